This is an optimization exercise on Yosys and OpenROAD, whose aim is small area, a short achievable clock period and few clock cycles per item, not a production implementation. Only simulation tests tie the RTL to the original design; equivalence was not proved. Order is by start time. A run may have started before the one above it ended, and the first run may already hold edits. Some runs may be left out. An edit can pass the tests and still lose a function that they never use. Power is estimated from default activity; no workload was simulated.

**design/flow/design.v**
```verilog
`timescale 1ns / 1ps
package wss_pkg;
    localparam int SIG_BYTES     = 24;
    localparam int LEN_W         = 5;
    localparam int SKIP_W        = 16;
    localparam int OFFSET_W      = 24;
    localparam int SEEN_W        = 25;
    localparam int CFG_INDEX_W   = 3;
    localparam int CFG_DATA_W    = 64;
    typedef enum logic [CFG_INDEX_W-1:0] {
        REG_PATTERN_LOW     = 3'd0,
        REG_PATTERN_MID     = 3'd1,
        REG_PATTERN_HIGH    = 3'd2,
        REG_CARE_MASK       = 3'd3,
        REG_PATTERN_LENGTH  = 3'd4,
        REG_SKIP_COUNT      = 3'd5,
        REG_SEARCH_DISTANCE = 3'd6
    } reg_index_t;
    typedef struct packed {
        logic [SIG_BYTES*8-1:0] pattern;
        logic [SIG_BYTES-1:0]   care;
        logic [LEN_W-1:0]       length;
        logic [SKIP_W-1:0]      skip;
        logic [OFFSET_W-1:0]    distance;
    } cfg_t;
    localparam logic [SIG_BYTES-1:0] CARE_RESET     = '1;
    localparam logic [LEN_W-1:0]     LENGTH_RESET   = 5'd1;
    localparam logic [OFFSET_W-1:0]  DISTANCE_RESET = 24'd1;
    localparam logic [SEEN_W-1:0]    SEEN_MAX       = '1;
endpackage
`timescale 1ns / 1ps
module wss_cfg_regs
(
    input  logic                               clk,
    input  logic                               rst_n,
    input  logic                               cfg_valid,
    output logic                               cfg_ready,
    input  logic [wss_pkg::CFG_INDEX_W-1:0]    cfg_index,
    input  logic [wss_pkg::CFG_DATA_W-1:0]     cfg_data,
    output wss_pkg::cfg_t                      cfg
);
    wss_pkg::cfg_t cfg_reg;
    assign cfg_ready = 1'b1;
    assign cfg       = cfg_reg;
    always_ff @(posedge clk or negedge rst_n)
    begin
        if (!rst_n)
        begin
            cfg_reg.pattern  <= '0;
            cfg_reg.care     <= wss_pkg::CARE_RESET;
            cfg_reg.length   <= wss_pkg::LENGTH_RESET;
            cfg_reg.skip     <= '0;
            cfg_reg.distance <= wss_pkg::DISTANCE_RESET;
        end
        else if (cfg_valid && cfg_ready)
        begin
            case (cfg_index)
                wss_pkg::REG_PATTERN_LOW:
                    cfg_reg.pattern[63:0] <= cfg_data;
                wss_pkg::REG_PATTERN_MID:
                    cfg_reg.pattern[127:64] <= cfg_data;
                wss_pkg::REG_PATTERN_HIGH:
                    cfg_reg.pattern[191:128] <= cfg_data;
                wss_pkg::REG_CARE_MASK:
                    cfg_reg.care <= cfg_data[wss_pkg::SIG_BYTES-1:0];
                wss_pkg::REG_PATTERN_LENGTH:
                    cfg_reg.length <= cfg_data[wss_pkg::LEN_W-1:0];
                wss_pkg::REG_SKIP_COUNT:
                    cfg_reg.skip <= cfg_data[wss_pkg::SKIP_W-1:0];
                wss_pkg::REG_SEARCH_DISTANCE:
                    cfg_reg.distance <= cfg_data[wss_pkg::OFFSET_W-1:0];
                default:
                    ;
            endcase
        end
    end
endmodule
`timescale 1ns / 1ps
module wss_match
#(
    parameter int PATTERN_BYTES = 24
)
(
    input  logic [PATTERN_BYTES*8-1:0]       window,
    input  logic [wss_pkg::LEN_W-1:0]        len,
    input  wss_pkg::cfg_t                    cfg,
    output logic                             hit
);
    always_comb
    begin
        logic [wss_pkg::LEN_W-1:0] idx;
        logic [7:0]                sig;
        logic                      care;
        hit = 1'b1;
        for (int j = 0; j < PATTERN_BYTES; j++)
        begin
            idx  = len - wss_pkg::LEN_W'(j) - wss_pkg::LEN_W'(1);
            sig  = '0;
            care = 1'b0;
            if (wss_pkg::LEN_W'(j) < len)
            begin
                sig  = cfg.pattern[idx*8 +: 8];
                care = cfg.care[idx];
            end
            if (care && (window[j*8 +: 8] != sig))
            begin
                hit = 1'b0;
            end
        end
    end
endmodule
`timescale 1ns / 1ps
module wildcard_signature_scanner_core
#(
    parameter int PATTERN_BYTES = 24
)
(
    input  logic                              clk,
    input  logic                              rst_n,
    input  logic                              cfg_valid,
    output logic                              cfg_ready,
    input  logic [wss_pkg::CFG_INDEX_W-1:0]   cfg_index,
    input  logic [wss_pkg::CFG_DATA_W-1:0]    cfg_data,
    input  logic                              item_valid,
    output logic                              item_stall,
    input  logic [7:0]                        data_byte,
    input  logic                              last_byte,
    output logic                              result_valid,
    input  logic                              result_stall,
    output logic                              found,
    output logic [wss_pkg::OFFSET_W-1:0]      match_offset
);
    localparam logic [wss_pkg::LEN_W-1:0] MAX_LEN = wss_pkg::LEN_W'(PATTERN_BYTES);
    localparam int WIN_W = PATTERN_BYTES * 8;
    wss_pkg::cfg_t                     cfg;
    logic                              item_full_reg;
    logic [7:0]                        byte_reg;
    logic                              last_reg;
    logic [PATTERN_BYTES*8-1:0]        window_reg;
    logic [PATTERN_BYTES*8-1:0]        window_next;
    logic [wss_pkg::SEEN_W-1:0]        seen_reg;
    logic [wss_pkg::SEEN_W-1:0]        seen_next;
    logic [wss_pkg::SKIP_W-1:0]        skipped_reg;
    logic [wss_pkg::SKIP_W-1:0]        skipped_next;
    logic                              done_reg;
    logic                              done_next;
    logic                              res_valid_reg;
    logic                              res_valid_next;
    logic                              found_reg;
    logic                              found_next;
    logic [wss_pkg::OFFSET_W-1:0]      offset_reg;
    logic [wss_pkg::OFFSET_W-1:0]      offset_next;
    logic [wss_pkg::LEN_W-1:0]         eff_len;
    logic [wss_pkg::SEEN_W-1:0]        seen_inc;
    logic [wss_pkg::SEEN_W-1:0]        start;
    logic                              candidate;
    logic                              hit;
    logic                              advance;
    logic                              item_take;
    wss_cfg_regs u_cfg
    (
        .clk       (clk),
        .rst_n     (rst_n),
        .cfg_valid (cfg_valid),
        .cfg_ready (cfg_ready),
        .cfg_index (cfg_index),
        .cfg_data  (cfg_data),
        .cfg       (cfg)
    );
    wss_match #(.PATTERN_BYTES(PATTERN_BYTES)) u_match
    (
        .window (window_next),
        .len    (eff_len),
        .cfg    (cfg),
        .hit    (hit)
    );
    assign advance    = item_full_reg && (!res_valid_reg || !result_stall);
    assign item_stall = item_full_reg && !advance;
    assign item_take  = item_valid && !item_stall;
    assign result_valid = res_valid_reg;
    assign found        = found_reg;
    assign match_offset = offset_reg;
    always_comb
    begin
        if (cfg.length == '0)
        begin
            eff_len = wss_pkg::LEN_W'(1);
        end
        else if (cfg.length > MAX_LEN)
        begin
            eff_len = MAX_LEN;
        end
        else
        begin
            eff_len = cfg.length;
        end
    end
    always_comb
    begin
        window_next = WIN_W'({window_reg, byte_reg});
        seen_inc    = (seen_reg == wss_pkg::SEEN_MAX) ? seen_reg : seen_reg + 1'b1;
        start       = seen_inc - wss_pkg::SEEN_W'(eff_len);
        candidate   = (seen_inc >= wss_pkg::SEEN_W'(eff_len)) &&
                      (start < wss_pkg::SEEN_W'(cfg.distance));
    end
    always_comb
    begin
        seen_next      = seen_reg;
        skipped_next   = skipped_reg;
        done_next      = done_reg;
        found_next     = found_reg;
        offset_next    = offset_reg;
        res_valid_next = res_valid_reg && result_stall;
        if (advance)
        begin
            res_valid_next = 1'b0;
            if (!done_reg)
            begin
                seen_next = seen_inc;
                if (candidate && hit)
                begin
                    if (skipped_reg >= cfg.skip)
                    begin
                        done_next      = 1'b1;
                        res_valid_next = 1'b1;
                        found_next     = 1'b1;
                        offset_next    = start[wss_pkg::OFFSET_W-1:0];
                    end
                    else
                    begin
                        skipped_next = skipped_reg + 1'b1;
                    end
                end
                if (last_reg && !done_next)
                begin
                    res_valid_next = 1'b1;
                    found_next     = 1'b0;
                    offset_next    = '0;
                end
            end
            if (last_reg)
            begin
                seen_next    = '0;
                skipped_next = '0;
                done_next    = 1'b0;
            end
        end
    end
    always_ff @(posedge clk or negedge rst_n)
    begin
        if (!rst_n)
        begin
            item_full_reg <= 1'b0;
            seen_reg      <= '0;
            skipped_reg   <= '0;
            done_reg      <= 1'b0;
            res_valid_reg <= 1'b0;
        end
        else
        begin
            if (item_take)
            begin
                item_full_reg <= 1'b1;
            end
            else if (advance)
            begin
                item_full_reg <= 1'b0;
            end
            seen_reg      <= seen_next;
            skipped_reg   <= skipped_next;
            done_reg      <= done_next;
            res_valid_reg <= res_valid_next;
        end
    end
    always_ff @(posedge clk)
    begin
        if (item_take)
        begin
            byte_reg <= data_byte;
            last_reg <= last_byte;
        end
        if (advance && !done_reg)
        begin
            window_reg <= window_next;
        end
        found_reg  <= found_next;
        offset_reg <= offset_next;
    end
endmodule
```
**design/flow/run.sh**
```bash
#!/bin/bash
# synth_recipe.tcl (not shown) runs the flow's synth.tcl, then flattens the netlist and writes it again
# the make line also repeats each setting of config.mk as NAME=value (left out here)
make -C /OpenROAD-flow-scripts/flow DESIGN_CONFIG=/design/flow/config.mk WORK_HOME=/design/flow/orfs CLKGATE_MAP_FILE= SYNTH_SCRIPT=/design/flow/synth_recipe.tcl finish
```
**design/flow/config.mk**
```make
export PLATFORM = sky130hd
export DESIGN_NAME = wildcard_signature_scanner_core
export DESIGN_NICKNAME = wildcard_signature_scanner_core
export VERILOG_FILES = /design/flow/design.v
export SDC_FILE = /design/flow/constraint.sdc
export NUM_CORES = 4
export LEC_CHECK = 0
export CAP_MARGIN = 20
export CORE_MARGIN = 2
export CORE_UTILIZATION = 30
export SLEW_MARGIN = 20
```
**design/flow/constraint.sdc**
```tcl
create_clock -name core_clock -period 11.0 [get_ports {clk}]
set_input_delay 2.2000 -clock core_clock [delete_from_list [all_inputs] [get_ports {clk}]]
set_output_delay 2.2000 -clock core_clock [all_outputs]
set_load 0.01 [all_outputs]
```
==> results_dict.tcl, run 1 <==
set metrics [dict create \
    globalplace.congestion 1.10 \
    path_delay_family "simple AND/OR/NAND/NOR gates" \
    gr-max-usage-layer "met2" \
    final.setup.tns_ps 0 \
    worstPathMaxFanout 59 \
    worstPathRequired_ps 11340 \
    timing.max_cap.violations 0 \
    status "complete, no violations" \
    crit_end "offset_reg[16]" \
    hold_slack_ps 480 \
    reg2reg_from "u_cfg.cfg_reg[41]" \
    dr.first_iter.drc_count 7923 \
    hp-class "reg -> reg" \
    synth.area.top_cells "dfrtp_1 15%, edfxtp_1 14%, mux2_2 8.2%" \
    cts_root_buf "clkbuf_16" \
    crit_arrival_ps 9670 \
    ys_seq_area_frac 0.305 \
    async_flop_share 0.583 \
    synthFlopType "dfrtp_1" \
    path_clk_slew_ps 60 \
    post-cts-setup-buffers 0 \
    syn_area_um2 46600 \
    grtUsageMet1 0.402 \
    worstMarginPinSlew_ps 1330 \
    grt_pass1_vias 43300 \
    max-slew-margin-rel 0.111 \
    start_kind "flip-flop" \
    cp-end-kind "flip-flop" \
    largest_reg_flops 261 \
    p_per_area_nw_per_um2 288 \
    r2r-end "offset_reg[16]" \
    final.setup.worst_slack_ps 1680 \
    synth_edf_count 218 \
    path_depth 32 \
    leakagePower_uw 0.0194 \
    slew_violations 0 \
    htree_levels 3 \
    layout-area-overhead-vs-synth_pct 12.0 \
    grtUsageMet2 0.451 \
    timing.final.crit_share 0.848 \
    io_pins 109 \
    path_buf_inv 5 \
    cts_max_path_buffers 3 \
    post-place-ws_ps 1900 \
    worstRegToRegCells 32 \
    setup_viol 0 \
    track_usage 0.316 \
    drt-wirelength-per-cell_um 36.2 \
    finalCriticalPeriod_ps 9320 \
    fmax_mhz 107 \
    initial_utilization 0.302 \
    layout-drive-gt1-share 0.169 \
    via_count 47600 \
    clock_skew_ps 26.5 \
    rows 144 \
    cts_hold_buffers 0 \
    yosys.area.top_type "dfrtp_1" \
    crit_top_cell "a21o_1" \
    slowest_stage "dfrtp_4" \
    synth_cells 5128 \
    overflow 0 \
    synth_top_area_share 0.150 \
    synth_seq_cells 523 \
    portBuffers 107 \
    cts_num_sinks 523 \
    synth.distinct_cells 111 \
    dr.pass1.iters 8 \
    core_area_um2 154000 \
    nets 5167 \
    numCtsBuffers 66 \
    post_cts_resized 0 \
    die_h_um 398 \
    hold_violations 0 \
    crit_type "reg -> reg" \
    syn_avg_cell_area_um2 9.09 \
    drc 0 \
    dp_hpwl_um 198000 \
    cts_tree "done" \
    fin_total_pwr_uw 15000 \
    clock_latency_ps 680 \
    synth_warnings 3 \
    die-width_um 398 \
    drtAntennaViolNets 0 \
    crit_path_start "u_cfg.cfg_reg[41]" \
    grt_first_pass_wirelength_um 355000 \
    rrSetupSlack_ps 1680 \
    grt_max_degree 208 \
    use_met3 0.0825 \
    die_area_um2 159000 \
    nFillCells 15900 \
    critPathMaxStageDelay_ps 750 \
    final_core_util 0.339 \
    viasPerCell 6.67 \
    rsz0062_at_grt "no" \
    wl_um 258000 \
    antenna_found_initial 16 \
    ir_drop_mv 0.140 \
]
cells by family (layout without fill, tap and decap cells):
family / count (synthesis) / count (layout) / share of synthesized area
AO/OA/AOI/OAI: 1563 / 1563 / 0.243
buffers and inverters: 561 / 511 / 0.0520
AND/OR/NAND/NOR: 1590 / 1590 / 0.190
multiplexers: 661 / 661 / 0.162
adder cells (fa/ha/maj): 59 / 59 / 0.0158
XOR/XNOR: 170 / 170 / 0.0321
flip-flops: 523 / 523 / 0.305
other: 1 / 11 / 0.0000804
cells in the final DEF (no fill, tap or decap), drive strengths merged, types with 49 or more instances in the layout:
| master | instances |
|---|---|
| mux2 | 347 |
| o21ai | 275 |
| buf | 165 |
| o22ai | 67 |
| clkbuf | 85 |
| nor2 | 256 |
| xor2 | 62 |
| and3 | 52 |
| nor4 | 50 |
| a221oi | 101 |
| inv | 124 |
| or4b | 56 |
| xnor2 | 108 |
| dfrtp | 279 |
| edfxtp | 218 |
| a21o | 50 |
| a22oi | 86 |
| ha | 58 |
| nand3b | 49 |
| nor2b | 126 |
| a21oi | 205 |
| nand2 | 398 |
| mux2i | 274 |
| a211oi | 69 |
| nor3 | 93 |
| clkdlybuf4s50 | 106 |
| nand3 | 161 |
| nand4 | 70 |
| o211ai | 163 |
| or4bb | 54 |
per-stage QoR:
step | cells | cell area, um2
3_5_place_dp | 7004 | 49900
6_report | 7132 | 52200
5_1_grt | 7122 | 52200
3_3_place_gp | 6999 | 49800
2_1_floorplan | 5128 | 46600
4_1_cts | 7122 | 52200
layout make-up:
type                    count  area (um2)  area share
multi-input cells        4044       30300       0.580
flip-flops and latches    523       14200       0.272
well taps                2044        2560      0.0490
repair buffers            271        2390      0.0458
clock buffers              85        1820      0.0348
inverters                 122         459     0.00879
clock inverters            33         457     0.00874
diodes                     10        25.0    0.000479
metal layers:
| layer | up-vias | routed length (um) |
|---|---|---|
| met5 | - | 76 |
| li1 | 19900 | - |
| met4 | 10 | 25800 |
| met1 | 23900 | 99100 |
| met2 | 3113 | 105000 |
| met3 | 717 | 27800 |
synthesized netlist by cell type (all sizes together) (32+ instances only):
master  instances
nand2         398
mux2          347
dfrtp         279
o21ai         275
mux2i         274
nor2          256
clkbuf        233
edfxtp        218
buf           206
a21oi         205
o211ai        163
nand3         161
nor2b         126
inv           120
xnor2         108
a221oi        101
nor3           93
a22oi          86
nand4          70
a211oi         69
o22ai          67
xor2           62
ha             58
or4b           56
or4bb          54
and3           52
a21o           50
nor4           50
nand3b         49
a31oi          48
o221ai         46
o21a           44
a221o          40
mux4           40
nand2b         39
o211a          38
a32oi          33
or3            32
worst min path at each step:
stage / from / to / cells after the start
2_1_floorplan: window_reg[107] / window_reg[115] / 0
3_3_place_gp: window_reg[107] / window_reg[115] / 0
3_5_place_dp: window_reg[107] / window_reg[115] / 0
4_1_cts: window_reg[147] / window_reg[155] / 0
5_1_grt: window_reg[149] / window_reg[157] / 0
6_report: byte_reg[1] / window_reg[1] / 0
power by group:
group	internal [uW]	total (uW)	switching [uW]
Sequential	2400	3100	693
Clock	1390	2340	951
Combinational	3110	9600	6490
worst register-to-register path, delay by kind of cell (launching register included):
family                     cells  cell delay, ps
AOI/OAI and AO/OA             12            2310
xor gates and xnor gates       1             250
adders and majority gates      4             980
buffers and inverters          5            1270
DFF                            1             750
and+or+nand+nor               10            3390
Testbench counts, summed over its fixed seeds: cycles 72,766, bytes 72,386.
==> run 2, diff against run 1 <==
==> design/flow/design.v (replaced) <==
`timescale 1ns / 1ps
package wss_pkg;
    localparam int SIG_BYTES     = 24;
    localparam int LEN_W         = 5;
    localparam int SKIP_W        = 16;
    localparam int OFFSET_W      = 24;
    localparam int SEEN_W        = 25;
    localparam int CFG_INDEX_W   = 3;
    localparam int CFG_DATA_W    = 64;
    typedef enum logic [CFG_INDEX_W-1:0] {
        REG_PATTERN_LOW     = 3'd0,
        REG_PATTERN_MID     = 3'd1,
        REG_PATTERN_HIGH    = 3'd2,
        REG_CARE_MASK       = 3'd3,
        REG_PATTERN_LENGTH  = 3'd4,
        REG_SKIP_COUNT      = 3'd5,
        REG_SEARCH_DISTANCE = 3'd6
    } reg_index_t;
    typedef struct packed {
        logic [SIG_BYTES*8-1:0] pattern;
        logic [SIG_BYTES-1:0]   care;
        logic [LEN_W-1:0]       length;
        logic [SKIP_W-1:0]      skip;
        logic [OFFSET_W-1:0]    distance;
    } cfg_t;
    localparam logic [SIG_BYTES-1:0] CARE_RESET     = '1;
    localparam logic [LEN_W-1:0]     LENGTH_RESET   = 5'd1;
    localparam logic [OFFSET_W-1:0]  DISTANCE_RESET = 24'd1;
    localparam logic [SEEN_W-1:0]    SEEN_MAX       = '1;
endpackage
`timescale 1ns / 1ps
module wss_cfg_regs
(
    input  logic                               clk,
    input  logic                               rst_n,
    input  logic                               cfg_valid,
    output logic                               cfg_ready,
    input  logic [wss_pkg::CFG_INDEX_W-1:0]    cfg_index,
    input  logic [wss_pkg::CFG_DATA_W-1:0]     cfg_data,
    output wss_pkg::cfg_t                      cfg
);
    wss_pkg::cfg_t cfg_reg;
    assign cfg_ready = 1'b1;
    assign cfg       = cfg_reg;
    always_ff @(posedge clk or negedge rst_n)
    begin
        if (!rst_n)
        begin
            cfg_reg.pattern  <= '0;
            cfg_reg.care     <= wss_pkg::CARE_RESET;
            cfg_reg.length   <= wss_pkg::LENGTH_RESET;
            cfg_reg.skip     <= '0;
            cfg_reg.distance <= wss_pkg::DISTANCE_RESET;
        end
        else if (cfg_valid && cfg_ready)
        begin
            case (cfg_index)
                wss_pkg::REG_PATTERN_LOW:
                    cfg_reg.pattern[63:0] <= cfg_data;
                wss_pkg::REG_PATTERN_MID:
                    cfg_reg.pattern[127:64] <= cfg_data;
                wss_pkg::REG_PATTERN_HIGH:
                    cfg_reg.pattern[191:128] <= cfg_data;
                wss_pkg::REG_CARE_MASK:
                    cfg_reg.care <= cfg_data[wss_pkg::SIG_BYTES-1:0];
                wss_pkg::REG_PATTERN_LENGTH:
                    cfg_reg.length <= cfg_data[wss_pkg::LEN_W-1:0];
                wss_pkg::REG_SKIP_COUNT:
                    cfg_reg.skip <= cfg_data[wss_pkg::SKIP_W-1:0];
                wss_pkg::REG_SEARCH_DISTANCE:
                    cfg_reg.distance <= cfg_data[wss_pkg::OFFSET_W-1:0];
                default:
                    ;
            endcase
        end
    end
endmodule
`timescale 1ns / 1ps
module wss_match
#(
    parameter int PATTERN_BYTES = 24
)
(
    input  logic [7:0]                       data,
    input  logic [PATTERN_BYTES*8-1:0]       pattern,
    input  logic [PATTERN_BYTES-1:0]         care,
    output logic [PATTERN_BYTES-1:0]         hit_pos
);
    always_comb
    begin
        for (int k = 0; k < PATTERN_BYTES; k++)
        begin
            hit_pos[k] = !care[k] || (data == pattern[k*8 +: 8]);
        end
    end
endmodule
`timescale 1ns / 1ps
module wildcard_signature_scanner_core
#(
    parameter int PATTERN_BYTES = 24
)
(
    input  logic                              clk,
    input  logic                              rst_n,
    input  logic                              cfg_valid,
    output logic                              cfg_ready,
    input  logic [wss_pkg::CFG_INDEX_W-1:0]   cfg_index,
    input  logic [wss_pkg::CFG_DATA_W-1:0]    cfg_data,
    input  logic                              item_valid,
    output logic                              item_stall,
    input  logic [7:0]                        data_byte,
    input  logic                              last_byte,
    output logic                              result_valid,
    input  logic                              result_stall,
    output logic                              found,
    output logic [wss_pkg::OFFSET_W-1:0]      match_offset
);
    localparam int OW = wss_pkg::OFFSET_W;
    localparam int CW = OW + 1;
    wss_pkg::cfg_t                     cfg;
    logic                              a_valid;
    logic [7:0]                        a_byte;
    logic                              a_last;
    logic                              stall_reg;
    logic                              first_reg;
    logic                              done_reg;
    logic                              past_reg;
    logic [PATTERN_BYTES-1:0]          prefix_reg;
    logic [wss_pkg::SKIP_W-1:0]        skipped_reg;
    logic [CW-1:0]                     start_reg;
    logic                              res_valid_reg;
    logic                              found_reg;
    logic [OW-1:0]                     offset_reg;
    logic [4:0]                        last_pos;
    logic [CW-1:0]                     start_init;
    logic                              first_can_hit;
    logic [PATTERN_BYTES-1:0]          hit_pos;
    logic [PATTERN_BYTES-1:0]          prefix_prev;
    logic [PATTERN_BYTES-1:0]          prefix_next;
    logic                              done_eff;
    logic                              past_eff;
    logic [wss_pkg::SKIP_W-1:0]        skipped_eff;
    logic                              at_distance;
    logic                              hit;
    logic                              skip_reached;
    logic                              accept;
    logic                              produce;
    logic                              blocked;
    logic                              proc;
    logic                              take_item;
    logic                              res_valid_next;
    logic                              first_next;
    logic                              done_next;
    logic                              might_produce;
    wss_cfg_regs u_cfg
    (
        .clk       (clk),
        .rst_n     (rst_n),
        .cfg_valid (cfg_valid),
        .cfg_ready (cfg_ready),
        .cfg_index (cfg_index),
        .cfg_data  (cfg_data),
        .cfg       (cfg)
    );
    wss_match #(.PATTERN_BYTES(PATTERN_BYTES)) u_match
    (
        .data    (a_byte),
        .pattern (cfg.pattern),
        .care    (cfg.care),
        .hit_pos (hit_pos)
    );
    assign item_stall   = stall_reg;
    assign result_valid = res_valid_reg;
    assign found        = found_reg;
    assign match_offset = offset_reg;
    always_comb
    begin
        if (cfg.length == '0)
        begin
            last_pos = 5'd0;
        end
        else if (cfg.length > 5'(PATTERN_BYTES))
        begin
            last_pos = 5'(PATTERN_BYTES - 1);
        end
        else
        begin
            last_pos = cfg.length - 5'd1;
        end
        start_init    = CW'(0) - CW'(last_pos);
        first_can_hit = (last_pos == 5'd0) && (cfg.skip == '0);
    end
    always_comb
    begin
        blocked      = stall_reg && result_stall;
        proc         = a_valid && !blocked;
        take_item    = item_valid && !stall_reg;
        prefix_prev  = first_reg ? '0 : prefix_reg;
        done_eff     = done_reg && !first_reg;
        past_eff     = past_reg && !first_reg;
        skipped_eff  = first_reg ? '0 : skipped_reg;
        prefix_next  = {prefix_prev[PATTERN_BYTES-2:0], 1'b1} & hit_pos;
        at_distance  = (start_reg == {1'b0, cfg.distance});
        hit          = prefix_next[last_pos] && !past_eff && !at_distance && !done_eff;
        skip_reached = (skipped_eff == cfg.skip);
        accept       = hit && skip_reached;
        produce      = accept || (a_last && !done_eff);
        res_valid_next = (res_valid_reg && result_stall) || (proc && produce);
        first_next     = proc ? a_last : first_reg;
        done_next      = proc ? (done_eff || accept) : done_reg;
        might_produce  = !(done_next && !first_next) &&
                         (last_byte || !first_next || first_can_hit);
    end
    always_ff @(posedge clk or negedge rst_n)
    begin
        if (!rst_n)
        begin
            a_valid       <= 1'b0;
            stall_reg     <= 1'b0;
            first_reg     <= 1'b1;
            res_valid_reg <= 1'b0;
        end
        else
        begin
            a_valid       <= take_item || (a_valid && blocked);
            stall_reg     <= (a_valid && blocked) ||
                             (take_item && res_valid_next && might_produce);
            first_reg     <= first_next;
            res_valid_reg <= res_valid_next;
        end
    end
    always_ff @(posedge clk)
    begin
        if (!stall_reg)
        begin
            a_byte <= data_byte;
            a_last <= last_byte;
        end
        if (proc)
        begin
            prefix_reg  <= prefix_next;
            past_reg    <= past_eff || at_distance;
            done_reg    <= done_eff || accept;
            skipped_reg <= (hit && !skip_reached) ? skipped_eff + 1'b1 : skipped_eff;
        end
        if (proc ? a_last : first_reg)
        begin
            start_reg <= start_init;
        end
        else if (proc)
        begin
            start_reg <= start_reg + 1'b1;
        end
        if (proc && produce)
        begin
            found_reg  <= accept;
            offset_reg <= accept ? start_reg[OW-1:0] : '0;
        end
    end
endmodule
==> results_dict.tcl, run 2 <==
set metrics [dict create \
    status "complete, no violations" \
    post_cts_resized 0 \
    diodes 0 \
    p_per_area_nw_per_um2 224 \
    syn_area_um2 18100 \
    yosysMostFrequentCell "mux2_2" \
    via_count 11200 \
    layout-drive-gt1-share 0.258 \
    worstMarginPinSlew_ps 1160 \
    nFillCells 5811 \
    die-width_um 249 \
    final_core_util 0.355 \
    cts_num_sinks 365 \
    synthFlopType "dfrtp_1" \
    portBuffers 107 \
    max-slew-margin-rel 0.224 \
    hp-class "reg -> reg" \
    slew_violations 0 \
    setup_viol 0 \
    timing.max_cap.violations 0 \
    htree_levels 2 \
    grtUsageMet1 0.205 \
    synth.distinct_cells 65 \
    worstPathMaxFanout 17 \
    finalCriticalPeriod_ps 4370 \
    cts_max_path_buffers 3 \
    regArea_um2 9660 \
    crit_type "reg -> reg" \
    largest_reg_flops 261 \
    nets 1578 \
    dp_hpwl_um 30000 \
    synth_top_area_share 0.330 \
    die_h_um 249 \
    synth.area.top_cells "dfrtp_1 33%, mux2_2 17%, edfxtp_1 16%" \
    grt_max_degree 146 \
    finalNonFillerCells 2295 \
    track_usage 0.143 \
    timing.final.crit_share 0.398 \
    viasPerCell 4.90 \
    grt_pass1_vias 11300 \
    initial_utilization 0.305 \
    synth_common_cells "268 x mux2_2, 238 x dfrtp_1, 215 x xnor2_1" \
    globalplace.congestion 0.841 \
    gr-max-usage-layer "met2" \
    drc 0 \
    design_area_um2 21000 \
    rows 89 \
    cp-end-kind "flip-flop" \
    async_flop_share 0.726 \
    dr.pass1.iters 5 \
    clock_skew_ps 22.5 \
    wl_um 45300 \
    grtUsageMet2 0.229 \
    core_area_um2 59200 \
    final.setup.tns_ps 0 \
    cts_tree "done" \
    cts_root_buf "clkbuf_16" \
    layout-area-overhead-vs-synth_pct 16.4 \
    grt_first_pass_wirelength_um 69400 \
    synth_warnings 3 \
    dp.cells 2223 \
    ys_seq_area_frac 0.534 \
    start_kind "flip-flop" \
    final_common_cell "mux2_2" \
    syn_avg_cell_area_um2 12.9 \
    crit_arrival_ps 4660 \
    synth_edf_count 99 \
    overflow 0 \
    rsz0062_at_grt "no" \
    numCtsBuffers 39 \
    drt-wirelength-per-cell_um 19.7 \
    io_pins 109 \
    dr.first_iter.drc_count 857 \
    multiInputGateArea_um2 7850 \
    ir_drop_mv 0.111 \
    placed_cell_area_um2 19700 \
    drtAntennaViolNets 0 \
    clock_latency_ps 550 \
    fmax_mhz 229 \
    leakagePower_uw 0.00785 \
    synth_seq_cells 365 \
    yosys.area.top_type "dfrtp_1" \
    cts_hold_buffers 0 \
    post-cts-setup-buffers 0 \
    use_met3 0.0214 \
    antenna_found_initial 1 \
    die_area_um2 62200 \
    synth_cells 1406 \
    worstPathRequired_ps 11290 \
    path_clk_slew_ps 60 \
    hold_violations 0 \
    final_cell_mix "268 x mux2_2, 238 x dfrtp_1, 215 x xnor2_1" \
]
==> run 2: worst paths after layout <==
kind	from	endpoint	slack (ps)	cells past startpoint
max in group asynchronous	rst_n	u_cfg.cfg_reg[204]	7840	2
setup / recovery	a_byte[2]	skipped_reg[15]	6630	10
hold reg to reg	u_cfg.cfg_reg[119]	u_cfg.cfg_reg[119]	520	1
setup reg to reg	a_byte[2]	skipped_reg[15]	6630	10
min in group asynchronous	rst_n	u_cfg.cfg_reg[115]	1770	1
hold / removal	u_cfg.cfg_reg[119]	u_cfg.cfg_reg[119]	520	1
==> run 2: cell families (layout without fill, tap and decap cells) <==
| logic type | Yosys count | count (layout) | synth area share |
|---|---|---|---|
| AO/OA/AOI/OAI | 103 | 103 | 0.0361 |
| XOR/XNOR | 257 | 257 | 0.125 |
| adder cells (fa/ha/maj) | 6 | 6 | 0.00415 |
| buffers and inverters | 94 | 210 | 0.0332 |
| flip-flops | 365 | 365 | 0.534 |
| multiplexers | 272 | 272 | 0.169 |
| other | 1 | 1 | 0.000208 |
| AND/OR/NAND/NOR | 308 | 308 | 0.0971 |
==> run 2: layer usage <==
metal / wire [um] / vias to the layer above
li1: - / 5193
met1: 21600 / 5764
met2: 21100 / 219
met3: 1790 / 59
met4: 807 / 2
met5: 13 / -
==> run 2: where the power goes <==
group          leakage (uW)  switching (uW)  internal [uW]
logic               0.00309             626            634
registers           0.00413             322           1810
clock network      0.000637             553            778
==> run 2: critical path, stage by stage (launching register included) <==
cell and delay, ps:
edfxtp_1 650, buf_4 450, xnor2_1 170, nand4_1 190
o21ai_0 400, and4_1 260, a211o_1 110, a32oi_1 260
a221oi_1 1060, nand3_1 230, mux2_2 330
==> run 2: cell type report <==
cell class              instances  area share
flip-flops and latches        365       0.459
clock buffers                  64      0.0576
well taps                     773      0.0460
inverters                      15     0.00268
repair buffers                123      0.0575
clock inverters                 8     0.00393
multi-input cells             947       0.373
==> run 2: metrics by stage <==
stage,total power (uW),hold slack (ps),worst slack [ps]
floorplan,3040,473,5370
global placement,3370,488,5990
detailed placement,3420,502,5810
CTS,4760,520,6310
global route,4980,538,6380
finish,4720,524,6630
Testbench counts for the RTL of run 2, summed over its fixed seeds: cycles 72,767, bytes 72,386.
==> run 3, diff against run 2 <==
--- a/design/flow/design.v
+++ b/design/flow/design.v
@@ -37,7 +37,9 @@
     output logic                               cfg_ready,
     input  logic [wss_pkg::CFG_INDEX_W-1:0]    cfg_index,
     input  logic [wss_pkg::CFG_DATA_W-1:0]     cfg_data,
-    output wss_pkg::cfg_t                      cfg
+    output wss_pkg::cfg_t                      cfg,
+    output logic [2:0]                         pattern_written,
+    output logic                               care_written
 );
     wss_pkg::cfg_t cfg_reg;
     assign cfg_ready = 1'b1;
@@ -46,13 +48,37 @@
     begin
         if (!rst_n)
         begin
-            cfg_reg.pattern  <= '0;
-            cfg_reg.care     <= wss_pkg::CARE_RESET;
+            pattern_written  <= '0;
+            care_written     <= 1'b0;
             cfg_reg.length   <= wss_pkg::LENGTH_RESET;
             cfg_reg.skip     <= '0;
             cfg_reg.distance <= wss_pkg::DISTANCE_RESET;
         end
         else if (cfg_valid && cfg_ready)
+        begin
+            case (cfg_index)
+                wss_pkg::REG_PATTERN_LOW:
+                    pattern_written[0] <= 1'b1;
+                wss_pkg::REG_PATTERN_MID:
+                    pattern_written[1] <= 1'b1;
+                wss_pkg::REG_PATTERN_HIGH:
+                    pattern_written[2] <= 1'b1;
+                wss_pkg::REG_CARE_MASK:
+                    care_written <= 1'b1;
+                wss_pkg::REG_PATTERN_LENGTH:
+                    cfg_reg.length <= cfg_data[wss_pkg::LEN_W-1:0];
+                wss_pkg::REG_SKIP_COUNT:
+                    cfg_reg.skip <= cfg_data[wss_pkg::SKIP_W-1:0];
+                wss_pkg::REG_SEARCH_DISTANCE:
+                    cfg_reg.distance <= cfg_data[wss_pkg::OFFSET_W-1:0];
+                default:
+                    ;
+            endcase
+        end
+    end
+    always_ff @(posedge clk)
+    begin
+        if (cfg_valid && cfg_ready)
         begin
             case (cfg_index)
                 wss_pkg::REG_PATTERN_LOW:
@@ -63,12 +89,6 @@
                     cfg_reg.pattern[191:128] <= cfg_data;
                 wss_pkg::REG_CARE_MASK:
                     cfg_reg.care <= cfg_data[wss_pkg::SIG_BYTES-1:0];
-                wss_pkg::REG_PATTERN_LENGTH:
-                    cfg_reg.length <= cfg_data[wss_pkg::LEN_W-1:0];
-                wss_pkg::REG_SKIP_COUNT:
-                    cfg_reg.skip <= cfg_data[wss_pkg::SKIP_W-1:0];
-                wss_pkg::REG_SEARCH_DISTANCE:
-                    cfg_reg.distance <= cfg_data[wss_pkg::OFFSET_W-1:0];
                 default:
                     ;
             endcase
@@ -84,13 +104,18 @@
     input  logic [7:0]                       data,
     input  logic [PATTERN_BYTES*8-1:0]       pattern,
     input  logic [PATTERN_BYTES-1:0]         care,
+    input  logic [2:0]                       pattern_written,
+    input  logic                             care_written,
     output logic [PATTERN_BYTES-1:0]         hit_pos
 );
+    logic data_zero;
     always_comb
     begin
+        data_zero = (data == 8'd0);
         for (int k = 0; k < PATTERN_BYTES; k++)
         begin
-            hit_pos[k] = !care[k] || (data == pattern[k*8 +: 8]);
+            hit_pos[k] = (care_written && !care[k]) ||
+                         (pattern_written[k / 8] ? (data == pattern[k*8 +: 8]) : data_zero);
         end
     end
 endmodule
@@ -119,10 +144,11 @@
     localparam int CW = OW + 1;
     wss_pkg::cfg_t                     cfg;
     logic                              a_valid;
-    logic [7:0]                        a_byte;
+    logic [PATTERN_BYTES-1:0]          a_pos;
     logic                              a_last;
     logic                              stall_reg;
     logic                              first_reg;
+    logic                              second_reg;
     logic                              done_reg;
     logic                              past_reg;
     logic [PATTERN_BYTES-1:0]          prefix_reg;
@@ -130,10 +156,13 @@
     logic [CW-1:0]                     start_reg;
     logic                              res_valid_reg;
     logic                              found_reg;
-    logic [OW-1:0]                     offset_reg;
     logic [4:0]                        last_pos;
     logic [CW-1:0]                     start_init;
+    logic [CW-1:0]                     start_init2;
     logic                              first_can_hit;
+    logic [CW-1:0]                     start_cur;
+    logic [2:0]                        pattern_written;
+    logic                              care_written;
     logic [PATTERN_BYTES-1:0]          hit_pos;
     logic [PATTERN_BYTES-1:0]          prefix_prev;
     logic [PATTERN_BYTES-1:0]          prefix_next;
@@ -145,7 +174,6 @@
     logic                              skip_reached;
     logic                              accept;
     logic                              produce;
-    logic                              blocked;
     logic                              proc;
     logic                              take_item;
     logic                              res_valid_next;
@@ -160,19 +188,23 @@
         .cfg_ready (cfg_ready),
         .cfg_index (cfg_index),
         .cfg_data  (cfg_data),
-        .cfg       (cfg)
+        .cfg       (cfg),
+        .pattern_written (pattern_written),
+        .care_written    (care_written)
     );
     wss_match #(.PATTERN_BYTES(PATTERN_BYTES)) u_match
     (
-        .data    (a_byte),
+        .data    (data_byte),
         .pattern (cfg.pattern),
         .care    (cfg.care),
+        .pattern_written (pattern_written),
+        .care_written    (care_written),
         .hit_pos (hit_pos)
     );
     assign item_stall   = stall_reg;
     assign result_valid = res_valid_reg;
     assign found        = found_reg;
-    assign match_offset = offset_reg;
+    assign match_offset = start_reg[OW-1:0];
     always_comb
     begin
         if (cfg.length == '0)
@@ -188,19 +220,20 @@
             last_pos = cfg.length - 5'd1;
         end
         start_init    = CW'(0) - CW'(last_pos);
+        start_init2   = CW'(1) - CW'(last_pos);
         first_can_hit = (last_pos == 5'd0) && (cfg.skip == '0);
     end
     always_comb
     begin
-        blocked      = stall_reg && result_stall;
-        proc         = a_valid && !blocked;
+        proc         = a_valid && !stall_reg;
         take_item    = item_valid && !stall_reg;
         prefix_prev  = first_reg ? '0 : prefix_reg;
         done_eff     = done_reg && !first_reg;
         past_eff     = past_reg && !first_reg;
         skipped_eff  = first_reg ? '0 : skipped_reg;
-        prefix_next  = {prefix_prev[PATTERN_BYTES-2:0], 1'b1} & hit_pos;
-        at_distance  = (start_reg == {1'b0, cfg.distance});
+        start_cur    = first_reg ? start_init : (second_reg ? start_init2 : start_reg);
+        prefix_next  = {prefix_prev[PATTERN_BYTES-2:0], 1'b1} & a_pos;
+        at_distance  = (start_cur == {1'b0, cfg.distance});
         hit          = prefix_next[last_pos] && !past_eff && !at_distance && !done_eff;
         skip_reached = (skipped_eff == cfg.skip);
         accept       = hit && skip_reached;
@@ -209,7 +242,7 @@
         first_next     = proc ? a_last : first_reg;
         done_next      = proc ? (done_eff || accept) : done_reg;
         might_produce  = !(done_next && !first_next) &&
-                         (last_byte || !first_next || first_can_hit);
+                         (!first_next || last_byte || first_can_hit);
     end
     always_ff @(posedge clk or negedge rst_n)
     begin
@@ -218,14 +251,19 @@
             a_valid       <= 1'b0;
             stall_reg     <= 1'b0;
             first_reg     <= 1'b1;
+            second_reg    <= 1'b0;
             res_valid_reg <= 1'b0;
         end
         else
         begin
-            a_valid       <= take_item || (a_valid && blocked);
-            stall_reg     <= (a_valid && blocked) ||
+            a_valid       <= take_item || (a_valid && stall_reg);
+            stall_reg     <= (a_valid && stall_reg && res_valid_next) ||
                              (take_item && res_valid_next && might_produce);
             first_reg     <= first_next;
+            if (proc)
+            begin
+                second_reg <= first_reg && !a_last;
+            end
             res_valid_reg <= res_valid_next;
         end
     end
@@ -233,7 +271,7 @@
     begin
         if (!stall_reg)
         begin
-            a_byte <= data_byte;
+            a_pos  <= hit_pos;
             a_last <= last_byte;
         end
         if (proc)
@@ -243,18 +281,24 @@
             done_reg    <= done_eff || accept;
             skipped_reg <= (hit && !skip_reached) ? skipped_eff + 1'b1 : skipped_eff;
         end
-        if (proc ? a_last : first_reg)
-        begin
-            start_reg <= start_init;
-        end
-        else if (proc)
-        begin
-            start_reg <= start_reg + 1'b1;
+        if (proc && !done_eff && !(first_reg && !produce))
+        begin
+            if (accept)
+            begin
+                start_reg <= start_cur;
+            end
+            else if (a_last)
+            begin
+                start_reg <= '0;
+            end
+            else
+            begin
+                start_reg <= start_cur + 1'b1;
+            end
         end
         if (proc && produce)
         begin
-            found_reg  <= accept;
-            offset_reg <= accept ? start_reg[OW-1:0] : '0;
+            found_reg <= accept;
         end
     end
 endmodule
==> results_dict.tcl, run 3 <==
set metrics [dict create \
    status "complete, no violations" \
    timing.max_cap.violations 0 \
    drt-wirelength-per-cell_um 21.3 \
    critPathMaxStageDelay_ps 700 \
    nFillCells 5613 \
    worstMarginPinSlew_ps 978 \
    ys_seq_area_frac 0.604 \
    synthFlopType "edfxtp_1" \
    cts_hold_buffers 0 \
    htree_levels 2 \
    layout-drive-gt1-share 0.106 \
    path_depth 16 \
    initial_utilization 0.304 \
    die-width_um 246 \
    path_delay_family "simple AND/OR/NAND/NOR gates" \
    rrSetupSlack_ps 5110 \
    crit_chain "inv_1, ha_1, nor4b_4, nor3_2, clkinv_1, ha_1, o31a_1, nand4_1, o21ai_0, a211o_1, nor4_4, nand4b_4, nand2_4, inv_2, o21ai_1, o21ba_2" \
    synth_top_area_share 0.526 \
    syn_avg_cell_area_um2 12.5 \
    post-cts-setup-buffers 0 \
    path_buf_inv 3 \
    switchingPower_uw 1450 \
    cp-end-kind "flip-flop" \
    yosys.area.top_type "edfxtp_1" \
    via_count 11700 \
    rsz0062_at_grt "no" \
    synth_warnings 3 \
    yosysMostFrequentCell "edfxtp_1" \
    crit_arrival_ps 6190 \
    intPower_uw 2860 \
    clock_skew_ps 20.2 \
    largest_reg_flops 261 \
    layout-area-overhead-vs-synth_pct 16.5 \
    synth_common_cells "307 x edfxtp_1, 124 x xor2_1, 92 x xnor2_1" \
    slowest_stage "nor3_2" \
    syn_area_um2 17500 \
    drc 0 \
    drtAntennaViolNets 0 \
    dr.first_iter.drc_count 993 \
    nets 1561 \
    power_frac_seq 0.448 \
    cts_root_buf "clkbuf_16" \
    final_cell_mix "307 x edfxtp_1, 124 x xor2_1, 104 x clkdlybuf4s50_1" \
    numCtsBuffers 37 \
    synth.distinct_cells 86 \
    portBuffers 107 \
    grt_max_degree 66 \
    viasPerCell 5.17 \
    worstPathRequired_ps 11300 \
    crit_path_start "u_cfg.cfg_reg[40]" \
    post_cts_resized 0 \
    die_h_um 246 \
    setup_viol 0 \
    worstPathMaxFanout 19 \
    start_kind "flip-flop" \
    slew_violations 0 \
    final.setup.tns_ps 0 \
    ir_drop_mv 0.104 \
    finalCriticalPeriod_ps 5890 \
    gr-max-usage-layer "met2" \
    reg2reg_from "u_cfg.cfg_reg[40]" \
    p_per_area_nw_per_um2 211 \
    overflow 0 \
    leakagePower_uw 0.00691 \
    path_clk_slew_ps 60 \
    grtUsageMet2 0.261 \
    crit_end "start_reg[15]" \
    grtUsageMet1 0.221 \
    synth.area.top_cells "edfxtp_1 53%, dfrtp_1 7.3%, xor2_1 6.2%" \
    fin_total_pwr_uw 4310 \
    io_pins 109 \
    globalplace.congestion 0.868 \
    r2r-end "start_reg[15]" \
    fmax_mhz 170 \
    die_area_um2 60400 \
    rows 88 \
    crit_type "reg -> reg" \
    worstRegToRegCells 16 \
    clock_latency_ps 550 \
    grt_first_pass_wirelength_um 73600 \
    async_flop_share 0.149 \
    dp_hpwl_um 32400 \
    clockPowerShare 0.283 \
    crit_top_cell "ha_1" \
    hp-class "reg -> reg" \
    hold_violations 0 \
    swShare 0.336 \
    track_usage 0.159 \
    cts_tree "done" \
    dr.pass1.iters 5 \
    synth_cells 1406 \
    antenna_found_initial 2 \
    cts_max_path_buffers 3 \
    core_area_um2 57700 \
    combPwrFrac 0.269 \
    final_common_cell "edfxtp_1" \
    wl_um 48300 \
    synth_seq_cells 362 \
    cts_num_sinks 362 \
    max-slew-margin-rel 0.343 \
    synth_edf_count 307 \
    timing.final.crit_share 0.535 \
    use_met3 0.0205 \
    grt_pass1_vias 11600 \
]
==> run 3: cell families after synthesis <==
logic type / count (synthesis) / synth area share
flip-flops: 362 / 0.604
XOR/XNOR: 216 / 0.108
buffers and inverters: 133 / 0.0345
other: 1 / 0.000214
AND/OR/NAND/NOR: 395 / 0.122
adder cells (fa/ha/maj): 7 / 0.00500
AO/OA/AOI/OAI: 239 / 0.0926
multiplexers: 53 / 0.0338
==> run 3: power groups by stage <==
stage / logic [uW] / registers (uW) / clock network [uW]
after floorplan: 878 / 1840 / 0
after global placement: 1130 / 1950 / 0
after detailed placement: 1150 / 1960 / 0
after CTS: 1160 / 1930 / 1250
after global routing: 1280 / 1960 / 1290
final: 1160 / 1930 / 1220
==> run 3: through the flow <==
stage	utilization	setup slack (ps)	instance area, um2	hold slack (ps)	instances
final	0.354	5110	20400	503	2267
after global routing	0.354	4800	20400	527	2267
after CTS	0.354	5270	20400	509	2265
after detailed placement	0.333	5250	19200	494	2198
after global placement	0.333	5470	19200	496	2198
after floorplan	-	3250	17500	426	1406
==> run 3: layer usage <==
layer | up-vias | share of wire
met5 | - | 0
met4 | 0 | 0.021
met3 | 67 | 0.054
met2 | 364 | 0.48
met1 | 5942 | 0.45
li1 | 5356 | -
==> run 3: worst min-delay path by stage <==
stage                            startpoint                end  slack [ps]  cells after the start
after floorplan                    a_pos[0]      prefix_reg[0]         430                      0
after global placement    u_cfg.cfg_reg[22]  u_cfg.cfg_reg[22]         500                      1
after detailed placement           a_pos[0]      prefix_reg[0]         490                      0
after CTS                          a_pos[0]      prefix_reg[0]         510                      0
after global routing      u_cfg.cfg_reg[22]  u_cfg.cfg_reg[22]         530                      1
final                     u_cfg.cfg_reg[22]  u_cfg.cfg_reg[22]         500                      1
==> run 3: area by class of cell <==
type	count	area [um2]	area share
Timing Repair Buffer	127	1210	0.0593
Clock buffer	46	1010	0.0496
Multi-Input combinational cell	911	6350	0.311
Tap cell	765	957	0.0469
Sequential cell	362	10600	0.519
Antenna cell	1	2.50	0.000123
Inverter	34	130	0.00637
Clock inverter	21	154	0.00754
Testbench counts for the RTL of run 3, summed over its fixed seeds: cycles 72,767, bytes 72,386.
==> run 4, diff against run 3 <==
--- a/design/flow/config.mk
+++ b/design/flow/config.mk
@@ -7,5 +7,5 @@
 export LEC_CHECK = 0
 export CAP_MARGIN = 20
 export CORE_MARGIN = 2
-export CORE_UTILIZATION = 30
+export CORE_UTILIZATION = 60
 export SLEW_MARGIN = 20
==> results_dict.tcl, run 4 <==
set metrics [dict create \
    wl_um 43600 \
    synth_common_cells "307 x edfxtp_1, 124 x xor2_1, 92 x xnor2_1" \
    timing.final.crit_share 0.540 \
    start_kind "flip-flop" \
    synth-simple-area-share 0.122 \
    post-place-ws_ps 5210 \
    wl_met3_um 3950 \
    synth_xor_area_frac 0.108 \
    grt_pass1_vias 11600 \
    ys_seq_area_frac 0.604 \
    synth.distinct_cells 86 \
    worstPathRequired_ps 11290 \
    nFillCells 2091 \
    yosys.area.top_type "edfxtp_1" \
    io_pins 109 \
    async_flop_share 0.149 \
    via_count 11900 \
    leakagePower_uw 0.00692 \
    post_cts_resized 0 \
    hp-class "reg -> reg" \
    path_clk_slew_ps 60 \
    fin_total_pwr_uw 4310 \
    viasPerCell 6.32 \
    regArea_um2 10600 \
    die-width_um 175 \
    cp-end-kind "flip-flop" \
    top_layer "met5" \
    post-cts-setup-buffers 0 \
    cts_tree "done" \
    synthMuxAreaShare 0.0338 \
    wl_met2_um 20400 \
    grt_first_pass_wirelength_um 67500 \
    numCtsBuffers 38 \
    layout-drive-gt1-share 0.106 \
    timing.max_cap.violations 0 \
    dp_hpwl_um 28500 \
    slew_violations 0 \
    fmax_mhz 169 \
    synth_compound_area_frac 0.0926 \
    nets 1564 \
    synth.area.top_cells "edfxtp_1 53%, dfrtp_1 7.3%, xor2_1 6.2%" \
    final.setup.tns_ps 0 \
    initial_utilization 0.611 \
    final_common_cell "edfxtp_1" \
    cts_hold_buffers 0 \
    synthAdderAreaFrac 0.00500 \
    multiInputGateArea_um2 6360 \
    max-slew-margin-rel 0.366 \
    grt_max_degree 66 \
    clock_latency_ps 540 \
    syn_avg_cell_area_um2 12.5 \
    antenna_found_initial 2 \
    syn_area_um2 17500 \
    portBuffers 107 \
    synth_top_area_share 0.526 \
    yosysMostFrequentCell "edfxtp_1" \
    track_usage 0.289 \
    layout-area-overhead-vs-synth_pct 14.0 \
    largest_reg_flops 261 \
    drc 0 \
    die_h_um 175 \
    final.setup.worst_slack_ps 5070 \
    cts_root_buf "clkbuf_16" \
    synth_warnings 3 \
    hold_slack_ps 476 \
    hold_violations 0 \
    finalCriticalPeriod_ps 5930 \
    die_area_um2 30600 \
    core_area_um2 28700 \
    rows 62 \
    clock_skew_ps 16.4 \
    crit_arrival_ps 6230 \
    synth_comb_area_leader "simple AND/OR/NAND/NOR gates" \
    wl_met1_um 18400 \
    worstMarginPinSlew_ps 946 \
    dr.first_iter.drc_count 1212 \
    cts_num_sinks 362 \
    crit_type "reg -> reg" \
    ir_drop_mv 0.141 \
    p_per_area_nw_per_um2 216 \
    setup_viol 0 \
    status "complete, no violations" \
    final_cell_mix "307 x edfxtp_1, 124 x xor2_1, 104 x clkdlybuf4s50_1" \
    drt-wirelength-per-cell_um 23.0 \
    cts_max_path_buffers 3 \
    synth_edf_count 307 \
    drtAntennaViolNets 0 \
    globalplace.congestion 0.907 \
    htree_levels 2 \
    rsz0062_at_grt "no" \
    dr.pass1.iters 5 \
    worstPathMaxFanout 19 \
    synthFlopType "edfxtp_1" \
    synth_seq_cells 362 \
    overflow 0 \
    synth_cells 1406 \
]
-- run 4: worst paths after layout --
check / slack, ps / start / cells past startpoint / to
setup / recovery: 5070 / u_cfg.cfg_reg[40] / 16 / start_reg[15]
hold / removal: 480 / a_pos[0] / 0 / prefix_reg[0]
setup reg to reg: 5070 / u_cfg.cfg_reg[40] / 16 / start_reg[15]
hold reg to reg: 480 / a_pos[0] / 0 / prefix_reg[0]
max in group asynchronous: 8680 / rst_n / 2 / u_cfg.cfg_reg[16]
min in group asynchronous: 1810 / rst_n / 2 / u_cfg.cfg_reg[33]
-- run 4: cell families after synthesis --
kind of cell               after synthesis
xor gates and xnor gates               216
adders and majority gates                7
other                                    1
muxes                                   53
buffers and inverters                  133
and+or+nand+nor                        395
DFF                                    362
AOI/OAI and AO/OA                      239
-- run 4: power by group --
part,switching [uW],internal [uW]
Clock,535,695
Sequential,205,1720
Combinational,690,466
Total,1430,2880
-- run 4: layout make-up --
class	instances	share of cell area
Antenna cell	1	0.000125
Clock buffer	49	0.0497
Clock inverter	21	0.00996
Inverter	34	0.00651
Multi-Input combinational cell	911	0.318
Sequential cell	362	0.530
Tap cell	384	0.0241
Timing Repair Buffer	129	0.0611
-- run 4: routing by layer --
| layer | track usage | vias to the layer above |
|---|---|---|
| met3 | 0.0587 | 77 |
| met2 | 0.459 | 581 |
| li1 | - | 5385 |
| met1 | 0.413 | 5899 |
| met5 | 0 | - |
| met4 | 0.0691 | 2 |
-- run 4: critical path: stages (launching register included) --
cell and delay, ps:
dfstp_2 560, inv_1 70, ha_1 290, nor4b_4 190, nor3_2 700, clkinv_1 460, ha_1 430, o31a_1 150
and4_1 410, a221o_1 400, a211o_1 260, nor4_4 180, nand4b_4 290, nand2_4 300, inv_2 170, o21ai_1 580
o21ba_2 250
-- run 4: through the flow --
stage                     cells  utilization  instance area [um2]
after floorplan            1406            -                17500
after global placement     1820        0.654                18800
after detailed placement   1820        0.654                18800
after CTS                  1890        0.696                20000
after global routing       1890        0.696                20000
final                      1891        0.696                20000
==> run 5, diff against run 4 <==
--- a/design/flow/design.v
+++ b/design/flow/design.v
@@ -4,7 +4,6 @@
     localparam int LEN_W         = 5;
     localparam int SKIP_W        = 16;
     localparam int OFFSET_W      = 24;
-    localparam int SEEN_W        = 25;
     localparam int CFG_INDEX_W   = 3;
     localparam int CFG_DATA_W    = 64;
     typedef enum logic [CFG_INDEX_W-1:0] {
@@ -19,14 +18,12 @@
     typedef struct packed {
         logic [SIG_BYTES*8-1:0] pattern;
         logic [SIG_BYTES-1:0]   care;
-        logic [LEN_W-1:0]       length;
+        logic [LEN_W-1:0]       last_pos;
         logic [SKIP_W-1:0]      skip;
         logic [OFFSET_W-1:0]    distance;
     } cfg_t;
-    localparam logic [SIG_BYTES-1:0] CARE_RESET     = '1;
-    localparam logic [LEN_W-1:0]     LENGTH_RESET   = 5'd1;
+    localparam logic [LEN_W-1:0]     LAST_POS_RESET = 5'd0;
     localparam logic [OFFSET_W-1:0]  DISTANCE_RESET = 24'd1;
-    localparam logic [SEEN_W-1:0]    SEEN_MAX       = '1;
 endpackage
 `timescale 1ns / 1ps
 module wss_cfg_regs
@@ -41,16 +38,34 @@
     output logic [2:0]                         pattern_written,
     output logic                               care_written
 );
-    wss_pkg::cfg_t cfg_reg;
+    wss_pkg::cfg_t              cfg_reg;
+    logic [wss_pkg::LEN_W-1:0]  len_in;
+    logic [wss_pkg::LEN_W-1:0]  last_pos_in;
     assign cfg_ready = 1'b1;
     assign cfg       = cfg_reg;
+    always_comb
+    begin
+        len_in = cfg_data[wss_pkg::LEN_W-1:0];
+        if (len_in == '0)
+        begin
+            last_pos_in = '0;
+        end
+        else if (len_in > wss_pkg::LEN_W'(wss_pkg::SIG_BYTES))
+        begin
+            last_pos_in = wss_pkg::LEN_W'(wss_pkg::SIG_BYTES - 1);
+        end
+        else
+        begin
+            last_pos_in = len_in - 1'b1;
+        end
+    end
     always_ff @(posedge clk or negedge rst_n)
     begin
         if (!rst_n)
         begin
             pattern_written  <= '0;
             care_written     <= 1'b0;
-            cfg_reg.length   <= wss_pkg::LENGTH_RESET;
+            cfg_reg.last_pos <= wss_pkg::LAST_POS_RESET;
             cfg_reg.skip     <= '0;
             cfg_reg.distance <= wss_pkg::DISTANCE_RESET;
         end
@@ -66,7 +81,7 @@
                 wss_pkg::REG_CARE_MASK:
                     care_written <= 1'b1;
                 wss_pkg::REG_PATTERN_LENGTH:
-                    cfg_reg.length <= cfg_data[wss_pkg::LEN_W-1:0];
+                    cfg_reg.last_pos <= last_pos_in;
                 wss_pkg::REG_SKIP_COUNT:
                     cfg_reg.skip <= cfg_data[wss_pkg::SKIP_W-1:0];
                 wss_pkg::REG_SEARCH_DISTANCE:
@@ -142,36 +157,40 @@
 );
     localparam int OW = wss_pkg::OFFSET_W;
     localparam int CW = OW + 1;
+    localparam int SW = wss_pkg::SKIP_W;
     wss_pkg::cfg_t                     cfg;
+    logic [2:0]                        pattern_written;
+    logic                              care_written;
     logic                              a_valid;
     logic [PATTERN_BYTES-1:0]          a_pos;
     logic                              a_last;
     logic                              stall_reg;
     logic                              first_reg;
-    logic                              second_reg;
     logic                              done_reg;
     logic                              past_reg;
     logic [PATTERN_BYTES-1:0]          prefix_reg;
-    logic [wss_pkg::SKIP_W-1:0]        skipped_reg;
+    logic [SW-1:0]                     skipped_reg;
+    logic                              reached_reg;
     logic [CW-1:0]                     start_reg;
+    logic                              at_dist_reg;
     logic                              res_valid_reg;
     logic                              found_reg;
-    logic [4:0]                        last_pos;
+    logic [OW-1:0]                     offset_reg;
     logic [CW-1:0]                     start_init;
-    logic [CW-1:0]                     start_init2;
+    logic [CW-1:0]                     dist_less1;
+    logic [SW-1:0]                     skip_less1;
+    logic                              skip_zero;
+    logic                              at_dist_first;
     logic                              first_can_hit;
-    logic [CW-1:0]                     start_cur;
-    logic [2:0]                        pattern_written;
-    logic                              care_written;
     logic [PATTERN_BYTES-1:0]          hit_pos;
     logic [PATTERN_BYTES-1:0]          prefix_prev;
     logic [PATTERN_BYTES-1:0]          prefix_next;
     logic                              done_eff;
     logic                              past_eff;
-    logic [wss_pkg::SKIP_W-1:0]        skipped_eff;
-    logic                              at_distance;
+    logic [SW-1:0]                     skipped_eff;
+    logic                              reached_eff;
+    logic                              at_dist_eff;
     logic                              hit;
-    logic                              skip_reached;
     logic                              accept;
     logic                              produce;
     logic                              proc;
@@ -182,46 +201,37 @@
     logic                              might_produce;
     wss_cfg_regs u_cfg
     (
-        .clk       (clk),
-        .rst_n     (rst_n),
-        .cfg_valid (cfg_valid),
-        .cfg_ready (cfg_ready),
-        .cfg_index (cfg_index),
-        .cfg_data  (cfg_data),
-        .cfg       (cfg),
+        .clk             (clk),
+        .rst_n           (rst_n),
+        .cfg_valid       (cfg_valid),
+        .cfg_ready       (cfg_ready),
+        .cfg_index       (cfg_index),
+        .cfg_data        (cfg_data),
+        .cfg             (cfg),
         .pattern_written (pattern_written),
         .care_written    (care_written)
     );
     wss_match #(.PATTERN_BYTES(PATTERN_BYTES)) u_match
     (
-        .data    (data_byte),
-        .pattern (cfg.pattern),
-        .care    (cfg.care),
+        .data            (data_byte),
+        .pattern         (cfg.pattern),
+        .care            (cfg.care),
         .pattern_written (pattern_written),
         .care_written    (care_written),
-        .hit_pos (hit_pos)
+        .hit_pos         (hit_pos)
     );
     assign item_stall   = stall_reg;
     assign result_valid = res_valid_reg;
     assign found        = found_reg;
-    assign match_offset = start_reg[OW-1:0];
+    assign match_offset = offset_reg;
     always_comb
     begin
-        if (cfg.length == '0)
-        begin
-            last_pos = 5'd0;
-        end
-        else if (cfg.length > 5'(PATTERN_BYTES))
-        begin
-            last_pos = 5'(PATTERN_BYTES - 1);
-        end
-        else
-        begin
-            last_pos = cfg.length - 5'd1;
-        end
-        start_init    = CW'(0) - CW'(last_pos);
-        start_init2   = CW'(1) - CW'(last_pos);
-        first_can_hit = (last_pos == 5'd0) && (cfg.skip == '0);
+        start_init    = CW'(0) - CW'(cfg.last_pos);
+        dist_less1    = {1'b0, cfg.distance} - 1'b1;
+        skip_less1    = cfg.skip - 1'b1;
+        skip_zero     = (cfg.skip == '0);
+        at_dist_first = (cfg.last_pos == '0) && (cfg.distance == '0);
+        first_can_hit = (cfg.last_pos == '0) && skip_zero;
     end
     always_comb
     begin
@@ -231,12 +241,11 @@
         done_eff     = done_reg && !first_reg;
         past_eff     = past_reg && !first_reg;
         skipped_eff  = first_reg ? '0 : skipped_reg;
-        start_cur    = first_reg ? start_init : (second_reg ? start_init2 : start_reg);
+        reached_eff  = first_reg ? skip_zero : reached_reg;
+        at_dist_eff  = first_reg ? at_dist_first : at_dist_reg;
         prefix_next  = {prefix_prev[PATTERN_BYTES-2:0], 1'b1} & a_pos;
-        at_distance  = (start_cur == {1'b0, cfg.distance});
-        hit          = prefix_next[last_pos] && !past_eff && !at_distance && !done_eff;
-        skip_reached = (skipped_eff == cfg.skip);
-        accept       = hit && skip_reached;
+        hit          = prefix_next[cfg.last_pos] && !past_eff && !at_dist_eff && !done_eff;
+        accept       = hit && reached_eff;
         produce      = accept || (a_last && !done_eff);
         res_valid_next = (res_valid_reg && result_stall) || (proc && produce);
         first_next     = proc ? a_last : first_reg;
@@ -251,7 +260,6 @@
             a_valid       <= 1'b0;
             stall_reg     <= 1'b0;
             first_reg     <= 1'b1;
-            second_reg    <= 1'b0;
             res_valid_reg <= 1'b0;
         end
         else
@@ -260,10 +268,6 @@
             stall_reg     <= (a_valid && stall_reg && res_valid_next) ||
                              (take_item && res_valid_next && might_produce);
             first_reg     <= first_next;
-            if (proc)
-            begin
-                second_reg <= first_reg && !a_last;
-            end
             res_valid_reg <= res_valid_next;
         end
     end
@@ -277,28 +281,32 @@
         if (proc)
         begin
             prefix_reg  <= prefix_next;
-            past_reg    <= past_eff || at_distance;
+            past_reg    <= past_eff || at_dist_eff;
             done_reg    <= done_eff || accept;
-            skipped_reg <= (hit && !skip_reached) ? skipped_eff + 1'b1 : skipped_eff;
-        end
-        if (proc && !done_eff && !(first_reg && !produce))
-        begin
-            if (accept)
-            begin
-                start_reg <= start_cur;
-            end
-            else if (a_last)
+            at_dist_reg <= (start_reg == dist_less1);
+            if (hit && !reached_eff)
             begin
-                start_reg <= '0;
+                skipped_reg <= skipped_eff + 1'b1;
+                reached_reg <= (skipped_eff == skip_less1);
             end
             else
             begin
-                start_reg <= start_cur + 1'b1;
+                skipped_reg <= skipped_eff;
+                reached_reg <= reached_eff;
             end
         end
+        if (proc ? a_last : first_reg)
+        begin
+            start_reg <= start_init;
+        end
+        else if (proc)
+        begin
+            start_reg <= start_reg + 1'b1;
+        end
         if (proc && produce)
         begin
-            found_reg <= accept;
+            found_reg  <= accept;
+            offset_reg <= accept ? start_reg[OW-1:0] : '0;
         end
     end
 endmodule
--- a/design/flow/config.mk
+++ b/design/flow/config.mk
@@ -7,5 +7,5 @@
 export LEC_CHECK = 0
 export CAP_MARGIN = 20
 export CORE_MARGIN = 2
-export CORE_UTILIZATION = 60
+export CORE_UTILIZATION = 30
 export SLEW_MARGIN = 20
==> results_dict.tcl, run 5 <==
set metrics [dict create \
    swShare 0.306 \
    worstPathRequired_ps 11410 \
    switchingPower_uw 1340 \
    max-slew-margin-rel 0.300 \
    yosys.area.top_type "edfxtp_1" \
    crit_end "a_pos[23]" \
    crit_chain "clkdlybuf4s50_1, buf_4, nor4_1, nand2_1, nor2_1, a21oi_1, o21ai_0" \
    cts_root_buf "clkbuf_16" \
    critPathMaxStageDelay_ps 680 \
    globalplace.congestion 0.823 \
    worstRegToRegCells 9 \
    clockPowerShare 0.307 \
    io_pins 109 \
    path_depth 7 \
    wl_um 45800 \
    die_h_um 250 \
    final_cell_mix "333 x edfxtp_1, 154 x xnor2_1, 122 x xor2_1" \
    hold_slack_ps 458 \
    portBuffers 107 \
    drt-wirelength-per-cell_um 20.0 \
    initial_utilization 0.302 \
    dp_hpwl_um 30500 \
    cts_hold_buffers 0 \
    synth_seq_cells 387 \
    grt_max_degree 66 \
    numCtsBuffers 40 \
    overflow 0 \
    combPwrFrac 0.206 \
    dr.pass1.iters 6 \
    leakagePower_uw 0.00707 \
    crit_arrival_ps 4450 \
    synthFlopType "edfxtp_1" \
    post_cts_resized 0 \
    path_buf_inv 2 \
    status "complete, no violations" \
    via_count 11400 \
    synth.area.top_cells "edfxtp_1 55%, xnor2_1 7.4%, dfrtp_1 7.0%" \
    hold_violations 0 \
    core_area_um2 60000 \
    path_clk_slew_ps 60 \
    start_kind "input port" \
    die_area_um2 62400 \
    crit_path_start "data_byte[4]" \
    viasPerCell 4.95 \
    layout-area-overhead-vs-synth_pct 17.9 \
    reg2reg_from "first_reg" \
    slowest_stage "nor2_1" \
    path_delay_family "simple AND/OR/NAND/NOR gates" \
    synth_edf_count 333 \
    slew_violations 0 \
    syn_area_um2 18100 \
    clock_latency_ps 580 \
    worstPathMaxFanout 25 \
    synth.distinct_cells 74 \
    rsz0062_at_grt "no" \
    grt_first_pass_wirelength_um 69500 \
    hp-class "reg -> reg" \
    nets 1570 \
    cts_max_path_buffers 3 \
    htree_levels 2 \
    finalCriticalPeriod_ps 4040 \
    layout-drive-gt1-share 0.109 \
    clock_skew_ps 34.5 \
    final_common_cell "edfxtp_1" \
    post-cts-setup-buffers 0 \
    antenna_found_initial 3 \
    setup_viol 0 \
    synth_common_cells "333 x edfxtp_1, 154 x xnor2_1, 122 x xor2_1" \
    worstMarginPinSlew_ps 1050 \
    largest_reg_flops 261 \
    synth_warnings 3 \
    async_flop_share 0.137 \
    r2r-end "offset_reg[2]" \
    die-width_um 250 \
    final.setup.tns_ps 0 \
    timing.max_cap.violations 0 \
    cts_tree "done" \
    grt_pass1_vias 11300 \
    cts_num_sinks 387 \
    drc 0 \
    track_usage 0.145 \
    synth_cells 1380 \
    crit_type "in -> reg" \
    cp-end-kind "flip-flop" \
    ys_seq_area_frac 0.626 \
    power_frac_seq 0.487 \
    ir_drop_mv 0.117 \
    rrSetupSlack_ps 7320 \
    syn_avg_cell_area_um2 13.1 \
    nFillCells 5824 \
    fmax_mhz 248 \
    drtAntennaViolNets 0 \
    intPower_uw 3050 \
    rows 90 \
    dr.first_iter.drc_count 1028 \
    yosysMostFrequentCell "edfxtp_1" \
    p_per_area_nw_per_um2 205 \
    synth_top_area_share 0.552 \
    timing.final.crit_share 0.367 \
]
run 5: layer usage:
metal,vias up,global-route usage,part of all wire
li1,5251,-,-
met1,5709,0.208,0.47
met2,343,0.230,0.46
met3,68,0.0221,0.053
met4,0,0.0370,0.020
met5,-,0,0
run 5: kinds of logic after synthesis:
logic type / after synthesis / share of synthesized area
and+or+nand+nor: 390 / 0.118
other: 1 / 0.000207
adders and majority gates: 9 / 0.00621
xor gates and xnor gates: 276 / 0.133
DFF: 387 / 0.626
buffers and inverters: 101 / 0.0215
muxes: 51 / 0.0337
AOI/OAI and AO/OA: 165 / 0.0611
run 5: worst min path at each step:
stage,start,end,depth (start not counted)
after floorplan,done_reg,done_reg,2
after global placement,done_reg,done_reg,2
after detailed placement,done_reg,done_reg,2
after CTS,done_reg,done_reg,2
after global routing,done_reg,done_reg,2
final,done_reg,done_reg,2
run 5: tightest hold or removal path, cell delays in order, from the launching register on:
cell,delay [ps]
dfxtp_1,300
o21ai_0,70
nand2_1,50
run 5: power by group through the flow:
| stage | clock [uW] | sequential [uW] | combinational (uW) |
|---|---|---|---|
| 2_1_floorplan | 0 | 2060 | 666 |
| 3_3_place_gp | 0 | 2160 | 877 |
| 3_5_place_dp | 0 | 2160 | 897 |
| 4_1_cts | 1370 | 2130 | 902 |
| 5_1_grt | 1430 | 2170 | 1000 |
| 6_report | 1350 | 2140 | 903 |
run 5: per-stage QoR:
step | instance area (um2) | total power [uW] | utilization | setup WS, ps | cells
floorplan | 18100 | 2730 | - | 3240 | 1380
global placement | 20100 | 3030 | 0.334 | 6520 | 2220
detailed placement | 20100 | 3060 | 0.334 | 6460 | 2220
CTS | 21400 | 4410 | 0.356 | 7000 | 2294
global route | 21400 | 4600 | 0.356 | 6880 | 2294
finish | 21400 | 4390 | 0.356 | 6960 | 2295
run 5: cell type report:
| cell class | count | area (um2) | share of cell area |
|---|---|---|---|
| diodes | 1 | 2.50 | 0.000117 |
| clock buffers | 47 | 1050 | 0.0490 |
| clock inverters | 27 | 259 | 0.0121 |
| inverters | 37 | 139 | 0.00650 |
| multi-input cells | 892 | 6440 | 0.301 |
| flip-flops and latches | 387 | 11300 | 0.531 |
| well taps | 782 | 978 | 0.0458 |
| repair buffers | 122 | 1160 | 0.0542 |
Testbench counts for the RTL of run 5, summed over its fixed seeds: cycles 72,767, bytes 72,386.
==> run 6, diff against run 5 <==
--- a/design/flow/design.v
+++ b/design/flow/design.v
@@ -162,14 +162,14 @@
     logic [2:0]                        pattern_written;
     logic                              care_written;
     logic                              a_valid;
-    logic [PATTERN_BYTES-1:0]          a_pos;
+    logic                              in_first_reg;
     logic                              a_last;
     logic                              stall_reg;
     logic                              first_reg;
     logic                              done_reg;
     logic                              past_reg;
     logic [PATTERN_BYTES-1:0]          prefix_reg;
-    logic [SW-1:0]                     skipped_reg;
+    logic [SW-1:0]                     remain_reg;
     logic                              reached_reg;
     logic [CW-1:0]                     start_reg;
     logic                              at_dist_reg;
@@ -177,8 +177,6 @@
     logic                              found_reg;
     logic [OW-1:0]                     offset_reg;
     logic [CW-1:0]                     start_init;
-    logic [CW-1:0]                     dist_less1;
-    logic [SW-1:0]                     skip_less1;
     logic                              skip_zero;
     logic                              at_dist_first;
     logic                              first_can_hit;
@@ -187,7 +185,8 @@
     logic [PATTERN_BYTES-1:0]          prefix_next;
     logic                              done_eff;
     logic                              past_eff;
-    logic [SW-1:0]                     skipped_eff;
+    logic [SW-1:0]                     remain_eff;
+    logic [CW-1:0]                     start_inc;
     logic                              reached_eff;
     logic                              at_dist_eff;
     logic                              hit;
@@ -227,8 +226,6 @@
     always_comb
     begin
         start_init    = CW'(0) - CW'(cfg.last_pos);
-        dist_less1    = {1'b0, cfg.distance} - 1'b1;
-        skip_less1    = cfg.skip - 1'b1;
         skip_zero     = (cfg.skip == '0);
         at_dist_first = (cfg.last_pos == '0) && (cfg.distance == '0);
         first_can_hit = (cfg.last_pos == '0) && skip_zero;
@@ -237,14 +234,15 @@
     begin
         proc         = a_valid && !stall_reg;
         take_item    = item_valid && !stall_reg;
-        prefix_prev  = first_reg ? '0 : prefix_reg;
+        prefix_prev  = in_first_reg ? '0 : prefix_reg;
+        prefix_next  = {prefix_prev[PATTERN_BYTES-2:0], 1'b1} & hit_pos;
         done_eff     = done_reg && !first_reg;
         past_eff     = past_reg && !first_reg;
-        skipped_eff  = first_reg ? '0 : skipped_reg;
+        remain_eff   = first_reg ? cfg.skip : remain_reg;
         reached_eff  = first_reg ? skip_zero : reached_reg;
         at_dist_eff  = first_reg ? at_dist_first : at_dist_reg;
-        prefix_next  = {prefix_prev[PATTERN_BYTES-2:0], 1'b1} & a_pos;
-        hit          = prefix_next[cfg.last_pos] && !past_eff && !at_dist_eff && !done_eff;
+        start_inc    = start_reg + 1'b1;
+        hit          = prefix_reg[cfg.last_pos] && !past_eff && !at_dist_eff && !done_eff;
         accept       = hit && reached_eff;
         produce      = accept || (a_last && !done_eff);
         res_valid_next = (res_valid_reg && result_stall) || (proc && produce);
@@ -260,6 +258,7 @@
             a_valid       <= 1'b0;
             stall_reg     <= 1'b0;
             first_reg     <= 1'b1;
+            in_first_reg  <= 1'b1;
             res_valid_reg <= 1'b0;
         end
         else
@@ -268,6 +267,10 @@
             stall_reg     <= (a_valid && stall_reg && res_valid_next) ||
                              (take_item && res_valid_next && might_produce);
             first_reg     <= first_next;
+            if (take_item)
+            begin
+                in_first_reg <= last_byte;
+            end
             res_valid_reg <= res_valid_next;
         end
     end
@@ -275,23 +278,25 @@
     begin
         if (!stall_reg)
         begin
-            a_pos  <= hit_pos;
             a_last <= last_byte;
         end
+        if (take_item)
+        begin
+            prefix_reg <= prefix_next;
+        end
         if (proc)
         begin
-            prefix_reg  <= prefix_next;
             past_reg    <= past_eff || at_dist_eff;
             done_reg    <= done_eff || accept;
-            at_dist_reg <= (start_reg == dist_less1);
+            at_dist_reg <= (start_inc == {1'b0, cfg.distance});
             if (hit && !reached_eff)
             begin
-                skipped_reg <= skipped_eff + 1'b1;
-                reached_reg <= (skipped_eff == skip_less1);
+                remain_reg  <= remain_eff - 1'b1;
+                reached_reg <= (remain_eff == SW'(1));
             end
             else
             begin
-                skipped_reg <= skipped_eff;
+                remain_reg  <= remain_eff;
                 reached_reg <= reached_eff;
             end
         end
@@ -301,7 +306,7 @@
         end
         else if (proc)
         begin
-            start_reg <= start_reg + 1'b1;
+            start_reg <= start_inc;
         end
         if (proc && produce)
         begin
==> results_dict.tcl, run 6 <==
set metrics [dict create \
    dr.pass1.iters 5 \
    synth_warnings 3 \
    hp-class "reg -> reg" \
    yosysMostFrequentCell "edfxtp_1" \
    synth.distinct_cells 62 \
    worstMarginPinSlew_ps 1110 \
    nets 1387 \
    htree_levels 2 \
    worstRegToRegCells 11 \
    synth_seq_cells 365 \
    final_cell_mix "310 x edfxtp_1, 146 x xnor2_1, 104 x xor2_1" \
    post_cts_resized 0 \
    worstPathMaxFanout 29 \
    async_flop_share 0.148 \
    cts_hold_buffers 0 \
    rrSetupSlack_ps 6780 \
    crit_arrival_ps 4380 \
    ir_drop_mv 0.0979 \
    grt_first_pass_wirelength_um 64200 \
    regArea_um2 10700 \
    setup_viol 0 \
    dp.cells 1962 \
    diodes 0 \
    layout-drive-gt1-share 0.107 \
    final.setup.tns_ps 0 \
    p_per_area_nw_per_um2 208 \
    die_area_um2 57300 \
    synth_top_area_share 0.561 \
    largest_reg_flops 261 \
    numCtsBuffers 38 \
    cts_num_sinks 365 \
    synth.area.top_cells "edfxtp_1 56%, xnor2_1 7.7%, dfrtp_1 7.7%" \
    ys_seq_area_frac 0.643 \
    reg2reg_from "u_cfg.cfg_reg[41]" \
    clock_latency_ps 540 \
    clock_skew_ps 20.5 \
    wl_um 42000 \
    synthFlopType "edfxtp_1" \
    grt_max_degree 66 \
    drc 0 \
    cp-end-kind "flip-flop" \
    rows 86 \
    dp_hpwl_um 27300 \
    cts_max_path_buffers 3 \
    r2r-end "offset_reg[21]" \
    wl_met1_um 18300 \
    finalNonFillerCells 2032 \
    top_layer "met5" \
    timing.final.crit_share 0.384 \
    die_h_um 239 \
    portBuffers 107 \
    multiInputGateArea_um2 5610 \
    cts_tree "done" \
    drtAntennaViolNets 0 \
    track_usage 0.147 \
    core_area_um2 54900 \
    globalplace.congestion 0.839 \
    overflow 0 \
    cts_root_buf "clkbuf_16" \
    yosys.area.top_type "edfxtp_1" \
    grt_pass1_vias 10400 \
    antenna_found_initial 1 \
    io_pins 109 \
    start_kind "flip-flop" \
    initial_utilization 0.303 \
    via_count 10000 \
    wl_met3_um 1890 \
    rsz0062_at_grt "no" \
    syn_area_um2 16600 \
    hold_violations 0 \
    synth_edf_count 310 \
    final_common_cell "edfxtp_1" \
    final_core_util 0.357 \
    worstPathRequired_ps 11160 \
    timing.max_cap.violations 0 \
    fmax_mhz 237 \
    viasPerCell 4.93 \
    nFillCells 5245 \
    die-width_um 239 \
    dr.first_iter.drc_count 822 \
    slew_violations 0 \
    post-cts-setup-buffers 0 \
    max-slew-margin-rel 0.254 \
    status "complete, no violations" \
    crit_path_start "u_cfg.cfg_reg[41]" \
    crit_end "offset_reg[21]" \
    synth_common_cells "310 x edfxtp_1, 146 x xnor2_1, 104 x xor2_1" \
    synth_cells 1205 \
    wl_met2_um 20800 \
    finalCriticalPeriod_ps 4220 \
    hold_slack_ps 522 \
    crit_type "reg -> reg" \
    path_clk_slew_ps 60 \
    layout-area-overhead-vs-synth_pct 17.8 \
    leakagePower_uw 0.00645 \
    syn_avg_cell_area_um2 13.8 \
    drt-wirelength-per-cell_um 20.6 \
]
[run 6: cell types whose count changed after synthesis, moves of 20 or more]
cell,delta
nor2_1,-40
nand2_1,-23
nand3_1,-31
edfxtp_1,-23
a21oi_1,-20
nor3b_1,+20
[run 6: where the power goes]
part           internal (uW)  switching (uW)
registers               1780             238
logic                    373             458
clock network            688             532
[run 6: final cells by class]
class | instances | area share
clock buffer | 45 | 0.0520
clock inverter | 24 | 0.00786
inverter | 17 | 0.00326
multi-input combinational | 756 | 0.287
sequential | 365 | 0.546
tap | 704 | 0.0450
timing repair buffer | 121 | 0.0593
[run 6: worst min-delay path by stage]
stage / start / endpoint / slack [ps] / depth (start not counted)
3_5_place_dp: u_cfg.cfg_reg[0] / u_cfg.cfg_reg[0] / 520 / 2
4_1_cts: u_cfg.cfg_reg[0] / u_cfg.cfg_reg[0] / 530 / 2
3_3_place_gp: u_cfg.cfg_reg[0] / u_cfg.cfg_reg[0] / 500 / 2
2_1_floorplan: done_reg / done_reg / 470 / 1
6_report: u_cfg.cfg_reg[0] / u_cfg.cfg_reg[0] / 520 / 2
5_1_grt: u_cfg.cfg_reg[25] / u_cfg.cfg_reg[25] / 540 / 2
[run 6: worst max-delay path: stages, from the launching register on]
cell,delay (ps)
dfrtp_1,740
inv_1,140
ha_1,230
nor3b_1,150
ha_1,220
nor4bb_1,140
and4_1,230
a221oi_2,240
o21ai_2,190
nor2b_2,750
a21oi_1,190
nor2_4,590
[run 6: layer usage]
metal / track usage / vias up
met2: 0.251 / 245
met3: 0.0229 / 64
met5: 0 / -
li1: - / 4634
met4: 0.0443 / 2
met1: 0.191 / 5065
[run 6: metrics by stage]
step	area [um2]	setup WS, ps	total power (uW)
3_3_place_gp	18400	6410	2860
6_report	19600	6780	4070
4_1_cts	19600	6690	4100
5_1_grt	19600	6320	4270
3_5_place_dp	18400	6500	2880
2_1_floorplan	16600	3240	2560
[run 6: logic make-up after synthesis]
kind of cell,count (synthesis),synth area share
DFF,365,0.643
and+or+nand+nor,301,0.104
xor gates and xnor gates,251,0.133
AOI/OAI and AO/OA,129,0.0472
buffers and inverters,84,0.0206
muxes,67,0.0463
adders and majority gates,7,0.00527
other,1,0.000226
Testbench counts for the RTL of run 6, summed over its fixed seeds: cycles 72,767, bytes 72,386.
==> run 7, diff against run 6 <==
==> design/flow/design.v: back to that of run 5 <==
==> design/flow/flow/run.sh (new file) <==
#!/bin/bash
# Layout flow: the standard layout (standard synthesis, floorplan, placement,
# CTS, routing) with one change: timing repair aims at a larger setup slack than
# the default of 0, so that the achieved period, not just the 11 ns clock, is
# optimised. The SDC, the clock period and every other step are the standard flow's own.
set -euo pipefail
export SETUP_SLACK_MARGIN="${WSS_SETUP_MARGIN:-7.5}"
bash standard.sh finish > orfs_make.log 2>&1
==> design/flow/standard.sh (new file) <==
#!/bin/bash
# synth_recipe.tcl (not shown) runs the flow's synth.tcl, then flattens the netlist and writes it again
# the make line also repeats each setting of config.mk as NAME=value (left out here)
make -C /OpenROAD-flow-scripts/flow DESIGN_CONFIG=/design/flow/config.mk WORK_HOME=/design/flow/orfs CLKGATE_MAP_FILE= SYNTH_SCRIPT=/design/flow/synth_recipe.tcl "${@:-finish}"
removed: design/flow/run.sh
==> results_dict.tcl, run 7 <==
set metrics [dict create \
    die-width_um 250 \
    switchingPower_uw 1340 \
    crit_chain "clkdlybuf4s50_1, buf_12, nor4_4, nand2_2, nor2_4, buf_12, a311o_1" \
    slew_violations 0 \
    synth.area.top_cells "edfxtp_1 55%, xnor2_1 7.4%, dfrtp_1 7.0%" \
    final.setup.tns_ps 0 \
    crit_end "a_pos[0]" \
    wl_met1_um 20500 \
    path_depth 7 \
    setup_viol 0 \
    clock_latency_ps 560 \
    dp_hpwl_um 30100 \
    ir_drop_mv 0.121 \
    htree_levels 2 \
    drc 0 \
    layout-drive-gt1-share 0.124 \
    die_area_um2 62400 \
    cts_tree "done" \
    grt_first_pass_wirelength_um 69200 \
    multiInputGateArea_um2 6540 \
    synth_top_area_share 0.552 \
    cts_hold_buffers 0 \
    wl_met2_um 20800 \
    worstPathRequired_ps 11300 \
    ys_seq_area_frac 0.626 \
    power_frac_seq 0.473 \
    numCtsBuffers 41 \
    nets 1587 \
    combPwrFrac 0.203 \
    synth_edf_count 333 \
    die_h_um 250 \
    antenna_found_initial 2 \
    cp-end-kind "flip-flop" \
    synth_seq_cells 387 \
    status "complete, no violations" \
    portBuffers 107 \
    overflow 0 \
    io_pins 109 \
    viasPerCell 4.90 \
    dr.first_iter.drc_count 959 \
    placed_cell_area_um2 20100 \
    crit_type "in -> reg" \
    top_layer "met4" \
    synth.distinct_cells 74 \
    p_per_area_nw_per_um2 206 \
    syn_avg_cell_area_um2 13.1 \
    crit_arrival_ps 3780 \
    synth_warnings 3 \
    core_area_um2 60000 \
    rrSetupSlack_ps 7700 \
    path_clk_slew_ps 60 \
    rows 90 \
    intPower_uw 3170 \
    cts_max_path_buffers 3 \
    clock_skew_ps 19.1 \
    drtAntennaViolNets 0 \
    design_area_um2 21900 \
    rsz0062_at_grt "yes" \
    finalCriticalPeriod_ps 3480 \
    crit_top_cell "buf_12" \
    path_delay_family "buffers and inverters" \
    slowest_stage "clkdlybuf4s50_1" \
    worstRegToRegCells 11 \
    largest_reg_flops 261 \
    syn_area_um2 18100 \
    grt_pass1_vias 11300 \
    leakagePower_uw 0.00736 \
    final_common_cell "edfxtp_1" \
    r2r-end "offset_reg[12]" \
    cts_root_buf "clkbuf_16" \
    clockPowerShare 0.324 \
    synthFlopType "edfxtp_1" \
    timing.final.crit_share 0.316 \
    synth_common_cells "333 x edfxtp_1, 154 x xnor2_1, 122 x xor2_1" \
    cts_num_sinks 387 \
    critPathMaxStageDelay_ps 500 \
    crit_path_start "data_byte[0]" \
    max-slew-margin-rel 0.377 \
    synth_cells 1380 \
    worstMarginPinSlew_ps 935 \
    reg2reg_from "u_cfg.cfg_reg[24]" \
    globalplace.congestion 0.814 \
    diodes 0 \
    layout-area-overhead-vs-synth_pct 20.7 \
    yosysMostFrequentCell "edfxtp_1" \
    hp-class "reg -> reg" \
    start_kind "input port" \
    via_count 11300 \
    fin_total_pwr_uw 4510 \
    wl_met3_um 2950 \
    yosys.area.top_type "edfxtp_1" \
    initial_utilization 0.302 \
    swShare 0.298 \
    path_buf_inv 3 \
    worstPathMaxFanout 25 \
    timing.max_cap.violations 0 \
    nFillCells 5809 \
    regArea_um2 11300 \
    async_flop_share 0.137 \
    track_usage 0.143 \
    fmax_mhz 287 \
    dr.pass1.iters 5 \
    hold_violations 0 \
    final_cell_mix "333 x edfxtp_1, 154 x xnor2_1, 122 x xor2_1" \
    wl_um 45200 \
    grt_max_degree 66 \
    drt-wirelength-per-cell_um 19.6 \
]
[run 7: timing repair]
| action | in CTS | in global routing |
|---|---|---|
| resized for setup | 60 | 21 |
| endpoints found under the hold margin | 0 | 0 |
| pin swaps | 2 | 4 |
| cloned | 0 | 2 |
| setup buffers | 3 | 4 |
| setup endpoints to repair | 293 | 233 |
[run 7: stage by stage]
step	util	worst slack [ps]	instances	hold slack [ps]
final	0.365	7520	2311	462
after global routing	0.365	7470	2311	497
after CTS	0.361	7450	2304	465
after detailed placement	0.335	6520	2226	457
after global placement	0.335	6530	2225	443
after floorplan	-	6530	1380	435
[run 7: routing by layer]
layer  GRT usage  vias to the layer above
li1            -                     5289
met1       0.201                     5614
met4      0.0377                        0
met5           0                        -
met3      0.0246                       66
met2       0.226                      361
[run 7: tightest hold or removal path, stage by stage, from the launching register on]
cell	delay (ps)
dfxtp_1	310
o21ai_0	70
nand2_1	50
[run 7: final cells by class]
cell class,count,area share
clock inverters,21,0.0117
multi-input cells,892,0.299
inverters,37,0.00635
clock buffers,54,0.0539
flip-flops and latches,387,0.519
well taps,782,0.0447
repair buffers,138,0.0656
[run 7: cells by family (layout without fill, tap and decap cells)]
logic type	count (synthesis)	in the layout	synth area share
xor+xnor	276	276	0.133
buf+inv	101	250	0.0215
compound gates	165	165	0.0611
simple gates	390	390	0.118
fa+ha+maj	9	9	0.00621
other cells	1	1	0.000207
mux	51	51	0.0337
flops	387	387	0.626
[run 7: how the worst min path moves through the flow]
stage,startpoint,slack (ps),to,cells after the start
after floorplan,done_reg,430,done_reg,2
after global placement,done_reg,440,done_reg,2
after detailed placement,done_reg,460,done_reg,2
after CTS,done_reg,470,done_reg,2
after global routing,done_reg,500,done_reg,2
final,done_reg,460,done_reg,2
[run 7: power by group through the flow]
stage	Combinational, uW	Sequential [uW]	Clock (uW)
finish	916	2130	1460
floorplan	673	2060	0
detailed placement	906	2160	0
global route	1020	2170	1550
CTS	908	2130	1490
global placement	879	2160	0
Testbench counts for the RTL of run 7, summed over its fixed seeds: cycles 72,767, bytes 72,386.
==> run 8, diff against run 7 <==
==> design/flow/design.v: back to that of run 6 <==
==> design/flow/flow/run.sh (replaced) <==
#!/bin/bash
# Layout flow: the standard layout (standard synthesis, floorplan, placement,
# CTS, routing) with two changes: timing repair aims at a larger setup slack than
# the default of 0, so that the achieved period, not just the 11 ns clock, is
# optimised; and the port buffers are plain buf_4 cells. The SDC, the clock
# period and every other step are the standard flow's own.
set -euo pipefail
export SETUP_SLACK_MARGIN=7.6
export BUFFER_PORTS_ARGS="-buffer_cell sky130_fd_sc_hd__buf_4"
bash standard.sh finish > orfs_make.log 2>&1
==> results_dict.tcl, run 8 <==
set metrics [dict create \
    path_delay_family "flip-flops" \
    numCtsBuffers 39 \
    synth_cells 1205 \
    layout-drive-gt1-share 0.195 \
    max-slew-margin-rel 0.320 \
    cts_hold_buffers 0 \
    die_area_um2 57300 \
    syn_area_um2 16600 \
    antenna_found_initial 1 \
    worstPathRequired_ps 8800 \
    nets 1388 \
    async_flop_share 0.148 \
    track_usage 0.150 \
    cts_root_buf "clkbuf_16" \
    largest_reg_flops 261 \
    io_pins 109 \
    core_area_um2 54900 \
    dp_hpwl_um 27400 \
    dr.pass1.iters 5 \
    grt_pass1_vias 10400 \
    synth.area.top_cells "edfxtp_1 56%, xnor2_1 7.7%, dfrtp_1 7.7%" \
    drc 0 \
    crit_type "reg -> out" \
    syn_avg_cell_area_um2 13.8 \
    p_per_area_nw_per_um2 217 \
    ys_seq_area_frac 0.643 \
    die_h_um 239 \
    crit_chain "buf_4" \
    hold_violations 0 \
    synth_common_cells "310 x edfxtp_1, 146 x xnor2_1, 104 x xor2_1" \
    globalplace.congestion 0.855 \
    synth_seq_cells 365 \
    cts_tree "done" \
    yosysMostFrequentCell "edfxtp_1" \
    grt_max_degree 66 \
    dr.first_iter.drc_count 917 \
    worstRegToRegCells 11 \
    timing.max_cap.violations 0 \
    cts_num_sinks 365 \
    final_cell_mix "310 x edfxtp_1, 146 x xnor2_1, 110 x buf_4" \
    yosys.area.top_type "edfxtp_1" \
    fin_total_pwr_uw 4260 \
    worstMarginPinSlew_ps 1020 \
    grt_first_pass_wirelength_um 64800 \
    finalCriticalPeriod_ps 3310 \
    die-width_um 239 \
    cp-end-kind "output pin" \
    overflow 0 \
    path_clk_slew_ps 60 \
    worstPathMaxFanout 1 \
    synth_warnings 3 \
    start_kind "flip-flop" \
    slew_violations 0 \
    crit_arrival_ps 1110 \
    timing.final.crit_share 0.301 \
    critPathMaxStageDelay_ps 410 \
    slowest_stage "edfxtp_1" \
    via_count 10200 \
    synth.distinct_cells 62 \
    final.setup.tns_ps 0 \
    drtAntennaViolNets 0 \
    htree_levels 2 \
    wl_um 42800 \
    ir_drop_mv 0.130 \
    synth_edf_count 310 \
    clock_latency_ps 540 \
    leakagePower_uw 0.00668 \
    hold_slack_ps 506 \
    rows 86 \
    whs_path_depth 2 \
    synthFlopType "edfxtp_1" \
    rsz0062_at_grt "yes" \
    status "complete, no violations" \
    path_depth 1 \
    hp-class "reg -> reg" \
    final_common_cell "edfxtp_1" \
    setup_viol 0 \
    viasPerCell 5.03 \
    diodes 0 \
    initial_utilization 0.303 \
    clock_skew_ps 13.0 \
    path_buf_inv 1 \
    cts_max_path_buffers 3 \
    drt-wirelength-per-cell_um 21.0 \
    fmax_mhz 302 \
    layout-area-overhead-vs-synth_pct 18.3 \
    portBuffers 107 \
    synth_top_area_share 0.561 \
]
run 8: cells by family (layout without fill, tap and decap cells):
kind of cell,Yosys count,in the layout,share of synthesized area
flip-flops,365,365,0.643
adder cells (fa/ha/maj),7,7,0.00527
AND/OR/NAND/NOR,301,303,0.104
other,1,1,0.000226
buffers and inverters,84,208,0.0206
XOR/XNOR,251,251,0.133
AO/OA/AOI/OAI,129,129,0.0472
multiplexers,67,67,0.0463
run 8: power by group:
group	leakage (uW)	total (uW)	switching, uW	internal (uW)
combinational	0.00248	845	476	369
sequential	0.00353	2030	242	1780
clock	0.000669	1390	555	836
run 8: per-layer routing:
metal,track usage,part of all wire,up-vias
met4,0.0350,0.019,2
met3,0.0244,0.057,64
met5,0,0.00028,-
met1,0.212,0.46,5193
met2,0.240,0.47,332
li1,-,-,4652
run 8: stage by stage:
| step | std cells | cell area, um2 | setup WS, ps | util |
|---|---|---|---|---|
| floorplan | 1205 | 16800 | 6520 | - |
| global placement | 1956 | 18100 | 6750 | 0.331 |
| detailed placement | 1956 | 18100 | 6480 | 0.331 |
| CTS | 2032 | 19600 | 7640 | 0.357 |
| global route | 2035 | 19600 | 7600 | 0.358 |
| finish | 2035 | 19600 | 7690 | 0.358 |
run 8: worst paths after layout:
path | start | endpoint | slack (ps)
max | offset_reg[17] | match_offset[17] | 7690
max reg2reg | u_cfg.cfg_reg[41] | remain_reg[15] | 7770
max in group asynchronous | rst_n | u_cfg.cfg_reg[40] | 8710
min | u_cfg.cfg_reg[0] | u_cfg.cfg_reg[0] | 510
min in group asynchronous | rst_n | u_cfg.cfg_reg[34] | 1710
min reg2reg | u_cfg.cfg_reg[0] | u_cfg.cfg_reg[0] | 510
run 8: what timing repair did:
action | 4_1_cts | 5_1_grt
setup buffers | 2 | 3
gates resized for setup | 11 | 7
gates cloned | 2 | 0
pin swaps | 1 | 1
hold endpoints to repair | 0 | 0
endpoints found under the setup margin | 49 | 29
run 8: layout make-up:
cell class / count / area [um2]
Fill cell: 5294 / 35200
Sequential cell: 365 / 10700
Multi-Input combinational cell: 758 / 5730
Clock buffer: 56 / 1130
Timing Repair Buffer: 119 / 936
Tap cell: 704 / 881
Clock inverter: 16 / 223
Inverter: 17 / 63.8
Testbench counts for the RTL of run 8, summed over its fixed seeds: cycles 72,767, bytes 72,386.
==> run 9, diff against run 8 <==
--- a/design/flow/flow/run.sh
+++ b/design/flow/flow/run.sh
@@ -5,6 +5,6 @@
 # optimised; and the port buffers are plain buf_4 cells. The SDC, the clock
 # period and every other step are the standard flow's own.
 set -euo pipefail
-export SETUP_SLACK_MARGIN=7.6
+export SETUP_SLACK_MARGIN=7.8
 export BUFFER_PORTS_ARGS="-buffer_cell sky130_fd_sc_hd__buf_4"
 bash standard.sh finish > orfs_make.log 2>&1
==> results_dict.tcl, run 9 <==
set metrics [dict create \
    status "complete, no violations" \
    setup_viol 0 \
    layout-area-overhead-vs-synth_pct 19.2 \
    syn_area_um2 16600 \
    clock_skew_ps 31.4 \
    hold_violations 0 \
    io_pins 109 \
    clock_latency_ps 550 \
    synth_warnings 3 \
    rows 86 \
    synth_edf_count 310 \
    cts_root_buf "clkbuf_16" \
    ir_drop_mv 0.100 \
    nFillCells 5262 \
    numCtsBuffers 37 \
    final.setup.tns_ps 0 \
    path_buf_inv 1 \
    final_core_util 0.361 \
    synth_top_area_share 0.561 \
    dp.cells 1956 \
    slew_violations 0 \
    drc 0 \
    wl_um 42600 \
    slowest_stage "edfxtp_1" \
    path_clk_slew_ps 60 \
    yosysMostFrequentCell "edfxtp_1" \
    grt_max_degree 66 \
    critPathMaxStageDelay_ps 410 \
    synth_cells 1205 \
    htree_levels 2 \
    hp-class "reg -> reg" \
    die-width_um 239 \
    nets 1394 \
    diodes 0 \
    viasPerCell 4.97 \
    synthFlopType "edfxtp_1" \
    antenna_found_initial 1 \
    finalNonFillerCells 2038 \
    cts_tree "done" \
    ys_seq_area_frac 0.643 \
    portBuffers 107 \
    crit_type "reg -> out" \
    layout-drive-gt1-share 0.208 \
    initial_utilization 0.303 \
    start_kind "flip-flop" \
    dp_hpwl_um 27300 \
    die_h_um 239 \
    p_per_area_nw_per_um2 209 \
    crit_arrival_ps 1090 \
    timing.final.crit_share 0.299 \
    die_area_um2 57300 \
    synth_seq_cells 365 \
    cts_num_sinks 365 \
    finalCriticalPeriod_ps 3290 \
    worstMarginPinSlew_ps 1080 \
    rrSetupSlack_ps 7960 \
    final_common_cell "edfxtp_1" \
    core_area_um2 54900 \
    dr.pass1.iters 5 \
    worstPathMaxFanout 1 \
    leakagePower_uw 0.00669 \
    globalplace.congestion 0.808 \
    synth.distinct_cells 62 \
    fmax_mhz 304 \
    grt_pass1_vias 10200 \
    via_count 10100 \
    final_cell_mix "310 x edfxtp_1, 146 x xnor2_1, 104 x xor2_1" \
    yosys.area.top_type "edfxtp_1" \
    cts_max_path_buffers 3 \
    largest_reg_flops 261 \
    dr.first_iter.drc_count 775 \
    drt-wirelength-per-cell_um 20.9 \
    cts_hold_buffers 0 \
    overflow 0 \
    grt_first_pass_wirelength_um 64200 \
    track_usage 0.148 \
    cp-end-kind "output pin" \
    async_flop_share 0.148 \
    syn_avg_cell_area_um2 13.8 \
    synth.area.top_cells "edfxtp_1 56%, xnor2_1 7.7%, dfrtp_1 7.7%" \
    max-slew-margin-rel 0.282 \
    crit_chain "buf_6" \
    rsz0062_at_grt "yes" \
    worstPathRequired_ps 8800 \
    synth_common_cells "310 x edfxtp_1, 146 x xnor2_1, 104 x xor2_1" \
    drtAntennaViolNets 0 \
    path_delay_family "flip-flops" \
    timing.max_cap.violations 0 \
]
[run 9: cell counts after synthesis]
Identical to the previous run, type by type.
[run 9: path summary, 6_finish.rpt]
check,start,endpoint,depth (start not counted)
max,offset_reg[10],match_offset[10],1
min,u_cfg.cfg_reg[0],u_cfg.cfg_reg[0],2
max reg2reg,u_cfg.cfg_reg[40],remain_reg[10],11
min reg2reg,u_cfg.cfg_reg[0],u_cfg.cfg_reg[0],2
max in group asynchronous,rst_n,u_cfg.cfg_reg[41],1
min in group asynchronous,rst_n,u_cfg.cfg_reg[37],1
[run 9: logic make-up after synthesis]
| family | share of synthesized area |
|---|---|
| flops | 0.643 |
| simple gates | 0.104 |
| xor+xnor | 0.133 |
| compound gates | 0.0472 |
| buf+inv | 0.0206 |
| mux | 0.0463 |
| fa+ha+maj | 0.00527 |
| other cells | 0.000226 |
[run 9: layout make-up]
cell class,count,area (um2),area share
flip-flops and latches,365,10700,0.540
inverters,17,63.8,0.00322
well taps,704,881,0.0445
multi-input cells,758,5850,0.295
clock inverters,23,200,0.0101
repair buffers,127,1140,0.0575
clock buffers,44,973,0.0492
[run 9: per-layer routing]
layer  vias up  GRT usage  wire length, um  share of wire
li1       4647          -                -              -
met1      5109      0.203            18900           0.44
met2       310      0.245            20300           0.48
met3        58     0.0285             2650          0.062
met4         0     0.0313              750          0.018
met5         -          0                0              0
[run 9: worst register-to-register path, delay by kind of cell, from the launching register on]
kind / cells / cell delay [ps]
fa+ha+maj: 2 / 460
compound gates: 2 / 530
simple gates: 5 / 1210
flops: 1 / 380
xor+xnor: 1 / 90
buf+inv: 1 / 130
[run 9: repair_timing]
item                                    CTS  global route
pin swaps                                 2             3
setup buffers                             8             5
gates cloned                              2             0
endpoints found under the setup margin  320            87
resized for setup                        58            26
[run 9: metrics by stage]
stage / power [uW] / hold slack (ps) / worst slack [ps] / cell area (um2)
2_1_floorplan: 2570 / 466 / 6520 / 17000
3_3_place_gp: 2850 / 501 / 6880 / 18200
3_5_place_dp: 2860 / 501 / 6800 / 18200
4_1_cts: 4160 / 526 / 7690 / 19600
5_1_grt: 4350 / 559 / 7660 / 19800
6_report: 4140 / 520 / 7710 / 19800
[run 9: report_power, final]
| group | internal, uW | total [uW] | switching, uW |
|---|---|---|---|
| Combinational | 397 | 894 | 497 |
| Sequential | 1780 | 2020 | 233 |
| Clock | 688 | 1230 | 547 |
| Total | 2870 | 4140 | 1280 |
==> run 10, diff against run 9 <==
--- a/design/flow/config.mk
+++ b/design/flow/config.mk
@@ -8,4 +8,6 @@
 export CAP_MARGIN = 20
 export CORE_MARGIN = 2
 export CORE_UTILIZATION = 30
+export CTS_CLUSTER_DIAMETER = 100
+export CTS_CLUSTER_SIZE = 30
 export SLEW_MARGIN = 20
==> results_dict.tcl, run 10 <==
set metrics [dict create \
    timing.max_cap.violations 0 \
    largest_reg_flops 261 \
    crit_path_start "stall_reg" \
    cts_num_sinks 365 \
    leakagePower_uw 0.00634 \
    hold_violations 0 \
    fmax_mhz 301 \
    crit_arrival_ps 1120 \
    synth_common_cells "310 x edfxtp_1, 146 x xnor2_1, 104 x xor2_1" \
    synth.area.top_cells "edfxtp_1 56%, xnor2_1 7.7%, dfrtp_1 7.7%" \
    placed_cell_area_um2 18200 \
    overflow 0 \
    rrSetupSlack_ps 7950 \
    timing.final.crit_share 0.302 \
    drtAntennaViolNets 0 \
    max-slew-margin-rel 0.278 \
    hp-class "reg -> reg" \
    async_flop_share 0.148 \
    start_kind "flip-flop" \
    die_area_um2 57300 \
    synth.distinct_cells 62 \
    final_common_cell "edfxtp_1" \
    die-width_um 239 \
    slowest_stage "dfrtp_1" \
    grt_pass1_vias 10000 \
    via_count 10000 \
    antenna_found_initial 1 \
    synth_cells 1205 \
    final_cell_mix "310 x edfxtp_1, 146 x xnor2_1, 104 x xor2_1" \
    track_usage 0.146 \
    path_buf_inv 1 \
    globalplace.congestion 0.808 \
    syn_avg_cell_area_um2 13.8 \
    synth_edf_count 310 \
    io_pins 109 \
    hold_end "u_cfg.cfg_reg[0]" \
    synth_seq_cells 365 \
    viasPerCell 5.02 \
    worstRegToRegCells 11 \
    synthFlopType "edfxtp_1" \
    drc 0 \
    nets 1371 \
    worstPathMaxFanout 3 \
    clock_skew_ps 24.3 \
    crit_chain "buf_6" \
    cts_tree "done" \
    finalCriticalPeriod_ps 3320 \
    grt_first_pass_wirelength_um 63400 \
    whs_path_depth 2 \
    cp-end-kind "output pin" \
    ys_seq_area_frac 0.643 \
    portBuffers 107 \
    yosys.area.top_type "edfxtp_1" \
    rsz0062_at_grt "yes" \
    cts_root_buf "clkbuf_16" \
    clock_latency_ps 540 \
    reg2reg_from "u_cfg.cfg_reg[40]" \
    dr.pass1.iters 5 \
    dr.first_iter.drc_count 731 \
    worstPathRequired_ps 8800 \
    ir_drop_mv 0.0980 \
    layout-area-overhead-vs-synth_pct 14.9 \
    dp_hpwl_um 27300 \
    worstMarginPinSlew_ps 1080 \
    numCtsBuffers 16 \
    drt-wirelength-per-cell_um 21.2 \
    yosysMostFrequentCell "edfxtp_1" \
    syn_area_um2 16600 \
    fin_total_pwr_uw 3630 \
    htree_levels 1 \
    core_area_um2 54900 \
    critPathMaxStageDelay_ps 450 \
    path_clk_slew_ps 120 \
    die_h_um 239 \
    diodes 0 \
    cts_hold_buffers 0 \
    r2r-end "remain_reg[11]" \
    final.setup.tns_ps 0 \
    grt_max_degree 66 \
    path_delay_family "flip-flops" \
    layout-drive-gt1-share 0.184 \
    status "complete, no violations" \
    initial_utilization 0.303 \
    slew_violations 0 \
    design_area_um2 19100 \
    synth_warnings 3 \
    cts_max_path_buffers 3 \
    wl_um 42300 \
    rows 86 \
    setup_viol 0 \
    p_per_area_nw_per_um2 190 \
    synth_top_area_share 0.561 \
    crit_type "reg -> out" \
    min-delay-start "u_cfg.cfg_reg[0]" \
]
-- run 10: cell counts after synthesis --
No cell type changed its count.
-- run 10: what timing repair did --
| item | in CTS | in global routing |
|---|---|---|
| resized for setup | 55 | 31 |
| gates cloned | 2 | 0 |
| setup endpoints to repair | 322 | 53 |
| setup buffers | 8 | 3 |
| pin swaps | 2 | 9 |
-- run 10: final cells by class --
type                       instances  area (um2)
clock buffer                      24         452
clock inverter                     2        32.5
fill                            5317       35800
inverter                          17        63.8
multi-input combinational        758        5840
sequential                       365       10700
tap                              704         881
timing repair buffer             125        1130
-- run 10: logic make-up (layout without fill, tap and decap cells) --
| kind of cell | count (synthesis) | in the layout | synth area share |
|---|---|---|---|
| buf+inv | 84 | 168 | 0.0206 |
| simple gates | 301 | 303 | 0.104 |
| mux | 67 | 67 | 0.0463 |
| fa+ha+maj | 7 | 7 | 0.00527 |
| compound gates | 129 | 129 | 0.0472 |
| other cells | 1 | 1 | 0.000226 |
| xor+xnor | 251 | 251 | 0.133 |
| flops | 365 | 365 | 0.643 |
-- run 10: worst max-delay path by stage --
stage          slack (ps)            endpoint  cells after the start
2_1_floorplan        6520  u_cfg.cfg_reg[133]                      2
3_3_place_gp         6880      offset_reg[20]                     11
3_5_place_dp         6800      offset_reg[20]                     11
4_1_cts              7660    match_offset[10]                      1
5_1_grt              7640          item_stall                      1
6_report             7680          item_stall                      1
-- run 10: where the power goes --
group          leakage, uW  switching [uW]  internal [uW]
Combinational      0.00258             500            396
Sequential         0.00353             232           1780
Clock             0.000232             431            296
-- run 10: layer usage --
layer,up-vias,GRT usage,wire length (um)
met5,-,0,0
met4,0,0.0252,672
met3,34,0.0196,2350
met2,311,0.245,20200
met1,5079,0.204,19000
li1,4581,-,-
-- run 10: stage by stage --
stage          hold slack [ps]  std cells  setup WS [ps]   util
6_report                   515       1995           7680  0.348
3_3_place_gp               501       1956           6880  0.331
2_1_floorplan              466       1205           6520      -
3_5_place_dp               501       1956           6800  0.331
4_1_cts                    519       1992           7660  0.345
5_1_grt                    552       1995           7640  0.348
==> run 11, diff against run 10 <==
--- a/design/flow/config.mk
+++ b/design/flow/config.mk
@@ -8,6 +8,6 @@
 export CAP_MARGIN = 20
 export CORE_MARGIN = 2
 export CORE_UTILIZATION = 30
-export CTS_CLUSTER_DIAMETER = 100
-export CTS_CLUSTER_SIZE = 30
+export CTS_BUF_LIST = sky130_fd_sc_hd__clkbuf_8
+export CTS_CLUSTER_SIZE = 24
 export SLEW_MARGIN = 20
==> results_dict.tcl, run 11 <==
set metrics [dict create \
    worstMarginPinSlew_ps 1090 \
    placed_cell_area_um2 18200 \
    clock_skew_ps 26.5 \
    synth_cells 1205 \
    worstPathMaxFanout 1 \
    crit_type "reg -> out" \
    antenna_found_initial 2 \
    synth_seq_cells 365 \
    synth.area.top_cells "edfxtp_1 56%, xnor2_1 7.7%, dfrtp_1 7.7%" \
    wl_um 42800 \
    ys_seq_area_frac 0.643 \
    rows 86 \
    nets 1412 \
    final.setup.tns_ps 0 \
    syn_area_um2 16600 \
    viasPerCell 4.93 \
    final_cell_mix "310 x edfxtp_1, 146 x xnor2_1, 104 x xor2_1" \
    yosysMostFrequentCell "edfxtp_1" \
    path_clk_slew_ps 70 \
    async_flop_share 0.148 \
    ir_drop_mv 0.111 \
    leakagePower_uw 0.00677 \
    synth_common_cells "310 x edfxtp_1, 146 x xnor2_1, 104 x xor2_1" \
    synth_edf_count 310 \
    initial_utilization 0.303 \
    final_common_cell "edfxtp_1" \
    timing.max_cap.violations 0 \
    setup_viol 0 \
    rsz0062_at_grt "yes" \
    cts_num_sinks 365 \
    status "complete, no violations" \
    overflow 0 \
    track_usage 0.149 \
    clock_latency_ps 620 \
    syn_avg_cell_area_um2 13.8 \
    dr.first_iter.drc_count 860 \
    numCtsBuffers 56 \
    fin_total_pwr_uw 4050 \
    dp_hpwl_um 27300 \
    htree_levels 2 \
    hold_violations 0 \
    portBuffers 107 \
    grt_max_degree 66 \
    via_count 10200 \
    globalplace.congestion 0.808 \
    core_area_um2 54900 \
    synth_warnings 3 \
    drt-wirelength-per-cell_um 20.6 \
    cp-end-kind "output pin" \
    layout-area-overhead-vs-synth_pct 18.5 \
    crit_chain "buf_6" \
    cts_root_buf "clkbuf_8" \
    slowest_stage "edfxtp_1" \
    fmax_mhz 295 \
    cts_max_path_buffers 3 \
    die_h_um 239 \
    synth.distinct_cells 62 \
    path_delay_family "flip-flops" \
    critPathMaxStageDelay_ps 420 \
    drtAntennaViolNets 0 \
    p_per_area_nw_per_um2 206 \
    die_area_um2 57300 \
    dr.pass1.iters 5 \
    slew_violations 0 \
    timing.final.crit_share 0.308 \
    synth_top_area_share 0.561 \
    io_pins 109 \
    drc 0 \
    die-width_um 239 \
    finalCriticalPeriod_ps 3390 \
    largest_reg_flops 261 \
    grt_pass1_vias 10400 \
    design_area_um2 19700 \
    yosys.area.top_type "edfxtp_1" \
    path_buf_inv 1 \
    worstPathRequired_ps 8800 \
    synthFlopType "edfxtp_1" \
    cts_hold_buffers 0 \
    crit_arrival_ps 1190 \
    cts_tree "done" \
    start_kind "flip-flop" \
    hp-class "reg -> reg" \
    grt_first_pass_wirelength_um 64400 \
    layout-drive-gt1-share 0.214 \
    max-slew-margin-rel 0.274 \
]
==> run 11: cell types whose count changed in the layout (fill, tap and decap cells not counted), moves of 3 or more <==
cell       before  now
buf_12          4    1
clkbuf_1        7    0
clkbuf_8        0   71
buf_8           4    0
clkinv_2        0    7
clkbuf_16      17    0
nor4_1         36   39
inv_1          17   40
buf_6          31   37
==> run 11: what timing repair did <==
| action | CTS | global route |
|---|---|---|
| pin swaps | 2 | 0 |
| setup buffers | 7 | 5 |
| resized for setup | 47 | 17 |
| setup endpoints to repair | 191 | 129 |
| gates cloned | 2 | 0 |
==> run 11: area by class of cell <==
type	count	area (um2)
fillers	5295	35200
flip-flops and latches	365	10700
multi-input cells	758	5790
well taps	704	881
inverters	17	63.8
clock inverters	35	183
diodes	2	5.00
clock buffers	70	963
repair buffers	126	1100
==> run 11: tightest hold or removal path, delay by kind of cell, from the launching register on <==
| family | cells | cell delay, ps |
|---|---|---|
| AOI/OAI and AO/OA | 1 | 60 |
| DFF | 1 | 390 |
| and+or+nand+nor | 1 | 50 |
==> run 11: path summary, 6_finish.rpt <==
kind / start / endpoint / slack, ps / depth (start not counted)
min in group asynchronous: rst_n / u_cfg.cfg_reg[38] / 1670 / 1
setup reg to reg: u_cfg.cfg_reg[40] / remain_reg[10] / 7980 / 11
setup / recovery: offset_reg[10] / match_offset[10] / 7610 / 1
hold / removal: u_cfg.cfg_reg[0] / u_cfg.cfg_reg[0] / 510 / 2
max in group asynchronous: rst_n / u_cfg.cfg_reg[41] / 8710 / 1
hold reg to reg: u_cfg.cfg_reg[0] / u_cfg.cfg_reg[0] / 510 / 2
==> run 11: power by group <==
| part | internal, uW | switching, uW |
|---|---|---|
| clock network | 599 | 538 |
| registers | 1780 | 233 |
| logic | 397 | 496 |
| total | 2780 | 1270 |
==> run 11: per-layer routing <==
metal	routed length, um	vias to the layer above	share of wire	GRT usage
li1	-	4702	-	-
met5	0	-	0	0
met2	20400	339	0.48	0.244
met1	18700	5114	0.44	0.201
met3	2870	76	0.067	0.0322
met4	878	0	0.020	0.0381
==> run 11: metrics by stage <==
stage,worst slack [ps],cells,hold slack [ps],util
finish,7610,2077,507,0.359
global route,7560,2075,523,0.359
CTS,7570,2070,509,0.357
detailed placement,6800,1956,501,0.331
global placement,6880,1956,501,0.331
floorplan,6520,1205,466,-
==> run 11: cell families (layout without fill, tap and decap cells) <==
kind of cell	after synthesis	count (layout)	share of synthesized area
XOR/XNOR	251	251	0.133
other	1	3	0.000226
AO/OA/AOI/OAI	129	129	0.0472
flip-flops	365	365	0.643
multiplexers	67	67	0.0463
buffers and inverters	84	248	0.0206
adder cells (fa/ha/maj)	7	7	0.00527
AND/OR/NAND/NOR	301	303	0.104
==> run 12, diff against run 11 <==
--- a/design/flow/config.mk
+++ b/design/flow/config.mk
@@ -8,6 +8,6 @@
 export CAP_MARGIN = 20
 export CORE_MARGIN = 2
 export CORE_UTILIZATION = 30
-export CTS_BUF_LIST = sky130_fd_sc_hd__clkbuf_8
+export CTS_CLUSTER_DIAMETER = 70
 export CTS_CLUSTER_SIZE = 24
 export SLEW_MARGIN = 20
==> results_dict.tcl, run 12 <==
set metrics [dict create \
    status "complete, no violations" \
    final_cell_mix "310 x edfxtp_1, 146 x xnor2_1, 104 x xor2_1" \
    finalCriticalPeriod_ps 3310 \
    nFillCells 5311 \
    synth.area.top_cells "edfxtp_1 56%, xnor2_1 7.7%, dfrtp_1 7.7%" \
    synth_warnings 3 \
    htree_levels 1 \
    drc 0 \
    dr.pass1.iters 5 \
    worstRegToRegCells 11 \
    drt-wirelength-per-cell_um 21.1 \
    grt_max_degree 66 \
    slew_violations 0 \
    cts_tree "done" \
    layout-area-overhead-vs-synth_pct 16.1 \
    worstPathRequired_ps 8800 \
    whs_path_depth 2 \
    wl_um 42400 \
    async_flop_share 0.148 \
    regArea_um2 10700 \
    cts_hold_buffers 0 \
    placed_cell_area_um2 18200 \
    crit_chain "buf_6" \
    ys_seq_area_frac 0.643 \
    synth_top_area_share 0.561 \
    diodes 0 \
    hp-class "reg -> reg" \
    clock_skew_ps 15.2 \
    die-width_um 239 \
    ir_drop_mv 0.112 \
    worstPathMaxFanout 3 \
    synthFlopType "edfxtp_1" \
    fin_total_pwr_uw 3780 \
    cts_root_buf "clkbuf_16" \
    setup_viol 0 \
    timing.max_cap.violations 0 \
    max-slew-margin-rel 0.271 \
    crit_arrival_ps 1110 \
    hold_slack_ps 511 \
    path_buf_inv 1 \
    worstMarginPinSlew_ps 1090 \
    critPathMaxStageDelay_ps 430 \
    crit_type "reg -> out" \
    dr.first_iter.drc_count 829 \
    rows 86 \
    portBuffers 107 \
    rsz0062_at_grt "yes" \
    via_count 10100 \
    timing.final.crit_share 0.301 \
    largest_reg_flops 261 \
    layout-drive-gt1-share 0.194 \
    grt_first_pass_wirelength_um 63400 \
    cp-end-kind "output pin" \
    io_pins 109 \
    yosysMostFrequentCell "edfxtp_1" \
    syn_area_um2 16600 \
    grt_pass1_vias 10000 \
    dp_hpwl_um 27300 \
    die_area_um2 57300 \
    final.setup.tns_ps 0 \
    start_kind "flip-flop" \
    viasPerCell 5.02 \
    synth_cells 1205 \
    syn_avg_cell_area_um2 13.8 \
    final_common_cell "edfxtp_1" \
    fmax_mhz 302 \
    yosys.area.top_type "edfxtp_1" \
    track_usage 0.146 \
    final_core_util 0.351 \
    design_area_um2 19300 \
    multiInputGateArea_um2 5840 \
    path_delay_family "flip-flops" \
    die_h_um 239 \
    cts_max_path_buffers 3 \
    slowest_stage "dfrtp_1" \
    p_per_area_nw_per_um2 196 \
    initial_utilization 0.303 \
    numCtsBuffers 21 \
    synth.distinct_cells 62 \
    leakagePower_uw 0.00644 \
    overflow 0 \
    synth_edf_count 310 \
    path_depth 1 \
    nets 1376 \
    globalplace.congestion 0.808 \
    clock_latency_ps 550 \
    core_area_um2 54900 \
    synth_common_cells "310 x edfxtp_1, 146 x xnor2_1, 104 x xor2_1" \
    hold_violations 0 \
    drtAntennaViolNets 0 \
    synth_seq_cells 365 \
    path_clk_slew_ps 100 \
    antenna_found_initial 1 \
    cts_num_sinks 365 \
]
-- run 12: final timing paths --
path                                        start           endpoint  slack (ps)
worst max-delay path                    stall_reg         item_stall        7690
worst min-delay path             u_cfg.cfg_reg[0]   u_cfg.cfg_reg[0]         510
worst max register to register  u_cfg.cfg_reg[40]     remain_reg[15]        7970
worst min register to register   u_cfg.cfg_reg[0]   u_cfg.cfg_reg[0]         510
max in group asynchronous                   rst_n  u_cfg.cfg_reg[41]        8660
min in group asynchronous                   rst_n  u_cfg.cfg_reg[35]        1730
-- run 12: layout make-up --
type                       instances  area share
clock buffer                      24      0.0289
clock inverter                    11     0.00604
inverter                          17     0.00331
multi-input combinational        758       0.303
sequential                       365       0.554
tap                              704      0.0457
timing repair buffer             125      0.0585
-- run 12: kinds of logic after synthesis --
| group | Yosys count | synth area share |
|---|---|---|
| fa+ha+maj | 7 | 0.00527 |
| compound gates | 129 | 0.0472 |
| mux | 67 | 0.0463 |
| other cells | 1 | 0.000226 |
| simple gates | 301 | 0.104 |
| xor+xnor | 251 | 0.133 |
| buf+inv | 84 | 0.0206 |
| flops | 365 | 0.643 |
-- run 12: per-stage QoR --
step                      setup slack, ps  instances
after CTS                            7650       1999
after floorplan                      6520       1205
after detailed placement             6800       1956
after global routing                 7640       2004
final                                7690       2004
after global placement               6880       1956
-- run 12: power by group --
part / leakage (uW) / switching [uW] / internal (uW) / total [uW]
Sequential: 0.00353 / 233 / 1780 / 2010
Combinational: 0.00258 / 498 / 397 / 895
Clock: 0.000336 / 468 / 402 / 870
Total: 0.00644 / 1200 / 2580 / 3780
-- run 12: repair_timing --
item                       in CTS  in global routing
pin swaps                       2                  1
cloned                          2                  0
setup endpoints to repair     319                 78
resized for setup              53                 28
setup buffers                   6                  5
-- run 12: routing by layer --
metal  global-route usage  part of all wire  routed length (um)
met1                0.201              0.45               18900
met2                0.246              0.48               20500
met3               0.0241             0.053                2250
met4               0.0233             0.015                 638
met5                    0                 0                   0
==> run 13, diff against run 12 <==
--- a/design/flow/config.mk
+++ b/design/flow/config.mk
@@ -8,6 +8,6 @@
 export CAP_MARGIN = 20
 export CORE_MARGIN = 2
 export CORE_UTILIZATION = 30
-export CTS_CLUSTER_DIAMETER = 70
-export CTS_CLUSTER_SIZE = 24
+export CTS_CLUSTER_DIAMETER = 50
+export CTS_CLUSTER_SIZE = 30
 export SLEW_MARGIN = 20
==> results_dict.tcl, run 13 <==
set metrics [dict create \
    wl_um 42500 \
    final_common_cell "edfxtp_1" \
    synth_common_cells "310 x edfxtp_1, 146 x xnor2_1, 104 x xor2_1" \
    finalNonFillerCells 2027 \
    viasPerCell 4.96 \
    rsz0062_at_grt "yes" \
    diodes 0 \
    clock_skew_ps 17.1 \
    max-slew-margin-rel 0.277 \
    nets 1386 \
    path_buf_inv 1 \
    synth.distinct_cells 62 \
    via_count 10100 \
    final.setup.tns_ps 0 \
    hp-class "reg -> reg" \
    layout-drive-gt1-share 0.201 \
    min-delay-start "u_cfg.cfg_reg[0]" \
    portBuffers 107 \
    crit_arrival_ps 1180 \
    htree_levels 1 \
    cts_tree "done" \
    yosys.area.top_type "edfxtp_1" \
    die-width_um 239 \
    ir_drop_mv 0.147 \
    clock_latency_ps 610 \
    initial_utilization 0.303 \
    dr.first_iter.drc_count 732 \
    setup_viol 0 \
    cp-end-kind "output pin" \
    path_delay_family "flip-flops" \
    io_pins 109 \
    start_kind "flip-flop" \
    die_area_um2 57300 \
    drt-wirelength-per-cell_um 21.0 \
    grt_max_degree 66 \
    layout-area-overhead-vs-synth_pct 18.2 \
    drc 0 \
    crit_chain "buf_6" \
    core_area_um2 54900 \
    cts_root_buf "clkbuf_16" \
    cts_num_sinks 365 \
    syn_area_um2 16600 \
    reg2reg_from "u_cfg.cfg_reg[40]" \
    placed_cell_area_um2 18200 \
    track_usage 0.148 \
    synth_seq_cells 365 \
    dp.cells 1956 \
    globalplace.congestion 0.808 \
    crit_type "reg -> out" \
    synth_cells 1205 \
    largest_reg_flops 261 \
    worstPathMaxFanout 3 \
    grt_first_pass_wirelength_um 64300 \
    p_per_area_nw_per_um2 207 \
    grt_pass1_vias 10100 \
    worstMarginPinSlew_ps 1080 \
    hold_violations 0 \
    yosysMostFrequentCell "edfxtp_1" \
    numCtsBuffers 31 \
    final_cell_mix "310 x edfxtp_1, 146 x xnor2_1, 104 x xor2_1" \
    drtAntennaViolNets 0 \
    design_area_um2 19600 \
    ys_seq_area_frac 0.643 \
    async_flop_share 0.148 \
    nFillCells 5264 \
    slowest_stage "dfrtp_1" \
    path_clk_slew_ps 80 \
    overflow 0 \
    worstPathRequired_ps 8800 \
    slew_violations 0 \
    cts_max_path_buffers 3 \
    crit_path_start "stall_reg" \
    finalCriticalPeriod_ps 3380 \
    synth.area.top_cells "edfxtp_1 56%, xnor2_1 7.7%, dfrtp_1 7.7%" \
    die_h_um 239 \
    status "complete, no violations" \
    rows 86 \
    synthFlopType "edfxtp_1" \
    timing.max_cap.violations 0 \
    critPathMaxStageDelay_ps 430 \
    dp_hpwl_um 27300 \
    cts_hold_buffers 0 \
    synth_warnings 3 \
    synth_top_area_share 0.561 \
    syn_avg_cell_area_um2 13.8 \
    fmax_mhz 296 \
    dr.pass1.iters 5 \
    antenna_found_initial 2 \
    synth_edf_count 310 \
    fin_total_pwr_uw 4070 \
    leakagePower_uw 0.00662 \
    timing.final.crit_share 0.307 \
]
run 13: layout make-up:
| class | instances | area (um2) | share of cell area |
|---|---|---|---|
| sequential | 365 | 10700 | 0.544 |
| multi-input combinational | 758 | 5800 | 0.295 |
| timing repair buffer | 125 | 1120 | 0.0569 |
| tap | 704 | 881 | 0.0449 |
| clock buffer | 33 | 783 | 0.0399 |
| clock inverter | 25 | 307 | 0.0156 |
| inverter | 17 | 63.8 | 0.00325 |
run 13: cell families after synthesis:
| family | Yosys count | synth area share |
|---|---|---|
| AOI/OAI and AO/OA | 129 | 0.0472 |
| xor gates and xnor gates | 251 | 0.133 |
| adders and majority gates | 7 | 0.00527 |
| buffers and inverters | 84 | 0.0206 |
| DFF | 365 | 0.643 |
| muxes | 67 | 0.0463 |
| other | 1 | 0.000226 |
| and+or+nand+nor | 301 | 0.104 |
run 13: what timing repair did:
action | in CTS | in global routing
gates resized for setup | 50 | 20
cloned | 2 | 0
pin swaps | 2 | 2
setup buffers | 9 | 2
hold endpoints to repair | 0 | 0
endpoints found under the setup margin | 241 | 102
run 13: worst paths after layout:
kind | to | slack, ps | depth (start not counted)
worst min-delay path | u_cfg.cfg_reg[0] | 510 | 2
min in group asynchronous | u_cfg.cfg_reg[37] | 1670 | 1
max in group asynchronous | u_cfg.cfg_reg[41] | 8770 | 1
worst max-delay path | item_stall | 7620 | 1
worst min register to register | u_cfg.cfg_reg[0] | 510 | 2
worst max register to register | remain_reg[10] | 7920 | 11
run 13: metrics by stage:
step                      hold WS (ps)  setup slack [ps]  utilization
after floorplan                    466              6520            -
after global placement             501              6880        0.331
after detailed placement           501              6800        0.331
after CTS                          512              7600        0.356
after global routing               544              7590        0.358
final                              507              7620        0.358
run 13: layer usage:
layer  routed length, um  part of all wire  up-vias  track usage
li1                    -                 -     4636            -
met1               19100              0.45     5076        0.204
met2               20300              0.48      291        0.247
met3                2320             0.055       52       0.0229
met4                 729             0.017        2       0.0282
met5                  13           0.00031        -            0
run 13: power by group:
group          switching, uW  total [uW]  internal (uW)
clock network            584        1160            578
registers                233        2010           1780
logic                    496         895            399
==> run 14, diff against run 13 <==
--- a/design/flow/config.mk
+++ b/design/flow/config.mk
@@ -7,7 +7,7 @@
 export LEC_CHECK = 0
 export CAP_MARGIN = 20
 export CORE_MARGIN = 2
-export CORE_UTILIZATION = 30
-export CTS_CLUSTER_DIAMETER = 50
-export CTS_CLUSTER_SIZE = 30
+export CORE_UTILIZATION = 50
+export CTS_CLUSTER_DIAMETER = 70
+export CTS_CLUSTER_SIZE = 24
 export SLEW_MARGIN = 20
==> results_dict.tcl, run 14 <==
set metrics [dict create \
    critPathMaxStageDelay_ps 430 \
    track_usage 0.233 \
    hold_slack_ps 523 \
    grt_pass1_vias 9845 \
    p_per_area_nw_per_um2 201 \
    cts_hold_buffers 0 \
    syn_area_um2 16600 \
    nets 1377 \
    worstPathRequired_ps 8800 \
    nFillCells 2614 \
    cts_root_buf "clkbuf_16" \
    drt-wirelength-per-cell_um 22.8 \
    leakagePower_uw 0.00649 \
    yosys.area.top_type "edfxtp_1" \
    cts_tree "done" \
    clock_skew_ps 28.8 \
    synth_top_area_share 0.561 \
    die_h_um 186 \
    numCtsBuffers 23 \
    drtAntennaViolNets 0 \
    slowest_stage "dfrtp_1" \
    crit_arrival_ps 1100 \
    globalplace.congestion 0.853 \
    synthFlopType "edfxtp_1" \
    final.setup.tns_ps 0 \
    io_pins 109 \
    multiInputGateArea_um2 5860 \
    dr.pass1.iters 6 \
    core_area_um2 32600 \
    rrSetupSlack_ps 8000 \
    ys_seq_area_frac 0.643 \
    setup_viol 0 \
    path_clk_slew_ps 90 \
    fmax_mhz 303 \
    cts_max_path_buffers 3 \
    final_common_cell "edfxtp_1" \
    diodes 0 \
    via_count 10000 \
    crit_chain "buf_6" \
    finalCriticalPeriod_ps 3300 \
    cts_num_sinks 365 \
    crit_type "reg -> out" \
    yosysMostFrequentCell "edfxtp_1" \
    worstMarginPinSlew_ps 958 \
    wl_um 39800 \
    regArea_um2 10700 \
    rows 66 \
    async_flop_share 0.148 \
    synth_cells 1205 \
    portBuffers 107 \
    initial_utilization 0.509 \
    synth_edf_count 310 \
    synth.distinct_cells 62 \
    timing.final.crit_share 0.300 \
    dp_hpwl_um 25200 \
    synth_seq_cells 365 \
    die-width_um 186 \
    synth_warnings 3 \
    clock_latency_ps 550 \
    overflow 0 \
    status "complete, no violations" \
    syn_avg_cell_area_um2 13.8 \
    largest_reg_flops 261 \
    worstPathMaxFanout 3 \
    hp-class "reg -> reg" \
    max-slew-margin-rel 0.361 \
    synth.area.top_cells "edfxtp_1 56%, xnor2_1 7.7%, dfrtp_1 7.7%" \
    path_buf_inv 1 \
    layout-area-overhead-vs-synth_pct 15.1 \
    final_cell_mix "310 x edfxtp_1, 146 x xnor2_1, 104 x xor2_1" \
    dr.first_iter.drc_count 767 \
    grt_first_pass_wirelength_um 60200 \
    slew_violations 0 \
    synth_common_cells "310 x edfxtp_1, 146 x xnor2_1, 104 x xor2_1" \
    path_delay_family "flip-flops" \
    antenna_found_initial 0 \
    layout-drive-gt1-share 0.202 \
    hold_violations 0 \
    grt_max_degree 66 \
    final_core_util 0.586 \
    fin_total_pwr_uw 3850 \
    start_kind "flip-flop" \
    cp-end-kind "output pin" \
    htree_levels 1 \
    timing.max_cap.violations 0 \
    ir_drop_mv 0.144 \
    viasPerCell 5.74 \
    die_area_um2 34700 \
    drc 0 \
    rsz0062_at_grt "yes" \
]
-- run 14: metrics by stage --
step,cell area (um2),setup WS (ps),instances
final,19100,7700,1748
after global routing,19100,7660,1748
after CTS,18900,7670,1745
after detailed placement,17800,7050,1694
after global placement,17800,7060,1694
after floorplan,17000,6520,1205
-- run 14: worst paths after layout --
kind / cells after the start / to / startpoint
max reg2reg: 13 / offset_reg[0] / u_cfg.cfg_reg[40]
min in group asynchronous: 1 / u_cfg.cfg_reg[29] / rst_n
max in group asynchronous: 1 / u_cfg.cfg_reg[40] / rst_n
min reg2reg: 2 / u_cfg.cfg_reg[0] / u_cfg.cfg_reg[0]
min: 2 / u_cfg.cfg_reg[0] / u_cfg.cfg_reg[0]
max: 1 / item_stall / stall_reg
-- run 14: layout make-up --
| type | count | area share |
|---|---|---|
| sequential | 365 | 0.559 |
| multi-input combinational | 757 | 0.307 |
| timing repair buffer | 125 | 0.0604 |
| clock buffer | 28 | 0.0311 |
| tap | 442 | 0.0289 |
| clock inverter | 14 | 0.0105 |
| inverter | 17 | 0.00353 |
-- run 14: logic make-up after synthesis --
| kind of cell | synth area share |
|---|---|
| other cells | 0.000226 |
| buf+inv | 0.0206 |
| fa+ha+maj | 0.00527 |
| xor+xnor | 0.133 |
| mux | 0.0463 |
| simple gates | 0.104 |
| compound gates | 0.0472 |
| flops | 0.643 |
-- run 14: report_power, final --
part	switching (uW)	total, uW	internal (uW)
sequential	239	2020	1780
combinational	481	879	398
clock	495	953	458
total	1220	3850	2640
-- run 14: routing by layer --
| layer | global-route usage | share of wire |
|---|---|---|
| met2 | 0.387 | 0.49 |
| met5 | 0 | 0 |
| met4 | 0.0570 | 0.021 |
| met1 | 0.329 | 0.44 |
| met3 | 0.0280 | 0.049 |
-- run 14: what timing repair did --
| action | in CTS | in global routing |
|---|---|---|
| pin swaps | 2 | 12 |
| gates cloned | 1 | 0 |
| endpoints found under the setup margin | 288 | 64 |
| gates resized for setup | 49 | 48 |
| setup buffers | 8 | 3 |
==> run 15, diff against run 14 <==
==> design/flow/flow/run.sh (replaced) <==
#!/bin/bash
# Layout flow: the standard layout (standard synthesis, floorplan, placement,
# CTS, routing) with two changes: timing repair aims at a larger setup slack than
# the default of 0, so that the achieved period, not just the 11 ns clock, is
# optimised; and the port buffers are plain buf_2 cells. The SDC, the clock
# period and every other step are the standard flow's own.
set -euo pipefail
export SETUP_SLACK_MARGIN=7.8
export BUFFER_PORTS_ARGS="-buffer_cell sky130_fd_sc_hd__buf_2"
bash standard.sh finish > orfs_make.log 2>&1
--- a/design/flow/config.mk
+++ b/design/flow/config.mk
@@ -7,7 +7,7 @@
 export LEC_CHECK = 0
 export CAP_MARGIN = 20
 export CORE_MARGIN = 2
-export CORE_UTILIZATION = 50
+export CORE_UTILIZATION = 30
 export CTS_CLUSTER_DIAMETER = 70
 export CTS_CLUSTER_SIZE = 24
 export SLEW_MARGIN = 20
==> results_dict.tcl, run 15 <==
set metrics [dict create \
    worstPathRequired_ps 8800 \
    drc 0 \
    synth_cells 1205 \
    path_delay_family "flip-flops" \
    worstMarginPinSlew_ps 1030 \
    hold_violations 0 \
    cts_root_buf "clkbuf_16" \
    grt_first_pass_wirelength_um 63600 \
    final_common_cell "edfxtp_1" \
    grt_max_degree 66 \
    wl_um 42100 \
    final.setup.worst_slack_ps 7680 \
    post-place-ws_ps 6670 \
    yosysMostFrequentCell "edfxtp_1" \
    diodes 0 \
    crit_type "reg -> out" \
    synth_seq_cells 365 \
    rsz0062_at_grt "yes" \
    cp-end-kind "output pin" \
    synth_common_cells "310 x edfxtp_1, 146 x xnor2_1, 104 x xor2_1" \
    syn_area_um2 16600 \
    ys_seq_area_frac 0.643 \
    rows 86 \
    final.setup.tns_ps 0 \
    grt_pass1_vias 10000 \
    synthFlopType "edfxtp_1" \
    numCtsBuffers 22 \
    die_area_um2 57300 \
    power_frac_seq 0.529 \
    die_h_um 239 \
    path_buf_inv 1 \
    globalplace.congestion 0.832 \
    finalNonFillerCells 2010 \
    crit_chain "buf_2" \
    combPwrFrac 0.227 \
    dp.cells 1957 \
    async_flop_share 0.148 \
    yosys.area.top_type "edfxtp_1" \
    max-slew-margin-rel 0.314 \
    intPower_uw 2570 \
    crit_arrival_ps 1120 \
    worstPathMaxFanout 1 \
    p_per_area_nw_per_um2 199 \
    antenna_found_initial 0 \
    cts_tree "done" \
    dr.pass1.iters 5 \
    swShare 0.321 \
    finalCriticalPeriod_ps 3320 \
    io_pins 109 \
    drt-wirelength-per-cell_um 20.9 \
    status "complete, no violations" \
    final_core_util 0.347 \
    multiInputGateArea_um2 5840 \
    layout-area-overhead-vs-synth_pct 14.6 \
    slowest_stage "edfxtp_1" \
    largest_reg_flops 261 \
    synth_warnings 3 \
    via_count 10100 \
    nets 1378 \
    path_clk_slew_ps 90 \
    cts_num_sinks 365 \
    clock_skew_ps 24.4 \
    hold_slack_ps 510 \
    regArea_um2 10700 \
    start_kind "flip-flop" \
    track_usage 0.146 \
    critPathMaxStageDelay_ps 400 \
    nFillCells 5308 \
    die-width_um 239 \
    overflow 0 \
    setup_viol 0 \
    switchingPower_uw 1220 \
    synth_top_area_share 0.561 \
    syn_avg_cell_area_um2 13.8 \
    cts_max_path_buffers 3 \
    timing.final.crit_share 0.302 \
    layout-drive-gt1-share 0.194 \
    synth.area.top_cells "edfxtp_1 56%, xnor2_1 7.7%, dfrtp_1 7.7%" \
    synth.distinct_cells 62 \
    ir_drop_mv 0.104 \
    timing.max_cap.violations 0 \
    clockPowerShare 0.244 \
    portBuffers 107 \
    leakagePower_uw 0.00636 \
    dr.first_iter.drc_count 696 \
    initial_utilization 0.303 \
    clock_latency_ps 570 \
    hp-class "reg -> reg" \
    slew_violations 0 \
    drtAntennaViolNets 0 \
    viasPerCell 5.00 \
    fmax_mhz 301 \
    htree_levels 1 \
    synth_edf_count 310 \
    final_cell_mix "310 x edfxtp_1, 146 x xnor2_1, 104 x xor2_1" \
    dp_hpwl_um 27100 \
    core_area_um2 54900 \
]
==> run 15: cell types whose count changed in the layout (fill, tap and decap cells not counted), moves of 5 or more <==
cell	previous run	this run
o21ai_0	49	54
buf_2	0	98
o21ai_2	6	1
buf_4	84	15
buf_6	32	5
nor4_2	15	10
==> run 15: final timing paths <==
check                                   from  slack [ps]                end  depth (start not counted)
max in group asynchronous              rst_n        8610  u_cfg.cfg_reg[41]                          2
min in group asynchronous              rst_n        1780  u_cfg.cfg_reg[37]                          2
min reg2reg                 u_cfg.cfg_reg[0]         510   u_cfg.cfg_reg[0]                          2
max                            offset_reg[4]        7680    match_offset[4]                          1
min                         u_cfg.cfg_reg[0]         510   u_cfg.cfg_reg[0]                          2
max reg2reg                u_cfg.cfg_reg[40]        7940     remain_reg[15]                         11
==> run 15: cell families (layout without fill, tap and decap cells) <==
kind of cell / after synthesis / after routing / synth area share
DFF: 365 / 365 / 0.643
and+or+nand+nor: 301 / 303 / 0.104
xor gates and xnor gates: 251 / 251 / 0.133
AOI/OAI and AO/OA: 129 / 129 / 0.0472
buffers and inverters: 84 / 183 / 0.0206
muxes: 67 / 67 / 0.0463
adders and majority gates: 7 / 7 / 0.00527
other: 1 / 1 / 0.000226
==> run 15: area by class of cell <==
cell class,count,area share
clock inverter,12,0.00855
clock buffer,28,0.0312
timing repair buffer,126,0.0423
inverter,17,0.00335
sequential,365,0.562
multi-input combinational,758,0.307
tap,704,0.0463
==> run 15: layer usage <==
metal  track usage  part of all wire
met1         0.203              0.46
met2         0.246              0.48
met3        0.0176             0.042
met4        0.0252             0.015
met5             0                 0
==> run 15: power groups by stage <==
stage	Combinational [uW]	Clock, uW	Sequential (uW)
after floorplan	651	0	1920
after global placement	788	0	2040
after detailed placement	798	0	2040
after CTS	851	947	2010
after global routing	947	993	2040
final	859	925	2010
==> run 15: metrics by stage <==
| stage | area, um2 | total power, uW |
|---|---|---|
| 2_1_floorplan | 17000 | 2570 |
| 3_3_place_gp | 17900 | 2830 |
| 3_5_place_dp | 17900 | 2840 |
| 4_1_cts | 18900 | 3800 |
| 5_1_grt | 19000 | 3980 |
| 6_report | 19000 | 3790 |
==> run 15: repair_timing <==
action	in CTS	in global routing
endpoints found under the setup margin	262	113
cloned	2	0
hold endpoints to repair	0	0
gates resized for setup	34	33
setup buffers	9	2
hold buffers	0	0
pin swaps	3	4
==> run 16, diff against run 15 <==
==> design/flow/flow/run.sh (replaced) <==
#!/bin/bash
# Layout flow: the standard layout (standard synthesis, floorplan, placement,
# CTS, routing) with two changes: timing repair aims at a larger setup slack than
# the default of 0, so that the achieved period, not just the 11 ns clock, is
# optimised; and the port buffers are plain buf_1 cells. The SDC, the clock
# period and every other step are the standard flow's own.
set -euo pipefail
export SETUP_SLACK_MARGIN=7.8
export BUFFER_PORTS_ARGS="-buffer_cell sky130_fd_sc_hd__buf_1"
bash standard.sh finish > orfs_make.log 2>&1
==> results_dict.tcl, run 16 <==
set metrics [dict create \
    status "complete, no violations" \
    crit_chain "clkbuf_4, buf_12, buf_4, xnor2_1, nand4_1, nor4_1, a31oi_1, nor3b_1" \
    overflow 0 \
    portBuffers 107 \
    crit_type "in -> reg" \
    min-delay-start "u_cfg.cfg_reg[0]" \
    synth.area.top_cells "edfxtp_1 56%, xnor2_1 7.7%, dfrtp_1 7.7%" \
    combPwrFrac 0.230 \
    hp-class "reg -> reg" \
    clock_skew_ps 15.4 \
    io_pins 109 \
    numCtsBuffers 22 \
    drc 0 \
    synth_top_area_share 0.561 \
    reg2reg_from "u_cfg.cfg_reg[40]" \
    hold_violations 0 \
    htree_levels 1 \
    synthFlopType "edfxtp_1" \
    dr.first_iter.drc_count 1001 \
    layout-area-overhead-vs-synth_pct 15.1 \
    syn_avg_cell_area_um2 13.8 \
    dp.cells 1961 \
    start_kind "input port" \
    r2r-end "remain_reg[12]" \
    die_area_um2 57300 \
    via_count 10200 \
    clock_latency_ps 560 \
    worstPathMaxFanout 7 \
    async_flop_share 0.148 \
    max-slew-margin-rel 0.330 \
    grt_first_pass_wirelength_um 64400 \
    nFillCells 5356 \
    switchingPower_uw 1230 \
    design_area_um2 19100 \
    cts_num_sinks 365 \
    intPower_uw 2580 \
    cts_hold_buffers 0 \
    fmax_mhz 301 \
    initial_utilization 0.303 \
    nets 1393 \
    worstPathRequired_ps 11390 \
    finalNonFillerCells 2023 \
    final_common_cell "edfxtp_1" \
    post-place-ws_ps 6670 \
    grtUsageMet2 0.243 \
    grt_pass1_vias 9963 \
    cts_tree "done" \
    synth.distinct_cells 62 \
    path_buf_inv 3 \
    dp_hpwl_um 27800 \
    worstMarginPinSlew_ps 1000 \
    timing.max_cap.violations 0 \
    timing.final.crit_share 0.302 \
    viasPerCell 5.06 \
    worstRegToRegCells 11 \
    ys_seq_area_frac 0.643 \
    ir_drop_mv 0.124 \
    final.setup.worst_slack_ps 7670 \
    synth_warnings 3 \
    rrSetupSlack_ps 8030 \
    die-width_um 239 \
    synth_seq_cells 365 \
    wl_um 44200 \
    path_clk_slew_ps 90 \
    dr.pass1.iters 5 \
    cp-end-kind "flip-flop" \
    hold_end "u_cfg.cfg_reg[0]" \
    gr-max-usage-layer "met2" \
    globalplace.congestion 0.826 \
    use_met3 0.0186 \
    grt_max_degree 66 \
    synth_edf_count 310 \
    p_per_area_nw_per_um2 199 \
    largest_reg_flops 261 \
    layout-drive-gt1-share 0.146 \
    cts_root_buf "clkbuf_16" \
    antenna_found_initial 1 \
    yosys.area.top_type "edfxtp_1" \
    drt-wirelength-per-cell_um 21.8 \
    whs_path_depth 2 \
    slew_violations 0 \
    final_cell_mix "310 x edfxtp_1, 146 x xnor2_1, 104 x xor2_1" \
    path_delay_family "simple AND/OR/NAND/NOR gates" \
    rsz0062_at_grt "yes" \
    fin_total_pwr_uw 3810 \
    final.setup.tns_ps 0 \
    core_area_um2 54900 \
    die_h_um 239 \
    leakagePower_uw 0.00626 \
    synth_common_cells "310 x edfxtp_1, 146 x xnor2_1, 104 x xor2_1" \
    placed_cell_area_um2 17800 \
    grtUsageMet1 0.214 \
    critPathMaxStageDelay_ps 360 \
    syn_area_um2 16600 \
    synth_cells 1205 \
    clockPowerShare 0.241 \
    cts_max_path_buffers 3 \
    finalCriticalPeriod_ps 3330 \
    power_frac_seq 0.530 \
    rows 86 \
    drtAntennaViolNets 0 \
    track_usage 0.148 \
    swShare 0.323 \
    yosysMostFrequentCell "edfxtp_1" \
    crit_arrival_ps 3720 \
    setup_viol 0 \
    slowest_stage "nor4_1" \
]
## run 16: cell counts after synthesis
No cell type changed its count.
## run 16: metrics by stage
stage | hold slack, ps | utilization
6_report | 523 | 0.348
4_1_cts | 528 | 0.343
2_1_floorplan | 466 | -
3_3_place_gp | 502 | 0.324
3_5_place_dp | 514 | 0.324
5_1_grt | 566 | 0.348
## run 16: metal layers
metal	wire, um	vias up	share of wire
met2	21100	322	0.48
met3	2370	42	0.054
met4	637	0	0.014
met5	0	-	0
met1	20100	5229	0.46
li1	-	4649	-
## run 16: worst max path at each step
stage                              start                  to  slack [ps]  depth (start not counted)
after floorplan             cfg_index[2]  u_cfg.cfg_reg[133]        6520                          2
after global routing       offset_reg[0]     match_offset[0]        7630                          1
final                       data_byte[0]      prefix_reg[21]        7670                          8
after detailed placement    data_byte[1]       prefix_reg[4]        6670                          6
after global placement      data_byte[3]       prefix_reg[4]        6670                          6
after CTS                 offset_reg[20]    match_offset[20]        7650                          1
## run 16: final cells by class
cell class,instances,area (um2),share of cell area
inverters,17,67.6,0.00353
flip-flops and latches,365,10700,0.559
multi-input cells,758,5860,0.307
diodes,1,2.50,0.000131
clock inverters,9,133,0.00694
clock buffers,28,594,0.0311
repair buffers,141,883,0.0462
well taps,704,881,0.0461
## run 16: worst min-delay path, stage by stage (launching register included)
cell and delay (ps):
dfstp_2 400, nand2_1 60, o21ai_0 70
## run 16: timing repair
item                       4_1_cts  5_1_grt
setup endpoints to repair      325      205
pin swaps                        4        8
gates cloned                     2        4
setup buffers                   10        8
resized for setup               43       59
## run 16: power by group through the flow
stage,Combinational (uW),Clock (uW),Sequential (uW)
after floorplan,651,0,1920
after global placement,777,0,2040
after detailed placement,788,0,2050
after CTS,851,938,2010
after global routing,965,987,2050
final,874,917,2020
## run 16: cells by family (layout without fill, tap and decap cells)
group	Yosys count	count (layout)	share of synthesized area
mux	67	67	0.0463
xor+xnor	251	251	0.133
compound gates	129	129	0.0472
other cells	1	2	0.000226
fa+ha+maj	7	7	0.00527
buf+inv	84	195	0.0206
flops	365	365	0.643
simple gates	301	303	0.104
==> run 17, diff against run 16 <==
--- a/design/flow/design.v
+++ b/design/flow/design.v
@@ -36,7 +36,9 @@
     input  logic [wss_pkg::CFG_DATA_W-1:0]     cfg_data,
     output wss_pkg::cfg_t                      cfg,
     output logic [2:0]                         pattern_written,
-    output logic                               care_written
+    output logic                               care_written,
+    output logic                               skip_written,
+    output logic                               distance_written
 );
     wss_pkg::cfg_t              cfg_reg;
     logic [wss_pkg::LEN_W-1:0]  len_in;
@@ -65,9 +67,9 @@
         begin
             pattern_written  <= '0;
             care_written     <= 1'b0;
+            skip_written     <= 1'b0;
+            distance_written <= 1'b0;
             cfg_reg.last_pos <= wss_pkg::LAST_POS_RESET;
-            cfg_reg.skip     <= '0;
-            cfg_reg.distance <= wss_pkg::DISTANCE_RESET;
         end
         else if (cfg_valid && cfg_ready)
         begin
@@ -83,9 +85,9 @@
                 wss_pkg::REG_PATTERN_LENGTH:
                     cfg_reg.last_pos <= last_pos_in;
                 wss_pkg::REG_SKIP_COUNT:
-                    cfg_reg.skip <= cfg_data[wss_pkg::SKIP_W-1:0];
+                    skip_written <= 1'b1;
                 wss_pkg::REG_SEARCH_DISTANCE:
-                    cfg_reg.distance <= cfg_data[wss_pkg::OFFSET_W-1:0];
+                    distance_written <= 1'b1;
                 default:
                     ;
             endcase
@@ -104,6 +106,10 @@
                     cfg_reg.pattern[191:128] <= cfg_data;
                 wss_pkg::REG_CARE_MASK:
                     cfg_reg.care <= cfg_data[wss_pkg::SIG_BYTES-1:0];
+                wss_pkg::REG_SKIP_COUNT:
+                    cfg_reg.skip <= cfg_data[wss_pkg::SKIP_W-1:0];
+                wss_pkg::REG_SEARCH_DISTANCE:
+                    cfg_reg.distance <= cfg_data[wss_pkg::OFFSET_W-1:0];
                 default:
                     ;
             endcase
@@ -161,6 +167,9 @@
     wss_pkg::cfg_t                     cfg;
     logic [2:0]                        pattern_written;
     logic                              care_written;
+    logic                              skip_written;
+    logic                              distance_written;
+    logic [SW-1:0]                     skip;
     logic                              a_valid;
     logic                              in_first_reg;
     logic                              a_last;
@@ -180,6 +189,7 @@
     logic                              skip_zero;
     logic                              at_dist_first;
     logic                              first_can_hit;
+    logic [PATTERN_BYTES-1:0]          last_onehot;
     logic [PATTERN_BYTES-1:0]          hit_pos;
     logic [PATTERN_BYTES-1:0]          prefix_prev;
     logic [PATTERN_BYTES-1:0]          prefix_next;
@@ -208,7 +218,9 @@
         .cfg_data        (cfg_data),
         .cfg             (cfg),
         .pattern_written (pattern_written),
-        .care_written    (care_written)
+        .care_written    (care_written),
+        .skip_written    (skip_written),
+        .distance_written(distance_written)
     );
     wss_match #(.PATTERN_BYTES(PATTERN_BYTES)) u_match
     (
@@ -226,9 +238,14 @@
     always_comb
     begin
         start_init    = CW'(0) - CW'(cfg.last_pos);
-        skip_zero     = (cfg.skip == '0);
-        at_dist_first = (cfg.last_pos == '0) && (cfg.distance == '0);
+        skip          = skip_written ? cfg.skip : '0;
+        skip_zero     = !skip_written || (cfg.skip == '0);
+        at_dist_first = (cfg.last_pos == '0) && distance_written && (cfg.distance == '0);
         first_can_hit = (cfg.last_pos == '0) && skip_zero;
+        for (int k = 0; k < PATTERN_BYTES; k++)
+        begin
+            last_onehot[k] = (cfg.last_pos == 5'(k));
+        end
     end
     always_comb
     begin
@@ -238,11 +255,11 @@
         prefix_next  = {prefix_prev[PATTERN_BYTES-2:0], 1'b1} & hit_pos;
         done_eff     = done_reg && !first_reg;
         past_eff     = past_reg && !first_reg;
-        remain_eff   = first_reg ? cfg.skip : remain_reg;
+        remain_eff   = first_reg ? skip : remain_reg;
         reached_eff  = first_reg ? skip_zero : reached_reg;
         at_dist_eff  = first_reg ? at_dist_first : at_dist_reg;
         start_inc    = start_reg + 1'b1;
-        hit          = prefix_reg[cfg.last_pos] && !past_eff && !at_dist_eff && !done_eff;
+        hit          = |(prefix_reg & last_onehot) && !past_eff && !at_dist_eff && !done_eff;
         accept       = hit && reached_eff;
         produce      = accept || (a_last && !done_eff);
         res_valid_next = (res_valid_reg && result_stall) || (proc && produce);
@@ -288,7 +305,8 @@
         begin
             past_reg    <= past_eff || at_dist_eff;
             done_reg    <= done_eff || accept;
-            at_dist_reg <= (start_inc == {1'b0, cfg.distance});
+            at_dist_reg <= distance_written ? (start_inc == {1'b0, cfg.distance}) :
+                                              (start_inc == CW'(1));
             if (hit && !reached_eff)
             begin
                 remain_reg  <= remain_eff - 1'b1;
==> design/flow/flow/run.sh (replaced) <==
#!/bin/bash
# Layout flow: the standard layout (standard synthesis, floorplan, placement,
# CTS, routing) with two changes: timing repair aims at a larger setup slack than
# the default of 0, so that the achieved period, not just the 11 ns clock, is
# optimised; and the port buffers are plain buf_2 cells. The SDC, the clock
# period and every other step are the standard flow's own.
set -euo pipefail
export SETUP_SLACK_MARGIN=7.8
export BUFFER_PORTS_ARGS="-buffer_cell sky130_fd_sc_hd__buf_2"
bash standard.sh finish > orfs_make.log 2>&1
==> results_dict.tcl, run 17 <==
set metrics [dict create \
    status "complete, no violations" \
    track_usage 0.144 \
    crit_arrival_ps 1100 \
    portBuffers 107 \
    grt_pass1_vias 9735 \
    viasPerCell 5.06 \
    grt_max_degree 66 \
    p_per_area_nw_per_um2 203 \
    worstPathMaxFanout 2 \
    cts_hold_buffers 0 \
    path_clk_slew_ps 90 \
    worstPathRequired_ps 8800 \
    initial_utilization 0.305 \
    dp_hpwl_um 27000 \
    die_area_um2 56800 \
    clock_latency_ps 560 \
    path_delay_family "flip-flops" \
    synth_top_area_share 0.638 \
    globalplace.congestion 0.870 \
    fmax_mhz 303 \
    cp-end-kind "output pin" \
    grt_first_pass_wirelength_um 62000 \
    yosysMostFrequentCell "edfxtp_1" \
    syn_avg_cell_area_um2 14.1 \
    clock_skew_ps 20.6 \
    synth_seq_cells 367 \
    drt-wirelength-per-cell_um 21.2 \
    final_cell_mix "350 x edfxtp_1, 144 x xnor2_1, 98 x buf_2" \
    drtAntennaViolNets 0 \
    synth.area.top_cells "edfxtp_1 64%, xnor2_1 7.7%, xor2_1 4.7%" \
    worstRegToRegCells 7 \
    yosys.area.top_type "edfxtp_1" \
    nets 1365 \
    synth.distinct_cells 73 \
    numCtsBuffers 22 \
    via_count 10000 \
    cts_tree "done" \
    nFillCells 5203 \
    cts_root_buf "clkbuf_16" \
    slowest_stage "dfrtp_2" \
    cts_num_sinks 367 \
    syn_area_um2 16500 \
    finalCriticalPeriod_ps 3300 \
    ys_seq_area_frac 0.663 \
    die_h_um 238 \
    final_common_cell "edfxtp_1" \
    synth_warnings 3 \
    cts_max_path_buffers 3 \
    overflow 0 \
    hp-class "reg -> reg" \
    wl_um 42100 \
    r2r-end "at_dist_reg" \
    synth_cells 1165 \
    synth_edf_count 350 \
    whs_path_depth 1 \
    final.setup.worst_slack_ps 7700 \
    worstMarginPinSlew_ps 922 \
    async_flop_share 0.0436 \
    crit_end "item_stall" \
    slew_violations 0 \
    timing.max_cap.violations 0 \
    timing.final.crit_share 0.300 \
    hold_violations 0 \
    critPathMaxStageDelay_ps 430 \
    reg2reg_from "start_reg[2]" \
    core_area_um2 54000 \
    dr.first_iter.drc_count 956 \
    ir_drop_mv 0.125 \
    rsz0062_at_grt "yes" \
    dr.pass1.iters 5 \
    drc 0 \
    setup_viol 0 \
    htree_levels 1 \
    path_depth 1 \
    die-width_um 238 \
    antenna_found_initial 5 \
    leakagePower_uw 0.00620 \
    regArea_um2 10900 \
    start_kind "flip-flop" \
    synth_common_cells "350 x edfxtp_1, 144 x xnor2_1, 88 x xor2_1" \
    crit_chain "buf_6" \
    path_buf_inv 1 \
    layout-area-overhead-vs-synth_pct 15.9 \
    rrSetupSlack_ps 7910 \
    synthFlopType "edfxtp_1" \
    rows 85 \
    crit_type "reg -> out" \
    max-slew-margin-rel 0.384 \
    layout-drive-gt1-share 0.196 \
    multiInputGateArea_um2 5610 \
    io_pins 109 \
    largest_reg_flops 261 \
    post-place-ws_ps 6500 \
    final.setup.tns_ps 0 \
    crit_path_start "stall_reg" \
]
run 17: changes by cell type after synthesis, moves of 14 or more:
cell	change
edfxtp_1	+40
dfrtp_1	-37
nor4_1	-14
mux2i_1	-23
xor2_1	-16
mux2_2	-33
a22oi_1	+17
run 17: how the worst min path moves through the flow:
| stage | slack, ps | startpoint | to |
|---|---|---|---|
| 3_5_place_dp | 500 | done_reg | done_reg |
| 3_3_place_gp | 500 | done_reg | done_reg |
| 4_1_cts | 520 | done_reg | done_reg |
| 2_1_floorplan | 470 | done_reg | done_reg |
| 6_report | 530 | done_reg | done_reg |
| 5_1_grt | 540 | done_reg | done_reg |
run 17: routing by layer:
| layer | global-route usage | vias up | wire length (um) |
|---|---|---|---|
| met5 | 0 | - | 11 |
| met4 | 0.0362 | 2 | 870 |
| met3 | 0.0213 | 50 | 2650 |
| met2 | 0.234 | 317 | 20000 |
| met1 | 0.202 | 5056 | 18600 |
| li1 | - | 4609 | - |
run 17: cells by family (layout without fill, tap and decap cells):
logic type / after synthesis / in the layout / share of synthesized area
flip-flops: 367 / 367 / 0.663
AND/OR/NAND/NOR: 292 / 293 / 0.107
XOR/XNOR: 237 / 237 / 0.130
AO/OA/AOI/OAI: 168 / 169 / 0.0667
buffers and inverters: 82 / 199 / 0.0195
adder cells (fa/ha/maj): 11 / 11 / 0.00835
multiplexers: 7 / 7 / 0.00463
other: 1 / 3 / 0.000227
run 17: where the power goes:
| part | internal [uW] | leakage (uW) | switching (uW) |
|---|---|---|---|
| registers | 1800 | 0.00343 | 168 |
| clock network | 401 | 0.000336 | 486 |
| logic | 424 | 0.00244 | 591 |
run 17: per-stage QoR:
step                      hold slack [ps]  cells  total power (uW)   util  instance area, um2
after floorplan                       466   1165              2570      -               16800
after global placement                498   1915              2830  0.330               17800
after detailed placement              498   1915              2840  0.330               17800
after CTS                             521   1965              3810  0.348               18800
after global routing                  544   1981              4060  0.353               19100
final                                 527   1982              3870  0.354               19100
run 17: cell type report:
cell class                      count  share of cell area
Tap cell                          696              0.0456
Clock inverter                      9             0.00531
Multi-Input combinational cell    718               0.294
Sequential cell                   367               0.572
Timing Repair Buffer              142              0.0472
Clock buffer                       26              0.0307
Antenna cell                        2            0.000262
Inverter                           22             0.00445
run 17: repair_timing:
action | 4_1_cts | 5_1_grt
endpoints found under the hold margin | 0 | 0
pin swaps | 7 | 8
endpoints found under the setup margin | 315 | 103
gates cloned | 1 | 1
setup buffers | 14 | 14
gates resized for setup | 46 | 34
Testbench counts for the RTL of run 17, summed over its fixed seeds: cycles 72,767, bytes 72,386.
==> run 18, diff against run 17 <==
--- a/design/flow/config.mk
+++ b/design/flow/config.mk
@@ -10,4 +10,5 @@
 export CORE_UTILIZATION = 30
 export CTS_CLUSTER_DIAMETER = 70
 export CTS_CLUSTER_SIZE = 24
+export PLACE_DENSITY = 0.9
 export SLEW_MARGIN = 20
==> results_dict.tcl, run 18 <==
set metrics [dict create \
    die_area_um2 56800 \
    finalCriticalPeriod_ps 3330 \
    leakagePower_uw 0.00613 \
    finalNonFillerCells 1966 \
    wl_um 42400 \
    layout-drive-gt1-share 0.189 \
    dp_hpwl_um 27800 \
    cp-end-kind "output pin" \
    grt_pass1_vias 10400 \
    timing.max_cap.violations 0 \
    die-width_um 238 \
    synth_common_cells "350 x edfxtp_1, 144 x xnor2_1, 88 x xor2_1" \
    synth.distinct_cells 73 \
    htree_levels 1 \
    synth_warnings 3 \
    r2r-end "stall_reg" \
    cts_num_sinks 367 \
    via_count 10700 \
    slew_violations 0 \
    worstMarginPinSlew_ps 904 \
    crit_end "match_offset[18]" \
    drtAntennaViolNets 0 \
    async_flop_share 0.0436 \
    final.setup.tns_ps 0 \
    cts_root_buf "clkbuf_16" \
    drt-wirelength-per-cell_um 21.6 \
    core_area_um2 54000 \
    fin_total_pwr_uw 3740 \
    path_depth 1 \
    path_buf_inv 1 \
    antenna_found_initial 5 \
    worstPathRequired_ps 8800 \
    fmax_mhz 300 \
    start_kind "flip-flop" \
    yosysMostFrequentCell "edfxtp_1" \
    ir_drop_mv 0.126 \
    timing.final.crit_share 0.303 \
    diodes 0 \
    worstRegToRegCells 7 \
    overflow 0 \
    layout-area-overhead-vs-synth_pct 15.1 \
    portBuffers 107 \
    nets 1356 \
    final_cell_mix "350 x edfxtp_1, 144 x xnor2_1, 98 x buf_2" \
    p_per_area_nw_per_um2 197 \
    status "complete, no violations" \
    clock_latency_ps 550 \
    critPathMaxStageDelay_ps 430 \
    track_usage 0.143 \
    clock_skew_ps 13.6 \
    ys_seq_area_frac 0.663 \
    numCtsBuffers 19 \
    worstPathMaxFanout 1 \
    crit_type "reg -> out" \
    slowest_stage "edfxtp_1" \
    initial_utilization 0.305 \
    grt_first_pass_wirelength_um 62500 \
    path_delay_family "flip-flops" \
    hp-class "reg -> reg" \
    setup_viol 0 \
    crit_arrival_ps 1130 \
    final_common_cell "edfxtp_1" \
    syn_area_um2 16500 \
    path_clk_slew_ps 90 \
    viasPerCell 5.43 \
    largest_reg_flops 261 \
    crit_chain "buf_2" \
    die_h_um 238 \
    grt_max_degree 66 \
    synth.area.top_cells "edfxtp_1 64%, xnor2_1 7.7%, xor2_1 4.7%" \
    synthFlopType "edfxtp_1" \
    nFillCells 4993 \
    crit_path_start "offset_reg[18]" \
    cts_max_path_buffers 3 \
    hold_violations 0 \
    syn_avg_cell_area_um2 14.1 \
    synth_cells 1165 \
    min-delay-start "done_reg" \
    final_core_util 0.351 \
    synth_seq_cells 367 \
    reg2reg_from "u_cfg.cfg_reg[28]" \
    dp.cells 1914 \
    yosys.area.top_type "edfxtp_1" \
    dr.first_iter.drc_count 1470 \
    drc 0 \
    rsz0062_at_grt "yes" \
    synth_top_area_share 0.638 \
    globalplace.congestion 0.910 \
    rrSetupSlack_ps 7850 \
    max-slew-margin-rel 0.396 \
    dr.pass1.iters 6 \
    rows 85 \
    cts_tree "done" \
    hold_slack_ps 526 \
    io_pins 109 \
    synth_edf_count 350 \
]
-- run 18: stage by stage --
step / area (um2) / worst slack (ps)
6_report: 19000 / 7670
5_1_grt: 19000 / 7630
4_1_cts: 18600 / 7650
3_5_place_dp: 17800 / 6690
3_3_place_gp: 17800 / 6820
2_1_floorplan: 16800 / 6620
-- run 18: what timing repair did --
item                       in CTS  in global routing
resized for setup              45                 46
setup endpoints to repair     246                118
hold buffers                    0                  0
cloned                          1                  1
setup buffers                   5                 18
pin swaps                       3                 16
-- run 18: cell families (layout without fill, tap and decap cells) --
group,after synthesis,in the layout,synth area share
other,1,1,0.000227
DFF,367,367,0.663
muxes,7,7,0.00463
adders and majority gates,11,11,0.00835
xor gates and xnor gates,237,237,0.130
buffers and inverters,82,186,0.0195
AOI/OAI and AO/OA,168,168,0.0667
and+or+nand+nor,292,293,0.107
-- run 18: where the power goes --
group	internal, uW	total, uW	switching, uW
clock	324	755	431
combinational	412	1010	595
sequential	1810	1980	176
total	2540	3740	1200
-- run 18: area by class of cell --
class,count,area (um2),share of cell area
clock buffer,24,494,0.0260
clock inverter,3,28.8,0.00152
inverter,22,83.8,0.00442
multi-input combinational,717,5650,0.298
sequential,367,10900,0.576
tap,696,871,0.0459
timing repair buffer,137,916,0.0483
-- run 18: worst min-delay path by stage --
stage	end	slack [ps]	cells after the start
floorplan	done_reg	470	1
global placement	done_reg	490	1
detailed placement	done_reg	500	1
CTS	done_reg	530	1
global route	done_reg	540	1
finish	done_reg	530	1
-- run 18: metal layers --
layer | vias up | global-route usage | part of all wire
li1 | 4587 | - | -
met1 | 5251 | 0.186 | 0.38
met2 | 719 | 0.241 | 0.48
met3 | 115 | 0.0294 | 0.11
met4 | 0 | 0.0386 | 0.033
met5 | - | 0 | 0
==> run 19, diff against run 18 <==
--- a/design/flow/config.mk
+++ b/design/flow/config.mk
@@ -8,7 +8,7 @@
 export CAP_MARGIN = 20
 export CORE_MARGIN = 2
 export CORE_UTILIZATION = 30
-export CTS_CLUSTER_DIAMETER = 70
-export CTS_CLUSTER_SIZE = 24
-export PLACE_DENSITY = 0.9
+export CTS_CLUSTER_DIAMETER = 80
+export CTS_CLUSTER_SIZE = 28
+export PLACE_DENSITY = 0.75
 export SLEW_MARGIN = 20
==> results_dict.tcl, run 19 <==
set metrics [dict create \
    leakagePower_uw 0.00609 \
    grt_max_degree 66 \
    die_h_um 238 \
    rrSetupSlack_ps 7910 \
    path_buf_inv 1 \
    hp-class "reg -> reg" \
    cts_root_buf "clkbuf_16" \
    cts_tree "done" \
    setup_viol 0 \
    antenna_found_initial 3 \
    max-slew-margin-rel 0.390 \
    largest_reg_flops 261 \
    final.setup.tns_ps 0 \
    clock_skew_ps 39.8 \
    hold_violations 0 \
    path_clk_slew_ps 110 \
    drtAntennaViolNets 0 \
    rsz0062_at_grt "yes" \
    timing.max_cap.violations 0 \
    clock_latency_ps 560 \
    syn_area_um2 16500 \
    status "complete, no violations" \
    synth.area.top_cells "edfxtp_1 64%, xnor2_1 7.7%, xor2_1 4.7%" \
    yosysMostFrequentCell "edfxtp_1" \
    htree_levels 1 \
    layout-area-overhead-vs-synth_pct 14.9 \
    die-width_um 238 \
    drc 0 \
    fmax_mhz 303 \
    synth_common_cells "350 x edfxtp_1, 144 x xnor2_1, 88 x xor2_1" \
    async_flop_share 0.0436 \
    synth_cells 1165 \
    syn_avg_cell_area_um2 14.1 \
    critPathMaxStageDelay_ps 430 \
    finalCriticalPeriod_ps 3300 \
    io_pins 109 \
    path_depth 1 \
    track_usage 0.142 \
    initial_utilization 0.305 \
    start_kind "flip-flop" \
    timing.final.crit_share 0.300 \
    die_area_um2 56800 \
    viasPerCell 5.23 \
    layout-drive-gt1-share 0.188 \
    synth.distinct_cells 73 \
    regArea_um2 10900 \
    core_area_um2 54000 \
    synth_edf_count 350 \
    rows 85 \
    overflow 0 \
    cts_num_sinks 367 \
    synth_warnings 3 \
    grt_first_pass_wirelength_um 62000 \
    via_count 10300 \
    slew_violations 0 \
    worstPathRequired_ps 8800 \
    path_delay_family "flip-flops" \
    crit_chain "buf_6" \
    synth_seq_cells 367 \
    reg2reg_from "first_reg" \
    crit_type "reg -> out" \
    crit_arrival_ps 1100 \
    yosys.area.top_type "edfxtp_1" \
    crit_end "item_stall" \
    p_per_area_nw_per_um2 199 \
    dr.first_iter.drc_count 1028 \
    slowest_stage "dfrtp_2" \
    cp-end-kind "output pin" \
    synthFlopType "edfxtp_1" \
    hold_slack_ps 552 \
    wl_um 41600 \
    multiInputGateArea_um2 5630 \
    worstPathMaxFanout 2 \
    dr.pass1.iters 8 \
    numCtsBuffers 18 \
    drt-wirelength-per-cell_um 21.1 \
    final_common_cell "edfxtp_1" \
    nets 1352 \
    cts_max_path_buffers 3 \
    ir_drop_mv 0.131 \
    crit_path_start "stall_reg" \
    cts_hold_buffers 0 \
    worstRegToRegCells 7 \
    r2r-end "remain_reg[15]" \
    portBuffers 107 \
    worstMarginPinSlew_ps 914 \
    final_cell_mix "350 x edfxtp_1, 144 x xnor2_1, 97 x buf_2" \
    dp_hpwl_um 27100 \
    grt_pass1_vias 10200 \
    globalplace.congestion 0.877 \
    nFillCells 5141 \
    synth_top_area_share 0.638 \
    ys_seq_area_frac 0.663 \
]
==> run 19: cell counts after synthesis <==
No cell type changed its count.
==> run 19: timing repair <==
| action | CTS | global route |
|---|---|---|
| setup buffers | 10 | 10 |
| endpoints found under the setup margin | 230 | 123 |
| resized for setup | 51 | 33 |
| gates cloned | 1 | 0 |
| pin swaps | 5 | 7 |
==> run 19: routing by layer <==
| metal | share of wire | track usage | up-vias |
|---|---|---|---|
| met5 | 0.00017 | 0 | - |
| met4 | 0.029 | 0.0415 | 2 |
| met3 | 0.071 | 0.0223 | 78 |
| met2 | 0.48 | 0.236 | 443 |
| met1 | 0.42 | 0.193 | 5200 |
| li1 | - | - | 4578 |
==> run 19: power breakdown <==
group	switching, uW	internal (uW)
Sequential	162	1800
Combinational	597	412
Clock	456	331
Total	1220	2550
==> run 19: layout make-up <==
type / count / share of cell area
sequential: 367 / 0.577
multi-input combinational: 717 / 0.297
tap: 696 / 0.0460
timing repair buffer: 134 / 0.0446
clock buffer: 27 / 0.0261
inverter: 22 / 0.00442
clock inverter: 5 / 0.00429
antenna: 2 / 0.000264
==> run 19: cell families (layout without fill, tap and decap cells) <==
family                   after synthesis  in the layout  share of synthesized area
other                                  1              3                   0.000227
XOR/XNOR                             237            237                      0.130
multiplexers                           7              7                    0.00463
flip-flops                           367            367                      0.663
AND/OR/NAND/NOR                      292            293                      0.107
AO/OA/AOI/OAI                        168            168                     0.0667
buffers and inverters                 82            188                     0.0195
adder cells (fa/ha/maj)               11             11                    0.00835
==> run 19: how the worst min path moves through the flow <==
| stage | slack (ps) | cells after the start | from | endpoint |
|---|---|---|---|---|
| detailed placement | 530 | 1 | done_reg | done_reg |
| finish | 550 | 1 | done_reg | done_reg |
| floorplan | 470 | 1 | done_reg | done_reg |
| CTS | 550 | 1 | done_reg | done_reg |
| global route | 570 | 1 | res_valid_reg | res_valid_reg |
| global placement | 480 | 1 | done_reg | done_reg |
==> run 19: worst register-to-register path: cells and delay by family, from the launching register on <==
family                    cells  cell delay (ps)
buffers and inverters         1              330
and+or+nand+nor               4             1230
xor gates and xnor gates      1              170
DFF                           1              750
AOI/OAI and AO/OA             1              350
==> run 19: stage by stage <==
stage	setup slack (ps)	instances	instance area (um2)	utilization	total power, uW
floorplan	6620	1165	16800	-	2570
global placement	6660	1915	17800	0.330	2810
detailed placement	6480	1915	17800	0.330	2850
CTS	7670	1958	18700	0.346	3700
global route	7660	1969	18900	0.351	3930
finish	7700	1970	18900	0.351	3760
==> run 20, diff against run 19 <==
==> design/flow/flow/run.sh (replaced) <==
#!/bin/bash
# Layout flow: the standard layout (standard synthesis, floorplan, placement,
# CTS, routing) with these changes: timing repair aims at a larger setup slack
# than the default of 0, so that the achieved period, not just the 11 ns clock,
# is optimised; the port buffers are plain buf_2 cells; and the buffers Yosys/ABC
# put into the netlist are removed at floorplan, leaving buffering to the
# placement and timing repair steps. The SDC, the clock period and every other
# step are the standard flow's own.
set -euo pipefail
export SETUP_SLACK_MARGIN=7.8
export BUFFER_PORTS_ARGS="-buffer_cell sky130_fd_sc_hd__buf_2"
export REMOVE_ABC_BUFFERS=1
bash standard.sh finish > orfs_make.log 2>&1
--- a/design/flow/config.mk
+++ b/design/flow/config.mk
@@ -8,7 +8,7 @@
 export CAP_MARGIN = 20
 export CORE_MARGIN = 2
 export CORE_UTILIZATION = 30
-export CTS_CLUSTER_DIAMETER = 80
-export CTS_CLUSTER_SIZE = 28
+export CTS_CLUSTER_DIAMETER = 70
+export CTS_CLUSTER_SIZE = 24
 export PLACE_DENSITY = 0.75
 export SLEW_MARGIN = 20
==> results_dict.tcl, run 20 <==
set metrics [dict create \
    rrSetupSlack_ps 7850 \
    grt_pass1_vias 10300 \
    rows 85 \
    post-place-ws_ps 6530 \
    portBuffers 107 \
    io_pins 109 \
    hold_violations 0 \
    slew_violations 0 \
    track_usage 0.141 \
    path_clk_slew_ps 90 \
    yosysMostFrequentCell "edfxtp_1" \
    layout-drive-gt1-share 0.186 \
    cts_num_sinks 367 \
    initial_utilization 0.305 \
    rsz0062_at_grt "yes" \
    globalplace.congestion 0.907 \
    timing.max_cap.violations 0 \
    hp-class "reg -> reg" \
    drtAntennaViolNets 0 \
    final_core_util 0.352 \
    ys_seq_area_frac 0.663 \
    htree_levels 1 \
    worstPathRequired_ps 8800 \
    p_per_area_nw_per_um2 201 \
    yosys.area.top_type "edfxtp_1" \
    numCtsBuffers 21 \
    clock_latency_ps 560 \
    cts_hold_buffers 0 \
    timing.final.crit_share 0.302 \
    viasPerCell 5.21 \
    crit_arrival_ps 1120 \
    nets 1360 \
    path_delay_family "flip-flops" \
    worstMarginPinSlew_ps 882 \
    syn_avg_cell_area_um2 14.1 \
    synth_edf_count 350 \
    die-width_um 238 \
    status "complete, no violations" \
    grt_first_pass_wirelength_um 61900 \
    wl_um 41100 \
    fmax_mhz 301 \
    cts_max_path_buffers 3 \
    synth_warnings 3 \
    start_kind "flip-flop" \
    path_buf_inv 1 \
    crit_chain "buf_6" \
    cts_tree "done" \
    core_area_um2 54000 \
    final.setup.worst_slack_ps 7680 \
    largest_reg_flops 261 \
    synthFlopType "edfxtp_1" \
    nFillCells 5095 \
    async_flop_share 0.0436 \
    final.setup.tns_ps 0 \
    final_cell_mix "350 x edfxtp_1, 144 x xnor2_1, 98 x buf_2" \
    synth.area.top_cells "edfxtp_1 64%, xnor2_1 7.7%, xor2_1 4.7%" \
    dr.pass1.iters 6 \
    layout-area-overhead-vs-synth_pct 15.3 \
    synth_seq_cells 367 \
    synth_common_cells "350 x edfxtp_1, 144 x xnor2_1, 88 x xor2_1" \
    leakagePower_uw 0.00613 \
    setup_viol 0 \
    final_common_cell "edfxtp_1" \
    synth.distinct_cells 73 \
    placed_cell_area_um2 17700 \
    overflow 0 \
    cp-end-kind "output pin" \
    synth_cells 1165 \
    crit_type "reg -> out" \
    syn_area_um2 16500 \
    drc 0 \
    critPathMaxStageDelay_ps 440 \
    clock_skew_ps 28.4 \
    grt_max_degree 66 \
    max-slew-margin-rel 0.411 \
    slowest_stage "dfrtp_2" \
    antenna_found_initial 5 \
    drt-wirelength-per-cell_um 20.8 \
    die_area_um2 56800 \
    via_count 10300 \
    worstPathMaxFanout 2 \
    die_h_um 238 \
    dp_hpwl_um 26600 \
    ir_drop_mv 0.109 \
    synth_top_area_share 0.638 \
    design_area_um2 19000 \
    hold_slack_ps 578 \
    dr.first_iter.drc_count 1111 \
    finalCriticalPeriod_ps 3320 \
    cts_root_buf "clkbuf_16" \
]
==> run 20: cell counts after synthesis <==
Identical to the previous run, type by type.
==> run 20: worst min-delay path: cells and delay by family (launching register included) <==
family           cells  cell delay, ps
AND/OR/NAND/NOR      2             150
flip-flops           1             400
==> run 20: final timing paths <==
check / endpoint / startpoint / cells past startpoint
min in group asynchronous: u_cfg.cfg_reg[44] / rst_n / 1
max in group asynchronous: u_cfg.cfg_reg[40] / rst_n / 1
worst max register to register: stall_reg / u_cfg.cfg_reg[40] / 12
worst min-delay path: flip-flop / flip-flop / 2
worst max-delay path: item_stall / stall_reg / 1
worst min register to register: flip-flop / flip-flop / 2
==> run 20: kinds of logic after synthesis <==
kind of cell,count (synthesis),share of synthesized area
flops,367,0.663
simple gates,292,0.107
xor+xnor,237,0.130
compound gates,168,0.0667
buf+inv,82,0.0195
fa+ha+maj,11,0.00835
mux,7,0.00463
other cells,1,0.000227
==> run 20: per-stage QoR <==
stage,std cells,power (uW)
2_1_floorplan,1105,2520
5_1_grt,1980,3990
3_5_place_dp,1916,2830
4_1_cts,1967,3770
6_report,1982,3820
3_3_place_gp,1916,2800
==> run 20: final cells by class <==
cell class                 instances  area (um2)  area share
sequential                       367       10900       0.576
clock buffer                      31         583      0.0307
antenna                            3        7.51    0.000395
inverter                          22        83.8     0.00441
timing repair buffer             139         882      0.0464
tap                              696         871      0.0458
multi-input combinational        717        5550       0.292
clock inverter                     7        86.3     0.00454
==> run 20: power by group <==
group / switching, uW / internal, uW
logic: 583 / 410
clock network: 474 / 386
registers: 165 / 1800
total: 1220 / 2600
==> run 20: routing by layer <==
layer | part of all wire | track usage | vias up
met3 | 0.084 | 0.0265 | 77
li1 | - | - | 4603
met4 | 0.024 | 0.0335 | 4
met1 | 0.41 | 0.188 | 5129
met2 | 0.48 | 0.239 | 516
met5 | 0.00056 | 0 | -
==> run 20: timing repair <==
action	4_1_cts	5_1_grt
resized for setup	55	33
gates cloned	1	0
setup endpoints to repair	341	175
hold endpoints to repair	0	0
setup buffers	12	12
pin swaps	3	8
==> run 21, diff against run 20 <==
==> design/flow/flow/run.sh (replaced) <==
#!/bin/bash
# Layout flow: the standard layout (standard synthesis, floorplan, placement,
# CTS, routing) with two changes: timing repair aims at a larger setup slack than
# the default of 0, so that the achieved period, not just the 11 ns clock, is
# optimised; and the port buffers are plain buf_2 cells. The SDC, the clock
# period and every other step are the standard flow's own.
set -euo pipefail
export SETUP_SLACK_MARGIN=7.8
export BUFFER_PORTS_ARGS="-buffer_cell sky130_fd_sc_hd__buf_2"
bash standard.sh finish > orfs_make.log 2>&1
--- a/design/flow/config.mk
+++ b/design/flow/config.mk
@@ -5,10 +5,10 @@
 export SDC_FILE = /design/flow/constraint.sdc
 export NUM_CORES = 4
 export LEC_CHECK = 0
-export CAP_MARGIN = 20
+export CAP_MARGIN = 10
 export CORE_MARGIN = 2
 export CORE_UTILIZATION = 30
 export CTS_CLUSTER_DIAMETER = 70
 export CTS_CLUSTER_SIZE = 24
 export PLACE_DENSITY = 0.75
-export SLEW_MARGIN = 20
+export SLEW_MARGIN = 10
==> results_dict.tcl, run 21 <==
set metrics [dict create \
    status "complete, no violations" \
    path_buf_inv 1 \
    die_area_um2 56800 \
    synth.area.top_cells "edfxtp_1 64%, xnor2_1 7.7%, xor2_1 4.7%" \
    path_delay_family "flip-flops" \
    cts_num_sinks 367 \
    hold_violations 0 \
    timing.max_cap.violations 0 \
    final.setup.worst_slack_ps 7730 \
    viasPerCell 5.21 \
    path_depth 1 \
    crit_arrival_ps 1070 \
    clock_latency_ps 540 \
    dp_hpwl_um 27100 \
    slew_violations 0 \
    rsz0062_at_grt "yes" \
    largest_reg_flops 261 \
    worstPathRequired_ps 8800 \
    synth_common_cells "350 x edfxtp_1, 144 x xnor2_1, 88 x xor2_1" \
    yosys.area.top_type "edfxtp_1" \
    globalplace.congestion 0.877 \
    die-width_um 238 \
    critPathMaxStageDelay_ps 420 \
    synth_edf_count 350 \
    synthFlopType "edfxtp_1" \
    p_per_area_nw_per_um2 199 \
    fmax_mhz 306 \
    async_flop_share 0.0436 \
    worstRegToRegCells 7 \
    layout-drive-gt1-share 0.189 \
    whs_path_depth 1 \
    path_clk_slew_ps 90 \
    final_cell_mix "350 x edfxtp_1, 144 x xnor2_1, 97 x buf_2" \
    timing.final.crit_share 0.297 \
    rows 85 \
    nets 1355 \
    nFillCells 5121 \
    final.setup.tns_ps 0 \
    wl_um 41800 \
    cts_hold_buffers 0 \
    portBuffers 107 \
    dr.first_iter.drc_count 1077 \
    max-slew-margin-rel 0.381 \
    crit_type "reg -> out" \
    synth.distinct_cells 73 \
    synth_warnings 3 \
    start_kind "flip-flop" \
    syn_avg_cell_area_um2 14.1 \
    cts_max_path_buffers 3 \
    leakagePower_uw 0.00614 \
    crit_chain "buf_6" \
    die_h_um 238 \
    core_area_um2 54000 \
    yosysMostFrequentCell "edfxtp_1" \
    grt_max_degree 66 \
    slowest_stage "dfrtp_2" \
    grt_pass1_vias 10200 \
    grt_first_pass_wirelength_um 61800 \
    synth_top_area_share 0.638 \
    antenna_found_initial 5 \
    synth_cells 1165 \
    overflow 0 \
    drt-wirelength-per-cell_um 21.3 \
    cts_tree "done" \
    synth_seq_cells 367 \
    io_pins 109 \
    drtAntennaViolNets 0 \
    post-place-ws_ps 6480 \
    initial_utilization 0.305 \
    ir_drop_mv 0.125 \
    finalCriticalPeriod_ps 3270 \
    track_usage 0.142 \
    syn_area_um2 16500 \
    cts_root_buf "clkbuf_16" \
    dr.pass1.iters 5 \
    via_count 10200 \
    hp-class "reg -> reg" \
    setup_viol 0 \
    worstPathMaxFanout 2 \
    htree_levels 1 \
    clock_skew_ps 13.4 \
    worstMarginPinSlew_ps 927 \
    drc 0 \
    final_common_cell "edfxtp_1" \
    cp-end-kind "output pin" \
    numCtsBuffers 20 \
    layout-area-overhead-vs-synth_pct 15.3 \
    ys_seq_area_frac 0.663 \
]
==> run 21: changes by cell type in the layout (fill, tap and decap cells not counted), sizes merged <==
cell      change
diode         -2
clkinv        -1
inv           -1
bufinv        +1
clkbuf        -6
clkinvlp      -1
buf           -5
==> run 21: final cells by class <==
type / count / area, um2 / share of cell area
diodes: 1 / 2.50 / 0.000132
clock buffers: 24 / 537 / 0.0282
clock inverters: 5 / 73.8 / 0.00388
well taps: 696 / 871 / 0.0458
flip-flops and latches: 367 / 10900 / 0.575
repair buffers: 135 / 876 / 0.0461
multi-input cells: 717 / 5630 / 0.296
inverters: 22 / 83.8 / 0.00441
==> run 21: cell families (layout without fill, tap and decap cells) <==
| family | count (synthesis) | count (layout) | share of synthesized area |
|---|---|---|---|
| AO/OA/AOI/OAI | 168 | 168 | 0.0667 |
| XOR/XNOR | 237 | 237 | 0.130 |
| adder cells (fa/ha/maj) | 11 | 11 | 0.00835 |
| buffers and inverters | 82 | 186 | 0.0195 |
| flip-flops | 367 | 367 | 0.663 |
| multiplexers | 7 | 7 | 0.00463 |
| other | 1 | 2 | 0.000227 |
| AND/OR/NAND/NOR | 292 | 293 | 0.107 |
==> run 21: power breakdown <==
group	total, uW	switching [uW]	leakage, uW	internal (uW)
combinational	998	596	0.00241	402
clock	820	441	0.000299	379
sequential	1970	161	0.00343	1800
==> run 21: per-layer routing <==
| metal | vias up | routed length, um | share of wire | GRT usage |
|---|---|---|---|---|
| met5 | - | 16 | 0.00038 | 0 |
| li1 | 4583 | - | - | - |
| met2 | 488 | 20400 | 0.49 | 0.236 |
| met3 | 75 | 3600 | 0.086 | 0.0270 |
| met1 | 5099 | 16700 | 0.40 | 0.188 |
| met4 | 4 | 1140 | 0.027 | 0.0458 |
==> run 21: stage by stage <==
step / area [um2] / power (uW) / cells / util / hold slack, ps
floorplan: 16800 / 2570 / 1165 / - / 466
global placement: 17800 / 2810 / 1915 / 0.330 / 484
detailed placement: 17800 / 2850 / 1915 / 0.330 / 525
CTS: 18700 / 3740 / 1956 / 0.347 / 549
global route: 19000 / 3950 / 1967 / 0.352 / 567
finish: 19000 / 3780 / 1967 / 0.352 / 539
==> run 21: worst register-to-register path: stages, from the launching register on <==
cell and delay [ps]:
edfxtp_1 500, nand4_2 230, or4_1 670, nor3_2 270
xnor2_1 190, a31o_1 260, or4_1 500, nor4b_2 330
==> run 21: repair_timing <==
action / in CTS / in global routing
resized for setup: 55 / 40
gates cloned: 1 / 1
setup endpoints to repair: 314 / 125
pin swaps: 7 / 11
setup buffers: 11 / 9
==> run 21: final timing paths <==
| kind | from | end | slack [ps] |
|---|---|---|---|
| worst max-delay path | stall_reg | item_stall | 7730 |
| worst min-delay path | done_reg | done_reg | 540 |
| worst max register to register | start_reg[8] | at_dist_reg | 7850 |
| worst min register to register | done_reg | done_reg | 540 |
| max in group asynchronous | rst_n | u_cfg.cfg_reg[40] | 9030 |
| min in group asynchronous | rst_n | res_valid_reg | 1610 |
==> run 22, diff against run 21 <==
--- a/design/flow/config.mk
+++ b/design/flow/config.mk
@@ -5,10 +5,10 @@
 export SDC_FILE = /design/flow/constraint.sdc
 export NUM_CORES = 4
 export LEC_CHECK = 0
-export CAP_MARGIN = 10
+export CAP_MARGIN = 20
 export CORE_MARGIN = 2
 export CORE_UTILIZATION = 30
 export CTS_CLUSTER_DIAMETER = 70
 export CTS_CLUSTER_SIZE = 24
 export PLACE_DENSITY = 0.75
-export SLEW_MARGIN = 10
+export SLEW_MARGIN = 20
==> results_dict.tcl, run 22 <==
set metrics [dict create \
    status "complete, no violations" \
    finalCriticalPeriod_ps 3270 \
    layout-drive-gt1-share 0.189 \
    syn_area_um2 16500 \
    slowest_stage "dfrtp_2" \
    cts_num_sinks 367 \
    wl_um 41800 \
    timing.final.crit_share 0.297 \
    cts_max_path_buffers 3 \
    dp_hpwl_um 27100 \
    regArea_um2 10900 \
    cp-end-kind "output pin" \
    r2r-end "at_dist_reg" \
    nets 1355 \
    yosysMostFrequentCell "edfxtp_1" \
    io_pins 109 \
    crit_arrival_ps 1070 \
    p_per_area_nw_per_um2 199 \
    rsz0062_at_grt "yes" \
    hold_violations 0 \
    crit_end "item_stall" \
    final_cell_mix "350 x edfxtp_1, 144 x xnor2_1, 97 x buf_2" \
    grt_max_degree 66 \
    synth_cells 1165 \
    crit_path_start "stall_reg" \
    dr.pass1.iters 5 \
    async_flop_share 0.0436 \
    path_depth 1 \
    reg2reg_from "start_reg[8]" \
    synth.area.top_cells "edfxtp_1 64%, xnor2_1 7.7%, xor2_1 4.7%" \
    max-slew-margin-rel 0.381 \
    worstPathRequired_ps 8800 \
    layout-area-overhead-vs-synth_pct 15.3 \
    numCtsBuffers 20 \
    rows 85 \
    worstPathMaxFanout 2 \
    crit_type "reg -> out" \
    synthFlopType "edfxtp_1" \
    portBuffers 107 \
    worstRegToRegCells 7 \
    fin_total_pwr_uw 3780 \
    clock_skew_ps 13.4 \
    cts_root_buf "clkbuf_16" \
    track_usage 0.142 \
    htree_levels 1 \
    synth_seq_cells 367 \
    yosys.area.top_type "edfxtp_1" \
    synth_top_area_share 0.638 \
    grt_pass1_vias 10200 \
    ir_drop_mv 0.125 \
    die-width_um 238 \
    globalplace.congestion 0.877 \
    largest_reg_flops 261 \
    overflow 0 \
    start_kind "flip-flop" \
    initial_utilization 0.305 \
    die_area_um2 56800 \
    antenna_found_initial 5 \
    worstMarginPinSlew_ps 927 \
    viasPerCell 5.21 \
    design_area_um2 19000 \
    path_clk_slew_ps 90 \
    via_count 10200 \
    hp-class "reg -> reg" \
    critPathMaxStageDelay_ps 420 \
    synth_warnings 3 \
    min-delay-start "done_reg" \
    placed_cell_area_um2 17800 \
    dr.first_iter.drc_count 1077 \
    rrSetupSlack_ps 7850 \
    final.setup.tns_ps 0 \
    clock_latency_ps 540 \
    hold_slack_ps 539 \
    final_common_cell "edfxtp_1" \
    synth_edf_count 350 \
    synth.distinct_cells 73 \
    cts_hold_buffers 0 \
    core_area_um2 54000 \
    nFillCells 5121 \
    timing.max_cap.violations 0 \
    syn_avg_cell_area_um2 14.1 \
    grt_first_pass_wirelength_um 61800 \
    ys_seq_area_frac 0.663 \
    setup_viol 0 \
    die_h_um 238 \
    slew_violations 0 \
    multiInputGateArea_um2 5630 \
    leakagePower_uw 0.00614 \
    fmax_mhz 306 \
    drt-wirelength-per-cell_um 21.3 \
    synth_common_cells "350 x edfxtp_1, 144 x xnor2_1, 88 x xor2_1" \
    crit_chain "buf_6" \
    drc 0 \
    path_delay_family "flip-flops" \
    path_buf_inv 1 \
    drtAntennaViolNets 0 \
    cts_tree "done" \
]
## run 22: worst min-delay path by stage
| stage | to | slack, ps | depth (start not counted) |
|---|---|---|---|
| after detailed placement | done_reg | 530 | 1 |
| after global placement | done_reg | 480 | 1 |
| after global routing | res_valid_reg | 570 | 1 |
| final | done_reg | 540 | 1 |
| after floorplan | done_reg | 470 | 1 |
| after CTS | done_reg | 550 | 1 |
## run 22: cells by family after synthesis
family | share of synthesized area
compound gates | 0.0667
xor+xnor | 0.130
fa+ha+maj | 0.00835
buf+inv | 0.0195
flops | 0.663
mux | 0.00463
other cells | 0.000227
simple gates | 0.107
## run 22: area by class of cell
cell class              instances  share of cell area
well taps                     696              0.0458
inverters                      22             0.00441
clock inverters                 5             0.00388
multi-input cells             717               0.296
repair buffers                135              0.0461
diodes                          1            0.000132
clock buffers                  24              0.0282
flip-flops and latches        367               0.575
## run 22: layer usage
metal,part of all wire,track usage,vias up
li1,-,-,4583
met1,0.40,0.188,5099
met2,0.49,0.236,488
met3,0.086,0.0270,75
met4,0.027,0.0458,4
met5,0.00038,0,-
## run 22: power by group
part	internal, uW	switching (uW)	total [uW]
clock	379	441	820
sequential	1800	161	1970
combinational	402	596	998
## run 22: repair_timing
| item | 4_1_cts | 5_1_grt |
|---|---|---|
| setup endpoints to repair | 314 | 125 |
| endpoints found under the hold margin | 0 | 0 |
| gates cloned | 1 | 1 |
| setup buffers | 11 | 9 |
| resized for setup | 55 | 40 |
| pin swaps | 7 | 11 |
## run 22: through the flow
stage / instances / setup WS [ps] / utilization
floorplan: 1165 / 6620 / -
global placement: 1915 / 6660 / 0.330
detailed placement: 1915 / 6480 / 0.330
CTS: 1956 / 7700 / 0.347
global route: 1967 / 7640 / 0.352
finish: 1967 / 7730 / 0.352
==> run 23, diff against run 22 <==
--- a/design/flow/flow/run.sh
+++ b/design/flow/flow/run.sh
@@ -5,6 +5,6 @@
 # optimised; and the port buffers are plain buf_2 cells. The SDC, the clock
 # period and every other step are the standard flow's own.
 set -euo pipefail
-export SETUP_SLACK_MARGIN=7.8
+export SETUP_SLACK_MARGIN=7.9
 export BUFFER_PORTS_ARGS="-buffer_cell sky130_fd_sc_hd__buf_2"
 bash standard.sh finish > orfs_make.log 2>&1
==> results_dict.tcl, run 23 <==
set metrics [dict create \
    path_delay_family "flip-flops" \
    largest_reg_flops 261 \
    synth_common_cells "350 x edfxtp_1, 144 x xnor2_1, 88 x xor2_1" \
    cts_root_buf "clkbuf_16" \
    core_area_um2 54000 \
    dp.cells 1915 \
    finalCriticalPeriod_ps 3290 \
    cts_max_path_buffers 3 \
    clock_skew_ps 21.2 \
    initial_utilization 0.305 \
    final.setup.tns_ps 0 \
    slew_violations 0 \
    die_h_um 238 \
    final_cell_mix "350 x edfxtp_1, 139 x xnor2_1, 97 x buf_2" \
    hold_violations 0 \
    crit_type "reg -> out" \
    status "complete, no violations" \
    synth_xor_area_frac 0.130 \
    worstPathMaxFanout 2 \
    die_area_um2 56800 \
    drt-wirelength-per-cell_um 22.0 \
    grt_first_pass_wirelength_um 61800 \
    start_kind "flip-flop" \
    synth.area.top_cells "edfxtp_1 64%, xnor2_1 7.7%, xor2_1 4.7%" \
    setup_viol 0 \
    antenna_found_initial 3 \
    worstPathRequired_ps 8800 \
    synth_seq_cells 367 \
    portBuffers 107 \
    max-slew-margin-rel 0.332 \
    async_flop_share 0.0436 \
    layout-area-overhead-vs-synth_pct 19.1 \
    timing.final.crit_share 0.299 \
    nFillCells 5044 \
    rsz0062_at_grt "yes" \
    fmax_mhz 304 \
    synthMuxAreaShare 0.00463 \
    drc 0 \
    grt_pass1_vias 9959 \
    path_buf_inv 1 \
    cts_tree "done" \
    layout-drive-gt1-share 0.222 \
    diodes 0 \
    synth_cells 1165 \
    dp_hpwl_um 27200 \
    dr.pass1.iters 6 \
    synthFlopType "edfxtp_1" \
    cts_hold_buffers 0 \
    viasPerCell 5.28 \
    globalplace.congestion 0.882 \
    final_common_cell "edfxtp_1" \
    crit_chain "buf_6" \
    yosysMostFrequentCell "edfxtp_1" \
    htree_levels 1 \
    crit_arrival_ps 1090 \
    track_usage 0.142 \
    wl_um 44100 \
    die-width_um 238 \
    syn_area_um2 16500 \
    yosys.area.top_type "edfxtp_1" \
    synth_warnings 3 \
    overflow 0 \
    critPathMaxStageDelay_ps 430 \
    synth.distinct_cells 73 \
    worstMarginPinSlew_ps 1000 \
    finalNonFillerCells 2005 \
    synth_edf_count 350 \
    synth-simple-area-share 0.107 \
    via_count 10600 \
    synth_top_area_share 0.638 \
    leakagePower_uw 0.00642 \
    drtAntennaViolNets 0 \
    timing.max_cap.violations 0 \
    ir_drop_mv 0.140 \
    synthAdderAreaFrac 0.00835 \
    slowest_stage "dfrtp_2" \
    cp-end-kind "output pin" \
    io_pins 109 \
    dr.first_iter.drc_count 1265 \
    hp-class "reg -> reg" \
    cts_num_sinks 367 \
    ys_seq_area_frac 0.663 \
    synth_comb_area_leader "XOR/XNOR gates" \
    clock_latency_ps 550 \
    synth_compound_area_frac 0.0667 \
    nets 1388 \
    rows 85 \
    syn_avg_cell_area_um2 14.1 \
    path_clk_slew_ps 100 \
    numCtsBuffers 19 \
    p_per_area_nw_per_um2 193 \
    grt_max_degree 66 \
]
[run 23: layout make-up]
type,count,area [um2],share of cell area
Multi-Input combinational cell,717,5820,0.296
Inverter,22,87.6,0.00446
Sequential cell,367,10900,0.557
Timing Repair Buffer,169,1370,0.0696
Clock inverter,4,30.0,0.00153
Tap cell,696,871,0.0444
Clock buffer,30,527,0.0268
[run 23: cells by family (layout without fill, tap and decap cells)]
family | after synthesis | in the layout
mux | 7 | 7
fa+ha+maj | 11 | 11
other cells | 1 | 1
xor+xnor | 237 | 237
buf+inv | 82 | 225
simple gates | 292 | 293
flops | 367 | 367
compound gates | 168 | 168
[run 23: through the flow]
step | worst slack (ps) | total power [uW] | hold slack, ps | area, um2 | utilization
finish | 7710 | 3800 | 540 | 19600 | 0.363
global route | 7670 | 3950 | 560 | 19600 | 0.363
CTS | 7680 | 3690 | 532 | 18800 | 0.348
detailed placement | 6710 | 2840 | 505 | 17800 | 0.330
global placement | 6720 | 2800 | 492 | 17800 | 0.330
floorplan | 6620 | 2570 | 466 | 16800 | -
[run 23: power breakdown]
group | internal (uW) | switching, uW
logic | 436 | 606
clock network | 338 | 443
registers | 1810 | 170
[run 23: what timing repair did]
item / in CTS / in global routing
setup buffers: 14 / 33
gates cloned: 1 / 8
gates resized for setup: 61 / 67
endpoints found under the setup margin: 317 / 147
pin swaps: 9 / 31
[run 23: path summary, 6_finish.rpt]
path	from	to	slack, ps	cells past startpoint
min in group asynchronous	rst_n	res_valid_reg	1600	1
worst min register to register	done_reg	done_reg	540	1
worst min-delay path	done_reg	done_reg	540	1
worst max register to register	start_reg[2]	at_dist_reg	7960	7
max in group asynchronous	rst_n	in_first_reg	9030	1
worst max-delay path	stall_reg	item_stall	7710	1
[run 23: routing by layer]
layer  vias to the layer above  wire length [um]  global-route usage
li1                       4646                 -                   -
met1                      5308             17700               0.190
met2                       551             21700               0.239
met3                        83              3730              0.0271
met4                         4               972              0.0303
met5                         -                23                   0
==> run 24, diff against run 23 <==
--- a/design/flow/flow/run.sh
+++ b/design/flow/flow/run.sh
@@ -5,6 +5,6 @@
 # optimised; and the port buffers are plain buf_2 cells. The SDC, the clock
 # period and every other step are the standard flow's own.
 set -euo pipefail
-export SETUP_SLACK_MARGIN=7.9
+export SETUP_SLACK_MARGIN=7.8
 export BUFFER_PORTS_ARGS="-buffer_cell sky130_fd_sc_hd__buf_2"
 bash standard.sh finish > orfs_make.log 2>&1
--- a/design/flow/config.mk
+++ b/design/flow/config.mk
@@ -10,5 +10,5 @@
 export CORE_UTILIZATION = 30
 export CTS_CLUSTER_DIAMETER = 70
 export CTS_CLUSTER_SIZE = 24
-export PLACE_DENSITY = 0.75
+export PLACE_DENSITY = 0.8
 export SLEW_MARGIN = 20
==> results_dict.tcl, run 24 <==
set metrics [dict create \
    status "complete, no violations" \
    timing.max_cap.violations 0 \
    hold_end "done_reg" \
    synth_edf_count 350 \
    switchingPower_uw 1230 \
    reg2reg_from "u_cfg.cfg_reg[40]" \
    cts_max_path_buffers 3 \
    portBuffers 107 \
    yosys.area.top_type "edfxtp_1" \
    rrSetupSlack_ps 7820 \
    die-width_um 238 \
    via_count 10300 \
    cts_num_sinks 367 \
    whs_path_depth 1 \
    io_pins 109 \
    synth_top_area_share 0.638 \
    setup_viol 0 \
    worstPathRequired_ps 8800 \
    dr.pass1.iters 6 \
    globalplace.congestion 0.939 \
    layout-drive-gt1-share 0.186 \
    crit_type "reg -> out" \
    p_per_area_nw_per_um2 200 \
    final_common_cell "edfxtp_1" \
    combPwrFrac 0.263 \
    layout-area-overhead-vs-synth_pct 15.1 \
    clock_latency_ps 560 \
    crit_arrival_ps 1120 \
    swShare 0.324 \
    path_depth 1 \
    grt_first_pass_wirelength_um 61100 \
    final_cell_mix "350 x edfxtp_1, 144 x xnor2_1, 98 x buf_2" \
    synth_seq_cells 367 \
    drt-wirelength-per-cell_um 21.1 \
    numCtsBuffers 20 \
    path_delay_family "flip-flops" \
    synth.distinct_cells 73 \
    wl_um 41600 \
    viasPerCell 5.25 \
    power_frac_seq 0.522 \
    ys_seq_area_frac 0.663 \
    worstMarginPinSlew_ps 976 \
    worstPathMaxFanout 2 \
    fin_total_pwr_uw 3790 \
    cts_tree "done" \
    cts_hold_buffers 0 \
    slew_violations 0 \
    path_clk_slew_ps 100 \
    async_flop_share 0.0436 \
    nets 1352 \
    rows 85 \
    htree_levels 1 \
    grt_pass1_vias 9967 \
    clock_skew_ps 18.4 \
    cp-end-kind "output pin" \
    synth_common_cells "350 x edfxtp_1, 144 x xnor2_1, 88 x xor2_1" \
    finalCriticalPeriod_ps 3320 \
    largest_reg_flops 261 \
    ir_drop_mv 0.165 \
    drtAntennaViolNets 0 \
    intPower_uw 2560 \
    hold_violations 0 \
    clockPowerShare 0.214 \
    initial_utilization 0.305 \
    worstRegToRegCells 11 \
    start_kind "flip-flop" \
    final_core_util 0.351 \
    cts_root_buf "clkbuf_16" \
    track_usage 0.141 \
    dr.first_iter.drc_count 1289 \
    yosysMostFrequentCell "edfxtp_1" \
    die_area_um2 56800 \
    synth_warnings 3 \
    grt_max_degree 66 \
    die_h_um 238 \
    min-delay-start "done_reg" \
    overflow 0 \
    synthFlopType "edfxtp_1" \
    max-slew-margin-rel 0.348 \
    critPathMaxStageDelay_ps 440 \
    fmax_mhz 302 \
    syn_avg_cell_area_um2 14.1 \
    final.setup.tns_ps 0 \
    drc 0 \
    crit_path_start "stall_reg" \
    antenna_found_initial 5 \
    slowest_stage "dfrtp_2" \
    syn_area_um2 16500 \
    core_area_um2 54000 \
    leakagePower_uw 0.00611 \
    path_buf_inv 1 \
    timing.final.crit_share 0.301 \
    synth.area.top_cells "edfxtp_1 64%, xnor2_1 7.7%, xor2_1 4.7%" \
    hp-class "reg -> reg" \
    nFillCells 5088 \
    rsz0062_at_grt "yes" \
    dp_hpwl_um 26600 \
    crit_chain "buf_6" \
    r2r-end "remain_reg[5]" \
    synth_cells 1165 \
]
run 24: cell counts after synthesis:
No cell type changed its count.
run 24: kinds of logic after synthesis:
group / share of synthesized area
simple gates: 0.107
mux: 0.00463
xor+xnor: 0.130
fa+ha+maj: 0.00835
buf+inv: 0.0195
flops: 0.663
compound gates: 0.0667
other cells: 0.000227
run 24: worst max path at each step:
stage / to / slack [ps]
floorplan: u_cfg.cfg_reg[100] / 6620
global route: item_stall / 7650
CTS: item_stall / 7670
finish: item_stall / 7680
detailed placement: stall_reg / 6440
global placement: stall_reg / 6660
run 24: cell type report:
| type | count | area, um2 | share of cell area |
|---|---|---|---|
| diodes | 2 | 5.00 | 0.000264 |
| clock buffers | 30 | 538 | 0.0284 |
| clock inverters | 6 | 71.3 | 0.00376 |
| inverters | 22 | 83.8 | 0.00442 |
| multi-input cells | 718 | 5630 | 0.297 |
| flip-flops and latches | 367 | 10900 | 0.576 |
| well taps | 696 | 871 | 0.0459 |
| repair buffers | 131 | 837 | 0.0441 |
run 24: through the flow:
step	cells	instance area [um2]	setup WS (ps)	hold WS, ps
final	1972	19000	7680	528
after CTS	1959	18600	7670	524
after global routing	1970	19000	7650	535
after floorplan	1165	16800	6620	466
after global placement	1914	17800	6660	489
after detailed placement	1914	17800	6440	502
run 24: power by group through the flow:
stage | registers [uW] | clock network, uW | logic, uW
after floorplan | 1930 | 0 | 630
after detailed placement | 2010 | 0 | 833
after global routing | 2000 | 867 | 1080
after CTS | 1970 | 819 | 906
after global placement | 2000 | 0 | 801
final | 1980 | 812 | 997
run 24: repair_timing:
| action | 4_1_cts | 5_1_grt |
|---|---|---|
| endpoints found under the setup margin | 186 | 247 |
| resized for setup | 42 | 50 |
| pin swaps | 5 | 13 |
| cloned | 1 | 1 |
| setup buffers | 8 | 10 |
run 24: per-layer routing:
layer | vias up | part of all wire | wire length [um] | track usage
met5 | - | 0.00031 | 13 | 0
met4 | 2 | 0.028 | 1180 | 0.0369
met3 | 83 | 0.087 | 3610 | 0.0271
met2 | 523 | 0.48 | 20000 | 0.231
met1 | 5156 | 0.40 | 16800 | 0.191
li1 | 4582 | - | - | -
==> run 25, diff against run 24 <==
--- a/design/flow/config.mk
+++ b/design/flow/config.mk
@@ -7,8 +7,8 @@
 export LEC_CHECK = 0
 export CAP_MARGIN = 20
 export CORE_MARGIN = 2
-export CORE_UTILIZATION = 30
+export CORE_UTILIZATION = 40
 export CTS_CLUSTER_DIAMETER = 70
 export CTS_CLUSTER_SIZE = 24
-export PLACE_DENSITY = 0.8
+export PLACE_DENSITY = 0.75
 export SLEW_MARGIN = 20
==> results_dict.tcl, run 25 <==
set metrics [dict create \
    path_clk_slew_ps 90 \
    power_frac_seq 0.516 \
    hold_violations 0 \
    cts_max_path_buffers 3 \
    synthFlopType "edfxtp_1" \
    worstPathMaxFanout 1 \
    dr.pass1.iters 6 \
    hp-class "reg -> reg" \
    drt-wirelength-per-cell_um 22.0 \
    final_cell_mix "350 x edfxtp_1, 144 x xnor2_1, 98 x buf_2" \
    synth_edf_count 350 \
    ys_seq_area_frac 0.663 \
    dp_hpwl_um 25400 \
    max-slew-margin-rel 0.349 \
    final.setup.worst_slack_ps 7720 \
    cts_root_buf "clkbuf_16" \
    finalNonFillerCells 1810 \
    ir_drop_mv 0.125 \
    start_kind "flip-flop" \
    final_core_util 0.463 \
    synth_common_cells "350 x edfxtp_1, 144 x xnor2_1, 88 x xor2_1" \
    p_per_area_nw_per_um2 203 \
    grt_max_degree 66 \
    antenna_found_initial 1 \
    drc 0 \
    crit_type "reg -> out" \
    wl_um 39800 \
    via_count 10400 \
    synth_top_area_share 0.638 \
    slew_violations 0 \
    timing.final.crit_share 0.298 \
    synth_warnings 3 \
    critPathMaxStageDelay_ps 380 \
    grt_pass1_vias 10300 \
    leakagePower_uw 0.00617 \
    combPwrFrac 0.255 \
    dp.cells 1751 \
    slowest_stage "edfxtp_1" \
    die-width_um 207 \
    layout-area-overhead-vs-synth_pct 14.4 \
    yosys.area.top_type "edfxtp_1" \
    viasPerCell 5.72 \
    cts_num_sinks 367 \
    path_buf_inv 1 \
    switchingPower_uw 1220 \
    grt_first_pass_wirelength_um 61100 \
    dr.first_iter.drc_count 1091 \
    layout-drive-gt1-share 0.196 \
    numCtsBuffers 22 \
    timing.max_cap.violations 0 \
    synth_seq_cells 367 \
    swShare 0.319 \
    worstMarginPinSlew_ps 976 \
    final_common_cell "edfxtp_1" \
    rows 74 \
    clock_latency_ps 550 \
    syn_area_um2 16500 \
    htree_levels 1 \
    async_flop_share 0.0436 \
    track_usage 0.181 \
    die_h_um 207 \
    finalCriticalPeriod_ps 3280 \
    intPower_uw 2600 \
    clockPowerShare 0.229 \
    synth.distinct_cells 73 \
    io_pins 109 \
    globalplace.congestion 0.864 \
    crit_arrival_ps 1080 \
    cp-end-kind "output pin" \
    yosysMostFrequentCell "edfxtp_1" \
    portBuffers 107 \
    status "complete, no violations" \
    post-place-ws_ps 6620 \
    crit_chain "buf_2" \
    rsz0062_at_grt "yes" \
    largest_reg_flops 261 \
    setup_viol 0 \
    synth_cells 1165 \
    clock_skew_ps 17.8 \
    synth.area.top_cells "edfxtp_1 64%, xnor2_1 7.7%, xor2_1 4.7%" \
    fmax_mhz 305 \
    final.setup.tns_ps 0 \
    fin_total_pwr_uw 3820 \
    core_area_um2 40700 \
    initial_utilization 0.405 \
    path_delay_family "flip-flops" \
    overflow 0 \
    drtAntennaViolNets 0 \
    cts_hold_buffers 0 \
    worstPathRequired_ps 8800 \
    die_area_um2 42900 \
    nets 1358 \
    syn_avg_cell_area_um2 14.1 \
    cts_tree "done" \
]
-- run 25: cell counts after synthesis --
No cell type changed its count.
-- run 25: power by group through the flow --
stage / registers (uW) / logic [uW] / clock network, uW
floorplan: 1930 / 630 / 0
global placement: 2000 / 798 / 0
detailed placement: 2000 / 827 / 0
CTS: 1970 / 913 / 885
global route: 2000 / 1060 / 933
finish: 1970 / 974 / 874
-- run 25: cell families (layout without fill, tap and decap cells) --
family          after synthesis  in the layout  synth area share
flops                       367            367             0.663
simple gates                292            293             0.107
xor+xnor                    237            237             0.130
compound gates              168            169            0.0667
buf+inv                      82            192            0.0195
fa+ha+maj                    11             11           0.00835
mux                           7              7           0.00463
other cells                   1              2          0.000227
-- run 25: routing by layer --
| metal | global-route usage | wire length (um) |
|---|---|---|
| met1 | 0.236 | 15800 |
| met2 | 0.314 | 20000 |
| met3 | 0.0280 | 2830 |
| met4 | 0.0512 | 1120 |
| met5 | 0 | 0 |
-- run 25: path summary, 6_finish.rpt --
path	start	end	slack, ps	cells after the start
max reg2reg	u_cfg.cfg_reg[27]	offset_reg[0]	7920	5
min reg2reg	done_reg	done_reg	510	1
min	done_reg	done_reg	510	1
max in group asynchronous	rst_n	first_reg	9080	1
max	offset_reg[22]	match_offset[22]	7720	1
min in group asynchronous	rst_n	u_cfg.care_written	1580	1
-- run 25: timing repair --
action | in CTS | in global routing
setup buffers | 10 | 11
setup endpoints to repair | 252 | 98
pin swaps | 6 | 12
gates cloned | 2 | 0
hold endpoints to repair | 0 | 0
gates resized for setup | 44 | 45
-- run 25: final cells by class --
type,instances,area [um2]
antenna,1,2.50
clock buffer,24,579
inverter,22,83.8
multi-input combinational,718,5630
clock inverter,11,113
fill,3511,21900
sequential,367,10900
timing repair buffer,135,850
tap,532,666
-- run 25: through the flow --
step	hold slack (ps)	instance area (um2)
global placement	486	17600
finish	510	18900
detailed placement	491	17600
global route	519	18900
CTS	511	18600
floorplan	466	16800
==> run 26, diff against run 25 <==
--- a/design/flow/flow/run.sh
+++ b/design/flow/flow/run.sh
@@ -5,6 +5,6 @@
 # optimised; and the port buffers are plain buf_2 cells. The SDC, the clock
 # period and every other step are the standard flow's own.
 set -euo pipefail
-export SETUP_SLACK_MARGIN=7.8
+export SETUP_SLACK_MARGIN=7.75
 export BUFFER_PORTS_ARGS="-buffer_cell sky130_fd_sc_hd__buf_2"
 bash standard.sh finish > orfs_make.log 2>&1
--- a/design/flow/config.mk
+++ b/design/flow/config.mk
@@ -7,7 +7,7 @@
 export LEC_CHECK = 0
 export CAP_MARGIN = 20
 export CORE_MARGIN = 2
-export CORE_UTILIZATION = 40
+export CORE_UTILIZATION = 30
 export CTS_CLUSTER_DIAMETER = 70
 export CTS_CLUSTER_SIZE = 24
 export PLACE_DENSITY = 0.75
==> results_dict.tcl, run 26 <==
set metrics [dict create \
    core_area_um2 54000 \
    crit_path_start "stall_reg" \
    cp-end-kind "output pin" \
    async_flop_share 0.0436 \
    die_h_um 238 \
    cts_hold_buffers 0 \
    slowest_stage "dfrtp_2" \
    hp-class "reg -> reg" \
    worstMarginPinSlew_ps 938 \
    initial_utilization 0.305 \
    synth_edf_count 350 \
    worstPathRequired_ps 8800 \
    path_delay_family "flip-flops" \
    finalCriticalPeriod_ps 3300 \
    synth_common_cells "350 x edfxtp_1, 144 x xnor2_1, 88 x xor2_1" \
    die_area_um2 56800 \
    r2r-end "remain_reg[5]" \
    dp.cells 1914 \
    layout-area-overhead-vs-synth_pct 14.7 \
    synthFlopType "edfxtp_1" \
    final_common_cell "edfxtp_1" \
    die-width_um 238 \
    dp_hpwl_um 26800 \
    crit_type "reg -> out" \
    critPathMaxStageDelay_ps 440 \
    finalNonFillerCells 1980 \
    cts_num_sinks 367 \
    wl_um 41500 \
    clock_latency_ps 550 \
    fmax_mhz 303 \
    worstPathMaxFanout 2 \
    crit_arrival_ps 1100 \
    ys_seq_area_frac 0.663 \
    clock_skew_ps 16.0 \
    reg2reg_from "u_cfg.cfg_reg[27]" \
    final_core_util 0.350 \
    path_depth 1 \
    hold_violations 0 \
    dr.first_iter.drc_count 1210 \
    worstRegToRegCells 7 \
    antenna_found_initial 5 \
    grt_pass1_vias 10100 \
    crit_end "item_stall" \
    dr.pass1.iters 6 \
    layout-drive-gt1-share 0.181 \
    synth_cells 1165 \
    leakagePower_uw 0.00612 \
    ir_drop_mv 0.131 \
    final.setup.tns_ps 0 \
    cts_max_path_buffers 3 \
    nFillCells 5150 \
    yosys.area.top_type "edfxtp_1" \
    portBuffers 107 \
    htree_levels 1 \
    globalplace.congestion 0.904 \
    viasPerCell 5.19 \
    synth_top_area_share 0.638 \
    overflow 0 \
    nets 1358 \
    hold_slack_ps 515 \
    drtAntennaViolNets 0 \
    timing.max_cap.violations 0 \
    rsz0062_at_grt "yes" \
    via_count 10300 \
    io_pins 109 \
    syn_avg_cell_area_um2 14.1 \
    drt-wirelength-per-cell_um 20.9 \
    rows 85 \
    synth_seq_cells 367 \
    final.setup.worst_slack_ps 7700 \
    drc 0 \
    max-slew-margin-rel 0.374 \
    numCtsBuffers 20 \
    largest_reg_flops 261 \
    post-place-ws_ps 6490 \
    crit_chain "buf_6" \
    syn_area_um2 16500 \
    final_cell_mix "350 x edfxtp_1, 144 x xnor2_1, 97 x buf_2" \
    grt_first_pass_wirelength_um 61500 \
    synth.area.top_cells "edfxtp_1 64%, xnor2_1 7.7%, xor2_1 4.7%" \
    path_clk_slew_ps 90 \
    timing.final.crit_share 0.300 \
    p_per_area_nw_per_um2 201 \
    slew_violations 0 \
    grt_max_degree 66 \
    start_kind "flip-flop" \
    rrSetupSlack_ps 7820 \
    yosysMostFrequentCell "edfxtp_1" \
    cts_root_buf "clkbuf_16" \
    path_buf_inv 1 \
    synth_warnings 3 \
    cts_tree "done" \
    setup_viol 0 \
    status "complete, no violations" \
    track_usage 0.142 \
    synth.distinct_cells 73 \
]
-- run 26: cell counts after synthesis --
No cell type changed its count.
-- run 26: cell families after synthesis --
family,count (synthesis),synth area share
other,1,0.000227
and+or+nand+nor,292,0.107
buffers and inverters,82,0.0195
muxes,7,0.00463
adders and majority gates,11,0.00835
AOI/OAI and AO/OA,168,0.0667
DFF,367,0.663
xor gates and xnor gates,237,0.130
-- run 26: where the power goes --
part | total (uW) | switching [uW] | internal, uW | leakage (uW)
clock | 841 | 454 | 387 | 0.000309
sequential | 1970 | 163 | 1800 | 0.00343
combinational | 992 | 590 | 402 | 0.00238
-- run 26: worst min path at each step --
stage,cells past startpoint,end,startpoint
final,1,done_reg,done_reg
after detailed placement,1,done_reg,done_reg
after floorplan,1,done_reg,done_reg
after global routing,1,done_reg,done_reg
after CTS,1,done_reg,done_reg
after global placement,1,done_reg,done_reg
-- run 26: routing by layer --
metal  global-route usage  wire, um  vias up
met3               0.0250      3490       58
li1                     -         -     4594
met4               0.0413      1100        2
met2                0.229     19700      501
met1                0.195     17200     5126
met5                    0        13        -
-- run 26: repair_timing --
action                     in CTS  in global routing
pin swaps                       6                  5
setup buffers                   9                 15
setup endpoints to repair     185                151
gates cloned                    1                  1
gates resized for setup        41                 21
-- run 26: area by class of cell --
| class | count | area (um2) | area share |
|---|---|---|---|
| Clock inverter | 3 | 37.5 | 0.00198 |
| Antenna cell | 4 | 10.0 | 0.000529 |
| Sequential cell | 367 | 10900 | 0.578 |
| Tap cell | 696 | 871 | 0.0460 |
| Inverter | 22 | 83.8 | 0.00443 |
| Timing Repair Buffer | 137 | 835 | 0.0441 |
| Clock buffer | 33 | 602 | 0.0318 |
| Multi-Input combinational cell | 718 | 5540 | 0.293 |
-- run 26: metrics by stage --
stage | total power, uW | cell area, um2
after floorplan | 2570 | 16800
after global placement | 2800 | 17800
after detailed placement | 2840 | 17800
after CTS | 3730 | 18700
after global routing | 3970 | 18900
final | 3800 | 18900
==> run 27, diff against run 26 <==
--- a/design/flow/flow/run.sh
+++ b/design/flow/flow/run.sh
@@ -5,6 +5,6 @@
 # optimised; and the port buffers are plain buf_2 cells. The SDC, the clock
 # period and every other step are the standard flow's own.
 set -euo pipefail
-export SETUP_SLACK_MARGIN=7.75
+export SETUP_SLACK_MARGIN=7.8
 export BUFFER_PORTS_ARGS="-buffer_cell sky130_fd_sc_hd__buf_2"
 bash standard.sh finish > orfs_make.log 2>&1
--- a/design/flow/config.mk
+++ b/design/flow/config.mk
@@ -8,7 +8,7 @@
 export CAP_MARGIN = 20
 export CORE_MARGIN = 2
 export CORE_UTILIZATION = 30
-export CTS_CLUSTER_DIAMETER = 70
-export CTS_CLUSTER_SIZE = 24
+export CTS_CLUSTER_DIAMETER = 60
+export CTS_CLUSTER_SIZE = 20
 export PLACE_DENSITY = 0.75
 export SLEW_MARGIN = 20
==> results_dict.tcl, run 27 <==
set metrics [dict create \
    status "complete, no violations" \
    synth_comb_area_leader "XOR/XNOR gates" \
    synth_edf_count 350 \
    regArea_um2 10900 \
    die_area_um2 56800 \
    portBuffers 107 \
    async_flop_share 0.0436 \
    synth-simple-area-share 0.107 \
    finalNonFillerCells 1983 \
    viasPerCell 5.22 \
    p_per_area_nw_per_um2 203 \
    numCtsBuffers 24 \
    synth_seq_cells 367 \
    start_kind "flip-flop" \
    path_buf_inv 1 \
    path_delay_family "flip-flops" \
    ir_drop_mv 0.147 \
    synth_top_area_share 0.638 \
    synthAdderAreaFrac 0.00835 \
    dr.first_iter.drc_count 1090 \
    dr.pass1.iters 7 \
    rsz0062_at_grt "yes" \
    multiInputGateArea_um2 5590 \
    synthMuxAreaShare 0.00463 \
    die_h_um 238 \
    die-width_um 238 \
    grtUsageMet1 0.189 \
    nets 1358 \
    ys_seq_area_frac 0.663 \
    initial_utilization 0.305 \
    nFillCells 5133 \
    critPathMaxStageDelay_ps 410 \
    hold_violations 0 \
    io_pins 109 \
    clock_latency_ps 570 \
    overflow 0 \
    yosysMostFrequentCell "edfxtp_1" \
    path_clk_slew_ps 80 \
    leakagePower_uw 0.00616 \
    gr-max-usage-layer "met2" \
    synth.area.top_cells "edfxtp_1 64%, xnor2_1 7.7%, xor2_1 4.7%" \
    dp.cells 1915 \
    timing.final.crit_share 0.299 \
    layout-area-overhead-vs-synth_pct 15.5 \
    use_met3 0.0271 \
    cp-end-kind "output pin" \
    synth_cells 1165 \
    drt-wirelength-per-cell_um 21.0 \
    rows 85 \
    max-slew-margin-rel 0.391 \
    final_cell_mix "350 x edfxtp_1, 144 x xnor2_1, 97 x buf_2" \
    wl_um 41600 \
    synth_common_cells "350 x edfxtp_1, 144 x xnor2_1, 88 x xor2_1" \
    synth.distinct_cells 73 \
    cts_root_buf "clkbuf_16" \
    timing.max_cap.violations 0 \
    worstMarginPinSlew_ps 911 \
    placed_cell_area_um2 17800 \
    setup_viol 0 \
    design_area_um2 19000 \
    layout-drive-gt1-share 0.187 \
    syn_avg_cell_area_um2 14.1 \
    cts_max_path_buffers 3 \
    final_common_cell "edfxtp_1" \
    globalplace.congestion 0.877 \
    worstPathMaxFanout 2 \
    fmax_mhz 304 \
    cts_num_sinks 367 \
    htree_levels 1 \
    clock_skew_ps 20.1 \
    hp-class "reg -> reg" \
    via_count 10400 \
    grt_pass1_vias 10300 \
    cts_tree "done" \
    crit_chain "buf_6" \
    grt_max_degree 66 \
    finalCriticalPeriod_ps 3280 \
    syn_area_um2 16500 \
    final_core_util 0.352 \
    final.setup.tns_ps 0 \
    crit_type "reg -> out" \
    track_usage 0.143 \
    synthFlopType "edfxtp_1" \
    slowest_stage "dfrtp_2" \
    synth_xor_area_frac 0.130 \
    synth_warnings 3 \
    grtUsageMet2 0.237 \
    antenna_found_initial 5 \
    crit_arrival_ps 1080 \
    worstPathRequired_ps 8800 \
    drc 0 \
    dp_hpwl_um 27100 \
    grt_first_pass_wirelength_um 62100 \
    slew_violations 0 \
    yosys.area.top_type "edfxtp_1" \
    synth_compound_area_frac 0.0667 \
    largest_reg_flops 261 \
    drtAntennaViolNets 0 \
    core_area_um2 54000 \
]
-- run 27: cell counts after synthesis --
No cell type changed its count.
-- run 27: final timing paths --
| path | cells after the start | startpoint | slack (ps) | endpoint |
|---|---|---|---|---|
| min | 1 | done_reg | 540 | done_reg |
| min in group asynchronous | 1 | rst_n | 1600 | u_cfg.pattern_written[1] |
| min reg2reg | 1 | done_reg | 540 | done_reg |
| max | 1 | stall_reg | 7720 | item_stall |
| max reg2reg | 7 | start_reg[8] | 7870 | at_dist_reg |
| max in group asynchronous | 1 | rst_n | 9020 | u_cfg.cfg_reg[40] |
-- run 27: cell families after synthesis --
kind of cell / count (synthesis)
buffers and inverters: 82
flip-flops: 367
AO/OA/AOI/OAI: 168
AND/OR/NAND/NOR: 292
multiplexers: 7
XOR/XNOR: 237
other: 1
adder cells (fa/ha/maj): 11
-- run 27: power breakdown --
group          switching [uW]  internal [uW]  leakage, uW
clock network             476            421     0.000354
registers                 161           1810      0.00343
logic                     593            401      0.00238
-- run 27: repair_timing --
action                     4_1_cts  5_1_grt
setup endpoints to repair      219      184
hold buffers                     0        0
resized for setup               47       27
pin swaps                        6        5
setup buffers                   10       10
cloned                           1        0
-- run 27: per-layer routing --
| layer | share of wire | wire length (um) |
|---|---|---|
| met1 | 0.41 | 16800 |
| met2 | 0.48 | 20000 |
| met3 | 0.085 | 3550 |
| met4 | 0.029 | 1210 |
| met5 | 0.00017 | 7 |
-- run 27: cell type report --
| type | instances | area share |
|---|---|---|
| Sequential cell | 367 | 0.575 |
| Multi-Input combinational cell | 717 | 0.294 |
| Tap cell | 696 | 0.0458 |
| Timing Repair Buffer | 134 | 0.0429 |
| Clock buffer | 36 | 0.0339 |
| Clock inverter | 8 | 0.00447 |
| Inverter | 22 | 0.00440 |
| Antenna cell | 3 | 0.000394 |
-- run 27: through the flow --
step / total power [uW] / hold WS (ps) / worst slack (ps)
6_report: 3860 / 536 / 7720
2_1_floorplan: 2570 / 466 / 6620
4_1_cts: 3810 / 546 / 7690
5_1_grt: 4030 / 562 / 7670
3_3_place_gp: 2810 / 484 / 6660
3_5_place_dp: 2850 / 525 / 6480
==> run 28, diff against run 27 <==
--- a/design/flow/config.mk
+++ b/design/flow/config.mk
@@ -8,7 +8,8 @@
 export CAP_MARGIN = 20
 export CORE_MARGIN = 2
 export CORE_UTILIZATION = 30
-export CTS_CLUSTER_DIAMETER = 60
-export CTS_CLUSTER_SIZE = 20
+export CTS_CLUSTER_DIAMETER = 70
+export CTS_CLUSTER_SIZE = 24
+export GPL_TIMING_DRIVEN = 0
 export PLACE_DENSITY = 0.75
 export SLEW_MARGIN = 20
==> results_dict.tcl, run 28 <==
set metrics [dict create \
    async_flop_share 0.0436 \
    status "complete, no violations" \
    regArea_um2 10900 \
    cts_max_path_buffers 3 \
    slew_violations 0 \
    setup_viol 0 \
    finalNonFillerCells 2055 \
    cts_hold_buffers 0 \
    synth.area.top_cells "edfxtp_1 64%, xnor2_1 7.7%, xor2_1 4.7%" \
    wl_um 46200 \
    path_buf_inv 1 \
    multiInputGateArea_um2 6140 \
    die-width_um 238 \
    track_usage 0.155 \
    reg2reg_from "start_reg[0]" \
    path_clk_slew_ps 100 \
    synth_warnings 3 \
    yosys.area.top_type "edfxtp_1" \
    worstRegToRegCells 9 \
    drtAntennaViolNets 0 \
    cts_root_buf "clkbuf_16" \
    critPathMaxStageDelay_ps 400 \
    rows 85 \
    worstPathMaxFanout 1 \
    post-place-ws_ps 6660 \
    globalplace.congestion 0.927 \
    numCtsBuffers 20 \
    viasPerCell 5.34 \
    synth.distinct_cells 73 \
    r2r-end "at_dist_reg" \
    hold_end "done_reg" \
    dp_hpwl_um 30500 \
    rsz0062_at_grt "yes" \
    layout-area-overhead-vs-synth_pct 24.4 \
    grt_pass1_vias 10700 \
    die_area_um2 56800 \
    min-delay-start "done_reg" \
    grt_max_degree 28 \
    final.setup.tns_ps 0 \
    cp-end-kind "output pin" \
    crit_type "reg -> out" \
    synth_top_area_share 0.638 \
    worstPathRequired_ps 8800 \
    final.setup.worst_slack_ps 7700 \
    final_common_cell "edfxtp_1" \
    cts_num_sinks 367 \
    worstMarginPinSlew_ps 882 \
    synth_cells 1165 \
    overflow 0 \
    cts_tree "done" \
    dr.first_iter.drc_count 1501 \
    path_delay_family "flip-flops" \
    whs_path_depth 1 \
    final_cell_mix "350 x edfxtp_1, 125 x xnor2_1, 103 x buf_2" \
    yosysMostFrequentCell "edfxtp_1" \
    finalCriticalPeriod_ps 3300 \
    synth_edf_count 350 \
    io_pins 109 \
    synth_common_cells "350 x edfxtp_1, 144 x xnor2_1, 88 x xor2_1" \
    timing.max_cap.violations 0 \
    syn_area_um2 16500 \
    core_area_um2 54000 \
    clock_latency_ps 550 \
    crit_arrival_ps 1100 \
    grt_first_pass_wirelength_um 66900 \
    p_per_area_nw_per_um2 187 \
    ir_drop_mv 0.128 \
    largest_reg_flops 261 \
    portBuffers 99 \
    drc 0 \
    leakagePower_uw 0.00681 \
    die_h_um 238 \
    drt-wirelength-per-cell_um 22.5 \
    layout-drive-gt1-share 0.271 \
    hp-class "reg -> reg" \
    syn_avg_cell_area_um2 14.1 \
    initial_utilization 0.305 \
    ys_seq_area_frac 0.663 \
    clock_skew_ps 12.9 \
    start_kind "flip-flop" \
    fmax_mhz 303 \
    timing.final.crit_share 0.300 \
    htree_levels 1 \
    via_count 11000 \
    nets 1441 \
    antenna_found_initial 3 \
    slowest_stage "edfxtp_1" \
    hold_violations 0 \
    rrSetupSlack_ps 7860 \
    dp.cells 1970 \
    hold_slack_ps 522 \
    synth_seq_cells 367 \
    synthFlopType "edfxtp_1" \
    max-slew-margin-rel 0.412 \
    nFillCells 4998 \
    dr.pass1.iters 7 \
    final_core_util 0.380 \
    crit_chain "buf_2" \
]
-- run 28: per-layer routing --
layer,share of wire,global-route usage
met5,0.00028,0
met1,0.40,0.211
met3,0.080,0.0224
met4,0.031,0.0455
met2,0.48,0.258
-- run 28: layout make-up --
class / instances / share of cell area
multi-input cells: 717 / 0.300
inverters: 22 / 0.00403
well taps: 696 / 0.0425
clock buffers: 24 / 0.0267
flip-flops and latches: 367 / 0.533
plain buffers: 60 / 0.0307
diodes: 2 / 0.000244
clock inverters: 6 / 0.00366
repair buffers: 161 / 0.0595
-- run 28: repair_timing --
action | in CTS | in global routing
gates cloned | 1 | 1
pin swaps | 43 | 56
gates resized for setup | 96 | 110
setup buffers | 34 | 17
endpoints found under the setup margin | 190 | 127
-- run 28: worst max-delay path by stage --
stage / from / endpoint / cells after the start
after floorplan: cfg_index[2] / u_cfg.cfg_reg[100] / 2
after global placement: cfg_index[2] / u_cfg.cfg_reg[114] / 3
after detailed placement: data_byte[5] / prefix_reg[21] / 7
after CTS: offset_reg[16] / match_offset[16] / 1
after global routing: offset_reg[16] / match_offset[16] / 1
final: offset_reg[16] / match_offset[16] / 1
-- run 28: kinds of logic (layout without fill, tap and decap cells) --
kind of cell / count (synthesis) / count (layout) / share of synthesized area
DFF: 367 / 367 / 0.663
and+or+nand+nor: 292 / 292 / 0.107
xor gates and xnor gates: 237 / 237 / 0.130
AOI/OAI and AO/OA: 168 / 169 / 0.0667
buffers and inverters: 82 / 273 / 0.0195
adders and majority gates: 11 / 11 / 0.00835
muxes: 7 / 7 / 0.00463
other: 1 / 3 / 0.000227
-- run 28: through the flow --
stage / power (uW) / cell area, um2
5_1_grt: 4000 / 20500
3_3_place_gp: 2820 / 18100
3_5_place_dp: 2860 / 18300
4_1_cts: 3750 / 19800
2_1_floorplan: 2570 / 16800
6_report: 3830 / 20500
-- run 28: report_power, final --
part           switching (uW)  internal (uW)
registers                 132           1800
clock network             457            385
logic                     629            428
-- run 28: worst register-to-register path: cells and delay by family, from the launching register on --
family | cells | cell delay [ps]
flip-flops | 1 | 380
AND/OR/NAND/NOR | 5 | 1790
AO/OA/AOI/OAI | 1 | 240
XOR/XNOR | 1 | 160
buffers and inverters | 2 | 390

==> afterwards: timing with drivers on the ports <==
How much do the figures lean on ideal ports? The routed layouts below were timed once more, with nothing changed but the port constraints.
Step 1 (the two cells are an assumption about what drives the block):
set clk [get_ports {clk}]
set_driving_cell -lib_cell sky130_fd_sc_hd__clkbuf_16 $clk
set_driving_cell -lib_cell sky130_fd_sc_hd__buf_2 [delete_from_list [all_inputs] $clk]
Step 2 adds t to the input delays and takes it off the output delays; t is the mean of the earliest and latest rising clock arrival at the registers after step 1. Input paths then give back, and output paths get back, about the clock's delay inside the block.
Three values: no drivers, after step 1, after step 2; two values: the first two.
run | t, ns | setup slack, ns | latest minus earliest clock arrival (ns) | pins driven straight from the clock port
run 1 | 0.752 | 1.677 / 1.677 / 1.677 | 0.034 / 0.034 | 1
run 2 | 0.595 | 6.627 / 6.627 / 6.076 | 0.024 / 0.023 | 1
run 3 | 0.594 | 5.110 / 5.110 / 5.110 | 0.024 / 0.024 | 1
run 4 | 0.583 | 5.065 / 5.065 / 5.065 | 0.019 / 0.019 | 1
run 5 | 0.613 | 6.961 / 6.994 / 6.382 | 0.034 / 0.035 | 1
run 6 | 0.577 | 6.781 / 6.781 / 6.566 | 0.021 / 0.021 | 1
run 7 | 0.605 | 7.521 / 7.505 / 6.946 | 0.020 / 0.020 | 1
run 8 | 0.589 | 7.689 / 7.638 / 7.139 | 0.014 / 0.014 | 1
run 9 | 0.583 | 7.713 / 7.660 / 7.258 | 0.033 / 0.033 | 1
run 10 | 0.577 | 7.679 / 7.625 / 7.256 | 0.024 / 0.025 | 1
run 11 | 0.661 | 7.615 / 7.564 / 7.201 | 0.026 / 0.027 | 1
run 12 | 0.593 | 7.692 / 7.639 / 7.237 | 0.017 / 0.016 | 1
run 13 | 0.654 | 7.621 / 7.564 / 7.217 | 0.018 / 0.018 | 1
run 14 | 0.588 | 7.700 / 7.647 / 7.209 | 0.031 / 0.032 | 1
run 15 | 0.612 | 7.682 / 7.628 / 7.249 | 0.025 / 0.024 | 1
run 16 | 0.599 | 7.673 / 7.624 / 7.106 | 0.019 / 0.019 | 1
run 17 | 0.603 | 7.696 / 7.641 / 7.165 | 0.022 / 0.023 | 1
run 18 | 0.590 | 7.665 / 7.615 / 7.184 | 0.017 / 0.018 | 1
run 19 | 0.591 | 7.701 / 7.650 / 7.206 | 0.040 / 0.040 | 1
run 20 | 0.601 | 7.680 / 7.627 / 7.232 | 0.028 / 0.029 | 1
run 21 | 0.583 | 7.731 / 7.683 / 7.187 | 0.014 / 0.013 | 1
run 22 | 0.583 | 7.731 / 7.683 / 7.187 | 0.014 / 0.013 | 1
run 23 | 0.587 | 7.711 / 7.661 / 7.167 | 0.024 / 0.023 | 1
run 24 | 0.603 | 7.685 / 7.637 / 7.244 | 0.029 / 0.029 | 1
run 25 | 0.593 | 7.718 / 7.670 / 7.250 | 0.023 / 0.023 | 1
run 26 | 0.589 | 7.696 / 7.645 / 7.218 | 0.017 / 0.016 | 1
run 27 | 0.607 | 7.716 / 7.668 / 7.226 | 0.022 / 0.022 | 1
run 28 | 0.593 | 7.695 / 7.646 / 7.107 | 0.019 / 0.019 | 1
After both steps setup and hold are still met in every run listed. The setup slack of run 28, which loses most, moves by -0.049 ns with the drivers and by -0.588 ns with both steps.
